What follows belongs to an exercise in optimizing a design on an open flow for small area; a production flow would make more cautious choices.
RTL that was checked went through simulation tests only; none was proved equivalent to the original.
The runs stand in the order in which they began. Some may have run side by side, so a run need not build on the results above it, and the first need not be the original design.
Not every run is shown, and edits may drop behaviour that the tests do not exercise.
No functional check of the RTL was part of runs 7 and 8.

==> design/flow/run.sh <==
#!/bin/bash
# synth_recipe.tcl (not shown) runs the flow's synth.tcl, then flattens the netlist and writes it again
# the make line also repeats each setting of config.mk as NAME=value (left out here)
make -C /OpenROAD-flow-scripts/flow DESIGN_CONFIG=/design/flow/config.mk WORK_HOME=/design/flow/orfs CLKGATE_MAP_FILE= SYNTH_SCRIPT=/design/flow/synth_recipe.tcl finish
==> design/flow/config.mk <==
export PLATFORM = sky130hd
export DESIGN_NAME = conv_window_top
export DESIGN_NICKNAME = conv_window_top
export VERILOG_FILES = /design/flow/design.v
export SDC_FILE = /design/flow/constraint.sdc
export NUM_CORES = 4
export LEC_CHECK = 0
export CAP_MARGIN = 20
export CORE_MARGIN = 2
export CORE_UTILIZATION = 40
export SLEW_MARGIN = 20
==> design/flow/constraint.sdc <==
create_clock -name core_clock -period 4.0 [get_ports {i_sclk}]
set_input_delay 0.8000 -clock core_clock [delete_from_list [all_inputs] [get_ports {i_sclk}]]
set_output_delay 0.8000 -clock core_clock [all_outputs]
set_load 0.01 [all_outputs]
==> design/flow/design.v <==
package conv_pkg;
	typedef logic [$clog2(16)-1:0] col_t;    
	typedef logic [$clog2(12)-1:0] row_t;    
	typedef logic [3*(3 * 8)-1:0] column_t;    
endpackage
`timescale 1ns/1ps
module pixel_counter
(
	input  logic            i_sclk,
	input  logic            i_arst_n,
	input  logic            i_vsync,
	input  logic            i_valid,
	output conv_pkg::col_t  o_col,
	output conv_pkg::row_t  o_row,
	output logic            o_col_on_grid,
	output logic            o_row_on_grid,
	output logic            o_last_pix
);
	localparam int PH_W = $clog2(2 + 1);      
	logic [PH_W-1:0] col_ph;                          
	logic [PH_W-1:0] row_ph;
	logic            col_last;
	logic            row_last;
	assign col_last = (o_col == conv_pkg::col_t'(16 - 1));
	assign row_last = (o_row == conv_pkg::row_t'(12 - 1));
	always_ff @(posedge i_sclk or negedge i_arst_n)
	begin
		if (!i_arst_n)
		begin
			o_col  <= '0;
			o_row  <= '0;
			col_ph <= '0;
			row_ph <= '0;
		end
		else if (i_vsync)                                 
		begin
			o_col  <= '0;
			o_row  <= '0;
			col_ph <= '0;
			row_ph <= '0;
		end
		else if (i_valid)
		begin
			if (col_last)                                 
			begin
				o_col  <= '0;
				col_ph <= '0;
				o_row  <= row_last ? '0 : o_row + 1'b1;
				if (row_last)
					row_ph <= '0;
				else if (o_row >= conv_pkg::row_t'(3 - 1))    
					row_ph <= (row_ph == PH_W'(2 - 1)) ? '0 : row_ph + 1'b1;
			end
			else
			begin
				o_col <= o_col + 1'b1;
				if (o_col >= conv_pkg::col_t'(3 - 1))
					col_ph <= (col_ph == PH_W'(2 - 1)) ? '0 : col_ph + 1'b1;
			end
		end
	end
	assign o_col_on_grid = (o_col >= conv_pkg::col_t'(3 - 1)) && (col_ph == '0);
	assign o_row_on_grid = (o_row >= conv_pkg::row_t'(3 - 1)) && (row_ph == '0);
	assign o_last_pix    = col_last && row_last;
endmodule
`timescale 1ns/1ps
module frame_fsm
(
	input  logic            i_sclk,
	input  logic            i_arst_n,
	input  logic            i_vsync,
	input  logic            i_valid,
	input  conv_pkg::col_t  i_col,
	input  conv_pkg::row_t  i_row,
	input  logic            i_col_on_grid,
	input  logic            i_row_on_grid,
	input  logic            i_last_pix,
	output logic            o_pix_we,
	output conv_pkg::col_t  o_wr_col,
	output logic            o_emit,
	output logic            o_row_first,
	output logic            o_frame_first
);
	localparam logic [1:0] S_IDLE = 2'd0;             
	localparam logic [1:0] S_FILL = 2'd1;             
	localparam logic [1:0] S_RUN  = 2'd2;             
	localparam logic [1:0] S_DONE = 2'd3;             
	logic [1:0] state;
	logic       first_pend;                           
	logic       fill_end;
	assign fill_end = i_valid && (i_col == conv_pkg::col_t'(16 - 1)) &&
		(i_row == conv_pkg::row_t'(3 - 2));
	always_ff @(posedge i_sclk or negedge i_arst_n)
	begin
		if (!i_arst_n)
		begin
			state      <= S_IDLE;
			first_pend <= 1'b0;
		end
		else if (i_vsync)                                 
		begin
			state      <= S_FILL;
			first_pend <= 1'b1;
		end
		else
		begin
			if (o_emit)
				first_pend <= 1'b0;
			case (state)
				S_FILL:
					if (fill_end)
						state <= S_RUN;
				S_RUN:
					if (i_valid && i_last_pix)
						state <= S_DONE;
				default:
					state <= state;                       
			endcase
		end
	end
	assign o_pix_we      = i_valid;                  
	assign o_wr_col      = i_col;
	assign o_emit        = (state == S_RUN) && i_valid && !i_vsync && i_col_on_grid && i_row_on_grid;    
	assign o_row_first   = o_emit && (i_col == conv_pkg::col_t'(3 - 1));
	assign o_frame_first = o_emit && first_pend;
endmodule
`timescale 1ns/1ps
module line_buffer
(
	input  logic               i_sclk,
	input  logic               i_arst_n,
	input  logic [(3 * 8)-1:0]  i_tdata,
	input  logic               i_pix_we,
	input  conv_pkg::col_t     i_wr_col,
	output conv_pkg::column_t  o_column
);
	logic [(3 * 8)-1:0] mem [(3-1)*16];
	always_ff @(posedge i_sclk)
	begin
		if (i_pix_we)
		begin
			for (int j = 0; j < 3 - 2; j++)
				mem[j*16 + i_wr_col] <= mem[(j+1)*16 + i_wr_col];    
			mem[(3-2)*16 + i_wr_col] <= i_tdata;    
		end
	end
	always_ff @(posedge i_sclk or negedge i_arst_n)
	begin
		if (!i_arst_n)
			o_column <= '0;
		else if (i_pix_we)
		begin
			for (int j = 0; j < 3 - 1; j++)
				o_column[j*(3 * 8) +: (3 * 8)] <= mem[j*16 + i_wr_col];         
			o_column[(3-1)*(3 * 8) +: (3 * 8)] <= i_tdata;
		end
	end
endmodule
`timescale 1ns/1ps
module window_shift
(
	input  logic                                          i_sclk,
	input  logic                                          i_arst_n,
	input  conv_pkg::column_t                             i_column,
	input  logic                                          i_pix_we,
	input  logic                                          i_emit,
	input  logic                                          i_row_first,
	input  logic                                          i_frame_first,
	output logic                                          o_valid,
	output logic                                          o_hsync,
	output logic                                          o_vsync,
	output logic [3*3*(3 * 8)-1:0]     o_tdata
);
	localparam int NE = 3 * 3;    
	logic                   pix_we_d;                 
	logic                   emit_d;
	logic                   row_first_d;
	logic                   frame_first_d;
	localparam int COL_W = 3 * (3 * 8);      
	logic [(3-1)*COL_W-1:0] col_q;          
	logic [3*COL_W-1:0]     win_col;        
	logic [NE*8-1:0]    plane_r;
	logic [NE*8-1:0]    plane_g;
	logic [NE*8-1:0]    plane_b;
	always_ff @(posedge i_sclk or negedge i_arst_n)
	begin
		if (!i_arst_n)
		begin
			pix_we_d      <= 1'b0;
			emit_d        <= 1'b0;
			row_first_d   <= 1'b0;
			frame_first_d <= 1'b0;
		end
		else
		begin
			pix_we_d      <= i_pix_we;                 
			emit_d        <= i_emit;
			row_first_d   <= i_row_first;
			frame_first_d <= i_frame_first;
		end
	end
	always_ff @(posedge i_sclk)
	begin
		if (pix_we_d)
		begin
			for (int c = 0; c < 3 - 2; c++)
				col_q[c*COL_W +: COL_W] <= col_q[(c+1)*COL_W +: COL_W];    
			col_q[(3-2)*COL_W +: COL_W] <= i_column;
		end
	end
	always_comb
	begin
		win_col[0 +: (3-1)*COL_W]           = col_q;
		win_col[(3-1)*COL_W +: COL_W]       = i_column;              
	end
	always_comb
	begin
		for (int r = 0; r < 3; r++)
		begin
			for (int c = 0; c < 3; c++)
			begin
				plane_r[(NE-1-(r*3+c))*8 +: 8] = win_col[c*COL_W + r*(3 * 8) + 2*8 +: 8];
				plane_g[(NE-1-(r*3+c))*8 +: 8] = win_col[c*COL_W + r*(3 * 8) + 8 +: 8];
				plane_b[(NE-1-(r*3+c))*8 +: 8] = win_col[c*COL_W + r*(3 * 8) +: 8];
			end
		end
	end
	always_ff @(posedge i_sclk or negedge i_arst_n)
	begin
		if (!i_arst_n)
		begin
			o_valid <= 1'b0;
			o_hsync <= 1'b0;
			o_vsync <= 1'b0;
		end
		else
		begin
			o_valid <= emit_d;
			o_hsync <= row_first_d;                       
			o_vsync <= frame_first_d;
		end
	end
	always_ff @(posedge i_sclk)
	begin
		if (emit_d)
			o_tdata <= {plane_r, plane_g, plane_b};       
	end
endmodule
`timescale 1ns/1ps
module conv_window_top
(
	input  logic                                          i_sclk,
	input  logic                                          i_arst_n,
	input  logic                                          i_vsync,
	input  logic                                          i_valid,
	input  logic [(3 * 8)-1:0]                             i_tdata,
	output logic                                          o_vsync,
	output logic                                          o_hsync,
	output logic                                          o_valid,
	output logic [3*3*(3 * 8)-1:0]     o_tdata
);
	conv_pkg::col_t     col;                          
	conv_pkg::row_t     row;
	logic               col_on_grid;
	logic               row_on_grid;
	logic               last_pix;
	conv_pkg::column_t  column;                       
	logic               pix_we;                       
	conv_pkg::col_t     wr_col;
	logic               emit;
	logic               row_first;
	logic               frame_first;
	pixel_counter pixel_counter_i
	(
		.i_sclk        (i_sclk),
		.i_arst_n      (i_arst_n),
		.i_vsync       (i_vsync),
		.i_valid       (i_valid),
		.o_col         (col),
		.o_row         (row),
		.o_col_on_grid (col_on_grid),
		.o_row_on_grid (row_on_grid),
		.o_last_pix    (last_pix)
	);
	frame_fsm frame_fsm_i
	(
		.i_sclk        (i_sclk),
		.i_arst_n      (i_arst_n),
		.i_vsync       (i_vsync),
		.i_valid       (i_valid),
		.i_col         (col),
		.i_row         (row),
		.i_col_on_grid (col_on_grid),
		.i_row_on_grid (row_on_grid),
		.i_last_pix    (last_pix),
		.o_pix_we      (pix_we),
		.o_wr_col      (wr_col),
		.o_emit        (emit),
		.o_row_first   (row_first),
		.o_frame_first (frame_first)
	);
	line_buffer line_buffer_i
	(
		.i_sclk        (i_sclk),
		.i_arst_n      (i_arst_n),
		.i_tdata       (i_tdata),                     
		.i_pix_we      (pix_we),
		.i_wr_col      (wr_col),
		.o_column      (column)
	);
	window_shift window_shift_i
	(
		.i_sclk        (i_sclk),
		.i_arst_n      (i_arst_n),
		.i_column      (column),
		.i_pix_we      (pix_we),
		.i_emit        (emit),
		.i_row_first   (row_first),
		.i_frame_first (frame_first),
		.o_valid       (o_valid),
		.o_hsync       (o_hsync),
		.o_vsync       (o_vsync),
		.o_tdata       (o_tdata)
	);
endmodule
==> results_dict.tcl, run 1 <==
set metrics [dict create \
    drtIter0Drc 1732 \
    synth_area_leaders "edfxtp_1 78%, mux2i_1 6.2%, dfrtp_1 5.4%" \
    nets 2439 \
    syn_area_mm2 0.04360 \
    netlist.top_cell.by_area "edfxtp_1" \
    cts_tree "built" \
    timing.hold.ws_ps 119.9 \
    drive_gt1_share_pct 16.58 \
    finalSetupViolCount 0 \
    antennaDiodeCount 0 \
    clkLatencyLatePin_ps 720 \
    initial_core_util_pct 40.17 \
    cts.sinks 1222 \
    chipHeight_um 334.2 \
    period_share_pct 81.21 \
    drc 0 \
    yosysTopAreaCellShare_pct 77.68 \
    via_per_inst 5.317 \
    fmax_mhz 307.8 \
    syn_area_per_cell_um2 21.26 \
    grtUsageTotal_pct 17.74 \
    ys_seq_area_share_pct 83.08 \
    async_flop_share_pct 7.692 \
    critPathKind "reg2reg" \
    grt_antenna_before_repair 7 \
    critPathArrivalTime_ps 3610 \
    hold_violations 0 \
    first_pass_iters 7 \
    max-cap-violations 0 \
    cts_buffers 121 \
    nFillCells 8752 \
    postRouteAntennaNets 0 \
    cts_buffer_depth 3 \
    grt.overflow.total 0 \
    io_buffer_count 246 \
    die_x_um 334.2 \
    hpwl_um 54520 \
    synth_fp_nets 2086 \
    synth-seq-cells 1222 \
    tightest_slew_ps 1052 \
    synth_warnings 4 \
    std_cell_rows 121 \
    synth_edf_count 1128 \
    ios 247 \
    maxSlewViolCount 0 \
    cp_max_fo 49 \
    totalWireLength_um 99110 \
    synth.lib_cells_used.distinct 49 \
    status "finished clean" \
    cts.clk_slew.worst_paths_ps 60 \
    synth-main-ff-cell "edfxtp_1" \
    cp-end-kind "flop" \
    vias 20860 \
    cts-hold-fix-buffers 0 \
    critPathLaunchType "flop" \
    grt_pass1_wl_um 144500 \
    cts_root_buf "clkbuf_16" \
    syn-instance-count 2051 \
    postCtsSetupBuffers 0 \
    fin_util_pct 48.29 \
    final_cells 3923 \
    rsz0062_at_grt "no" \
    slew_headroom_pct 29.89 \
    worstPathRequired_ps 4370 \
    final_common_cell "edfxtp_1" \
    postCtsResizedCells 0 \
    hold_path.class "in2async" \
    gp_congestion 0.7339 \
    cts_htree_levels 3 \
    die_area_mm2 0.1117 \
    finClkSkew_ps 42.89 \
    tns_ps 0 \
    grt_max_degree 92 \
    period_needed_ps 3249 \
    grt_pass1_vias 21060 \
    dpl.cell_count 3695 \
    final_cell_mix "1128 x edfxtp_1, 268 x mux2i_1, 244 x clkdlybuf4s50_1, 127 x o22ai_1, 123 x clkbuf_16" \
    areaGrowthSynthToFinish_pct 20.22 \
    wl_per_cell_um 25.26 \
    fp.coreArea_mm2 0.1086 \
]
==> worst max-delay path, cell delays in order (launching register included) <==
cell and delay, ps:
dfrtp_4 1090, buf_4 490, mux4_2 290, mux2_2 150, nor2_1 40, a21oi_1 810
==> layer usage <==
metal,vias up,track usage (%),share of wire (%)
met5,-,0,0
met4,0,4.773,1.8
met3,130,2.685,6.2
met2,749,29.36,49
met1,10910,24.62,43
li1,9075,-,-
==> cell type report <==
type	instances	area, um^2	share of cell area [%]
flip-flops and latches	1222	36240	69.13
multi-input cells	727	6932	13.22
repair buffers	325	3446	6.573
clock buffers	171	3378	6.444
well taps	1414	1769	3.375
clock inverters	57	633.1	1.208
inverters	7	26.28	0.05012
==> registers in the layout, summed over array words and instances, names as in the netlist <==
signal / flops
frame_fsm_i.first_pend: 1
frame_fsm_i.state: 2
line_buffer_i.mem: 768
line_buffer_i.o_column: 72
pixel_counter_i.col_ph: 2
pixel_counter_i.o_col: 4
pixel_counter_i.o_row: 4
pixel_counter_i.row_ph: 2
window_shift_i.col_q: 144
window_shift_i.emit_d: 1
window_shift_i.frame_first_d: 1
window_shift_i.o_hsync: 1
window_shift_i.o_tdata: 216
window_shift_i.o_valid: 1
window_shift_i.o_vsync: 1
window_shift_i.pix_we_d: 1
window_shift_i.row_first_d: 1
==> cell usage after synthesis, types with 17 or more instances <==
master	instances
edfxtp_1	1128
mux2i_1	268
o22ai_1	127
dfrtp_1	94
mux4_2	59
nor2_1	58
mux2_2	48
buf_2	27
buf_4	25
clkbuf_1	24
a21oi_1	23
a22oi_1	23
or4_4	22
a31oi_1	17
==> stage by stage <==
stage | cell area (um^2) | setup slack, ps
2_1_floorplan | 43640 | -373.2
3_3_place_gp | 48410 | 893.9
3_5_place_dp | 48410 | 793.7
4_1_cts | 52420 | 757.3
5_1_grt | 52420 | 559.2
6_report | 52420 | 751.5
==> path summary, 6_finish.rpt <==
path | start | end | slack, ps | depth (start not counted)
min in group core_clock | window_shift_i.frame_first_d | window_shift_i.o_vsync | 350 | 0
worst max register to register | pixel_counter_i.o_col[0] | line_buffer_i.mem[7][23] | 750 | 5
worst min-delay path | i_arst_n | line_buffer_i.o_column[14] | 120 | 1
max in group asynchronous | i_arst_n | window_shift_i.pix_we_d | 3160 | 2
worst min register to register | window_shift_i.frame_first_d | window_shift_i.o_vsync | 350 | 0
worst max-delay path | pixel_counter_i.o_col[0] | line_buffer_i.mem[7][23] | 750 | 5
==> logic make-up after synthesis <==
| logic type | after synthesis | synth area share [%] |
|---|---|---|
| DFF | 1222 | 83.08 |
| muxes | 376 | 10.47 |
| AOI/OAI and AO/OA | 212 | 3.119 |
| and+or+nand+nor | 130 | 1.753 |
| buffers and inverters | 102 | 1.343 |
| adders and majority gates | 7 | 0.2009 |
| xor gates and xnor gates | 2 | 0.04018 |
Power of run 1 is not shown: the default activity estimate is doubtful for this run.
==> run 2: changes to the inputs <==
==> design/flow/design.v (replaced) <==
package conv_pkg;
	typedef logic [$clog2(16)-1:0] col_t;    
	typedef logic [$clog2(12)-1:0] row_t;    
	typedef logic [3*(3 * 8)-1:0] column_t;    
endpackage
`timescale 1ns/1ps
module conv_window_top
(
	input  logic                                          i_sclk,
	input  logic                                          i_arst_n,
	input  logic                                          i_vsync,
	input  logic                                          i_valid,
	input  logic [(3 * 8)-1:0]                             i_tdata,
	output logic                                          o_vsync,
	output logic                                          o_hsync,
	output logic                                          o_valid,
	output logic [3*3*(3 * 8)-1:0]     o_tdata
);
	localparam int K       = 3;
	localparam int ROW_LEN = 16 - 1;                  
	localparam int CHAIN   = (K-1)*ROW_LEN + K;           
	localparam int NE      = K * K;
	localparam int CW      = $clog2(16);
	localparam int RW      = $clog2(12 + 1);
	logic [CW-1:0]          col;                          
	logic [RW-1:0]          row;
	logic                   active;                       
	logic                   first_pend;                   
	logic                   accept;
	logic                   emit;
	logic [(3 * 8)-1:0]      pix_d;                        
	logic                   shift;                        
	logic                   emit_d;
	logic                   row_first_d;
	logic                   frame_first_d;
	logic [CHAIN*(3 * 8)-1:0] chain;                      
	assign accept = i_valid && !i_vsync;
	assign emit   = accept && active && !row[0] && (row >= RW'(K-1)) && (row < RW'(12)) &&
		!col[0] && (col >= CW'(K-1));
	always_ff @(posedge i_sclk or negedge i_arst_n)
	begin
		if (!i_arst_n)
		begin
			col        <= '0;
			row        <= '0;
			active     <= 1'b0;
			first_pend <= 1'b0;
		end
		else if (i_vsync)
		begin
			col        <= '0;
			row        <= '0;
			active     <= 1'b1;
			first_pend <= 1'b1;
		end
		else
		begin
			if (i_valid)
			begin
				col <= col + 1'b1;                        
				if (col == CW'(16 - 1))
				begin
					row <= row + 1'b1;
					if (row == RW'(12 - 1))
						active <= 1'b0;                   
				end
			end
			if (emit)
				first_pend <= 1'b0;
		end
	end
	always_ff @(posedge i_sclk or negedge i_arst_n)
	begin
		if (!i_arst_n)
		begin
			emit_d        <= 1'b0;
			row_first_d   <= 1'b0;
			frame_first_d <= 1'b0;
			o_valid       <= 1'b0;
			o_hsync       <= 1'b0;
			o_vsync       <= 1'b0;
		end
		else
		begin
			emit_d        <= emit;
			row_first_d   <= emit && (col == CW'(K-1));
			frame_first_d <= emit && first_pend;
			o_valid       <= emit_d;
			o_hsync       <= row_first_d;
			o_vsync       <= frame_first_d;
		end
	end
	always_ff @(posedge i_sclk)
	begin
		pix_d <= i_tdata;
		shift <= i_valid && (col != CW'(16 - 1));
	end
	always_ff @(posedge i_sclk)
	begin
		if (shift)
		begin
			chain <= {chain[(CHAIN-1)*(3 * 8)-1:0], pix_d};
		end
	end
	always_comb
	begin
		for (int rr = 0; rr < K; rr++)
			for (int cc = 0; cc < K; cc++)
			begin
				o_tdata[2*NE*8 + (NE-1-(rr*K+cc))*8 +: 8] = chain[((K-1-rr)*ROW_LEN + (K-1-cc))*(3 * 8) + 2*8 +: 8];
				o_tdata[  NE*8 + (NE-1-(rr*K+cc))*8 +: 8] = chain[((K-1-rr)*ROW_LEN + (K-1-cc))*(3 * 8) + 8 +: 8];
				o_tdata[            (NE-1-(rr*K+cc))*8 +: 8] = chain[((K-1-rr)*ROW_LEN + (K-1-cc))*(3 * 8) + 0 +: 8];
			end
	end
endmodule
==> results_dict.tcl, run 2 <==
set metrics [dict create \
    critPathLaunchType "flop" \
    worst-path-buf-inv 1 \
    cpLargestDelayFamily "buffers and inverters" \
    reg_top3 "chain x792, pix_d x24" \
    synth.lib_cells_used.distinct 27 \
    maxSlewViolCount 0 \
    cp_max_fo 2 \
    critPathArrivalTime_ps 1640 \
    yosysTopAreaCellShare_pct 89.32 \
    hpwl_um 16320 \
    hold_depth 0 \
    die_area_mm2 0.06865 \
    synth_fp_nets 1133 \
    fmax_mhz 409.9 \
    path_cells "clkdlybuf4s50_1" \
    clkLatencyLatePin_ps 610 \
    period_share_pct 61.00 \
    status "finished clean" \
    final_cell_mix "792 x edfxtp_1, 246 x clkdlybuf4s50_1, 87 x clkbuf_16, 24 x dfxtp_1, 16 x dfrtp_1" \
    synth-seq-cells 833 \
    areaGrowthSynthToFinish_pct 18.85 \
    fp.coreArea_mm2 0.06586 \
    grt_antenna_before_repair 0 \
    cts_tree "built" \
    ff2ff_path_depth 1 \
    grtUsageTotal_pct 8.918 \
    grt.overflow.total 0 \
    synth_warnings 1 \
    cp_slowest_stage_delay_ps 570 \
    slew_headroom_pct 44.10 \
    cts.sinks 833 \
    first_pass_iters 4 \
    final_common_cell "edfxtp_1" \
    io_buffer_count 246 \
    rsz0062_at_grt "no" \
    grt_max_degree 98 \
    std_cell_rows 94 \
    die_x_um 262.0 \
    r2r-end "chain[733]" \
    postRouteAntennaNets 0 \
    drc 0 \
    vias 9193 \
    nets 1265 \
    wl_per_cell_um 14.33 \
    tightest_slew_ps 838.6 \
    syn_area_per_cell_um2 24.18 \
    synth_edf_count 792 \
    critPathKind "reg2out" \
    cts_root_buf "clkbuf_16" \
    tns_ps 0 \
    postCtsSetupBuffers 0 \
    worstPathRequired_ps 3200 \
    async_flop_share_pct 1.921 \
    synth_most_common_cell "edfxtp_1" \
    top_register "chain" \
    rr_startpoint "shift" \
    finalSetupViolCount 0 \
    grt_pass1_wl_um 48100 \
    max-cap-violations 0 \
    postCtsResizedCells 0 \
    cts_buffer_depth 3 \
    hold_path.class "reg2reg" \
    synth_area_leaders "edfxtp_1 89%, buf_4 6.1%, dfxtp_1 1.9%" \
    chipHeight_um 262.0 \
    cts.clk_slew.worst_paths_ps 60 \
    grt_pass1_vias 9192 \
    cts_htree_levels 3 \
    hp-start "frame_first_d" \
    via_per_inst 4.240 \
    ys_seq_area_share_pct 92.70 \
    cpMaxStageDelayCell "clkdlybuf4s50_1" \
    ff2ff_setup_slack_ps 2150 \
    period_needed_ps 2440 \
    finClkSkew_ps 16.18 \
    cts_buffers 85 \
    ios 247 \
    synth_commonest_cells "792 x edfxtp_1, 216 x buf_4, 25 x dfxtp_1" \
    largest_reg_flops 792 \
    drtIter0Drc 795 \
    syn-instance-count 1101 \
    syn_area_mm2 0.02663 \
    cp-end-kind "output pin" \
    hold_violations 0 \
    totalWireLength_um 31060 \
    gp_congestion 0.6537 \
    min_to "o_vsync" \
    cts-hold-fix-buffers 0 \
    drive_gt1_share_pct 11.50 \
    initial_core_util_pct 40.43 \
    synth-main-ff-cell "edfxtp_1" \
    netlist.top_cell.by_area "edfxtp_1" \
    antennaDiodeCount 0 \
]
-- run 2: final cells by class --
type                            count  area [um^2]
Sequential cell                   833        24690
Clock inverter                     50        549.3
Tap cell                          864         1081
Timing Repair Buffer              263         2690
Clock buffer                      108         2326
Multi-Input combinational cell     46        297.8
Fill cell                        5325        34220
Inverter                            4        15.01
-- run 2: cells by family after synthesis --
logic type / Yosys count / share of synthesized area [%]
DFF: 833 / 92.70
adders and majority gates: 4 / 0.1880
AOI/OAI and AO/OA: 10 / 0.2068
buffers and inverters: 222 / 6.179
and+or+nand+nor: 28 / 0.5921
xor gates and xnor gates: 4 / 0.1316
-- run 2: layer usage --
metal,share of wire (%),vias up,global-route usage [%]
li1,-,4274,-
met1,42,4570,10.93
met4,3.3,0,4.598
met2,46,275,13.24
met5,0,-,0
met3,9.2,74,4.196
-- run 2: worst max-delay path by stage --
stage | startpoint | end | slack [ps] | cells past startpoint
6_report | chain[401] | o_tdata[177] | 1560 | 1
5_1_grt | chain[368] | o_tdata[96] | 1420 | 1
4_1_cts | chain[368] | o_tdata[96] | 1500 | 1
3_5_place_dp | i_vsync | row_first_d | 1660 | 4
3_3_place_gp | i_vsync | row_first_d | 1750 | 4
2_1_floorplan | shift | chain[0] | -2130 | 0
-- run 2: through the flow --
step / hold slack [ps] / setup WS [ps] / cell area, um^2 / util (%) / cells
after global routing: 356.8 / 1422 / 31650 / 48.05 / 2168
final: 348.6 / 1560 / 31650 / 48.05 / 2168
after global placement: 337.9 / 1749 / 28770 / 43.68 / 2010
after CTS: 354.3 / 1497 / 31650 / 48.05 / 2168
after detailed placement: 337.8 / 1656 / 28770 / 43.68 / 2010
after floorplan: 331.2 / -2133 / 26630 / - / 1101
Power of run 2 is not shown: the default activity estimate is doubtful for this run.
==> run 3: changes to the inputs <==
--- a/design/flow/config.mk
+++ b/design/flow/config.mk
@@ -8,4 +8,5 @@
 export CAP_MARGIN = 20
 export CORE_MARGIN = 2
-export CORE_UTILIZATION = 40
+export CORE_UTILIZATION = 60
+export CTS_BUF_LIST = sky130_fd_sc_hd__clkbuf_4
 export SLEW_MARGIN = 20
==> results_dict.tcl, run 3 <==
set metrics [dict create \
    chipHeight_um 214.7 \
    synth_fp_nets 1133 \
    ys_seq_area_share_pct 92.70 \
    period_needed_ps 2729 \
    drc 0 \
    finalSetupViolCount 0 \
    worst-path-buf-inv 1 \
    hold_violations 0 \
    tightest_slew_ps 961.9 \
    synth_simple_gate_area_share_pct 0.5921 \
    grt_max_degree 90 \
    nets 1376 \
    synth_edf_count 792 \
    async_flop_share_pct 1.921 \
    grtUsageTotal_pct 14.13 \
    hpwl_um 15980 \
    critPathKind "reg2out" \
    synth_warnings 1 \
    areaGrowthSynthToFinish_pct 16.31 \
    cts_htree_levels 4 \
    drive_gt1_share_pct 22.76 \
    ios 247 \
    die_area_mm2 0.04608 \
    rsz0062_at_grt "no" \
    grt_pass1_wl_um 50000 \
    grt_pass1_vias 10020 \
    synthMuxAreaShare_pct 0 \
    grt.overflow.total 0 \
    synth-main-ff-cell "edfxtp_1" \
    cts.clk_slew.worst_paths_ps 70 \
    drtIter0Drc 730 \
    slew_headroom_pct 35.88 \
    cts-hold-fix-buffers 0 \
    synth.lib_cells_used.distinct 27 \
    cts_buffer_depth 3 \
    synth_area_leaders "edfxtp_1 89%, buf_4 6.1%, dfxtp_1 1.9%" \
    postCtsSetupBuffers 0 \
    final_cell_mix "792 x edfxtp_1, 309 x clkbuf_4, 246 x clkdlybuf4s50_1, 24 x dfxtp_1, 22 x clkinv_1" \
    synth-compound-area-share_pct 0.2068 \
    synth-adder-area-share_pct 0.1880 \
    cp-end-kind "output pin" \
    reg_top3 "chain x792, pix_d x24" \
    io_buffer_count 246 \
    final_common_cell "edfxtp_1" \
    totalWireLength_um 31250 \
    synth_commonest_cells "792 x edfxtp_1, 216 x buf_4, 25 x dfxtp_1" \
    synth_most_common_cell "edfxtp_1" \
    finClkSkew_ps 32.76 \
    top_register "chain" \
    netlist.top_cell.by_area "edfxtp_1" \
    synth-seq-cells 833 \
    vias 9790 \
    gp_congestion 0.7676 \
    wl_per_cell_um 15.02 \
    syn-instance-count 1101 \
    syn_area_per_cell_um2 24.18 \
    die_x_um 214.7 \
    cpMaxStageDelayCell "clkdlybuf4s50_1" \
    design_area_mm2 0.03097 \
    clkLatencyLatePin_ps 960 \
    largest_reg_flops 792 \
    maxSlewViolCount 0 \
    cpLargestDelayFamily "buffers and inverters" \
    postRouteAntennaNets 0 \
    first_pass_iters 6 \
    syn_area_mm2 0.02663 \
    critPathLaunchType "flop" \
    critPathArrivalTime_ps 1930 \
    timing.hold.ws_ps 274.6 \
    fin_util_pct 70.34 \
    postCtsResizedCells 0 \
    grt_antenna_before_repair 1 \
    hold_path.class "in2async" \
    via_per_inst 4.704 \
    status "finished clean" \
    yosysTopAreaCellShare_pct 89.32 \
    cts_root_buf "clkbuf_4" \
    fp.coreArea_mm2 0.04403 \
    cts_buffers 199 \
    fmax_mhz 366.5 \
    synth_comb_area_leader "buffers and inverters" \
    place_area_mm2 0.02841 \
    period_share_pct 68.22 \
    initial_core_util_pct 60.48 \
    synthXorXnorAreaFrac_pct 0.1316 \
    cp_max_fo 2 \
    cts_tree "built" \
    path_cells "clkdlybuf4s50_1" \
    cts.sinks 833 \
    std_cell_rows 77 \
    cp_slowest_stage_delay_ps 570 \
    worstPathRequired_ps 3200 \
    max-cap-violations 0 \
]
## run 3: cell counts after synthesis
No cell type changed its count.
## run 3: final timing paths
path	start	to	slack (ps)	cells past startpoint
worst max-delay path	chain[413]	o_tdata[45]	1270	1
worst max register to register	shift	chain[52]	2050	1
max in group asynchronous	i_arst_n	col[1]	3280	1
min in group core_clock	i_tdata[20]	pix_d[20]	290	1
worst min-delay path	i_arst_n	row[3]	270	1
worst min register to register	row_first_d	o_hsync	350	0
## run 3: final cells by class
type                    instances  area, um^2
diodes                          4       10.01
multi-input cells              46       297.8
clock inverters                33       231.5
clock buffers                 309        2320
fillers                      2762       13060
inverters                       4       15.01
repair buffers                260        2668
flip-flops and latches        833       24690
well taps                     592       740.7
## run 3: kinds of logic after synthesis
group,after synthesis
AOI/OAI and AO/OA,10
adders and majority gates,4
DFF,833
buffers and inverters,222
xor gates and xnor gates,4
and+or+nand+nor,28
## run 3: metal layers
layer / up-vias / share of wire (%) / global-route usage, %
met2: 291 / 47 / 20.36
met1: 4806 / 42 / 17.02
met3: 73 / 6.8 / 7.121
met5: - / 0 / 0
met4: 0 / 3.4 / 8.981
li1: 4620 / - / -
## run 3: per-stage QoR
stage	TNS [ps]	setup slack, ps	cells
after detailed placement	0	1652	1735
final	0	1271	2081
after floorplan	-1689570	-2133	1101
after CTS	0	1086	2077
after global placement	0	1724	1735
after global routing	0	1092	2078
Power of run 3 is not shown: the default activity estimate is doubtful for this run.
==> run 4: changes to the inputs <==
--- a/design/flow/config.mk
+++ b/design/flow/config.mk
@@ -9,4 +9,4 @@
 export CORE_MARGIN = 2
 export CORE_UTILIZATION = 60
-export CTS_BUF_LIST = sky130_fd_sc_hd__clkbuf_4
+export CTS_BUF_LIST = sky130_fd_sc_hd__clkbuf_8
 export SLEW_MARGIN = 20
==> results_dict.tcl, run 4 <==
set metrics [dict create \
    status "finished clean" \
    drive_gt1_share_pct 12.23 \
    critPathLaunchType "flop" \
    vias 9363 \
    std_cell_rows 77 \
    cts.clk_slew.worst_paths_ps 60 \
    hpwl_um 15980 \
    ios 247 \
    cts_htree_levels 4 \
    postCtsSetupBuffers 0 \
    io_buffer_count 246 \
    finalSetupViolCount 0 \
    drtIter0Drc 760 \
    gp_congestion 0.7676 \
    cp_slowest_stage_delay_ps 620 \
    ys_seq_area_share_pct 92.70 \
    setup_ws_ps 1494 \
    cp_max_fo 2 \
    slew_headroom_pct 36.48 \
    final_cell_mix "792 x edfxtp_1, 246 x clkdlybuf4s50_1, 145 x clkbuf_8, 54 x inv_1" \
    finClkSkew_ps 18.72 \
    cts_tree "built" \
    grt_pass1_wl_um 48980 \
    hold_violations 0 \
    worstPathRequired_ps 3200 \
    tightest_slew_ps 952.8 \
    synth_fp_nets 1133 \
    hold_path.class "reg2reg" \
    period_share_pct 62.65 \
    yosysTopAreaCellShare_pct 89.32 \
    synth.lib_cells_used.distinct 27 \
    synth-main-ff-cell "edfxtp_1" \
    cpMaxStageDelayCell "clkdlybuf4s50_1" \
    syn_area_per_cell_um2 24.18 \
    cts_buffer_depth 3 \
    postRouteAntennaNets 0 \
    syn_area_mm2 0.02663 \
    worst-path-buf-inv 1 \
    synth-seq-cells 833 \
    cp-end-kind "output pin" \
    die_area_mm2 0.04608 \
    top_register "chain" \
    grtUsageTotal_pct 13.86 \
    period_needed_ps 2506 \
    die_x_um 214.7 \
    first_pass_iters 4 \
    cts-hold-fix-buffers 0 \
    critPathArrivalTime_ps 1710 \
    synth_commonest_cells "792 x edfxtp_1, 216 x buf_4, 25 x dfxtp_1" \
    grt.overflow.total 0 \
    tns_ps 0 \
    cts.sinks 833 \
    cpLargestDelayFamily "buffers and inverters" \
    netlist.top_cell.by_area "edfxtp_1" \
    areaGrowthSynthToFinish_pct 15.41 \
    path_cells "clkdlybuf4s50_1" \
    postCtsResizedCells 0 \
    async_flop_share_pct 1.921 \
    cts_root_buf "clkbuf_8" \
    grt_antenna_before_repair 0 \
    maxSlewViolCount 0 \
    final_common_cell "edfxtp_1" \
    initial_core_util_pct 60.48 \
    synth_most_common_cell "edfxtp_1" \
    totalWireLength_um 30820 \
    via_per_inst 4.782 \
    fp.coreArea_mm2 0.04403 \
    cts_buffers 133 \
    nets 1310 \
    synth_warnings 1 \
    max-cap-violations 0 \
    pre_cts_ws_ps 1652 \
    fmax_mhz 399.1 \
    synth_area_leaders "edfxtp_1 89%, buf_4 6.1%, dfxtp_1 1.9%" \
    reg_top3 "chain x792, pix_d x24" \
    drc 0 \
    critPathKind "reg2out" \
    synth_edf_count 792 \
    chipHeight_um 214.7 \
    antennaDiodeCount 0 \
    grt_max_degree 90 \
    rsz0062_at_grt "no" \
    largest_reg_flops 792 \
    grt_pass1_vias 9494 \
    wl_per_cell_um 15.74 \
    syn-instance-count 1101 \
    clkLatencyLatePin_ps 740 \
]
-- run 4: cell type report --
cell class | instances | area (um^2)
inverters | 4 | 15.01
well taps | 592 | 740.7
multi-input cells | 46 | 297.8
clock buffers | 145 | 1996
clock inverters | 78 | 325.3
fillers | 2769 | 13300
flip-flops and latches | 833 | 24690
repair buffers | 260 | 2668
-- run 4: kinds of logic (layout without fill, tap and decap cells) --
| kind of cell | Yosys count | in the layout | synth area share, % |
|---|---|---|---|
| buf+inv | 222 | 487 | 6.179 |
| xor+xnor | 4 | 4 | 0.1316 |
| simple gates | 28 | 28 | 0.5921 |
| compound gates | 10 | 10 | 0.2068 |
| fa+ha+maj | 4 | 4 | 0.1880 |
| flops | 833 | 833 | 92.70 |
-- run 4: worst paths after layout --
path                        startpoint     endpoint  slack (ps)  cells after the start
max                         chain[370]  o_tdata[98]        1490                      1
min                        row_first_d      o_hsync         350                      0
max reg2reg                      shift    chain[42]        2050                      1
min reg2reg                row_first_d      o_hsync         350                      0
max in group asynchronous     i_arst_n       active        3060                      1
min in group asynchronous     i_arst_n       row[3]         490                      1
-- run 4: routing by layer --
metal	vias up	routed length (um)	GRT usage [%]
li1	4362	-	-
met5	-	0	0
met3	67	2340	6.397
met2	271	14470	20.08
met1	4663	13020	17.20
met4	0	997	8.449
-- run 4: per-stage QoR --
step                hold slack (ps)  area [um^2]  util, %  cells
finish                        347.0        30730    69.79   1958
global route                  356.5        30730    69.79   1958
CTS                           349.9        30730    69.79   1958
detailed placement            337.0        28410    64.52   1735
global placement              332.7        28410    64.52   1735
floorplan                     331.2        26630        -   1101
Power of run 4 is not shown: the default activity estimate is doubtful for this run.
==> run 5: changes to the inputs <==
==> design/flow/flow/run.sh (new file) <==
#!/bin/bash
# Standard ORFS layout with two changes:
#  - port buffers use the smallest buffer cell
#  - CTS: clkbuf_8 only, larger sink clusters, no dummy loads
set -euo pipefail
cat >> config.mk <<'CFG'
export BUFFER_PORTS_ARGS = -buffer_cell sky130_fd_sc_hd__buf_1
export CTS_ARGS = -sink_clustering_enable -repair_clock_nets -dont_use_dummy_load -buf_list sky130_fd_sc_hd__clkbuf_8 -sink_clustering_size 16 -sink_clustering_max_diameter 60
CFG
bash standard.sh > standard.log 2>&1
==> design/flow/standard.sh (new file) <==
#!/bin/bash
# synth_recipe.tcl (not shown) runs the flow's synth.tcl, then flattens the netlist and writes it again
# the make line also repeats each setting of config.mk as NAME=value (left out here)
make -C /OpenROAD-flow-scripts/flow DESIGN_CONFIG=/design/flow/config.mk WORK_HOME=/design/flow/orfs CLKGATE_MAP_FILE= SYNTH_SCRIPT=/design/flow/synth_recipe.tcl "${@:-finish}"
--- a/design/flow/config.mk
+++ b/design/flow/config.mk
@@ -8,5 +8,6 @@
 export CAP_MARGIN = 20
 export CORE_MARGIN = 2
-export CORE_UTILIZATION = 60
-export CTS_BUF_LIST = sky130_fd_sc_hd__clkbuf_8
+export CORE_UTILIZATION = 65
 export SLEW_MARGIN = 20
+export BUFFER_PORTS_ARGS = -buffer_cell sky130_fd_sc_hd__buf_1
+export CTS_ARGS = -sink_clustering_enable -repair_clock_nets -dont_use_dummy_load -buf_list sky130_fd_sc_hd__clkbuf_8 -sink_clustering_size 16 -sink_clustering_max_diameter 60
removed: design/flow/run.sh
==> results_dict.tcl, run 5 <==
set metrics [dict create \
    final_cell_mix "792 x edfxtp_1, 246 x buf_1, 58 x clkbuf_8, 24 x dfxtp_1, 16 x dfrtp_1" \
    die_area_mm2 0.04260 \
    tightest_slew_ps 885.6 \
    final_cells 1730 \
    timing.hold.ws_ps 253.0 \
    reg_top3 "chain x792, pix_d x24" \
    cts.clk_slew.worst_paths_ps 90 \
    chipHeight_um 206.4 \
    multiInputGateArea_um2 297.8 \
    cp_max_fo 2 \
    postCtsSetupBuffers 0 \
    largest_reg_flops 792 \
    fp.coreArea_mm2 0.04065 \
    drive_gt1_share_pct 6.093 \
    hold_violations 0 \
    crit_start "chain[391]" \
    finClkSkew_ps 52.60 \
    rsz0062_at_grt "no" \
    vias 8817 \
    syn_area_mm2 0.02663 \
    syn_area_per_cell_um2 24.18 \
    critPathKind "reg2out" \
    gp_congestion 0.7374 \
    cts_buffer_depth 3 \
    synth-main-ff-cell "edfxtp_1" \
    die_x_um 206.4 \
    synth.lib_cells_used.distinct 27 \
    drc 0 \
    nFillCells 2597 \
    io_buffer_count 246 \
    top_register "chain" \
    synth_area_leaders "edfxtp_1 89%, buf_4 6.1%, dfxtp_1 1.9%" \
    synth_simple_gate_area_share_pct 0.5921 \
    wl_per_cell_um 16.48 \
    worstPathRequired_ps 3200 \
    clkLatencyLatePin_ps 650 \
    grt_antenna_before_repair 0 \
    worst-path-buf-inv 1 \
    synth-adder-area-share_pct 0.1880 \
    via_per_inst 5.097 \
    postRouteAntennaNets 0 \
    initial_core_util_pct 65.51 \
    synth_warnings 1 \
    grt_max_degree 121 \
    cts_htree_levels 2 \
    finalSetupViolCount 0 \
    cp_slowest_stage_delay_ps 490 \
    cp-end-kind "output pin" \
    fin_util_pct 67.74 \
    cts-hold-fix-buffers 0 \
    postCtsResizedCells 0 \
    grt_pass1_wl_um 42230 \
    ios 247 \
    status "finished clean" \
    synth_edf_count 792 \
    yosysTopAreaCellShare_pct 89.32 \
    hp-start "i_tdata[20]" \
    synthMuxAreaShare_pct 0 \
    first_pass_iters 6 \
    areaGrowthSynthToFinish_pct 3.402 \
    std_cell_rows 74 \
    async_flop_share_pct 1.921 \
    cpLargestDelayFamily "flip-flops" \
    max-cap-violations 0 \
    nets 1232 \
    syn-instance-count 1101 \
    cts_root_buf "clkbuf_8" \
    period_share_pct 52.69 \
    rr_startpoint "shift" \
    path_cells "buf_1" \
    synth_comb_area_leader "buffers and inverters" \
    drtIter0Drc 794 \
    netlist.top_cell.by_area "edfxtp_1" \
    hpwl_um 15730 \
    cts.sinks 833 \
    grtUsageTotal_pct 12.91 \
    critPathArrivalTime_ps 1310 \
    antennaDiodeCount 0 \
    synth-compound-area-share_pct 0.2068 \
    ys_seq_area_share_pct 92.70 \
    synthXorXnorAreaFrac_pct 0.1316 \
    synth_commonest_cells "792 x edfxtp_1, 216 x buf_4, 25 x dfxtp_1" \
    period_needed_ps 2108 \
    grt_pass1_vias 8164 \
    totalWireLength_um 28510 \
    grt.overflow.total 0 \
    synth_fp_nets 1133 \
    hold_path.class "in2reg" \
    maxSlewViolCount 0 \
    synth-seq-cells 833 \
    dpl.cell_count 1672 \
    cts_tree "built" \
    cpMaxStageDelayCell "edfxtp_1" \
    tns_ps 0 \
    synth_most_common_cell "edfxtp_1" \
    fmax_mhz 474.5 \
    regArea_mm2 0.02469 \
    critPathLaunchType "flop" \
    cts_buffers 58 \
    final_common_cell "edfxtp_1" \
    slew_headroom_pct 40.96 \
]
-- run 5: cell count changes in the layout (fill, tap and decap cells not counted), sizes merged --
| cell | before | now |
|---|---|---|
| clkdlybuf4s50 | 246 | 0 |
| buf | 14 | 257 |
| clkbuf | 145 | 58 |
| inv | 54 | 4 |
| clkinv | 26 | 0 |
| bufinv | 1 | 0 |
| clkinvlp | 1 | 0 |
-- run 5: path summary, 6_finish.rpt --
path	to	slack [ps]	cells after the start
worst min register to register	o_valid	350	0
worst min-delay path	pix_d[20]	250	1
max in group asynchronous	col[1]	3190	1
worst max-delay path	o_tdata[39]	1890	1
worst max register to register	chain[27]	1990	1
min in group asynchronous	row[0]	260	1
-- run 5: per-layer routing --
metal  global-route usage, %  share of wire [%]  up-vias
met3                   3.548                5.8       63
li1                        -                  -     4111
met5                       0                  0        -
met2                   19.39                 48      217
met4                   6.199                3.2        0
met1                   17.89                 43     4426
-- run 5: kinds of logic after synthesis --
kind of cell	after synthesis
DFF	833
AOI/OAI and AO/OA	10
and+or+nand+nor	28
adders and majority gates	4
xor gates and xnor gates	4
buffers and inverters	222
-- run 5: through the flow --
stage | setup WS [ps] | area, um^2
4_1_cts | 1813 | 27530
3_3_place_gp | 1993 | 26730
3_5_place_dp | 1972 | 26730
2_1_floorplan | -2133 | 26630
5_1_grt | 1815 | 27530
6_report | 1892 | 27530
-- run 5: cell type report --
cell class,instances,share of cell area (%)
Clock buffer,58,2.899
Inverter,4,0.05453
Multi-Input combinational cell,46,1.082
Sequential cell,833,89.67
Tap cell,532,2.418
Timing Repair Buffer,257,3.881
Power of run 5 is not shown: the default activity estimate is doubtful for this run.
==> run 6: changes to the inputs <==
==> design/flow/run.sh (new file) <==
#!/bin/bash
# synth_recipe.tcl (not shown) runs the flow's synth.tcl, then flattens the netlist and writes it again
# the make line also repeats each setting of config.mk as NAME=value (left out here)
make -C /OpenROAD-flow-scripts/flow DESIGN_CONFIG=/design/flow/config.mk WORK_HOME=/design/flow/orfs CLKGATE_MAP_FILE= SYNTH_SCRIPT=/design/flow/synth_recipe.tcl finish
==> design/flow/config.mk (replaced) <==
export PLATFORM = sky130hd
export DESIGN_NAME = conv_window_top
export DESIGN_NICKNAME = conv_window_top
export VERILOG_FILES = /design/flow/design.v
export SDC_FILE = /design/flow/constraint.sdc
export NUM_CORES = 4
export LEC_CHECK = 0
export CAP_MARGIN = 20
export CORE_MARGIN = 2
export CORE_UTILIZATION = 65
export CTS_BUF_LIST = sky130_fd_sc_hd__clkbuf_8
export CTS_CLUSTER_DIAMETER = 60
export CTS_CLUSTER_SIZE = 16
export SLEW_MARGIN = 20
removed: design/flow/flow/run.sh
removed: design/flow/standard.sh
==> results_dict.tcl, run 6 <==
set metrics [dict create \
    slew_headroom_pct 50.26 \
    grt_pass1_vias 8514 \
    final_common_cell "edfxtp_1" \
    drtIter0Drc 710 \
    syn-instance-count 1101 \
    hp-start "emit_d" \
    cts.clk_slew.worst_paths_ps 90 \
    ff2ff_setup_slack_ps 2030 \
    cpLargestDelayFamily "buffers and inverters" \
    period_needed_ps 2448 \
    critPathLaunchType "flop" \
    synth_edf_count 792 \
    chipHeight_um 206.4 \
    hold_violations 0 \
    cts_tree "built" \
    final_cells 1765 \
    cpMaxStageDelayCell "clkdlybuf4s50_1" \
    postRouteAntennaNets 0 \
    final_cell_mix "792 x edfxtp_1, 246 x clkdlybuf4s50_1, 61 x clkbuf_8, 26 x inv_1, 24 x dfxtp_1" \
    synth_most_common_cell "edfxtp_1" \
    totalWireLength_um 29670 \
    grt_antenna_before_repair 0 \
    wl_per_cell_um 16.81 \
    top_register "chain" \
    period_share_pct 61.21 \
    via_per_inst 5.038 \
    place_area_mm2 0.02833 \
    nFillCells 2351 \
    hold_path.class "reg2reg" \
    synth-main-ff-cell "edfxtp_1" \
    cp_slowest_stage_delay_ps 580 \
    rsz0062_at_grt "no" \
    fmax_mhz 408.4 \
    finClkSkew_ps 20.56 \
    antennaDiodeCount 0 \
    synth_commonest_cells "792 x edfxtp_1, 216 x buf_4, 25 x dfxtp_1" \
    cts_htree_levels 2 \
    synth_area_leaders "edfxtp_1 89%, buf_4 6.1%, dfxtp_1 1.9%" \
    r2r-end "chain[417]" \
    multiInputGateArea_um2 297.8 \
    setup_ws_ps 1552 \
    tightest_slew_ps 746.1 \
    tns_ps 0 \
    hold_depth 0 \
    synth.lib_cells_used.distinct 27 \
    cp_max_fo 2 \
    clkLatencyLatePin_ps 660 \
    ys_seq_area_share_pct 92.70 \
    min_to "o_valid" \
    cts_buffers 58 \
    ff2ff_path_depth 1 \
    async_flop_share_pct 1.921 \
    rr_startpoint "shift" \
    path_cells "clkdlybuf4s50_1" \
    grtUsageTotal_pct 13.80 \
    worstPathRequired_ps 3200 \
    synth-seq-cells 833 \
    synth_fp_nets 1133 \
    drive_gt1_share_pct 6.894 \
    areaGrowthSynthToFinish_pct 9.943 \
    netlist.top_cell.by_area "edfxtp_1" \
    grt_max_degree 125 \
    ios 247 \
    max-cap-violations 0 \
    largest_reg_flops 792 \
    initial_core_util_pct 65.51 \
    syn_area_mm2 0.02663 \
    design_area_mm2 0.02927 \
    die_area_mm2 0.04260 \
    postCtsResizedCells 0 \
    cp-end-kind "output pin" \
    std_cell_rows 74 \
    hpwl_um 16370 \
    status "finished clean" \
    postCtsSetupBuffers 0 \
    regArea_mm2 0.02469 \
    finalSetupViolCount 0 \
    cts-hold-fix-buffers 0 \
    die_x_um 206.4 \
    vias 8892 \
    yosysTopAreaCellShare_pct 89.32 \
    dpl.cell_count 1678 \
    grt_pass1_wl_um 45150 \
    fp.coreArea_mm2 0.04065 \
    first_pass_iters 6 \
    cts_root_buf "clkbuf_8" \
    critPathKind "reg2out" \
    gp_congestion 0.7176 \
    nets 1238 \
    syn_area_per_cell_um2 24.18 \
    pre_cts_ws_ps 1672 \
    cts_buffer_depth 3 \
    cts.sinks 833 \
    critPathArrivalTime_ps 1650 \
    maxSlewViolCount 0 \
    worst-path-buf-inv 1 \
    synth_warnings 1 \
    io_buffer_count 246 \
    drc 0 \
    reg_top3 "chain x792, pix_d x24" \
    grt.overflow.total 0 \
]
-- run 6: cell counts after synthesis --
Identical to the previous run, type by type.
-- run 6: metrics by stage --
stage / utilization, % / hold slack (ps)
3_3_place_gp: 69.70 / 333.6
2_1_floorplan: - / 331.2
5_1_grt: 72.02 / 364.6
4_1_cts: 72.02 / 356.7
3_5_place_dp: 69.70 / 334.7
6_report: 72.02 / 354.1
-- run 6: logic make-up (layout without fill, tap and decap cells) --
logic type | count (synthesis) | after routing | share of synthesized area [%]
xor gates and xnor gates | 4 | 4 | 0.1316
buffers and inverters | 222 | 354 | 6.179
AOI/OAI and AO/OA | 10 | 10 | 0.2068
and+or+nand+nor | 28 | 28 | 0.5921
DFF | 833 | 833 | 92.70
adders and majority gates | 4 | 4 | 0.1880
-- run 6: cell type report --
type,instances,share of cell area [%]
sequential,833,84.33
multi-input combinational,46,1.017
inverter,4,0.05129
tap,532,2.274
clock buffer,61,2.868
timing repair buffer,263,9.104
clock inverter,26,0.3547
-- run 6: layer usage --
layer | share of wire [%] | global-route usage [%]
met1 | 44 | 19.55
met2 | 48 | 20.77
met3 | 6.1 | 4.510
met4 | 2.0 | 4.464
met5 | 0 | 0
-- run 6: worst max path at each step --
stage                          start            end  cells after the start  slack [ps]
after floorplan                shift       chain[0]                      0       -2130
after global placement       i_vsync    row_first_d                      4        1720
after detailed placement     i_vsync  frame_first_d                      4        1670
after CTS                 chain[381]   o_tdata[173]                      1        1470
after global routing      chain[427]   o_tdata[187]                      1        1450
final                     chain[381]   o_tdata[173]                      1        1550
Power of run 6 is not shown: the default activity estimate is doubtful for this run.
==> run 7: changes to the inputs <==
--- a/design/flow/design.v
+++ b/design/flow/design.v
@@ -24,8 +24,6 @@
 	localparam int RW      = $clog2(12 + 1);
 	logic [CW-1:0]          col;                          
-	logic [RW-1:0]          row;
-	logic                   active;                       
+	logic [RW-1:0]          row;                          
 	logic                   first_pend;                   
-	logic                   accept;
 	logic                   emit;
 	logic [(3 * 8)-1:0]      pix_d;                        
@@ -35,21 +33,20 @@
 	logic                   frame_first_d;
 	logic [CHAIN*(3 * 8)-1:0] chain;                      
-	assign accept = i_valid && !i_vsync;
-	assign emit   = accept && active && !row[0] && (row >= RW'(K-1)) && (row < RW'(12)) &&
+	assign emit = i_valid && !i_vsync && !row[0] && (row >= RW'(K-1)) && (row < RW'(12)) &&
 		!col[0] && (col >= CW'(K-1));
 	always_ff @(posedge i_sclk or negedge i_arst_n)
 	begin
 		if (!i_arst_n)
+			row <= RW'(12);
+		else if (i_vsync)
+			row <= '0;
+		else if (i_valid && (col == CW'(16 - 1)) && (row != RW'(12)))
+			row <= row + 1'b1;
+	end
+	always_ff @(posedge i_sclk)
+	begin
+		if (i_vsync)
 		begin
 			col        <= '0;
-			row        <= '0;
-			active     <= 1'b0;
-			first_pend <= 1'b0;
-		end
-		else if (i_vsync)
-		begin
-			col        <= '0;
-			row        <= '0;
-			active     <= 1'b1;
 			first_pend <= 1'b1;
 		end
@@ -57,13 +54,5 @@
 		begin
 			if (i_valid)
-			begin
 				col <= col + 1'b1;                        
-				if (col == CW'(16 - 1))
-				begin
-					row <= row + 1'b1;
-					if (row == RW'(12 - 1))
-						active <= 1'b0;                   
-				end
-			end
 			if (emit)
 				first_pend <= 1'b0;
==> design/flow/flow/run.sh (new file) <==
#!/bin/bash
# Standard ORFS layout with two changes:
#  - port buffers use the smallest buffer cell
#  - CTS: clkbuf_8 only, larger sink clusters, no dummy loads
set -euo pipefail
cat >> config.mk <<'CFG'
export BUFFER_PORTS_ARGS = -buffer_cell sky130_fd_sc_hd__buf_1
export CTS_ARGS = -sink_clustering_enable -repair_clock_nets -dont_use_dummy_load -buf_list sky130_fd_sc_hd__clkbuf_8 -sink_clustering_size 20 -sink_clustering_max_diameter 60
CFG
bash standard.sh > standard.log 2>&1
==> design/flow/standard.sh (new file) <==
#!/bin/bash
# synth_recipe.tcl (not shown) runs the flow's synth.tcl, then flattens the netlist and writes it again
# the make line also repeats each setting of config.mk as NAME=value (left out here)
make -C /OpenROAD-flow-scripts/flow DESIGN_CONFIG=/design/flow/config.mk WORK_HOME=/design/flow/orfs CLKGATE_MAP_FILE= SYNTH_SCRIPT=/design/flow/synth_recipe.tcl "${@:-finish}"
--- a/design/flow/config.mk
+++ b/design/flow/config.mk
@@ -9,6 +9,5 @@
 export CORE_MARGIN = 2
 export CORE_UTILIZATION = 65
-export CTS_BUF_LIST = sky130_fd_sc_hd__clkbuf_8
-export CTS_CLUSTER_DIAMETER = 60
-export CTS_CLUSTER_SIZE = 16
 export SLEW_MARGIN = 20
+export BUFFER_PORTS_ARGS = -buffer_cell sky130_fd_sc_hd__buf_1
+export CTS_ARGS = -sink_clustering_enable -repair_clock_nets -dont_use_dummy_load -buf_list sky130_fd_sc_hd__clkbuf_8 -sink_clustering_size 20 -sink_clustering_max_diameter 60
removed: design/flow/run.sh
==> results_dict.tcl, run 7 <==
set metrics [dict create \
    cts.sinks 832 \
    fp.coreArea_mm2 0.04055 \
    finalSetupViolCount 0 \
    cp_slowest_stage_delay_ps 390 \
    synth.lib_cells_used.distinct 31 \
    wl_per_cell_um 16.38 \
    met2_usage_pct 19.24 \
    vias 8764 \
    synthMuxAreaShare_pct 0 \
    via_per_inst 5.098 \
    dpl.cell_count 1670 \
    grt_busiest_layer "met2" \
    hpwl_um 15560 \
    synth-compound-area-share_pct 0.2495 \
    gp_congestion 0.7394 \
    syn_area_per_cell_um2 24.25 \
    fmax_mhz 483.9 \
    tightest_slew_ps 1045 \
    top_register "chain" \
    synth-adder-area-share_pct 0.1883 \
    die_area_mm2 0.04252 \
    cts-hold-fix-buffers 0 \
    initial_core_util_pct 65.53 \
    areaGrowthSynthToFinish_pct 3.159 \
    endpoint "o_tdata[184]" \
    largest_reg_flops 792 \
    crit_start "chain[424]" \
    path_cells "buf_1" \
    period_needed_ps 2066 \
    drtIter0Drc 651 \
    slew_headroom_pct 30.31 \
    synth-seq-cells 832 \
    worst-path-stages 1 \
    grt_pass1_wl_um 42210 \
    worst-path-buf-inv 1 \
    cts_buffer_depth 3 \
    gr-usage-met1_pct 17.95 \
    cp-end-kind "output pin" \
    grt_pass1_vias 8188 \
    worstPathRequired_ps 3200 \
    synth_warnings 1 \
    rr_startpoint "shift" \
    synth_edf_count 792 \
    async_flop_share_pct 1.202 \
    period_share_pct 51.66 \
    clkLatencyLatePin_ps 640 \
    hold_path.class "in2async" \
    hold_violations 0 \
    final_cells 1719 \
    io_buffer_count 246 \
    chipHeight_um 206.2 \
    multiInputGateArea_um2 282.8 \
    final_common_cell "edfxtp_1" \
    grtUsageTotal_pct 12.85 \
    synth_area_leaders "edfxtp_1 89%, buf_4 6.1%, dfxtp_1 2.3%" \
    ff2ff_setup_slack_ps 2040 \
    synth_commonest_cells "792 x edfxtp_1, 216 x buf_4, 30 x dfxtp_1" \
    postCtsResizedCells 0 \
    cts_tree "built" \
    status "finished clean" \
    die_x_um 206.2 \
    postRouteAntennaNets 0 \
    std_cell_rows 74 \
    synth_most_common_cell "edfxtp_1" \
    synth_comb_area_leader "buffers and inverters" \
    drive_gt1_share_pct 5.897 \
    ys_seq_area_share_pct 92.71 \
    critPathLaunchType "flop" \
    finClkSkew_ps 45.10 \
    synth-main-ff-cell "edfxtp_1" \
    synth_simple_gate_area_share_pct 0.5273 \
    netlist.top_cell.by_area "edfxtp_1" \
    first_pass_iters 4 \
    cts.clk_slew.worst_paths_ps 110 \
    ff2ff_path_depth 1 \
    cts_htree_levels 2 \
    synth_fp_nets 1128 \
    cp_max_fo 2 \
    syn_area_mm2 0.02657 \
    final_cell_mix "792 x edfxtp_1, 246 x buf_1, 49 x clkbuf_8, 29 x dfxtp_1" \
    yosysTopAreaCellShare_pct 89.50 \
    cpLargestDelayFamily "flip-flops" \
    antennaDiodeCount 0 \
    cts_buffers 49 \
    grt.met3_usage_pct 3.469 \
    ios 247 \
    synthXorXnorAreaFrac_pct 0.09887 \
    drc 0 \
    totalWireLength_um 28150 \
    grt.overflow.total 0 \
    nFillCells 2566 \
    regArea_mm2 0.02464 \
    critPathKind "reg2out" \
    max-cap-violations 0 \
    grt_max_degree 90 \
    rsz0062_at_grt "no" \
    postCtsSetupBuffers 0 \
    nets 1221 \
    cpMaxStageDelayCell "edfxtp_1" \
    grt_antenna_before_repair 0 \
    maxSlewViolCount 0 \
    critPathArrivalTime_ps 1270 \
    r2r-end "chain[483]" \
    syn-instance-count 1096 \
    cts_root_buf "clkbuf_8" \
    reg_top3 "chain x792, pix_d x24" \
]
==> run 7: cell types whose count changed after synthesis, sizes merged, moves of 2 or more <==
cell / before / now
and3: 2 / 0
dfrtp: 16 / 8
dfstp: 0 / 2
nor2: 11 / 8
nor4b: 0 / 2
a21oi: 6 / 2
dfxtp: 25 / 30
==> run 7: worst min-delay path by stage <==
stage | start | endpoint | slack [ps] | cells past startpoint
6_report | i_arst_n | row_first_d | 110 | 1
5_1_grt | i_arst_n | row_first_d | 120 | 1
4_1_cts | i_arst_n | row_first_d | 70 | 1
3_5_place_dp | frame_first_d | o_vsync | 330 | 0
3_3_place_gp | frame_first_d | o_vsync | 340 | 0
2_1_floorplan | row_first_d | o_hsync | 330 | 0
==> run 7: cell type report <==
type	count	area share [%]
tap	532	2.428
timing repair buffer	261	4.144
sequential	832	89.88
inverter	4	0.05477
clock buffer	49	2.460
multi-input combinational	41	1.031
==> run 7: cell families after synthesis <==
| logic type | after synthesis |
|---|---|
| xor gates and xnor gates | 3 |
| DFF | 832 |
| and+or+nand+nor | 24 |
| adders and majority gates | 4 |
| AOI/OAI and AO/OA | 10 |
| buffers and inverters | 223 |
==> run 7: layer usage <==
| metal | routed length [um] | share of wire, % | up-vias |
|---|---|---|---|
| li1 | - | - | 4098 |
| met1 | 12360 | 44 | 4388 |
| met2 | 13110 | 47 | 218 |
| met3 | 1722 | 6.1 | 60 |
| met4 | 956 | 3.4 | 0 |
| met5 | 0 | 0 | - |
==> run 7: per-stage QoR <==
stage / setup TNS (ps) / hold WS (ps) / cell area [um^2] / setup WS (ps) / util, %
2_1_floorplan: -1689570 / 331.2 / 26580 / -2133 / -
3_3_place_gp: 0 / 335.7 / 26740 / 1864 / 65.94
3_5_place_dp: 0 / 334.7 / 26740 / 1780 / 65.94
4_1_cts: 0 / 65.04 / 27410 / 1836 / 67.60
5_1_grt: 0 / 120.3 / 27410 / 1811 / 67.60
6_report: 0 / 112.0 / 27410 / 1934 / 67.60
Power of run 7 is not shown: the default activity estimate is doubtful for this run.
==> run 8: changes to the inputs <==
--- a/design/flow/config.mk
+++ b/design/flow/config.mk
@@ -8,5 +8,5 @@
 export CAP_MARGIN = 20
 export CORE_MARGIN = 2
-export CORE_UTILIZATION = 65
+export CORE_UTILIZATION = 75
 export SLEW_MARGIN = 20
 export BUFFER_PORTS_ARGS = -buffer_cell sky130_fd_sc_hd__buf_1
==> results_dict.tcl, run 8 <==
set metrics [dict create \
    async_flop_share_pct 1.202 \
    fin_util_pct 78.49 \
    grt_antenna_before_repair 0 \
    maxSlewViolCount 0 \
    hpwl_um 16410 \
    cts_buffers 47 \
    path_cells "buf_1" \
    cts_tree "built" \
    cts.clk_slew.worst_paths_ps 110 \
    finClkSkew_ps 31.66 \
    grt_max_degree 109 \
    hold_path.class "in2async" \
    timing.hold.ws_ps 112.4 \
    finalSetupViolCount 0 \
    totalWireLength_um 28670 \
    netlist.top_cell.by_area "edfxtp_1" \
    grtUsageTotal_pct 15.38 \
    synth-seq-cells 832 \
    vias 8729 \
    postCtsResizedCells 0 \
    tns_ps 0 \
    nFillCells 1716 \
    multiInputGateArea_um2 282.8 \
    std_cell_rows 68 \
    critPathKind "reg2out" \
    postCtsSetupBuffers 0 \
    cts.sinks 832 \
    drive_gt1_share_pct 5.499 \
    ys_seq_area_share_pct 92.71 \
    status "finished clean" \
    initial_core_util_pct 76.55 \
    via_per_inst 5.329 \
    die_area_mm2 0.03695 \
    synth_warnings 1 \
    grt_pass1_vias 8223 \
    cts_root_buf "clkbuf_8" \
    cp_max_fo 2 \
    tightest_slew_ps 876.6 \
    reg_top3 "chain x792, pix_d x24" \
    cp_slowest_stage_delay_ps 370 \
    cp-end-kind "output pin" \
    synth.lib_cells_used.distinct 31 \
    worstPathRequired_ps 3200 \
    synth_area_leaders "edfxtp_1 89%, buf_4 6.1%, dfxtp_1 2.3%" \
    cpMaxStageDelayCell "edfxtp_1" \
    drc 0 \
    syn_area_per_cell_um2 24.25 \
    clkLatencyLatePin_ps 630 \
    rsz0062_at_grt "no" \
    fp.coreArea_mm2 0.03471 \
    die_x_um 192.2 \
    synth_commonest_cells "792 x edfxtp_1, 216 x buf_4, 30 x dfxtp_1" \
    synth_most_common_cell "edfxtp_1" \
    nets 1216 \
    areaGrowthSynthToFinish_pct 2.524 \
    fmax_mhz 479.8 \
    max-cap-violations 0 \
    grt.overflow.total 0 \
    worst-path-buf-inv 1 \
    gp_congestion 0.7440 \
    synth-main-ff-cell "edfxtp_1" \
    cts_buffer_depth 3 \
    period_needed_ps 2084 \
    drtIter0Drc 647 \
    ios 247 \
    top_register "chain" \
    critPathArrivalTime_ps 1280 \
    largest_reg_flops 792 \
    syn-instance-count 1096 \
    postRouteAntennaNets 0 \
    final_cells 1638 \
    final_cell_mix "792 x edfxtp_1, 246 x buf_1, 47 x clkbuf_8, 29 x dfxtp_1" \
    io_buffer_count 246 \
    period_share_pct 52.10 \
    final_common_cell "edfxtp_1" \
    dpl.cell_count 1590 \
    grt_pass1_wl_um 42770 \
    hold_violations 0 \
    critPathLaunchType "flop" \
    cts_htree_levels 2 \
    regArea_mm2 0.02464 \
    synth_edf_count 792 \
    yosysTopAreaCellShare_pct 89.50 \
    slew_headroom_pct 41.56 \
    cpLargestDelayFamily "flip-flops" \
    wl_per_cell_um 17.50 \
    synth_fp_nets 1128 \
    cts-hold-fix-buffers 0 \
    syn_area_mm2 0.02657 \
    chipHeight_um 192.2 \
    first_pass_iters 4 \
]
-- run 8: cell families after synthesis --
family / after synthesis / synth area share (%)
compound gates: 10 / 0.2496
xor+xnor: 3 / 0.09889
fa+ha+maj: 4 / 0.1883
buf+inv: 223 / 6.229
flops: 832 / 92.71
simple gates: 24 / 0.5273
-- run 8: area by class of cell --
type | count | share of cell area [%]
timing repair buffer | 258 | 3.995
antenna | 1 | 0.009185
tap | 455 | 2.090
sequential | 832 | 90.44
clock buffer | 47 | 2.374
inverter | 4 | 0.05511
multi-input combinational | 41 | 1.038
-- run 8: layer usage --
| layer | up-vias | global-route usage [%] | wire length (um) |
|---|---|---|---|
| met5 | - | 0 | 0 |
| met4 | 0 | 5.138 | 683 |
| met3 | 48 | 4.184 | 1757 |
| met2 | 237 | 23.71 | 13670 |
| met1 | 4359 | 22.07 | 12560 |
| li1 | 4085 | - | - |
-- run 8: final timing paths --
kind / start / endpoint / slack, ps / depth (start not counted)
min in group core_clock: i_tdata[17] / pix_d[17] / 270 / 1
max in group asynchronous: i_arst_n / row[3] / 3530 / 1
hold reg to reg: emit_d / o_valid / 360 / 0
setup reg to reg: shift / chain[650] / 2020 / 1
hold / removal: i_arst_n / o_vsync / 110 / 1
setup / recovery: chain[372] / o_tdata[100] / 1920 / 1
-- run 8: through the flow --
| stage | setup slack (ps) | cell area (um^2) |
|---|---|---|
| floorplan | -2133 | 26580 |
| global placement | 1872 | 26600 |
| detailed placement | 1851 | 26600 |
| CTS | 1826 | 27240 |
| global route | 1832 | 27240 |
| finish | 1916 | 27240 |
Power of run 8 is not shown: the default activity estimate is doubtful for this run.
==> run 9: changes to the inputs <==
--- a/design/flow/design.v
+++ b/design/flow/design.v
@@ -26,13 +26,10 @@
 	logic [RW-1:0]          row;                          
 	logic                   first_pend;                   
-	logic                   emit;
+	logic                   accept;
+	logic                   win;                          
 	logic [(3 * 8)-1:0]      pix_d;                        
 	logic                   shift;                        
-	logic                   emit_d;
-	logic                   row_first_d;
-	logic                   frame_first_d;
 	logic [CHAIN*(3 * 8)-1:0] chain;                      
-	assign emit = i_valid && !i_vsync && !row[0] && (row >= RW'(K-1)) && (row < RW'(12)) &&
-		!col[0] && (col >= CW'(K-1));
+	assign accept = i_valid && !i_vsync;
 	always_ff @(posedge i_sclk or negedge i_arst_n)
 	begin
@@ -55,27 +52,6 @@
 			if (i_valid)
 				col <= col + 1'b1;                        
-			if (emit)
+			if (win)
 				first_pend <= 1'b0;
-		end
-	end
-	always_ff @(posedge i_sclk or negedge i_arst_n)
-	begin
-		if (!i_arst_n)
-		begin
-			emit_d        <= 1'b0;
-			row_first_d   <= 1'b0;
-			frame_first_d <= 1'b0;
-			o_valid       <= 1'b0;
-			o_hsync       <= 1'b0;
-			o_vsync       <= 1'b0;
-		end
-		else
-		begin
-			emit_d        <= emit;
-			row_first_d   <= emit && (col == CW'(K-1));
-			frame_first_d <= emit && first_pend;
-			o_valid       <= emit_d;
-			o_hsync       <= row_first_d;
-			o_vsync       <= frame_first_d;
 		end
 	end
@@ -83,5 +59,22 @@
 	begin
 		pix_d <= i_tdata;
-		shift <= i_valid && (col != CW'(16 - 1));
+		shift <= accept && (col != CW'(16 - 1));
+	end
+	assign win = shift && !row[0] && (row >= RW'(K-1)) && (row < RW'(12)) &&
+		col[0] && (col >= CW'(K));
+	always_ff @(posedge i_sclk or negedge i_arst_n)
+	begin
+		if (!i_arst_n)
+		begin
+			o_valid <= 1'b0;
+			o_hsync <= 1'b0;
+			o_vsync <= 1'b0;
+		end
+		else
+		begin
+			o_valid <= win;
+			o_hsync <= win && (col == CW'(K));
+			o_vsync <= win && first_pend;
+		end
 	end
 	always_ff @(posedge i_sclk)
==> results_dict.tcl, run 9 <==
set metrics [dict create \
    synth-seq-cells 829 \
    cp_slowest_stage_delay_ps 370 \
    grtUsageTotal_pct 15.29 \
    fp.coreArea_mm2 0.03463 \
    worst-path-stages 1 \
    syn_area_per_cell_um2 24.28 \
    largest_reg_flops 792 \
    synth-main-ff-cell "edfxtp_1" \
    finClkSkew_ps 37.06 \
    syn-instance-count 1091 \
    worst-path-buf-inv 1 \
    postCtsResizedCells 0 \
    netlist.top_cell.by_area "edfxtp_1" \
    via_per_inst 5.341 \
    cts_tree "built" \
    synth_commonest_cells "792 x edfxtp_1, 216 x buf_4, 30 x dfxtp_1" \
    hold_path.class "in2reg" \
    antennaDiodeCount 0 \
    tightest_slew_ps 831.8 \
    min_to "pix_d[14]" \
    drive_gt1_share_pct 5.518 \
    synth_most_common_cell "edfxtp_1" \
    grt.overflow.total 0 \
    ff2ff_path_depth 1 \
    hold_depth 1 \
    wl_per_cell_um 17.27 \
    worstPathRequired_ps 3200 \
    clkLatencyLatePin_ps 630 \
    synth_edf_count 792 \
    rr_startpoint "shift" \
    cts_buffer_depth 3 \
    timing.hold.ws_ps 259.7 \
    reg_top3 "chain x792, pix_d x24" \
    grt_pass1_vias 8358 \
    cpMaxStageDelayCell "edfxtp_1" \
    cp-end-kind "output pin" \
    totalWireLength_um 28200 \
    die_area_mm2 0.03683 \
    fmax_mhz 486.5 \
    synth_area_leaders "edfxtp_1 90%, buf_4 6.1%, dfxtp_1 2.3%" \
    syn_area_mm2 0.02648 \
    grt_max_degree 108 \
    async_flop_share_pct 0.8444 \
    period_share_pct 51.38 \
    cp_max_fo 2 \
    ys_seq_area_share_pct 92.74 \
    final_cell_mix "792 x edfxtp_1, 246 x buf_1, 47 x clkbuf_8, 29 x dfxtp_1, 7 x buf_12" \
    max-cap-violations 0 \
    hpwl_um 15920 \
    ff2ff_setup_slack_ps 2100 \
    cpLargestDelayFamily "flip-flops" \
    hold_violations 0 \
    hp-start "i_tdata[14]" \
    cts_buffers 47 \
    nets 1211 \
    final_common_cell "edfxtp_1" \
    std_cell_rows 68 \
    cts.sinks 829 \
    grt_pass1_wl_um 42800 \
    slew_headroom_pct 44.55 \
    final_cells 1633 \
    synth_fp_nets 1122 \
    status "finished clean" \
    postCtsSetupBuffers 0 \
    vias 8722 \
    cts_htree_levels 2 \
    dpl.cell_count 1585 \
    critPathArrivalTime_ps 1260 \
    yosysTopAreaCellShare_pct 89.80 \
    synth_warnings 1 \
    drc 0 \
    maxSlewViolCount 0 \
    first_pass_iters 5 \
    io_buffer_count 246 \
    gp_congestion 0.7497 \
    drtIter0Drc 629 \
    ios 247 \
    cts.clk_slew.worst_paths_ps 110 \
    rsz0062_at_grt "no" \
    top_register "chain" \
    initial_core_util_pct 76.48 \
    synth.lib_cells_used.distinct 32 \
    r2r-end "chain[322]" \
    grt_antenna_before_repair 0 \
    critPathKind "reg2out" \
    chipHeight_um 191.9 \
    path_cells "buf_1" \
    postRouteAntennaNets 0 \
    period_needed_ps 2055 \
    die_x_um 191.9 \
    areaGrowthSynthToFinish_pct 2.617 \
    finalSetupViolCount 0 \
    critPathLaunchType "flop" \
    cts_root_buf "clkbuf_8" \
]
==> run 9: layout make-up <==
cell class,instances,area [um^2]
timing repair buffer,258,1104
fill,1637,7451
tap,455,569.3
clock buffer,47,646.9
sequential,829,24560
inverter,4,15.01
multi-input combinational,40,277.8
==> run 9: per-stage QoR <==
| stage | setup TNS, ps | setup WS [ps] | area (um^2) | util (%) |
|---|---|---|---|---|
| after floorplan | -1703520 | -2558 | 26490 | - |
| after global placement | 0 | 2152 | 26520 | 76.59 |
| after detailed placement | 0 | 2097 | 26520 | 76.59 |
| after CTS | 0 | 1877 | 27170 | 78.45 |
| after global routing | 0 | 1845 | 27180 | 78.48 |
| final | 0 | 1945 | 27180 | 78.48 |
==> run 9: worst max-delay path by stage <==
stage	startpoint	end	slack, ps
floorplan	shift	o_vsync	-2560
global placement	shift	chain[67]	2150
detailed placement	shift	chain[343]	2100
CTS	chain[418]	o_tdata[114]	1880
global route	chain[418]	o_tdata[114]	1850
finish	chain[380]	o_tdata[172]	1940
==> run 9: repair_timing <==
action | in CTS | in global routing
endpoints found under the hold margin | 0 | 4
endpoints found under the setup margin | 0 | 0
hold buffers | 0 | 1
==> run 9: kinds of logic after synthesis <==
group	share of synthesized area [%]
buffers and inverters	6.212
and+or+nand+nor	0.4819
AOI/OAI and AO/OA	0.2882
xor gates and xnor gates	0.09923
muxes	0.03780
adders and majority gates	0.1417
DFF	92.74
==> run 9: layer usage <==
layer  vias to the layer above  track usage, %  wire length (um)
met4                         0           6.124               893
met3                        62           4.239              1726
met1                      4357           21.58             12340
met5                         -               0                 0
li1                       4073               -                 -
met2                       230           23.40             13240
Power of run 9 is not shown: the default activity estimate is doubtful for this run.
==> run 10: changes to the inputs <==
--- a/design/flow/config.mk
+++ b/design/flow/config.mk
@@ -8,5 +8,5 @@
 export CAP_MARGIN = 20
 export CORE_MARGIN = 2
-export CORE_UTILIZATION = 75
+export CORE_UTILIZATION = 85
 export SLEW_MARGIN = 20
 export BUFFER_PORTS_ARGS = -buffer_cell sky130_fd_sc_hd__buf_1
==> results_dict.tcl, run 10 <==
set metrics [dict create \
    status "aborted with a tool error" \
    lastStage "3_5_place_dp" \
    error_line "[ERROR DPL-0033] detailed placement checks failed during check placement." \
    syn_area_mm2 0.02648 \
    die_x_um 180.5 \
    syn_area_per_cell_um2 24.28 \
    synth-main-ff-cell "edfxtp_1" \
    synth_commonest_cells "792 x edfxtp_1, 216 x buf_4, 30 x dfxtp_1" \
    hpwl_um 25950 \
    synth_warnings 1 \
    initial_core_util_pct 86.35 \
    syn-instance-count 1091 \
    async_flop_share_pct 0.8444 \
    ys_seq_area_share_pct 92.74 \
    ios 247 \
    netlist.top_cell.by_area "edfxtp_1" \
    synth_edf_count 792 \
    yosysTopAreaCellShare_pct 89.80 \
    std_cell_rows 64 \
    chipHeight_um 180.5 \
    synth.lib_cells_used.distinct 32 \
    synth_most_common_cell "edfxtp_1" \
    synth-seq-cells 829 \
    io_buffer_count 246 \
    gp_congestion 0.8048 \
    synth_fp_nets 1122 \
    synth_area_leaders "edfxtp_1 90%, buf_4 6.1%, dfxtp_1 2.3%" \
]
-- run 10: cell counts after synthesis --
No cell type changed its count.
-- run 10: kinds of logic after synthesis --
| kind of cell | count (synthesis) | synth area share [%] |
|---|---|---|
| compound gates | 11 | 0.2882 |
| xor+xnor | 3 | 0.09923 |
| mux | 1 | 0.03780 |
| simple gates | 22 | 0.4819 |
| fa+ha+maj | 3 | 0.1417 |
| flops | 829 | 92.74 |
| buf+inv | 222 | 6.212 |
-- run 10: how the worst max path moves through the flow --
| stage | slack (ps) | endpoint | startpoint |
|---|---|---|---|
| after global placement | 2110 | chain[751] | shift |
| after floorplan | -2560 | o_vsync | shift |
-- run 10: stage by stage --
stage	area [um^2]	worst slack [ps]	hold WS (ps)	cells	TNS, ps
global placement	26480	2112	386.0	1526	0
floorplan	26490	-2558	385.5	1091	-1703520
==> run 11: changes to the inputs <==
==> design/flow/flow/run.sh (replaced) <==
#!/bin/bash
# Standard ORFS layout with two changes:
#  - port buffers use the smallest buffer cell
#  - CTS: clkbuf_8 only, larger sink clusters, no dummy loads
set -euo pipefail
cat >> config.mk <<'CFG'
export BUFFER_PORTS_ARGS = -buffer_cell sky130_fd_sc_hd__buf_1
export CTS_ARGS = -sink_clustering_enable -repair_clock_nets -dont_use_dummy_load -buf_list sky130_fd_sc_hd__clkbuf_8 -sink_clustering_size 18 -sink_clustering_max_diameter 60
CFG
bash standard.sh > standard.log 2>&1
==> design/flow/config.mk (replaced) <==
export PLATFORM = sky130hd
export DESIGN_NAME = conv_window_top
export DESIGN_NICKNAME = conv_window_top
export VERILOG_FILES = /design/flow/design.v
export SDC_FILE = /design/flow/constraint.sdc
export NUM_CORES = 4
export LEC_CHECK = 0
export CAP_MARGIN = 20
export CORE_MARGIN = 2
export CORE_UTILIZATION = 75
export SLEW_MARGIN = 20
export BUFFER_PORTS_ARGS = -buffer_cell sky130_fd_sc_hd__buf_1
export CTS_ARGS = -sink_clustering_enable -repair_clock_nets -dont_use_dummy_load -buf_list sky130_fd_sc_hd__clkbuf_8 -sink_clustering_size 18 -sink_clustering_max_diameter 60
==> results_dict.tcl, run 11 <==
set metrics [dict create \
    synth_edf_count 792 \
    yosysTopAreaCellShare_pct 89.80 \
    critPathArrivalTime_ps 1340 \
    maxSlewViolCount 0 \
    timing.hold.ws_ps 69.05 \
    drtIter0Drc 635 \
    path_cells "buf_1" \
    vias 8766 \
    antennaDiodeCount 0 \
    std_cell_rows 68 \
    cts.clk_slew.worst_paths_ps 110 \
    worst-path-buf-inv 1 \
    chipHeight_um 191.9 \
    final_cell_mix "792 x edfxtp_1, 246 x buf_1, 52 x clkbuf_8, 29 x dfxtp_1, 7 x buf_12" \
    max-cap-violations 0 \
    finalSetupViolCount 0 \
    hold_path.class "in2async" \
    synth_fp_nets 1122 \
    pre_cts_ws_ps 2097 \
    critPathKind "reg2out" \
    netlist.top_cell.by_area "edfxtp_1" \
    cts_root_buf "clkbuf_8" \
    synth-main-ff-cell "edfxtp_1" \
    synth.lib_cells_used.distinct 32 \
    critPathLaunchType "flop" \
    worst-path-stages 1 \
    grt_pass1_wl_um 43840 \
    grt_max_degree 108 \
    syn_area_mm2 0.02648 \
    ys_seq_area_share_pct 92.74 \
    async_flop_share_pct 0.8444 \
    cts-hold-fix-buffers 0 \
    totalWireLength_um 28760 \
    synth_most_common_cell "edfxtp_1" \
    setup_ws_ps 1856 \
    dpl.cell_count 1585 \
    first_pass_iters 7 \
    grt_pass1_vias 8448 \
    via_per_inst 5.355 \
    hold_violations 0 \
    cts_buffer_depth 3 \
    fmax_mhz 466.3 \
    postCtsSetupBuffers 0 \
    cts_buffers 52 \
    period_needed_ps 2144 \
    ff2ff_setup_slack_ps 2100 \
    cp_max_fo 2 \
    final_cells 1637 \
    synth_warnings 1 \
    hpwl_um 15920 \
    fp.coreArea_mm2 0.03463 \
    r2r-end "chain[79]" \
    drc 0 \
    cp_slowest_stage_delay_ps 530 \
    tightest_slew_ps 836.3 \
    cpLargestDelayFamily "flip-flops" \
    synth_area_leaders "edfxtp_1 90%, buf_4 6.1%, dfxtp_1 2.3%" \
    final_common_cell "edfxtp_1" \
    die_area_mm2 0.03683 \
    initial_core_util_pct 76.48 \
    grt.overflow.total 0 \
    clkLatencyLatePin_ps 610 \
    status "finished clean" \
    ff2ff_path_depth 1 \
    rsz0062_at_grt "no" \
    period_share_pct 53.61 \
    nets 1215 \
    reg_top3 "chain x792, pix_d x24" \
    finClkSkew_ps 50.55 \
    cpMaxStageDelayCell "edfxtp_1" \
    crit_start "chain[365]" \
    gp_congestion 0.7497 \
    postRouteAntennaNets 0 \
    die_x_um 191.9 \
    io_buffer_count 246 \
    cts_htree_levels 2 \
    cp-end-kind "output pin" \
    synth-seq-cells 829 \
    ios 247 \
    drive_gt1_share_pct 5.922 \
    wl_per_cell_um 17.57 \
    areaGrowthSynthToFinish_pct 2.839 \
    slew_headroom_pct 44.25 \
    largest_reg_flops 792 \
    grt_antenna_before_repair 0 \
    cts.sinks 829 \
    cts_tree "built" \
    grtUsageTotal_pct 15.63 \
    rr_startpoint "shift" \
    syn_area_per_cell_um2 24.28 \
    synth_commonest_cells "792 x edfxtp_1, 216 x buf_4, 30 x dfxtp_1" \
    syn-instance-count 1091 \
    postCtsResizedCells 0 \
    top_register "chain" \
    worstPathRequired_ps 3200 \
]
run 11: cell counts after synthesis:
Identical to the previous run, type by type.
run 11: final cells by class:
class	instances	area [um^2]
well taps	455	569.3
fillers	1639	7392
repair buffers	257	1094
inverters	4	15.01
multi-input cells	40	277.8
flip-flops and latches	829	24560
clock buffers	52	715.7
run 11: worst max-delay path by stage:
stage | end | slack [ps]
finish | o_tdata[29] | 1860
global placement | chain[67] | 2150
detailed placement | chain[343] | 2100
floorplan | o_vsync | -2560
CTS | o_tdata[29] | 1810
global route | o_tdata[29] | 1790
run 11: metal layers:
layer / vias to the layer above / wire length, um / GRT usage [%]
li1: 4082 / - / -
met3: 65 / 1791 / 3.709
met5: - / 0 / 0
met4: 0 / 804 / 5.651
met1: 4373 / 12450 / 22.51
met2: 246 / 13720 / 24.24
run 11: cells by family (layout without fill, tap and decap cells):
| kind of cell | count (synthesis) | after routing | share of synthesized area, % |
|---|---|---|---|
| buffers and inverters | 222 | 313 | 6.212 |
| AO/OA/AOI/OAI | 11 | 11 | 0.2882 |
| multiplexers | 1 | 1 | 0.03780 |
| adder cells (fa/ha/maj) | 3 | 3 | 0.1417 |
| XOR/XNOR | 3 | 3 | 0.09923 |
| AND/OR/NAND/NOR | 22 | 22 | 0.4819 |
| flip-flops | 829 | 829 | 92.74 |
run 11: metrics by stage:
step | TNS, ps | area [um^2] | utilization [%]
2_1_floorplan | -1703520 | 26490 | -
3_3_place_gp | 0 | 26520 | 76.59
3_5_place_dp | 0 | 26520 | 76.59
4_1_cts | 0 | 27240 | 78.65
5_1_grt | 0 | 27240 | 78.65
6_report | 0 | 27240 | 78.65
Power of run 11 is not shown: the default activity estimate is doubtful for this run.
==> run 12: changes to the inputs <==
--- a/design/flow/config.mk
+++ b/design/flow/config.mk
@@ -8,5 +8,5 @@
 export CAP_MARGIN = 20
 export CORE_MARGIN = 2
-export CORE_UTILIZATION = 75
+export CORE_UTILIZATION = 80
 export SLEW_MARGIN = 20
 export BUFFER_PORTS_ARGS = -buffer_cell sky130_fd_sc_hd__buf_1
==> results_dict.tcl, run 12 <==
set metrics [dict create \
    ios 247 \
    cts_htree_levels 2 \
    maxSlewViolCount 0 \
    synth_most_common_cell "edfxtp_1" \
    syn-instance-count 1091 \
    final_cell_mix "792 x edfxtp_1, 246 x buf_1, 52 x clkbuf_8, 29 x dfxtp_1, 7 x buf_12" \
    ys_seq_area_share_pct 92.74 \
    period_needed_ps 2008 \
    chipHeight_um 186.0 \
    cts_tree "built" \
    multiInputGateArea_um2 277.8 \
    tns_ps 0 \
    slew_headroom_pct 39.82 \
    max-cap-violations 0 \
    final_common_cell "edfxtp_1" \
    postCtsResizedCells 0 \
    critPathLaunchType "flop" \
    cpLargestDelayFamily "flip-flops" \
    async_flop_share_pct 0.8444 \
    grtUsageTotal_pct 15.14 \
    std_cell_rows 66 \
    hold_violations 0 \
    path_cells "buf_1" \
    drc 0 \
    critPathArrivalTime_ps 1210 \
    postCtsSetupBuffers 0 \
    syn_area_per_cell_um2 24.28 \
    place_area_mm2 0.02651 \
    worstPathRequired_ps 3200 \
    postRouteAntennaNets 0 \
    synth_edf_count 792 \
    finalSetupViolCount 0 \
    clkLatencyLatePin_ps 590 \
    worst-path-stages 1 \
    design_area_mm2 0.02723 \
    areaGrowthSynthToFinish_pct 2.806 \
    synth_warnings 1 \
    drtIter0Drc 645 \
    wl_per_cell_um 16.51 \
    grt_pass1_vias 7923 \
    cp_slowest_stage_delay_ps 380 \
    ff2ff_setup_slack_ps 2060 \
    gp_congestion 0.7657 \
    fmax_mhz 498.0 \
    cp-end-kind "output pin" \
    reg_top3 "chain x792, pix_d x24" \
    initial_core_util_pct 81.40 \
    cts_buffer_depth 3 \
    hold_path.class "in2async" \
    cts.clk_slew.worst_paths_ps 110 \
    via_per_inst 5.339 \
    die_x_um 186.0 \
    vias 8676 \
    grt_antenna_before_repair 0 \
    cts_buffers 52 \
    synth_commonest_cells "792 x edfxtp_1, 216 x buf_4, 30 x dfxtp_1" \
    finClkSkew_ps 67.55 \
    worst-path-buf-inv 1 \
    netlist.top_cell.by_area "edfxtp_1" \
    hpwl_um 15020 \
    fin_util_pct 83.68 \
    cts_root_buf "clkbuf_8" \
    nets 1216 \
    synth-seq-cells 829 \
    grt_pass1_wl_um 40210 \
    cpMaxStageDelayCell "edfxtp_1" \
    synth-main-ff-cell "edfxtp_1" \
    top_register "chain" \
    synth.lib_cells_used.distinct 32 \
    rsz0062_at_grt "no" \
    tightest_slew_ps 902.8 \
    cts-hold-fix-buffers 0 \
    grt.overflow.total 0 \
    regArea_mm2 0.02456 \
    rr_startpoint "shift" \
    antennaDiodeCount 0 \
    cp_max_fo 2 \
    critPathKind "reg2out" \
    synth_fp_nets 1122 \
    status "finished clean" \
    io_buffer_count 246 \
    fp.coreArea_mm2 0.03254 \
    dpl.cell_count 1573 \
    final_cells 1625 \
    syn_area_mm2 0.02648 \
    period_share_pct 50.20 \
    first_pass_iters 4 \
    largest_reg_flops 792 \
    drive_gt1_share_pct 6.002 \
    cts.sinks 829 \
    die_area_mm2 0.03458 \
    yosysTopAreaCellShare_pct 89.80 \
    r2r-end "chain[46]" \
    nFillCells 1313 \
    synth_area_leaders "edfxtp_1 90%, buf_4 6.1%, dfxtp_1 2.3%" \
    totalWireLength_um 26820 \
    ff2ff_path_depth 1 \
    grt_max_degree 114 \
]
[run 12: cell families after synthesis]
logic type / synth area share, %
AOI/OAI and AO/OA: 0.2882
DFF: 92.74
and+or+nand+nor: 0.4819
buffers and inverters: 6.212
adders and majority gates: 0.1417
muxes: 0.03780
xor gates and xnor gates: 0.09923
[run 12: metrics by stage]
step	worst slack, ps	hold WS [ps]
2_1_floorplan	-2558	385.5
3_3_place_gp	2115	385.5
3_5_place_dp	2056	388.7
4_1_cts	1923	35.67
5_1_grt	1896	24.88
6_report	1992	71.02
[run 12: cell type report]
class | instances | share of cell area, %
well taps | 442 | 2.031
repair buffers | 258 | 4.044
multi-input cells | 40 | 1.020
inverters | 4 | 0.05514
clock buffers | 52 | 2.629
flip-flops and latches | 829 | 90.22
[run 12: layer usage]
metal	GRT usage, %	wire (um)
met1	22.41	12020
met5	0	0
met4	5.071	702
met3	3.522	1587
met2	23.24	12510
[run 12: worst max path at each step]
stage | startpoint | to | slack [ps]
after floorplan | shift | o_vsync | -2560
after global placement | shift | chain[760] | 2120
after detailed placement | shift | chain[760] | 2060
after CTS | chain[418] | o_tdata[114] | 1920
after global routing | chain[418] | o_tdata[114] | 1900
final | chain[418] | o_tdata[114] | 1990
Power of run 12 is not shown: the default activity estimate is doubtful for this run.
==> run 13: changes to the inputs <==
--- a/design/flow/design.v
+++ b/design/flow/design.v
@@ -41,7 +41,12 @@
 			row <= row + 1'b1;
 	end
-	always_ff @(posedge i_sclk)
+	always_ff @(posedge i_sclk or negedge i_arst_n)
 	begin
-		if (i_vsync)
+		if (!i_arst_n)
+		begin
+			col        <= '0;
+			first_pend <= 1'b0;
+		end
+		else if (i_vsync)
 		begin
 			col        <= '0;
==> results_dict.tcl, run 13 <==
set metrics [dict create \
    nets 1224 \
    areaGrowthSynthToFinish_pct 3.104 \
    cp_max_fo 2 \
    synth_most_common_cell "edfxtp_1" \
    yosysTopAreaCellShare_pct 89.67 \
    cts_tree "built" \
    synth_edf_count 792 \
    grt_max_degree 89 \
    grt.overflow.total 0 \
    cts_root_buf "clkbuf_8" \
    worst-path-buf-inv 1 \
    critPathKind "reg2out" \
    status "finished clean" \
    die_area_mm2 0.03462 \
    cts_htree_levels 2 \
    ff2ff_path_depth 2 \
    wl_per_cell_um 16.90 \
    synth_fp_nets 1122 \
    die_x_um 186.1 \
    cts_buffer_depth 3 \
    syn-instance-count 1091 \
    path_cells "buf_1" \
    drtIter0Drc 523 \
    max-cap-violations 0 \
    finalSetupViolCount 0 \
    chipHeight_um 186.1 \
    grt_pass1_vias 8332 \
    final_common_cell "edfxtp_1" \
    ios 247 \
    reg_top3 "chain x792, pix_d x24" \
    hold_violations 0 \
    fmax_mhz 489.0 \
    hpwl_um 16030 \
    synth_warnings 1 \
    cp_slowest_stage_delay_ps 350 \
    gp_congestion 0.7361 \
    cts.sinks 829 \
    fin_util_pct 83.83 \
    ys_seq_area_share_pct 92.70 \
    vias 8704 \
    slew_headroom_pct 56.60 \
    syn_area_per_cell_um2 24.31 \
    drc 0 \
    grt_pass1_wl_um 41860 \
    hold_path.class "in2async" \
    clkLatencyLatePin_ps 610 \
    synth.lib_cells_used.distinct 32 \
    initial_core_util_pct 81.31 \
    io_buffer_count 246 \
    maxSlewViolCount 0 \
    std_cell_rows 66 \
    totalWireLength_um 27600 \
    netlist.top_cell.by_area "edfxtp_1" \
    antennaDiodeCount 0 \
    cts.clk_slew.worst_paths_ps 100 \
    largest_reg_flops 792 \
    rsz0062_at_grt "no" \
    critPathArrivalTime_ps 1250 \
    cpMaxStageDelayCell "edfxtp_1" \
    cts_buffers 52 \
    syn_area_mm2 0.02652 \
    cp-end-kind "output pin" \
    first_pass_iters 4 \
    postCtsSetupBuffers 0 \
    grtUsageTotal_pct 15.92 \
    period_needed_ps 2045 \
    postCtsResizedCells 0 \
    period_share_pct 51.13 \
    tightest_slew_ps 651.0 \
    fp.coreArea_mm2 0.03262 \
    via_per_inst 5.330 \
    synth-seq-cells 829 \
    worstPathRequired_ps 3200 \
    postRouteAntennaNets 0 \
    cts-hold-fix-buffers 0 \
    top_register "chain" \
    synth_commonest_cells "792 x edfxtp_1, 216 x buf_4, 25 x dfxtp_1" \
    critPathLaunchType "flop" \
    drive_gt1_share_pct 6.633 \
    async_flop_share_pct 1.448 \
    finClkSkew_ps 28.98 \
    grt_antenna_before_repair 0 \
    synth_area_leaders "edfxtp_1 90%, buf_4 6.1%, dfxtp_1 1.9%" \
    synth-main-ff-cell "edfxtp_1" \
    cpLargestDelayFamily "flip-flops" \
    final_cell_mix "792 x edfxtp_1, 246 x buf_1, 52 x clkbuf_8, 24 x dfxtp_1, 12 x buf_4" \
    worst-path-stages 1 \
]
==> run 13: cells by family (layout without fill, tap and decap cells) <==
family | after synthesis | after routing | synth area share (%)
AOI/OAI and AO/OA | 10 | 10 | 0.2831
xor gates and xnor gates | 3 | 3 | 0.09909
adders and majority gates | 3 | 3 | 0.1415
buffers and inverters | 221 | 321 | 6.190
DFF | 829 | 829 | 92.70
and+or+nand+nor | 24 | 24 | 0.5473
muxes | 1 | 1 | 0.03774
==> run 13: through the flow <==
step | cells | TNS [ps] | hold WS (ps) | worst slack (ps) | area, um^2
6_report | 1633 | 0 | 183.9 | 1955 | 27350
5_1_grt | 1633 | 0 | 203.9 | 1878 | 27350
3_5_place_dp | 1580 | 0 | 389.5 | 1911 | 26600
3_3_place_gp | 1580 | 0 | 386.0 | 1955 | 26600
4_1_cts | 1632 | 0 | 164.6 | 1896 | 27320
2_1_floorplan | 1091 | -1707290 | 385.5 | -2502 | 26530
==> run 13: routing by layer <==
metal  track usage (%)  part of all wire [%]
met3             3.854                   5.8
met2             24.59                    47
met5                 0                     0
met4             6.205                   3.0
met1             22.85                    44
==> run 13: layout make-up <==
type / count / area (um^2)
Sequential cell: 829 / 24590
Fill cell: 1335 / 5274
Timing Repair Buffer: 266 / 1181
Clock buffer: 52 / 715.7
Tap cell: 442 / 553.0
Multi-Input combinational cell: 41 / 294.0
Inverter: 3 / 11.26
==> run 13: path summary, 6_finish.rpt <==
check,startpoint,endpoint,slack [ps]
min in group core_clock,i_tdata[16],pix_d[16],270
setup reg to reg,shift,chain[746],2200
setup / recovery,chain[363],o_tdata[27],1950
hold reg to reg,chain[73],chain[97],400
max in group asynchronous,i_arst_n,row[1],3400
hold / removal,i_arst_n,col[1],180
Power of run 13 is not shown: the default activity estimate is doubtful for this run.
==> run 14: changes to the inputs <==
==> design/flow/flow/run.sh (replaced) <==
#!/bin/bash
# Standard ORFS layout with two changes:
#  - port buffers use the smallest buffer cell
#  - CTS: clkbuf_8 only, larger sink clusters, no dummy loads
set -euo pipefail
cat >> config.mk <<'CFG'
export BUFFER_PORTS_ARGS = -buffer_cell sky130_fd_sc_hd__buf_1
export CTS_ARGS = -sink_clustering_enable -repair_clock_nets -dont_use_dummy_load -buf_list sky130_fd_sc_hd__clkbuf_8 -sink_clustering_size 20 -sink_clustering_max_diameter 60
CFG
bash standard.sh > standard.log 2>&1
--- a/design/flow/config.mk
+++ b/design/flow/config.mk
@@ -11,3 +11,3 @@
 export SLEW_MARGIN = 20
 export BUFFER_PORTS_ARGS = -buffer_cell sky130_fd_sc_hd__buf_1
-export CTS_ARGS = -sink_clustering_enable -repair_clock_nets -dont_use_dummy_load -buf_list sky130_fd_sc_hd__clkbuf_8 -sink_clustering_size 18 -sink_clustering_max_diameter 60
+export CTS_ARGS = -sink_clustering_enable -repair_clock_nets -dont_use_dummy_load -buf_list sky130_fd_sc_hd__clkbuf_8 -sink_clustering_size 20 -sink_clustering_max_diameter 60
==> results_dict.tcl, run 14 <==
set metrics [dict create \
    status "finished clean" \
    design_area_mm2 0.02728 \
    r2r-end "chain[746]" \
    largest_reg_flops 792 \
    finalSetupViolCount 0 \
    gp_congestion 0.7361 \
    cts.clk_slew.worst_paths_ps 120 \
    grtUsageTotal_pct 15.98 \
    pre_cts_ws_ps 1911 \
    cts_tree "built" \
    nets 1219 \
    cpMaxStageDelayCell "edfxtp_1" \
    totalWireLength_um 27830 \
    antennaDiodeCount 0 \
    async_flop_share_pct 1.448 \
    maxSlewViolCount 0 \
    ios 247 \
    cpLargestDelayFamily "flip-flops" \
    fp.coreArea_mm2 0.03262 \
    grt_max_degree 89 \
    finClkSkew_ps 30.20 \
    top_register "chain" \
    critPathLaunchType "flop" \
    synth_edf_count 792 \
    wl_per_cell_um 17.09 \
    postCtsSetupBuffers 0 \
    worst-path-buf-inv 1 \
    grt_pass1_vias 8326 \
    tightest_slew_ps 654.8 \
    drive_gt1_share_pct 6.239 \
    cp_slowest_stage_delay_ps 410 \
    grt_pass1_wl_um 41940 \
    cts_htree_levels 2 \
    rsz0062_at_grt "no" \
    rr_startpoint "shift" \
    grt_antenna_before_repair 0 \
    final_common_cell "edfxtp_1" \
    synth_fp_nets 1122 \
    syn-instance-count 1091 \
    worst-path-stages 1 \
    synth_most_common_cell "edfxtp_1" \
    ys_seq_area_share_pct 92.70 \
    die_x_um 186.1 \
    critPathArrivalTime_ps 1260 \
    hpwl_um 16030 \
    reg_top3 "chain x792, pix_d x24" \
    final_cell_mix "792 x edfxtp_1, 246 x buf_1, 47 x clkbuf_8, 24 x dfxtp_1, 12 x buf_4" \
    max-cap-violations 0 \
    cts_buffers 47 \
    areaGrowthSynthToFinish_pct 2.845 \
    slew_headroom_pct 56.34 \
    postCtsResizedCells 0 \
    cts.sinks 829 \
    synth-main-ff-cell "edfxtp_1" \
    critPathKind "reg2out" \
    drtIter0Drc 581 \
    fin_util_pct 83.62 \
    hold_violations 0 \
    ff2ff_setup_slack_ps 2240 \
    synth_area_leaders "edfxtp_1 90%, buf_4 6.1%, dfxtp_1 1.9%" \
    hold_path.class "in2async" \
    setup_ws_ps 1940 \
    cp-end-kind "output pin" \
    first_pass_iters 5 \
    vias 8723 \
    initial_core_util_pct 81.31 \
    cts_buffer_depth 3 \
    syn_area_per_cell_um2 24.31 \
    synth_warnings 1 \
    synth.lib_cells_used.distinct 32 \
    grt.overflow.total 0 \
    period_share_pct 51.51 \
    worstPathRequired_ps 3200 \
    final_cells 1628 \
    cp_max_fo 2 \
    cts-hold-fix-buffers 0 \
    chipHeight_um 186.1 \
    syn_area_mm2 0.02652 \
    drc 0 \
    fmax_mhz 485.4 \
    dpl.cell_count 1580 \
    synth_commonest_cells "792 x edfxtp_1, 216 x buf_4, 25 x dfxtp_1" \
    clkLatencyLatePin_ps 610 \
    std_cell_rows 66 \
    place_area_mm2 0.02660 \
    synth-seq-cells 829 \
    die_area_mm2 0.03462 \
    postRouteAntennaNets 0 \
    io_buffer_count 246 \
    via_per_inst 5.358 \
    cts_root_buf "clkbuf_8" \
    period_needed_ps 2060 \
    path_cells "buf_1" \
    crit_start "chain[418]" \
    netlist.top_cell.by_area "edfxtp_1" \
    ff2ff_path_depth 2 \
    yosysTopAreaCellShare_pct 89.67 \
]
-- run 14: cell count changes in the layout (fill, tap and decap cells not counted) --
cell	before	now
clkbuf_8	52	47
-- run 14: how the worst max path moves through the flow --
stage	to	slack, ps
after floorplan	o_vsync	-2500
after global placement	chain[782]	1960
after detailed placement	chain[757]	1910
after CTS	o_tdata[114]	1890
after global routing	o_tdata[27]	1870
final	o_tdata[114]	1940
-- run 14: worst register-to-register path: cells and delay by family, from the launching register on --
family   cells  cell delay [ps]
flops        1              630
buf+inv      2              750
-- run 14: logic make-up (layout without fill, tap and decap cells) --
group,after synthesis,after routing,synth area share [%]
compound gates,10,10,0.2831
xor+xnor,3,3,0.09909
fa+ha+maj,3,3,0.1415
buf+inv,221,316,6.190
flops,829,829,92.70
mux,1,1,0.03774
simple gates,24,24,0.5473
-- run 14: final cells by class --
| type | instances | area [um^2] |
|---|---|---|
| Clock buffer | 47 | 646.9 |
| Fill cell | 1342 | 5343 |
| Inverter | 3 | 11.26 |
| Multi-Input combinational cell | 41 | 294.0 |
| Sequential cell | 829 | 24590 |
| Tap cell | 442 | 553.0 |
| Timing Repair Buffer | 266 | 1181 |
-- run 14: through the flow --
| stage | hold WS, ps | setup TNS [ps] |
|---|---|---|
| finish | 191.3 | 0 |
| global route | 207.3 | 0 |
| global placement | 386.0 | 0 |
| detailed placement | 389.5 | 0 |
| floorplan | 385.5 | -1707290 |
| CTS | 173.4 | 0 |
-- run 14: layer usage --
| layer | vias to the layer above | global-route usage (%) | wire (um) | share of wire [%] |
|---|---|---|---|---|
| met5 | - | 0 | 0 | 0 |
| met4 | 0 | 5.921 | 735 | 2.6 |
| met3 | 54 | 4.363 | 1775 | 6.4 |
| met2 | 263 | 24.82 | 13110 | 47 |
| met1 | 4310 | 22.58 | 12200 | 44 |
| li1 | 4096 | - | - | - |
Power of run 14 is not shown: the default activity estimate is doubtful for this run.
==> run 15: changes to the inputs <==
--- a/design/flow/config.mk
+++ b/design/flow/config.mk
@@ -6,8 +6,8 @@
 export NUM_CORES = 4
 export LEC_CHECK = 0
-export CAP_MARGIN = 20
+export CAP_MARGIN = 0
 export CORE_MARGIN = 2
 export CORE_UTILIZATION = 80
-export SLEW_MARGIN = 20
+export SLEW_MARGIN = 0
 export BUFFER_PORTS_ARGS = -buffer_cell sky130_fd_sc_hd__buf_1
 export CTS_ARGS = -sink_clustering_enable -repair_clock_nets -dont_use_dummy_load -buf_list sky130_fd_sc_hd__clkbuf_8 -sink_clustering_size 20 -sink_clustering_max_diameter 60
==> results_dict.tcl, run 15 <==
set metrics [dict create \
    ios 247 \
    tightest_slew_ps 1115 \
    path_cells "buf_1" \
    synth_fp_nets 1122 \
    worstPathRequired_ps 3200 \
    synth_edf_count 792 \
    grt_pass1_wl_um 41940 \
    largest_reg_flops 792 \
    ff2ff_setup_slack_ps 1950 \
    cts-hold-fix-buffers 0 \
    tns_ps 0 \
    synth-compound-area-share_pct 0.2831 \
    totalWireLength_um 27760 \
    cts_buffers 47 \
    drc 0 \
    cts_htree_levels 2 \
    place_area_mm2 0.02660 \
    nets 1218 \
    io_buffer_count 246 \
    syn_area_per_cell_um2 24.31 \
    async_flop_share_pct 1.448 \
    worst-path-stages 1 \
    rr_startpoint "shift" \
    design_area_mm2 0.02725 \
    synth.lib_cells_used.distinct 32 \
    grt_pass1_vias 8326 \
    synthMuxAreaShare_pct 0.03774 \
    maxSlewViolCount 0 \
    chipHeight_um 186.1 \
    pre_cts_ws_ps 1911 \
    synth_simple_gate_area_share_pct 0.5472 \
    endpoint "o_tdata[114]" \
    crit_start "chain[418]" \
    worst-path-buf-inv 1 \
    fmax_mhz 482.5 \
    final_cell_mix "792 x edfxtp_1, 246 x buf_1, 47 x clkbuf_8, 24 x dfxtp_1, 12 x buf_4" \
    grt_max_degree 89 \
    fp.coreArea_mm2 0.03262 \
    critPathLaunchType "flop" \
    finClkSkew_ps 29.16 \
    critPathKind "reg2out" \
    status "finished clean" \
    period_needed_ps 2072 \
    yosysTopAreaCellShare_pct 89.67 \
    rsz0062_at_grt "no" \
    synth_commonest_cells "792 x edfxtp_1, 216 x buf_4, 25 x dfxtp_1" \
    cp_max_fo 2 \
    gp_congestion 0.7361 \
    netlist.top_cell.by_area "edfxtp_1" \
    nFillCells 1350 \
    cts.sinks 829 \
    wl_per_cell_um 17.06 \
    grt.overflow.total 0 \
    die_area_mm2 0.03462 \
    synth_most_common_cell "edfxtp_1" \
    cts.clk_slew.worst_paths_ps 120 \
    hold_path.class "in2async" \
    synth_area_leaders "edfxtp_1 90%, buf_4 6.1%, dfxtp_1 1.9%" \
    final_common_cell "edfxtp_1" \
    postCtsSetupBuffers 0 \
    vias 8708 \
    cp_slowest_stage_delay_ps 400 \
    ys_seq_area_share_pct 92.70 \
    postRouteAntennaNets 0 \
    first_pass_iters 5 \
    synth-main-ff-cell "edfxtp_1" \
    hold_violations 0 \
    synth-adder-area-share_pct 0.1415 \
    die_x_um 186.1 \
    r2r-end "chain[782]" \
    synth-seq-cells 829 \
    via_per_inst 5.352 \
    drive_gt1_share_pct 6.160 \
    initial_core_util_pct 81.31 \
    finalSetupViolCount 0 \
    reg_top3 "chain x792, pix_d x24" \
    critPathArrivalTime_ps 1270 \
    period_share_pct 51.81 \
    cts_root_buf "clkbuf_8" \
    drtIter0Drc 555 \
    clkLatencyLatePin_ps 610 \
    postCtsResizedCells 0 \
    max-cap-violations 0 \
    synthXorXnorAreaFrac_pct 0.09907 \
    grtUsageTotal_pct 15.98 \
    grt_antenna_before_repair 0 \
    ff2ff_path_depth 1 \
    syn-instance-count 1091 \
    slew_headroom_pct 25.68 \
    cts_tree "built" \
    areaGrowthSynthToFinish_pct 2.741 \
    antennaDiodeCount 0 \
    top_register "chain" \
    cpMaxStageDelayCell "edfxtp_1" \
    cp-end-kind "output pin" \
    synth_warnings 1 \
    setup_ws_ps 1928 \
    cpLargestDelayFamily "flip-flops" \
    std_cell_rows 66 \
    syn_area_mm2 0.02652 \
    cts_buffer_depth 3 \
    synth_comb_area_leader "buffers and inverters" \
    hpwl_um 16030 \
]
## run 15: cell counts after synthesis
No cell type changed its count.
## run 15: worst min path at each step
stage	cells after the start	endpoint	slack (ps)	from
5_1_grt	1	pix_d[16]	210	i_tdata[16]
3_5_place_dp	0	chain[11]	390	pix_d[11]
2_1_floorplan	0	chain[0]	390	pix_d[0]
3_3_place_gp	0	chain[15]	390	pix_d[15]
6_report	1	col[1]	190	i_arst_n
4_1_cts	1	col[1]	170	i_arst_n
## run 15: cell type report
| class | instances | area (um^2) | share of cell area, % |
|---|---|---|---|
| Clock buffer | 47 | 646.9 | 2.374 |
| Timing Repair Buffer | 265 | 1154 | 4.234 |
| Tap cell | 442 | 553.0 | 2.030 |
| Inverter | 3 | 11.26 | 0.04133 |
| Multi-Input combinational cell | 41 | 294.0 | 1.079 |
| Sequential cell | 829 | 24590 | 90.24 |
## run 15: cell families (layout without fill, tap and decap cells)
family,Yosys count,count (layout)
DFF,829,829
buffers and inverters,221,315
and+or+nand+nor,24,24
AOI/OAI and AO/OA,10,10
adders and majority gates,3,3
xor gates and xnor gates,3,3
muxes,1,1
## run 15: stage by stage
stage | utilization [%] | hold WS [ps] | cells
finish | 83.54 | 188.3 | 1627
global route | 83.54 | 207.3 | 1627
CTS | 83.54 | 173.4 | 1627
detailed placement | 81.55 | 389.5 | 1580
global placement | 81.55 | 386.0 | 1580
floorplan | - | 385.5 | 1091
## run 15: layer usage
| metal | up-vias | GRT usage (%) | wire length, um |
|---|---|---|---|
| met1 | 4303 | 22.58 | 12180 |
| met5 | - | 0 | 0 |
| met3 | 54 | 4.363 | 1745 |
| met4 | 0 | 5.921 | 735 |
| li1 | 4094 | - | - |
| met2 | 257 | 24.82 | 13090 |
Power of run 15 is not shown: the default activity estimate is doubtful for this run.
==> run 16: changes to the inputs <==
--- a/design/flow/design.v
+++ b/design/flow/design.v
@@ -41,12 +41,7 @@
 			row <= row + 1'b1;
 	end
-	always_ff @(posedge i_sclk or negedge i_arst_n)
+	always_ff @(posedge i_sclk)
 	begin
-		if (!i_arst_n)
-		begin
-			col        <= '0;
-			first_pend <= 1'b0;
-		end
-		else if (i_vsync)
+		if (i_vsync)
 		begin
 			col        <= '0;
==> results_dict.tcl, run 16 <==
set metrics [dict create \
    status "finished clean" \
    grtUsageTotal_pct 15.17 \
    reg_top3 "chain x792, pix_d x24" \
    drc 0 \
    cp_max_fo 2 \
    grt_antenna_before_repair 0 \
    ff2ff_path_depth 1 \
    synth_commonest_cells "792 x edfxtp_1, 216 x buf_4, 30 x dfxtp_1" \
    grt.overflow.total 0 \
    ios 247 \
    ys_seq_area_share_pct 92.74 \
    nFillCells 1316 \
    path_cells "buf_1" \
    postRouteAntennaNets 0 \
    antennaDiodeCount 0 \
    rsz0062_at_grt "no" \
    die_x_um 186.0 \
    synth_warnings 1 \
    drive_gt1_share_pct 5.603 \
    cpMaxStageDelayCell "edfxtp_1" \
    final_cell_mix "792 x edfxtp_1, 246 x buf_1, 47 x clkbuf_8, 29 x dfxtp_1, 7 x buf_12" \
    syn_area_per_cell_um2 24.28 \
    async_flop_share_pct 0.8444 \
    io_buffer_count 246 \
    tns_ps 0 \
    grt_pass1_wl_um 40020 \
    fp.coreArea_mm2 0.03254 \
    critPathLaunchType "flop" \
    std_cell_rows 66 \
    largest_reg_flops 792 \
    hold_path.class "in2async" \
    final_common_cell "edfxtp_1" \
    synth.lib_cells_used.distinct 32 \
    finalSetupViolCount 0 \
    cts_root_buf "clkbuf_8" \
    top_register "chain" \
    cts.sinks 829 \
    hold_violations 0 \
    initial_core_util_pct 81.40 \
    worstPathRequired_ps 3200 \
    grt_pass1_vias 7933 \
    vias 8630 \
    grt_max_degree 114 \
    hpwl_um 15020 \
    synth-seq-cells 829 \
    cts_htree_levels 2 \
    syn_area_mm2 0.02648 \
    finClkSkew_ps 42.84 \
    timing.hold.ws_ps 59.12 \
    syn-instance-count 1091 \
    postCtsSetupBuffers 0 \
    first_pass_iters 4 \
    cts_buffer_depth 3 \
    synth_area_leaders "edfxtp_1 90%, buf_4 6.1%, dfxtp_1 2.3%" \
    synth_edf_count 792 \
    chipHeight_um 186.0 \
    synth_fp_nets 1122 \
    totalWireLength_um 26840 \
    period_needed_ps 2050 \
    postCtsResizedCells 0 \
    synth-main-ff-cell "edfxtp_1" \
    slew_headroom_pct 40.72 \
    period_share_pct 51.25 \
    cpLargestDelayFamily "flip-flops" \
    cts-hold-fix-buffers 0 \
    wl_per_cell_um 16.57 \
    via_per_inst 5.327 \
    tightest_slew_ps 889.2 \
    max-cap-violations 0 \
    fmax_mhz 487.8 \
    nets 1211 \
    yosysTopAreaCellShare_pct 89.80 \
    pre_cts_ws_ps 2056 \
    cts_buffers 47 \
    cts_tree "built" \
    critPathArrivalTime_ps 1250 \
    worst-path-buf-inv 1 \
    netlist.top_cell.by_area "edfxtp_1" \
    synth_most_common_cell "edfxtp_1" \
    gp_congestion 0.7657 \
    drtIter0Drc 572 \
    clkLatencyLatePin_ps 600 \
    die_area_mm2 0.03458 \
    critPathKind "reg2out" \
    cp-end-kind "output pin" \
    cts.clk_slew.worst_paths_ps 110 \
    areaGrowthSynthToFinish_pct 2.546 \
    setup_ws_ps 1950 \
    cp_slowest_stage_delay_ps 390 \
    worst-path-stages 1 \
    maxSlewViolCount 0 \
]
## run 16: worst paths after layout
check,startpoint,end,slack (ps)
setup reg to reg,shift,chain[94],2060
hold reg to reg,pix_d[13],chain[13],360
max in group asynchronous,i_arst_n,row[2],3640
hold / removal,i_arst_n,o_valid,60
setup / recovery,chain[418],o_tdata[114],1950
min in group core_clock,i_tdata[1],pix_d[1],280
## run 16: cell families after synthesis
logic type	share of synthesized area (%)
XOR/XNOR	0.09923
flip-flops	92.74
AND/OR/NAND/NOR	0.4819
buffers and inverters	6.212
multiplexers	0.03780
AO/OA/AOI/OAI	0.2882
adder cells (fa/ha/maj)	0.1417
## run 16: metal layers
layer,vias up,routed length [um],global-route usage [%]
met5,-,0,0
met4,0,701,5.606
met3,52,1529,3.659
met2,259,12780,23.58
met1,4247,11830,21.80
li1,4072,-,-
## run 16: through the flow
step | cells | area, um^2 | util [%]
6_report | 1620 | 27160 | 83.47
5_1_grt | 1620 | 27160 | 83.47
4_1_cts | 1620 | 27160 | 83.47
3_5_place_dp | 1573 | 26510 | 81.48
3_3_place_gp | 1573 | 26510 | 81.48
2_1_floorplan | 1091 | 26490 | -
## run 16: final cells by class
| class | instances | area, um^2 | area share [%] |
|---|---|---|---|
| Multi-Input combinational cell | 40 | 277.8 | 1.023 |
| Sequential cell | 829 | 24560 | 90.45 |
| Clock buffer | 47 | 646.9 | 2.382 |
| Timing Repair Buffer | 258 | 1101 | 4.054 |
| Tap cell | 442 | 553.0 | 2.036 |
| Inverter | 4 | 15.01 | 0.05528 |
Power of run 16 is not shown: the default activity estimate is doubtful for this run.
==> run 17: changes to the inputs <==
--- a/design/flow/flow/run.sh
+++ b/design/flow/flow/run.sh
@@ -7,4 +7,5 @@
 export BUFFER_PORTS_ARGS = -buffer_cell sky130_fd_sc_hd__buf_1
 export CTS_ARGS = -sink_clustering_enable -repair_clock_nets -dont_use_dummy_load -buf_list sky130_fd_sc_hd__clkbuf_8 -sink_clustering_size 20 -sink_clustering_max_diameter 60
+export RECOVER_POWER = 100
 CFG
 bash standard.sh > standard.log 2>&1
--- a/design/flow/config.mk
+++ b/design/flow/config.mk
@@ -12,2 +12,3 @@
 export BUFFER_PORTS_ARGS = -buffer_cell sky130_fd_sc_hd__buf_1
 export CTS_ARGS = -sink_clustering_enable -repair_clock_nets -dont_use_dummy_load -buf_list sky130_fd_sc_hd__clkbuf_8 -sink_clustering_size 20 -sink_clustering_max_diameter 60
+export RECOVER_POWER = 100
==> results_dict.tcl, run 17 <==
set metrics [dict create \
    rsz0062_at_grt "no" \
    totalWireLength_um 26940 \
    grt_max_degree 114 \
    fmax_mhz 377.8 \
    top_register "chain" \
    cts_root_buf "clkbuf_8" \
    cts-hold-fix-buffers 0 \
    worst-path-buf-inv 1 \
    maxSlewViolCount 34 \
    grt.overflow.total 0 \
    initial_core_util_pct 81.40 \
    antennaDiodeCount 0 \
    synth-compound-area-share_pct 0.2882 \
    path_cells "clkbuf_4" \
    critPathArrivalTime_ps 2840 \
    drive_gt1_share_pct 5.093 \
    drtIter0Drc 579 \
    synthXorXnorAreaFrac_pct 0.09921 \
    place_area_mm2 0.02651 \
    hold_path.class "in2async" \
    grt_pass1_wl_um 40020 \
    final_common_cell "edfxtp_1" \
    wl_per_cell_um 16.63 \
    cp_max_fo 113 \
    ff2ff_setup_slack_ps 1350 \
    cp_slowest_stage_delay_ps 1250 \
    synth_edf_count 792 \
    hpwl_um 15020 \
    met2_usage_pct 23.58 \
    worstPathRequired_ps 4200 \
    synth_most_common_cell "edfxtp_1" \
    synthMuxAreaShare_pct 0.03779 \
    synth_comb_area_leader "buffers and inverters" \
    reg_top3 "chain x792, pix_d x24" \
    cpMaxStageDelayCell "clkbuf_4" \
    std_cell_rows 66 \
    slew_headroom_pct -10.63 \
    cts.clk_slew.worst_paths_ps 110 \
    cts.sinks 829 \
    synth-adder-area-share_pct 0.1417 \
    so_faults "max-capacitance violations, max-slew violations" \
    critPathLaunchType "flop" \
    synth_simple_gate_area_share_pct 0.4819 \
    chipHeight_um 186.0 \
    period_needed_ps 2647 \
    nets 1211 \
    critPathKind "reg2reg" \
    hold_violations 0 \
    synth.lib_cells_used.distinct 32 \
    areaGrowthSynthToFinish_pct 2.244 \
    timing.hold.ws_ps 61.11 \
    postCtsSetupBuffers 0 \
    die_x_um 186.0 \
    fp.coreArea_mm2 0.03254 \
    grtUsageTotal_pct 15.17 \
    clkLatencyLatePin_ps 600 \
    cts_buffers 47 \
    via_per_inst 5.340 \
    ys_seq_area_share_pct 92.74 \
    grt_antenna_before_repair 0 \
    cpLargestDelayFamily "buffers and inverters" \
    first_pass_iters 5 \
    drc 0 \
    vias 8650 \
    period_share_pct 66.17 \
    cp-end-kind "flop" \
    synth-main-ff-cell "edfxtp_1" \
    synth_commonest_cells "792 x edfxtp_1, 216 x buf_4, 30 x dfxtp_1" \
    max-cap-violations 1 \
    die_area_mm2 0.03458 \
    yosysTopAreaCellShare_pct 89.80 \
    syn_area_per_cell_um2 24.28 \
    ios 247 \
    rr_startpoint "shift" \
    grt_pass1_vias 7933 \
    async_flop_share_pct 0.8444 \
    status "complete, but fails checks" \
    cts_htree_levels 2 \
    netlist.top_cell.by_area "edfxtp_1" \
    synth_warnings 1 \
    cts_buffer_depth 3 \
    finalSetupViolCount 0 \
    io_buffer_count 246 \
    finClkSkew_ps 43.23 \
    design_area_mm2 0.02708 \
    synth_fp_nets 1122 \
    ff2ff_path_depth 1 \
    grt_busiest_layer "met2" \
    grt.met3_usage_pct 3.659 \
    syn-instance-count 1091 \
    cts_tree "built" \
    largest_reg_flops 792 \
    postRouteAntennaNets 0 \
    gp_congestion 0.7657 \
    tightest_slew_ps 1659 \
    synth_area_leaders "edfxtp_1 90%, buf_4 6.1%, dfxtp_1 2.3%" \
    final_cell_mix "792 x edfxtp_1, 244 x buf_1, 47 x clkbuf_8, 29 x dfxtp_1" \
    postCtsResizedCells 0 \
    synth-seq-cells 829 \
    r2r-end "chain[122]" \
    gr-usage-met1_pct 21.80 \
    syn_area_mm2 0.02648 \
]
run 17: layout make-up:
cell class	instances	area, um^2
sequential	829	24560
inverter	4	15.01
multi-input combinational	40	264.0
clock buffer	47	646.9
tap	442	553.0
timing repair buffer	258	1035
fill	1334	5458
run 17: layer usage:
metal,routed length (um),part of all wire [%]
met1,11970,44
met2,12710,47
met3,1536,5.7
met4,724,2.7
met5,0,0
run 17: worst max-delay path by stage:
stage               cells after the start      endpoint        from  slack, ps
floorplan                               3       o_vsync       shift      -2560
global placement                        1    chain[760]       shift       2120
detailed placement                      1    chain[760]       shift       2060
CTS                                     1  o_tdata[114]  chain[418]       1900
global route                            1    chain[360]       shift       1150
finish                                  1    chain[122]       shift       1350
run 17: cell families (layout without fill, tap and decap cells):
group / after synthesis / count (layout)
AO/OA/AOI/OAI: 11 / 11
XOR/XNOR: 3 / 3
adder cells (fa/ha/maj): 3 / 3
buffers and inverters: 222 / 309
flip-flops: 829 / 829
multiplexers: 1 / 1
AND/OR/NAND/NOR: 22 / 22
run 17: metrics by stage:
step | setup slack [ps] | util, % | setup TNS [ps] | instances
global route | 1149 | 83.23 | 0 | 1620
finish | 1353 | 83.23 | 0 | 1620
detailed placement | 2056 | 81.48 | 0 | 1573
global placement | 2115 | 81.48 | 0 | 1573
floorplan | -2558 | - | -1703520 | 1091
CTS | 1901 | 83.47 | 0 | 1620
Power of run 17 is not shown: the default activity estimate is doubtful for this run.
==> run 18: changes to the inputs <==
--- a/design/flow/config.mk
+++ b/design/flow/config.mk
@@ -6,8 +6,8 @@
 export NUM_CORES = 4
 export LEC_CHECK = 0
-export CAP_MARGIN = 0
+export CAP_MARGIN = 20
 export CORE_MARGIN = 2
 export CORE_UTILIZATION = 80
-export SLEW_MARGIN = 0
+export SLEW_MARGIN = 20
 export BUFFER_PORTS_ARGS = -buffer_cell sky130_fd_sc_hd__buf_1
 export CTS_ARGS = -sink_clustering_enable -repair_clock_nets -dont_use_dummy_load -buf_list sky130_fd_sc_hd__clkbuf_8 -sink_clustering_size 20 -sink_clustering_max_diameter 60
==> results_dict.tcl, run 18 <==
set metrics [dict create \
    grt_pass1_wl_um 40020 \
    ff2ff_setup_slack_ps 1350 \
    finalSetupViolCount 0 \
    synth_fp_nets 1122 \
    grt_antenna_before_repair 0 \
    io_buffer_count 246 \
    worstPathRequired_ps 4200 \
    die_area_mm2 0.03458 \
    syn-instance-count 1091 \
    rr_startpoint "shift" \
    cts_root_buf "clkbuf_8" \
    cts_tree "built" \
    multiInputGateArea_um2 264.0 \
    grt_max_degree 114 \
    areaGrowthSynthToFinish_pct 2.244 \
    drtIter0Drc 579 \
    cts_buffers 47 \
    synth_edf_count 792 \
    drive_gt1_share_pct 5.093 \
    r2r-end "chain[122]" \
    drc 0 \
    final_common_cell "edfxtp_1" \
    hold_path.class "in2async" \
    cts.clk_slew.worst_paths_ps 110 \
    grt.met3_usage_pct 3.659 \
    so_faults "max-capacitance violations, max-slew violations" \
    synth-seq-cells 829 \
    synth_most_common_cell "edfxtp_1" \
    ff2ff_path_depth 1 \
    met2_usage_pct 23.58 \
    first_pass_iters 5 \
    cp_slowest_stage_delay_ps 1250 \
    postCtsSetupBuffers 0 \
    async_flop_share_pct 0.8444 \
    grtUsageTotal_pct 15.17 \
    cp-end-kind "flop" \
    tightest_slew_ps 1659 \
    path_cells "clkbuf_4" \
    synth.lib_cells_used.distinct 32 \
    ios 247 \
    fmax_mhz 377.8 \
    critPathKind "reg2reg" \
    cts_htree_levels 2 \
    vias 8650 \
    gr-usage-met1_pct 21.80 \
    cpMaxStageDelayCell "clkbuf_4" \
    ys_seq_area_share_pct 92.74 \
    regArea_mm2 0.02456 \
    std_cell_rows 66 \
    synth_area_leaders "edfxtp_1 90%, buf_4 6.1%, dfxtp_1 2.3%" \
    top_register "chain" \
    nets 1211 \
    wl_per_cell_um 16.63 \
    design_area_mm2 0.02708 \
    worst-path-buf-inv 1 \
    grt_pass1_vias 7933 \
    rsz0062_at_grt "no" \
    die_x_um 186.0 \
    critPathLaunchType "flop" \
    postCtsResizedCells 0 \
    synth-main-ff-cell "edfxtp_1" \
    synth_commonest_cells "792 x edfxtp_1, 216 x buf_4, 30 x dfxtp_1" \
    cts.sinks 829 \
    clkLatencyLatePin_ps 600 \
    hold_violations 0 \
    period_needed_ps 2647 \
    period_share_pct 66.17 \
    place_area_mm2 0.02651 \
    initial_core_util_pct 81.40 \
    status "complete, but fails checks" \
    final_cell_mix "792 x edfxtp_1, 244 x buf_1, 47 x clkbuf_8, 29 x dfxtp_1" \
    gp_congestion 0.7657 \
    netlist.top_cell.by_area "edfxtp_1" \
    maxSlewViolCount 34 \
    fp.coreArea_mm2 0.03254 \
    cpLargestDelayFamily "buffers and inverters" \
    grt.overflow.total 0 \
    postRouteAntennaNets 0 \
    cp_max_fo 113 \
    pre_cts_ws_ps 2056 \
    cts-hold-fix-buffers 0 \
    finClkSkew_ps 43.23 \
    nFillCells 1334 \
    syn_area_per_cell_um2 24.28 \
    grt_busiest_layer "met2" \
    yosysTopAreaCellShare_pct 89.80 \
    max-cap-violations 1 \
    synth_warnings 1 \
    via_per_inst 5.340 \
    totalWireLength_um 26940 \
    largest_reg_flops 792 \
    critPathArrivalTime_ps 2840 \
    setup_ws_ps 1353 \
    antennaDiodeCount 0 \
    hpwl_um 15020 \
    slew_headroom_pct -10.63 \
    chipHeight_um 186.0 \
    syn_area_mm2 0.02648 \
    cts_buffer_depth 3 \
    reg_top3 "chain x792, pix_d x24" \
]
## run 18: cell counts in the layout (fill, tap and decap cells not counted)
Identical to the previous run, type by type.
## run 18: per-layer routing
layer  vias up  wire length (um)
met3        54              1536
li1       4071                 -
met5         -                 0
met4         0               724
met1      4270             11970
met2       255             12710
## run 18: metrics by stage
stage	utilization (%)	TNS, ps	hold WS [ps]	cells
after detailed placement	81.48	0	388.7	1573
after CTS	83.47	0	23.23	1620
final	83.23	0	61.11	1620
after global routing	83.23	0	28.74	1620
after global placement	81.48	0	385.5	1573
after floorplan	-	-1703520	385.5	1091
## run 18: how the worst max path moves through the flow
| stage | from | cells past startpoint | end | slack [ps] |
|---|---|---|---|---|
| after global placement | shift | 1 | chain[760] | 2120 |
| final | shift | 1 | chain[122] | 1350 |
| after CTS | chain[418] | 1 | o_tdata[114] | 1900 |
| after global routing | shift | 1 | chain[360] | 1150 |
| after floorplan | shift | 3 | o_vsync | -2560 |
| after detailed placement | shift | 1 | chain[760] | 2060 |
## run 18: cell families (layout without fill, tap and decap cells)
kind of cell | after synthesis | in the layout | synth area share (%)
adder cells (fa/ha/maj) | 3 | 3 | 0.1417
AO/OA/AOI/OAI | 11 | 11 | 0.2882
AND/OR/NAND/NOR | 22 | 22 | 0.4819
flip-flops | 829 | 829 | 92.74
buffers and inverters | 222 | 309 | 6.212
XOR/XNOR | 3 | 3 | 0.09923
multiplexers | 1 | 1 | 0.03780
## run 18: final cells by class
class | instances | area share, %
tap | 442 | 2.042
clock buffer | 47 | 2.389
inverter | 4 | 0.05545
sequential | 829 | 90.72
timing repair buffer | 258 | 3.821
multi-input combinational | 40 | 0.9750
Power of run 18 is not shown: the default activity estimate is doubtful for this run.
==> run 19: changes to the inputs <==
--- a/design/flow/flow/run.sh
+++ b/design/flow/flow/run.sh
@@ -7,5 +7,5 @@
 export BUFFER_PORTS_ARGS = -buffer_cell sky130_fd_sc_hd__buf_1
 export CTS_ARGS = -sink_clustering_enable -repair_clock_nets -dont_use_dummy_load -buf_list sky130_fd_sc_hd__clkbuf_8 -sink_clustering_size 20 -sink_clustering_max_diameter 60
-export RECOVER_POWER = 100
+export RECOVER_POWER = 50
 CFG
 bash standard.sh > standard.log 2>&1
--- a/design/flow/config.mk
+++ b/design/flow/config.mk
@@ -12,3 +12,3 @@
 export BUFFER_PORTS_ARGS = -buffer_cell sky130_fd_sc_hd__buf_1
 export CTS_ARGS = -sink_clustering_enable -repair_clock_nets -dont_use_dummy_load -buf_list sky130_fd_sc_hd__clkbuf_8 -sink_clustering_size 20 -sink_clustering_max_diameter 60
-export RECOVER_POWER = 100
+export RECOVER_POWER = 50
==> results_dict.tcl, run 19 <==
set metrics [dict create \
    drtIter0Drc 609 \
    hold_violations 0 \
    synth_edf_count 792 \
    period_share_pct 64.75 \
    synth-main-ff-cell "edfxtp_1" \
    yosysTopAreaCellShare_pct 89.80 \
    first_pass_iters 5 \
    final_cells 1620 \
    drc 0 \
    die_x_um 186.0 \
    cts_tree "built" \
    cts_root_buf "clkbuf_8" \
    synth_comb_area_leader "buffers and inverters" \
    final_cell_mix "792 x edfxtp_1, 244 x buf_1, 47 x clkbuf_8, 29 x dfxtp_1" \
    ios 247 \
    top_register "chain" \
    postCtsSetupBuffers 0 \
    rr_startpoint "shift" \
    synthMuxAreaShare_pct 0.03779 \
    final_common_cell "edfxtp_1" \
    cpLargestDelayFamily "buffers and inverters" \
    clkLatencyLatePin_ps 600 \
    critPathArrivalTime_ps 2760 \
    cp_slowest_stage_delay_ps 1200 \
    worst-path-buf-inv 1 \
    grt.overflow.total 0 \
    synth_most_common_cell "edfxtp_1" \
    initial_core_util_pct 81.40 \
    cpMaxStageDelayCell "clkbuf_2" \
    hold_path.class "in2async" \
    rsz0062_at_grt "no" \
    postRouteAntennaNets 0 \
    cts.clk_slew.worst_paths_ps 110 \
    drive_gt1_share_pct 5.263 \
    syn_area_per_cell_um2 24.28 \
    worstPathRequired_ps 4170 \
    synth.lib_cells_used.distinct 32 \
    synth_simple_gate_area_share_pct 0.4819 \
    io_buffer_count 246 \
    cts_buffer_depth 3 \
    nFillCells 1327 \
    areaGrowthSynthToFinish_pct 2.367 \
    netlist.top_cell.by_area "edfxtp_1" \
    antennaDiodeCount 0 \
    postCtsResizedCells 0 \
    chipHeight_um 186.0 \
    ys_seq_area_share_pct 92.74 \
    tightest_slew_ps 1450 \
    fp.coreArea_mm2 0.03254 \
    syn-instance-count 1091 \
    tns_ps 0 \
    grt_antenna_before_repair 0 \
    regArea_mm2 0.02456 \
    wl_per_cell_um 16.56 \
    finalSetupViolCount 0 \
    crit_start "shift" \
    synth-compound-area-share_pct 0.2882 \
    status "finished clean" \
    cts.sinks 829 \
    critPathLaunchType "flop" \
    fmax_mhz 386.1 \
    critPathKind "reg2reg" \
    period_needed_ps 2590 \
    synth_warnings 1 \
    finClkSkew_ps 42.62 \
    synth_fp_nets 1122 \
    synth-seq-cells 829 \
    max-cap-violations 0 \
    grt_max_degree 114 \
    synth-adder-area-share_pct 0.1417 \
    async_flop_share_pct 0.8444 \
    die_area_mm2 0.03458 \
    path_cells "clkbuf_2" \
    gp_congestion 0.7657 \
    reg_top3 "chain x792, pix_d x24" \
    grt_pass1_vias 7933 \
    cp-end-kind "flop" \
    cts_htree_levels 2 \
    cts_buffers 47 \
    cp_max_fo 64 \
    synth_commonest_cells "792 x edfxtp_1, 216 x buf_4, 30 x dfxtp_1" \
    std_cell_rows 66 \
    via_per_inst 5.320 \
    totalWireLength_um 26830 \
    hpwl_um 15020 \
    cts-hold-fix-buffers 0 \
    syn_area_mm2 0.02648 \
    fin_util_pct 83.33 \
    grtUsageTotal_pct 15.17 \
    largest_reg_flops 792 \
    maxSlewViolCount 0 \
    dpl.cell_count 1573 \
    grt_pass1_wl_um 40020 \
    nets 1211 \
    slew_headroom_pct 3.360 \
    synthXorXnorAreaFrac_pct 0.09921 \
    synth_area_leaders "edfxtp_1 90%, buf_4 6.1%, dfxtp_1 2.3%" \
    multiInputGateArea_um2 264.0 \
    vias 8618 \
]
-- run 19: cell counts after synthesis --
Identical to the previous run, type by type.
-- run 19: final timing paths --
check | endpoint | slack [ps] | depth (start not counted)
max | chain[19] | 1410 | 1
min | o_valid | 60 | 1
max reg2reg | chain[19] | 1410 | 1
min reg2reg | chain[13] | 360 | 0
max in group asynchronous | row[2] | 3640 | 1
min in group core_clock | pix_d[1] | 280 | 1
-- run 19: layout make-up --
type | count | area share, %
Multi-Input combinational cell | 40 | 0.9738
Tap cell | 442 | 2.040
Timing Repair Buffer | 258 | 3.937
Inverter | 4 | 0.05538
Sequential cell | 829 | 90.61
Clock buffer | 47 | 2.386
-- run 19: per-stage QoR --
| step | hold WS [ps] | worst slack [ps] | area (um^2) |
|---|---|---|---|
| 2_1_floorplan | 385.5 | -2558 | 26490 |
| 3_3_place_gp | 385.5 | 2115 | 26510 |
| 3_5_place_dp | 388.7 | 2056 | 26510 |
| 4_1_cts | 23.23 | 1901 | 27160 |
| 5_1_grt | 28.74 | 1184 | 27110 |
| 6_report | 61.67 | 1410 | 27110 |
-- run 19: cells by family (layout without fill, tap and decap cells) --
| kind of cell | after synthesis | in the layout |
|---|---|---|
| AND/OR/NAND/NOR | 22 | 22 |
| flip-flops | 829 | 829 |
| adder cells (fa/ha/maj) | 3 | 3 |
| multiplexers | 1 | 1 |
| buffers and inverters | 222 | 309 |
| AO/OA/AOI/OAI | 11 | 11 |
| XOR/XNOR | 3 | 3 |
-- run 19: metal layers --
layer | global-route usage [%] | up-vias | wire, um
met4 | 5.606 | 0 | 719
li1 | - | 4075 | -
met2 | 23.58 | 248 | 12670
met5 | 0 | - | 0
met1 | 21.80 | 4241 | 11900
met3 | 3.659 | 54 | 1539
Power of run 19 is not shown: the default activity estimate is doubtful for this run.
==> run 20: changes to the inputs <==
--- a/design/flow/flow/run.sh
+++ b/design/flow/flow/run.sh
@@ -3,4 +3,5 @@
 #  - port buffers use the smallest buffer cell
 #  - CTS: clkbuf_8 only, larger sink clusters, no dummy loads
+#  - power recovery (downsizing) on half the paths after global routing
 set -euo pipefail
 cat >> config.mk <<'CFG'
==> results_dict.tcl, run 20 <==
set metrics [dict create \
    status "finished clean" \
    io_buffer_count 246 \
    grt_pass1_wl_um 40020 \
    antennaDiodeCount 0 \
    cts_htree_levels 2 \
    first_pass_iters 5 \
    nets 1211 \
    worstPathRequired_ps 4170 \
    grt.overflow.total 0 \
    synth_most_common_cell "edfxtp_1" \
    tightest_slew_ps 1450 \
    cts_buffer_depth 3 \
    synth_area_leaders "edfxtp_1 90%, buf_4 6.1%, dfxtp_1 2.3%" \
    cts_root_buf "clkbuf_8" \
    drc 0 \
    maxSlewViolCount 0 \
    fin_util_pct 83.33 \
    cts_tree "built" \
    final_cell_mix "792 x edfxtp_1, 244 x buf_1, 47 x clkbuf_8, 29 x dfxtp_1" \
    postCtsSetupBuffers 0 \
    critPathKind "reg2reg" \
    std_cell_rows 66 \
    reg_top3 "chain x792, pix_d x24" \
    cp_max_fo 64 \
    largest_reg_flops 792 \
    cp-end-kind "flop" \
    critPathArrivalTime_ps 2760 \
    drtIter0Drc 609 \
    grtUsageTotal_pct 15.17 \
    period_share_pct 64.75 \
    cpLargestDelayFamily "buffers and inverters" \
    drive_gt1_share_pct 5.263 \
    areaGrowthSynthToFinish_pct 2.367 \
    hpwl_um 15020 \
    dpl.cell_count 1573 \
    slew_headroom_pct 3.360 \
    die_x_um 186.0 \
    top_register "chain" \
    chipHeight_um 186.0 \
    rsz0062_at_grt "no" \
    syn_area_per_cell_um2 24.28 \
    path_cells "clkbuf_2" \
    cts.sinks 829 \
    worst-path-buf-inv 1 \
    vias 8618 \
    final_common_cell "edfxtp_1" \
    fp.coreArea_mm2 0.03254 \
    syn-instance-count 1091 \
    cpMaxStageDelayCell "clkbuf_2" \
    period_needed_ps 2590 \
    finalSetupViolCount 0 \
    ios 247 \
    synth-seq-cells 829 \
    yosysTopAreaCellShare_pct 89.80 \
    gp_congestion 0.7657 \
    grt_pass1_vias 7933 \
    cts-hold-fix-buffers 0 \
    die_area_mm2 0.03458 \
    finClkSkew_ps 42.62 \
    cts.clk_slew.worst_paths_ps 110 \
    via_per_inst 5.320 \
    critPathLaunchType "flop" \
    async_flop_share_pct 0.8444 \
    totalWireLength_um 26830 \
    grt_max_degree 114 \
    final_cells 1620 \
    synth_fp_nets 1122 \
    hold_path.class "in2async" \
    tns_ps 0 \
    max-cap-violations 0 \
    nFillCells 1327 \
    grt_antenna_before_repair 0 \
    synth_commonest_cells "792 x edfxtp_1, 216 x buf_4, 30 x dfxtp_1" \
    initial_core_util_pct 81.40 \
    synth.lib_cells_used.distinct 32 \
    cts_buffers 47 \
    fmax_mhz 386.1 \
    wl_per_cell_um 16.56 \
    synth_warnings 1 \
    postCtsResizedCells 0 \
    ys_seq_area_share_pct 92.74 \
    synth-main-ff-cell "edfxtp_1" \
    postRouteAntennaNets 0 \
    netlist.top_cell.by_area "edfxtp_1" \
    clkLatencyLatePin_ps 600 \
    hold_violations 0 \
    synth_edf_count 792 \
    cp_slowest_stage_delay_ps 1200 \
    syn_area_mm2 0.02648 \
    timing.hold.ws_ps 61.67 \
]
-- run 20: cell counts after synthesis --
No cell type changed its count.
-- run 20: layout make-up --
cell class / instances / area [um^2] / area share (%)
well taps: 442 / 553.0 / 2.040
multi-input cells: 40 / 264.0 / 0.9738
repair buffers: 258 / 1067 / 3.937
inverters: 4 / 15.01 / 0.05538
clock buffers: 47 / 646.9 / 2.386
flip-flops and latches: 829 / 24560 / 90.61
-- run 20: kinds of logic (layout without fill, tap and decap cells) --
logic type | count (synthesis) | after routing | share of synthesized area, %
AO/OA/AOI/OAI | 11 | 11 | 0.2882
XOR/XNOR | 3 | 3 | 0.09923
adder cells (fa/ha/maj) | 3 | 3 | 0.1417
buffers and inverters | 222 | 309 | 6.212
flip-flops | 829 | 829 | 92.74
multiplexers | 1 | 1 | 0.03780
AND/OR/NAND/NOR | 22 | 22 | 0.4819
-- run 20: path summary, 6_finish.rpt --
check | slack, ps | cells after the start | startpoint | endpoint
max | 1410 | 1 | shift | chain[19]
min | 60 | 1 | i_arst_n | o_valid
max reg2reg | 1410 | 1 | shift | chain[19]
min reg2reg | 360 | 0 | pix_d[13] | chain[13]
max in group asynchronous | 3640 | 1 | i_arst_n | row[2]
min in group core_clock | 280 | 1 | i_tdata[1] | pix_d[1]
-- run 20: per-stage QoR --
| step | area [um^2] | setup slack, ps |
|---|---|---|
| after CTS | 27160 | 1901 |
| after floorplan | 26490 | -2558 |
| final | 27110 | 1410 |
| after global placement | 26510 | 2115 |
| after detailed placement | 26510 | 2056 |
| after global routing | 27110 | 1184 |
-- run 20: metal layers --
layer / GRT usage [%] / part of all wire (%) / vias up
li1: - / - / 4075
met1: 21.80 / 44 / 4241
met2: 23.58 / 47 / 248
met3: 3.659 / 5.7 / 54
met4: 5.606 / 2.7 / 0
met5: 0 / 0 / -
Power of run 20 is not shown: the default activity estimate is doubtful for this run.
==> run 21: changes to the inputs <==
--- a/design/flow/flow/run.sh
+++ b/design/flow/flow/run.sh
@@ -8,5 +8,5 @@
 export BUFFER_PORTS_ARGS = -buffer_cell sky130_fd_sc_hd__buf_1
 export CTS_ARGS = -sink_clustering_enable -repair_clock_nets -dont_use_dummy_load -buf_list sky130_fd_sc_hd__clkbuf_8 -sink_clustering_size 20 -sink_clustering_max_diameter 60
-export RECOVER_POWER = 50
+export RECOVER_POWER = 75
 CFG
 bash standard.sh > standard.log 2>&1
--- a/design/flow/config.mk
+++ b/design/flow/config.mk
@@ -12,3 +12,3 @@
 export BUFFER_PORTS_ARGS = -buffer_cell sky130_fd_sc_hd__buf_1
 export CTS_ARGS = -sink_clustering_enable -repair_clock_nets -dont_use_dummy_load -buf_list sky130_fd_sc_hd__clkbuf_8 -sink_clustering_size 20 -sink_clustering_max_diameter 60
-export RECOVER_POWER = 50
+export RECOVER_POWER = 75
==> results_dict.tcl, run 21 <==
set metrics [dict create \
    worstPathRequired_ps 4200 \
    synth-seq-cells 829 \
    fp.coreArea_mm2 0.03254 \
    met2_length_um 12710 \
    syn_area_mm2 0.02648 \
    synth_fp_nets 1122 \
    status "complete, but fails checks" \
    critPathArrivalTime_ps 2840 \
    hold_path.class "in2async" \
    fmax_mhz 377.8 \
    so_faults "max-capacitance violations, max-slew violations" \
    ys_seq_area_share_pct 92.74 \
    cp_max_fo 113 \
    synth-adder-area-share_pct 0.1417 \
    initial_core_util_pct 81.40 \
    synth.lib_cells_used.distinct 32 \
    top_layer "met4" \
    grt_max_degree 114 \
    synth_warnings 1 \
    period_needed_ps 2647 \
    cts_htree_levels 2 \
    finClkSkew_ps 43.23 \
    chipHeight_um 186.0 \
    grtUsageTotal_pct 15.17 \
    regArea_mm2 0.02456 \
    synth_simple_gate_area_share_pct 0.4819 \
    areaGrowthSynthToFinish_pct 2.244 \
    syn_area_per_cell_um2 24.28 \
    max-cap-violations 1 \
    largest_reg_flops 792 \
    yosysTopAreaCellShare_pct 89.80 \
    std_cell_rows 66 \
    drtIter0Drc 579 \
    reg_top3 "chain x792, pix_d x24" \
    first_pass_iters 5 \
    synth_area_leaders "edfxtp_1 90%, buf_4 6.1%, dfxtp_1 2.3%" \
    maxSlewViolCount 34 \
    synth-compound-area-share_pct 0.2882 \
    synth-main-ff-cell "edfxtp_1" \
    drt-met1-wl_um 11970 \
    via_per_inst 5.340 \
    netlist.top_cell.by_area "edfxtp_1" \
    cts.sinks 829 \
    synth_most_common_cell "edfxtp_1" \
    wl_per_cell_um 16.63 \
    cts-hold-fix-buffers 0 \
    postCtsSetupBuffers 0 \
    grt.overflow.total 0 \
    cts_tree "built" \
    cts_buffer_depth 3 \
    worst-path-buf-inv 1 \
    antennaDiodeCount 0 \
    die_area_mm2 0.03458 \
    grt_pass1_vias 7933 \
    io_buffer_count 246 \
    synthMuxAreaShare_pct 0.03779 \
    syn-instance-count 1091 \
    nets 1211 \
    period_share_pct 66.17 \
    timing.hold.ws_ps 61.11 \
    critPathKind "reg2reg" \
    synth_edf_count 792 \
    design_area_mm2 0.02708 \
    nFillCells 1334 \
    gp_congestion 0.7657 \
    tightest_slew_ps 1659 \
    totalWireLength_um 26940 \
    cpMaxStageDelayCell "clkbuf_4" \
    hold_violations 0 \
    postRouteAntennaNets 0 \
    slew_headroom_pct -10.63 \
    async_flop_share_pct 0.8444 \
    grt_antenna_before_repair 0 \
    synth_commonest_cells "792 x edfxtp_1, 216 x buf_4, 30 x dfxtp_1" \
    synthXorXnorAreaFrac_pct 0.09921 \
    grt_pass1_wl_um 40020 \
    cts_root_buf "clkbuf_8" \
    path_cells "clkbuf_4" \
    finalSetupViolCount 0 \
    final_common_cell "edfxtp_1" \
    top_register "chain" \
    cpLargestDelayFamily "buffers and inverters" \
    clkLatencyLatePin_ps 600 \
    die_x_um 186.0 \
    cts_buffers 47 \
    rsz0062_at_grt "no" \
    multiInputGateArea_um2 264.0 \
    cp-end-kind "flop" \
    postCtsResizedCells 0 \
    ios 247 \
    drc 0 \
    synth_comb_area_leader "buffers and inverters" \
    cts.clk_slew.worst_paths_ps 110 \
    critPathLaunchType "flop" \
    place_area_mm2 0.02651 \
    vias 8650 \
    drive_gt1_share_pct 5.093 \
    hpwl_um 15020 \
    final_cell_mix "792 x edfxtp_1, 244 x buf_1, 47 x clkbuf_8, 29 x dfxtp_1" \
    wl_met3_um 1536 \
    cp_slowest_stage_delay_ps 1250 \
]
run 21: cell counts after synthesis:
No cell type changed its count.
run 21: worst paths after layout:
| check | end | startpoint | cells after the start | slack [ps] |
|---|---|---|---|---|
| worst max-delay path | chain[122] | shift | 1 | 1350 |
| worst min-delay path | o_valid | i_arst_n | 1 | 60 |
| worst max register to register | chain[122] | shift | 1 | 1350 |
| worst min register to register | chain[13] | pix_d[13] | 0 | 360 |
| max in group asynchronous | row[2] | i_arst_n | 1 | 3640 |
| min in group core_clock | pix_d[1] | i_tdata[1] | 1 | 280 |
run 21: kinds of logic (layout without fill, tap and decap cells):
group                    after synthesis  after routing
multiplexers                           1              1
XOR/XNOR                               3              3
AO/OA/AOI/OAI                         11             11
adder cells (fa/ha/maj)                3              3
AND/OR/NAND/NOR                       22             22
buffers and inverters                222            309
flip-flops                           829            829
run 21: through the flow:
step | setup TNS, ps | instances | setup WS (ps) | utilization (%)
after global routing | 0 | 1620 | 1149 | 83.23
after detailed placement | 0 | 1573 | 2056 | 81.48
after CTS | 0 | 1620 | 1901 | 83.47
final | 0 | 1620 | 1353 | 83.23
after floorplan | -1703520 | 1091 | -2558 | -
after global placement | 0 | 1573 | 2115 | 81.48
run 21: area by class of cell:
type | count | area share (%)
flip-flops and latches | 829 | 90.72
repair buffers | 258 | 3.821
clock buffers | 47 | 2.389
well taps | 442 | 2.042
multi-input cells | 40 | 0.9750
inverters | 4 | 0.05545
run 21: per-layer routing:
metal	vias to the layer above	track usage, %
met4	0	5.606
met3	54	3.659
met5	-	0
met1	4270	21.80
met2	255	23.58
li1	4071	-
Power of run 21 is not shown: the default activity estimate is doubtful for this run.

separate check: timing with driven ports:
In the flow no input, the clock included, has a driving cell. The finished layouts below were timed again as built, in two steps.
Step 1 (the two cells are an assumption about what drives the block):
set clk [get_ports {i_sclk}]
set_driving_cell -lib_cell sky130_fd_sc_hd__clkbuf_16 $clk
set_driving_cell -lib_cell sky130_fd_sc_hd__buf_2 [delete_from_list [all_inputs] $clk]
Step 2 adds t to the input delays and takes it off the output delays; t is the mean of the earliest and latest rising clock arrival at the registers after step 1. Input paths then give back, and output paths get back, about the clock's delay inside the block.
Three values: ideal ports, drivers, drivers and shift; two values: the first two.
run | shift t [ns] | setup slack, ns | slew at the worst register clock pin (ns)
run 1 | 0.764 | 0.751 / 0.751 / 0.751 | 0.06 / 0.06
run 2 | 0.662 | 1.560 / 1.507 / 1.641 | 0.06 / 0.06
run 3 | 0.988 | 1.271 / 1.220 / 1.621 | 0.07 / 0.07
run 4 | 0.778 | 1.494 / 1.443 / 1.646 | 0.06 / 0.06
run 5 | 0.675 | 1.892 / 1.840 / 1.987 | 0.10 / 0.10
run 6 | 0.700 | 1.552 / 1.502 / 1.666 | 0.11 / 0.11
run 7 | 0.667 | 1.934 / 1.885 / 1.778 | 0.12 / 0.12
run 8 | 0.663 | 1.916 / 1.867 / 1.851 | 0.11 / 0.11
run 9 | 0.665 | 1.945 / 1.894 / 2.099 | 0.12 / 0.12
run 11 | 0.644 | 1.856 / 1.808 / 2.098 | 0.11 / 0.11
run 12 | 0.602 | 1.992 / 1.950 / 2.055 | 0.11 / 0.11
run 13 | 0.641 | 1.955 / 1.907 / 2.094 | 0.11 / 0.11
run 14 | 0.643 | 1.940 / 1.890 / 2.079 | 0.12 / 0.12
run 15 | 0.643 | 1.928 / 1.879 / 1.952 | 0.12 / 0.12
run 16 | 0.629 | 1.950 / 1.903 / 2.062 | 0.11 / 0.11
run 17 | 0.628 | 1.353 / 1.353 / 1.353 | 0.11 / 0.11
run 18 | 0.628 | 1.353 / 1.353 / 1.353 | 0.11 / 0.11
run 19 | 0.628 | 1.410 / 1.410 / 1.410 | 0.11 / 0.11
run 20 | 0.628 | 1.410 / 1.410 / 1.410 | 0.11 / 0.11
run 21 | 0.628 | 1.353 / 1.353 / 1.353 | 0.11 / 0.11
For run 7, which loses most, drivers alone change the setup slack by -0.049 ns; drivers and shift together by -0.156 ns.
